What follows belongs to an exercise in optimizing a design on an open flow for small area, a short achievable clock period and few clock cycles; a production flow would make more cautious choices. Where RTL was checked, it was by simulation tests only, not by an equivalence proof against the original. Order is by start time. A run may have started before the one above it ended, and the first run may already hold edits. Some runs may be left out. An edit can pass the tests and still lose a function that they never use. For runs 1 to 4, 10 and 19, only the layout was checked, not whether the RTL still works. Power is estimated from default activity; no workload was simulated.

`flow/design.v`:
```
`default_nettype none
module ram_sdp_init #(
  parameter int          DATA_W = 8,
  parameter int          ADDR_W = 8,
  parameter int unsigned FILL   = 0
) (
  input  logic              clk,
  input  logic              rst_n,
  input  logic              init_req,
  output logic              ready,
  input  logic              we,
  input  logic [ADDR_W-1:0] w_addr,
  input  logic [DATA_W-1:0] w_data,
  input  logic              re,
  input  logic [ADDR_W-1:0] r_addr,
  output logic [DATA_W-1:0] r_data,
  output logic              r_valid
);
  localparam int                c_depth = 2 ** ADDR_W;
  localparam logic [DATA_W-1:0] c_fill  = DATA_W'(FILL);
  logic                r_ready;
  logic                w_clr;
  logic [DATA_W-1:0]   w_wdata;
  logic [DATA_W-1:0]   r_mem [c_depth];
  assign w_clr   = !r_ready || init_req;
  assign w_wdata = w_clr ? c_fill : w_data;
  assign ready   = r_ready;
  always_ff @(posedge clk or negedge rst_n) begin
    if (!rst_n) begin
      r_ready <= 1'b0;
      r_valid <= 1'b0;
    end else begin
      r_ready <= 1'b1;
      r_valid <= r_ready && !init_req && re;
    end
  end
  for (genvar i = 0; i < c_depth; i++) begin : g_word
    always_ff @(posedge clk) begin
      if (w_clr || (we && (w_addr == ADDR_W'(i)))) begin
        r_mem[i] <= w_wdata;
      end
    end
  end
  always_ff @(posedge clk) begin
    r_data <= (we && (w_addr == r_addr)) ? w_data : r_mem[r_addr];
  end
endmodule
`default_nettype wire
```
`flow/run.sh`:
```
#!/bin/bash
# synth_recipe.tcl (not shown) runs the flow's synth.tcl, then flattens the netlist and writes it again
# the make line also repeats each setting of config.mk as NAME=value (left out here)
make -C /OpenROAD-flow-scripts/flow DESIGN_CONFIG=/design/flow/config.mk WORK_HOME=/design/flow/orfs CLKGATE_MAP_FILE= SYNTH_SCRIPT=/design/flow/synth_recipe.tcl finish
```
`flow/config.mk`:
```
export PLATFORM = sky130hd
export DESIGN_NAME = ram_sdp_init
export DESIGN_NICKNAME = ram_sdp_init
export VERILOG_FILES = /design/flow/design.v
export SDC_FILE = /design/flow/constraint.sdc
export NUM_CORES = 4
export LEC_CHECK = 0
export CAP_MARGIN = 20
export CORE_MARGIN = 2
export CORE_UTILIZATION = 40
export SLEW_MARGIN = 20
```
`flow/constraint.sdc`:
```
create_clock -name core_clock -period 5.0 [get_ports {clk}]
set_input_delay 1.0000 -clock core_clock [delete_from_list [all_inputs] [get_ports {clk}]]
set_output_delay 1.0000 -clock core_clock [all_outputs]
set_load 0.01 [all_outputs]
```
==> results of run 1 <==
==> stage by stage <==
stage                     hold slack [ns]  area, sq um  instances
final                               0.264        99300       8815
after global routing                0.256        99100       8753
after CTS                           0.253        99000       8734
after detailed placement            0.550        91900       8332
after global placement              0.553        91900       8329
after floorplan                     0.525        79300       4924
==> synth_stat cells (6+ instances only) <==
master        n  area, sq um
a2111oi_0    17          149
a21oi_1      63          315
a221o_1       6         60.1
a221oi_1     44          385
a222oi_1     72          721
a22o_1       68          596
a22oi_1     425         3190
a31oi_1      11         68.8
a32oi_1     118         1030
and2_1        9         56.3
and3_1       50          313
and4b_1       8         80.1
buf_1        45          169
buf_2       103          515
buf_4        10         75.1
buf_6        16          180
clkbuf_1    252          946
dfxtp_1       8          160
edfxtp_1   2048        61500
inv_1        10         37.5
nand2_1      82          308
nand3_1     440         2200
nand4_1     150          938
nand4b_1      9         78.8
nand4bb_1     8         90.1
nor2_1      127          477
nor2b_1      15         93.8
nor3_1       23          115
nor4_1       77          482
nor4b_1      10         87.6
nor4bb_1     12          120
o211ai_1     12         90.1
o21ai_0     272         1360
o22a_1        9         78.8
o22ai_1     181         1130
or3_1         7         43.8
or4_1        25          188
or4b_2        6         60.1
xnor2_1       9         78.8
==> layout by cell type (no fill, tap or decap), drive strengths merged, types with 118 or more instances in the layout <==
cell type  instances
edfxtp          2048
buf             1165
nand3            440
a22oi            426
o21ai            273
clkbuf           266
o22ai            181
nand4            150
nor2             128
a32oi            118
==> layer usage <==
layer	global-route usage [%]	share of wire [%]	up-vias
li1	-	-	22668
met1	64.4	33	34645
met2	71.0	38	8466
met3	33.1	18	2226
met4	45.6	11	62
met5	0.0473	0.093	-
==> cell families after synthesis <==
group / after synthesis / synth area share, %
XOR/XNOR: 13 / 0.144
flip-flops: 2058 / 77.9
buffers and inverters: 436 / 2.43
AO/OA/AOI/OAI: 1333 / 12.0
AND/OR/NAND/NOR: 1082 / 7.55
multiplexers: 1 / 0.0142
other: 1 / 0.00473
==> report_power, final <==
part / internal (mW) / leakage (nW) / switching, mW
Combinational: 0.749 / 9.74 / 2.69
Sequential: 20.5 / 22.1 / 0.584
Clock: 9.11 / 3.45 / 7.47
==> registers in the layout, indices dropped and copies added, names as in the netlist <==
signal	count
r_mem	2048
r_data	8
r_ready	1
r_valid	1
==> worst max-delay path by stage <==
stage / from / end / slack, ns / depth (start not counted)
final: r_addr[0] / r_data[0] / -0.11 / 14
after global placement: r_addr[0] / r_data[1] / -0.81 / 13
after detailed placement: r_addr[0] / r_data[4] / -0.61 / 12
after CTS: r_addr[0] / r_data[4] / 0.31 / 12
after global routing: r_addr[0] / r_data[4] / 0.09 / 12
after floorplan: init_req / r_mem[0][0] / 1.22 / 3
==> worst max-delay path, stage by stage <==
cell      delay, ns
buf_2          0.43
buf_4          0.25
nor4bb_4       0.06
buf_12         0.15
buf_12         0.17
buf_12         0.19
buf_4          0.20
a22oi_1        0.83
o22ai_1        0.40
or4_1          0.92
nor3_1         0.63
nand4_1        0.20
nor3_1         0.23
o31ai_1        0.12
==> final cells by class <==
class,instances,area share (%)
tap,2640,3.33
clock inverter,137,1.46
multi-input combinational,2430,16.2
timing repair buffer,1196,10.9
inverter,10,0.0378
sequential,2058,62.2
antenna,79,0.199
clock buffer,265,5.69
==> impl_metrics.ini, run 1 <==
[logic_synthesis]
yosysSeqAreaShare_pct = 77.9
ys_warn_count = 2
async_flop_share_pct = 0.0972
synth_nets = 4953
synth_area_sq_um = 79200
synth-seq-cells = 2058
syn_area_per_cell_sq_um = 16.1
synth_ff_type = edfxtp_1
synth_edf_count = 2048
postSynthCellCount = 4924
synthDistinctLibCells = 74

[clock_network]
postCtsSetupRepairBufs = 0
cts_hold_buf = 0
cts_buffers = 219
clockBufferDepth = 3
cts_resized = 0
tritoncts = built
worstSkewPairLatency_ns = 0.95
root_buffer = clkbuf_16
h-tree-depth = 4
clk_transition_reported_paths_ns = 0.06
cts.sinks = 2058

[run_status]
status = failed layout checks
violations = negative setup slack

[setup_path]
cp.required_ns = 5.79
rrSetupSlack_ns = 1.08
r2r_cells = 7
worstReg2RegStart = r_mem[203][0]
start_kind = primary input
end_kind = flop
crit_type = in -> reg
crit_arrival_ns = 5.90
path_max_fanout = 24
r2r-end = r_data[0]

[timing]
finalHoldViolations = 0
max_slew_margin_pct = 6.36
rsz0062_at_grt = no
setup_viol = 1
fmax_mhz = 196
skew_ns = 0.0726
tightestPinTransition_ns = 1.40
fin_tns_setup_ns = -0.112
worst_slack_ns = -0.112
period_share_pct = 102
slew_violations = 0
fin_crit_ns = 5.11

[global_route]
overflow = 0
grt_pass1_wl_um = 694000
grt_pass1_vias = 58184
antenna_found_initial = 92
grt_max_degree = 110
grt_usage_pct = 55.0

[die]
rows = 163
ios = 39
fp.dieW_um = 449
core_area_sq_um = 197000
initial_core_util_pct = 40.2
die-height_um = 449
die_area_sq_um = 202000

[job]
maxCapViolations = 0

[route]
wl_um = 568000
viasPerCell = 7.72
firstDrtPassIters = 10
drtIter0Drc = 17024
drc_errors = 0
routedWlPerCell_um = 64.4
vias = 68067
ant_nets = 0

[finish]
layout.nets = 5944
seqCellArea_sq_um = 61700
syn_to_final_growth_pct = 25.3
nFillCells = 16794
multi_input_area_sq_um = 16100
fin_util_pct = 50.4
drive_gt1_share_pct = 25.5

[power]
pwr_density_cell_nw_per_um2 = 414
vdd_drop_max_mv = 0.335
leakage_nw = 35.3
report.power.total_mw = 41.1

[placement]
place_ws_ns = -0.611
hpwlAfterDp_um = 403000
gp_congestion = 1.13
port_buffers = 38

[worst_hold_path]
hp-class = in -> async
==> run 2, diff against run 1 <==
--- a/flow/config.mk
+++ b/flow/config.mk
@@ -5,7 +5,9 @@
 export SDC_FILE = /design/flow/constraint.sdc
 export NUM_CORES = 4
 export LEC_CHECK = 0
+export ABC_AREA = 1
 export CAP_MARGIN = 20
 export CORE_MARGIN = 2
 export CORE_UTILIZATION = 40
+export SETUP_SLACK_MARGIN = 2.5
 export SLEW_MARGIN = 20
==> run 2 against run 1 <==
Against the previous run:
- the run now finishes clean
- cell area rose by 2.3%
- count of clock-buffer cells in the layout fell by 1
- combinational power fell by 42%
- non-clock buffer count fell by 384
==> impl_metrics.ini, run 2 <==
[run_status]
status = finished clean

[timing]
fin_tns_setup_ns = 0
tightestPinTransition_ns = 1.07
period_share_pct = 52.7
fin_crit_ns = 2.64
finalHoldViolations = 0
setup_viol = 0
fmax_mhz = 379
slew_violations = 0
rsz0062_at_grt = yes
skew_ns = 0.0713
max_slew_margin_pct = 28.5

[logic_synthesis]
synth_xor_area_share_pct = 0.0215
synth_compound_area_share_pct = 1.80
yosys-top-cells-count = nand2_1 (3014), edfxtp_1 (2048), nor2_1 (996)
synth_nets = 7090
async_flop_share_pct = 0.0972
synth_edf_count = 2048
synth_area_sq_um = 81600
muxShareOfSynthArea_pct = 0
yosysSeqAreaShare_pct = 75.6
synth-seq-cells = 2058
yosys.area.top_type_share_pct = 75.4
syn_area_per_cell_sq_um = 11.6
ys_warn_count = 2
synth_area_leader_cell = edfxtp_1
yosys.area_share.simple_pct = 21.4
synthDistinctLibCells = 24
synth_comb_area_leader = simple AND/OR/NAND/NOR gates
synth_ff_type = edfxtp_1
synth_adder_area_share_pct = 0
postSynthCellCount = 7061
yosysMostFrequentCell = nand2_1
synth_area_leaders = edfxtp_1 (75%), nand2_1 (14%), nor2_1 (4.6%)

[placement]
port_buffers = 38
hpwlAfterDp_um = 240000
dpl_cell_area_sq_um = 90100
gp_congestion = 1.06

[power]
pwr_density_cell_nw_per_um2 = 368
leakage_nw = 43.6
vdd_drop_max_mv = 0.368

[global_route]
overflow = 0
grt-busiest-layer = met2
grt_max_degree = 159
grt_usage_pct = 33.5
use_met3_pct = 11.0
antenna_found_initial = 24
use_met2_pct = 47.2
grt.met1_usage_pct = 44.9
grt_pass1_wl_um = 477000
grt_pass1_vias = 57253

[setup_path]
crit_arrival_ns = 3.42
start_kind = primary input
crit_buf_inv = 3
cp-startpoint = r_addr[3]
cp.required_ns = 5.78
cpMostUsedCell = nand2_1
crit_type = in -> reg
crit_family = simple AND/OR/NAND/NOR gates
cp_slowest_cell = nand3_1
worstReg2RegStart = r_ready
cpPeakStageDelay_ns = 0.24
end_kind = flop
path_max_fanout = 43
cp_cell_sequence = buf_6 > nand2_4 > buf_4 > nor2_4 > buf_12 > nand3_1 > nand2_1 > nor2_2 > nand2_1 > nor2_4 > nand2_2 > nor2_1 > nand3_1 > o21bai_1 > nand2_1

[die]
core_area_sq_um = 203000
rows = 165
die_area_sq_um = 208000
initial_core_util_pct = 40.3
fp.dieW_um = 456
die-height_um = 456
ios = 39

[route]
vias = 62166
drtIter0Drc = 11422
wl_um = 360000
ant_nets = 0
routedWlPerCell_um = 33.4
viasPerCell = 5.78
firstDrtPassIters = 7
drc_errors = 0

[finish]
drive_gt1_share_pct = 20.5
nFillCells = 17655
final_area_sq_um = 102000
final_cell_mix = nand2_1 (2856), edfxtp_1 (2048), buf_4 (616)
regMostFlops = r_mem
largest_reg_flops = 2048
seqCellArea_sq_um = 61700
reg_top3 = r_mem (2048), r_data (8)
syn_to_final_growth_pct = 24.5
layout.nets = 7934
multi_input_area_sq_um = 21700
layout_commonest_cell = nand2_1

[clock_network]
root_buffer = clkbuf_16
cts_buffers = 206
worstSkewPairLatency_ns = 0.90
clk_transition_reported_paths_ns = 0.06
h-tree-depth = 4
clockBufferDepth = 3
cts_hold_buf = 0
cts.sinks = 2058
tritoncts = built

[worst_hold_path]
hp-class = in -> async

[job]
maxCapViolations = 0
run 2: path summary, 6_finish.rpt:
path	to	slack, ns	cells after the start
worst max-delay path	r_data[1]	2.36	15
worst max register to register	r_mem[238][3]	2.55	5
min in group core_clock	r_data[3]	0.62	3
max in group asynchronous	r_valid	4.62	1
worst min-delay path	r_ready	0.26	1
worst min register to register	r_data[3]	0.62	3
run 2: metal layers:
metal  wire [um]  vias up
met5         142        -
met4       26200       16
met3       53200      979
met2      149000     4968
met1      131000    30339
li1            -    25864
run 2: cell type report:
cell class / count / share of cell area, %
sequential: 2058 / 60.8
multi-input combinational: 4776 / 21.4
timing repair buffer: 812 / 7.98
clock buffer: 264 / 5.34
tap: 2672 / 3.29
clock inverter: 117 / 0.963
inverter: 51 / 0.241
antenna: 10 / 0.0246
run 2: per-stage QoR:
step	power (mW)	util [%]	std cells	hold WS, ns	setup slack (ns)
final	37.4	50.2	10760	0.265	2.36
after global routing	38.2	50.1	10752	0.259	2.41
after CTS	37.3	49.1	10663	0.212	2.40
after detailed placement	22.4	44.5	10191	0.611	-0.0564
after global placement	22.3	44.5	10190	0.603	-0.0827
after floorplan	21.2	-	7061	0.569	0.922
run 2: cells by family after synthesis:
group                  after synthesis
other                                1
AND/OR/NAND/NOR                   4493
XOR/XNOR                             2
AO/OA/AOI/OAI                      278
flip-flops                        2058
buffers and inverters              229
run 2: worst reg2reg max path, delay by kind of cell, from the launching register on:
kind | cells | cell delay [ns]
flops | 1 | 0.34
buf+inv | 3 | 0.84
compound gates | 1 | 0.62
simple gates | 1 | 0.34
run 2: repair_timing:
action	in CTS	in global routing
setup buffers	83	81
cloned	8	6
pin swaps	38	83
endpoints found under the setup margin	2338	147
resized for setup	727	304
run 2: power by group:
group | switching (mW) | internal [mW]
combinational | 1.52 | 0.494
clock | 6.86 | 8.21
sequential | 0.293 | 20.1
total | 8.67 | 28.8
==> run 3, diff against run 2 <==
--- a/flow/config.mk
+++ b/flow/config.mk
@@ -8,6 +8,6 @@
 export ABC_AREA = 1
 export CAP_MARGIN = 20
 export CORE_MARGIN = 2
-export CORE_UTILIZATION = 40
+export CORE_UTILIZATION = 65
 export SETUP_SLACK_MARGIN = 2.5
 export SLEW_MARGIN = 20
==> run 3 against run 2 <==
Against the previous run:
- still clean
- total power down 2.3%
- cell area shrank 1.1%
- worst hold slack improved by 0.041 ns
- sequential share of layout area up 0.66 points
- sequential power is essentially flat
- utilization rose by 31 points
- critical path depth stayed put
- critical endpoint is now r_data[2]
- largest cell class unchanged
- largest power group unchanged
==> impl_metrics.ini, run 3 <==
[setup_path]
crit_family = simple AND/OR/NAND/NOR gates
crit_type = in -> reg
cp_slowest_cell = nor2_2
path_max_fanout = 10
cpPeakStageDelay_ns = 0.43
cp_cell_sequence = buf_12 > clkinv_8 > nand2_2 > nor2_4 > buf_4 > nand3_1 > nand2_1 > nor2_1 > nand2_1 > nor2_2 > nand2_1 > nor2_4 > nand3_1 > o21bai_1 > nand2_1
cp.required_ns = 5.74
end_kind = flop
crit_buf_inv = 3
crit_arrival_ns = 3.56
start_kind = primary input
cpMostUsedCell = nand2_1

[placement]
port_buffers = 38
placed_cells = 9098
gp_congestion = 1.08
hpwlAfterDp_um = 224000

[timing]
fin_crit_ns = 2.81
max_slew_margin_pct = 20.8
setup_viol = 0
skew_ns = 0.0367
tightestPinTransition_ns = 1.19
hold_ws_ns = 0.306
fmax_mhz = 356
fin_tns_setup_ns = 0
rsz0062_at_grt = yes
finalHoldViolations = 0
slew_violations = 0
period_share_pct = 56.2

[route]
firstDrtPassIters = 13
drtIter0Drc = 15098
vias = 66421
ant_nets = 0
wl_um = 348000
drc_errors = 0
viasPerCell = 6.83
routedWlPerCell_um = 35.8

[global_route]
grt_pass1_wl_um = 458000
grt_max_degree = 157
antenna_found_initial = 37
grt_pass1_vias = 58942
overflow = 0
grt_usage_pct = 53.4

[finish]
reg_top3 = r_mem (2048), r_data (8)
layout_commonest_cell = nand2_1
layout.nets = 7908
nFillCells = 7150
final_cell_mix = nand2_1 (2809), edfxtp_1 (2048), buf_4 (568)
largest_reg_flops = 2048
drive_gt1_share_pct = 21.5
regMostFlops = r_mem
fin_util_pct = 80.9
syn_to_final_growth_pct = 23.1
final_cells = 9723

[job]
maxCapViolations = 0

[clock_network]
cts_buffers = 196
clk_transition_reported_paths_ns = 0.06
h-tree-depth = 4
cts.sinks = 2058
root_buffer = clkbuf_16
worstSkewPairLatency_ns = 0.88
clockBufferDepth = 3
tritoncts = built

[die]
die-height_um = 358
core_area_sq_um = 124000
rows = 129
ios = 39
fp.dieW_um = 358
die_area_sq_um = 128000
initial_core_util_pct = 65.7

[logic_synthesis]
synth_comb_area_leader = simple AND/OR/NAND/NOR gates
async_flop_share_pct = 0.0972
synth_area_leader_cell = edfxtp_1
synth_xor_area_share_pct = 0.0215
synthDistinctLibCells = 24
synth_area_sq_um = 81600
synth_nets = 7090
synth_adder_area_share_pct = 0
yosys-top-cells-count = nand2_1 (3014), edfxtp_1 (2048), nor2_1 (996)
synth_area_leaders = edfxtp_1 (75%), nand2_1 (14%), nor2_1 (4.6%)
synth_ff_type = edfxtp_1
postSynthCellCount = 7061
muxShareOfSynthArea_pct = 0
syn_area_per_cell_sq_um = 11.6
synth_edf_count = 2048
ys_warn_count = 2
yosys.area.top_type_share_pct = 75.4
yosysMostFrequentCell = nand2_1
yosysSeqAreaShare_pct = 75.6
yosys.area_share.simple_pct = 21.4
synth-seq-cells = 2058
synth_compound_area_share_pct = 1.80

[power]
leakage_nw = 43.3
vdd_drop_max_mv = 0.468
pwr_density_cell_nw_per_um2 = 364

[run_status]
status = finished clean

[worst_hold_path]
hp-class = in -> async
-- run 3: cell counts after synthesis --
Identical to the previous run, type by type.
-- run 3: where the power goes --
part	internal, mW	switching (mW)
sequential	20.1	0.309
clock	7.64	6.50
combinational	0.503	1.55
-- run 3: routing by layer --
layer	GRT usage [%]	part of all wire [%]	vias up
met1	65.8	30	31065
met2	71.9	40	7533
met5	2.63	0.21	-
met3	25.8	19	1923
li1	-	-	25872
met4	42.2	11	28
-- run 3: worst paths after layout --
kind / cells past startpoint / end / slack [ns] / startpoint
max: 15 / r_data[2] / 2.19 / r_addr[2]
min: 1 / r_valid / 0.31 / rst_n
max reg2reg: 5 / r_mem[82][1] / 2.65 / r_ready
min reg2reg: 3 / r_data[5] / 0.64 / r_mem[0][5]
max in group asynchronous: 1 / r_ready / 4.57 / rst_n
min in group core_clock: 3 / r_data[5] / 0.64 / r_mem[0][5]
-- run 3: cells by family (layout without fill, tap and decap cells) --
kind of cell    count (synthesis)  after routing
buf+inv                       229           1198
flops                        2058           2058
compound gates                278            278
simple gates                 4493           4500
other cells                     1             50
xor+xnor                        2              2
-- run 3: final cells by class --
class | instances | area [sq um] | area share, %
Sequential cell | 2058 | 61700 | 61.4
Antenna cell | 49 | 123 | 0.122
Tap cell | 1637 | 2050 | 2.04
Timing Repair Buffer | 791 | 8000 | 7.96
Inverter | 51 | 262 | 0.260
Multi-Input combinational cell | 4781 | 22400 | 22.3
Clock inverter | 99 | 684 | 0.681
Clock buffer | 257 | 5220 | 5.19
-- run 3: worst register-to-register path: cells and delay by family, from the launching register on --
| family | cells | cell delay (ns) |
|---|---|---|
| buffers and inverters | 3 | 0.85 |
| DFF | 1 | 0.35 |
| and+or+nand+nor | 2 | 0.85 |
-- run 3: through the flow --
stage / instance area [sq um] / worst slack [ns] / power (mW)
CTS: 97600 / 2.33 / 36.1
floorplan: 81700 / 0.922 / 21.2
global placement: 88200 / 0.211 / 22.2
detailed placement: 88200 / 0.141 / 22.3
finish: 100000 / 2.19 / 36.6
global route: 100000 / 2.27 / 37.1
-- run 3: repair_timing --
item | in CTS | in global routing
gates resized for setup | 774 | 469
hold buffers | 0 | 0
cloned | 15 | 2
hold endpoints to repair | 0 | 0
setup buffers | 105 | 98
pin swaps | 55 | 156
endpoints found under the setup margin | 3718 | 793
==> run 4, diff against run 3 <==
--- a/flow/config.mk
+++ b/flow/config.mk
@@ -9,5 +9,8 @@
 export CAP_MARGIN = 20
 export CORE_MARGIN = 2
 export CORE_UTILIZATION = 65
-export SETUP_SLACK_MARGIN = 2.5
+export CTS_BUF_LIST = sky130_fd_sc_hd__clkbuf_16
+export CTS_CLUSTER_DIAMETER = 60
+export CTS_CLUSTER_SIZE = 50
+export SETUP_SLACK_MARGIN = 2.0
 export SLEW_MARGIN = 20
==> run 4 against run 3 <==
Against the previous run:
- total power down 5.4%
- maximum frequency decreased by 13%
- non-clock buffer count fell by 190
- worst hold slack better by 0.024 ns
- wire length down 5.1%
- die area unchanged
- count of clock-buffer cells in the layout shrank 115
- critical path type unchanged
- critical path depth down 8
- cell area fell by 6.1%
- cell count down 3.2%
- largest power group unchanged
- synthesized cell count stayed put
==> impl_metrics.ini, run 4 <==
[run_status]
status = finished clean

[logic_synthesis]
synth_area_leader_cell = edfxtp_1
synth_area_leaders = edfxtp_1 (75%), nand2_1 (14%), nor2_1 (4.6%)
synthDistinctLibCells = 24
synth_area_sq_um = 81600
synth-seq-cells = 2058
ys_warn_count = 2
postSynthCellCount = 7061
yosysSeqAreaShare_pct = 75.6
async_flop_share_pct = 0.0972
synth_edf_count = 2048
yosys.area.top_type_share_pct = 75.4
yosysMostFrequentCell = nand2_1
synth_ff_type = edfxtp_1
yosys-top-cells-count = nand2_1 (3014), edfxtp_1 (2048), nor2_1 (996)
synth_nets = 7090
syn_area_per_cell_sq_um = 11.6

[power]
p_clk_share_pct = 36.1
power.share.switching_pct = 23.1
pwr_density_cell_nw_per_um2 = 367
leakage_nw = 40.9
p_int_mw = 26.6
vdd_drop_max_mv = 0.464
switching_power_mw = 7.98
power_frac_seq_pct = 58.7
p_comb_share_pct = 5.1

[clock_network]
worstSkewPairLatency_ns = 0.83
cts.sinks = 2058
clockBufferDepth = 3
clk_transition_reported_paths_ns = 0.08
root_buffer = clkbuf_16
cts_buffers = 140
tritoncts = built
h-tree-depth = 4

[setup_path]
start_kind = primary input
cp_cell_sequence = clkdlybuf4s50_1 > inv_1 > nor2_1 > nand2_1 > buf_4 > o21ai_0 > buf_4
crit_type = in -> reg
cpPeakStageDelay_ns = 0.72
path_max_fanout = 10
crit_buf_inv = 4
crit_family = buffers and inverters
cp_slowest_cell = nand2_1
cpMostUsedCell = buf_4
crit_arrival_ns = 3.74
end_kind = flop
cp.required_ns = 5.53

[timing]
worst_slack_ns = 1.79
skew_ns = 0.0258
setup_viol = 0
rsz0062_at_grt = yes
period_share_pct = 64.3
fmax_mhz = 311
slew_violations = 0
finalHoldViolations = 0
max_slew_margin_pct = 8.48
tightestPinTransition_ns = 1.37
fin_crit_ns = 3.21
fin_tns_setup_ns = 0

[placement]
placed_cells = 9098
gp_congestion = 1.08
port_buffers = 38
dpl_cell_area_sq_um = 88200
hpwlAfterDp_um = 224000
place_ws_ns = 0.141

[route]
firstDrtPassIters = 9
ant_nets = 0
drc_errors = 0
routedWlPerCell_um = 35.0
wl_um = 330000
drtIter0Drc = 13647
viasPerCell = 6.70
vias = 63117

[die]
core_area_sq_um = 124000
die_area_sq_um = 128000
initial_core_util_pct = 65.7
die-height_um = 358
rows = 129
ios = 39
fp.dieW_um = 358

[finish]
drive_gt1_share_pct = 14.0
layout.nets = 7659
layout_commonest_cell = nand2_1
final_area_sq_um = 94300
regMostFlops = r_mem
reg_top3 = r_mem (2048), r_data (8)
final_cells = 9414
final_cell_mix = nand2_1 (2975), edfxtp_1 (2048), nor2_1 (775)
fin_util_pct = 76.0
largest_reg_flops = 2048
syn_to_final_growth_pct = 15.6

[global_route]
antenna_found_initial = 42
grt_usage_pct = 51.5
grt_pass1_vias = 57474
grt_pass1_wl_um = 443000
grt_max_degree = 157
overflow = 0

[job]
maxCapViolations = 0

[worst_hold_path]
hp-class = in -> async
run 4: worst register-to-register path, delay by kind of cell (launching register included):
kind,cells,cell delay [ns]
AND/OR/NAND/NOR,1,0.18
buffers and inverters,5,1.43
AO/OA/AOI/OAI,1,0.28
flip-flops,1,0.35
run 4: cell type report:
type	instances	area (sq um)
Inverter	51	208
Sequential cell	2058	61700
Multi-Input combinational cell	4778	20100
Clock buffer	142	3550
Clock inverter	104	1220
Timing Repair Buffer	601	5350
Tap cell	1637	2050
Antenna cell	43	108
Fill cell	8164	29800
run 4: repair_timing:
item,CTS,global route
hold buffers,0,0
setup buffers,10,12
endpoints found under the setup margin,428,449
pin swaps,12,6
cloned,4,1
resized for setup,287,83
run 4: path summary, 6_finish.rpt:
check	end	slack, ns	from	depth (start not counted)
worst max-delay path	r_mem[132][2]	1.79	w_addr[7]	7
worst min-delay path	r_valid	0.33	rst_n	1
worst max register to register	r_mem[54][1]	2.48	r_ready	7
worst min register to register	r_data[5]	0.60	r_mem[0][5]	3
max in group asynchronous	r_ready	4.55	rst_n	1
min in group core_clock	r_data[5]	0.60	r_mem[0][5]	3
run 4: power groups by stage:
stage,clock (mW),sequential (mW),combinational [mW]
2_1_floorplan,0,20.6,0.578
3_3_place_gp,0,20.6,1.56
3_5_place_dp,0,20.7,1.58
4_1_cts,12.4,20.3,1.63
5_1_grt,13.0,20.4,1.74
6_report,12.5,20.3,1.77
run 4: cell families (layout without fill, tap and decap cells):
logic type | after synthesis | after routing | synth area share, %
simple gates | 4493 | 4497 | 21.4
flops | 2058 | 2058 | 75.6
compound gates | 278 | 278 | 1.80
buf+inv | 229 | 898 | 1.11
xor+xnor | 2 | 2 | 0.0215
other cells | 1 | 44 | 0.00460
run 4: per-layer routing:
| layer | up-vias | track usage, % | wire length, um |
|---|---|---|---|
| li1 | 25280 | - | - |
| met1 | 29536 | 64.3 | 102000 |
| met2 | 6685 | 70.5 | 135000 |
| met3 | 1584 | 22.4 | 59700 |
| met4 | 32 | 40.4 | 32500 |
| met5 | - | 0.741 | 466 |
run 4: metrics by stage:
step / power, mW / hold WS (ns)
finish: 34.6 / 0.330
global route: 35.1 / 0.336
CTS: 34.3 / 0.310
detailed placement: 22.3 / 0.593
global placement: 22.2 / 0.590
floorplan: 21.2 / 0.569
==> run 5, diff against run 4 <==
--- a/flow/design.v
+++ b/flow/design.v
@@ -41,8 +41,21 @@
       end
     end
   end
+  localparam int c_half = c_depth / 2;
+  logic                w_collide;
+  logic                w_top;
+  logic [DATA_W-1:0]   w_rd_lo;
+  logic [DATA_W-1:0]   w_rd_hi;
+  logic [DATA_W-1:0]   r_rd_lo;
+  logic [DATA_W-1:0]   r_rd_hi;
+  assign w_collide = we && (w_addr == r_addr);
+  assign w_top     = r_addr[ADDR_W-1];
+  assign w_rd_lo   = w_collide ? w_data : r_mem[{1'b0, r_addr[ADDR_W-2:0]}];
+  assign w_rd_hi   = w_collide ? w_data : r_mem[{1'b1, r_addr[ADDR_W-2:0]}];
   always_ff @(posedge clk) begin
-    r_data <= (we && (w_addr == r_addr)) ? w_data : r_mem[r_addr];
+    r_rd_lo <= w_top ? '0 : w_rd_lo;
+    r_rd_hi <= w_top ? w_rd_hi : '0;
   end
+  assign r_data = r_rd_lo | r_rd_hi;
 endmodule
 `default_nettype wire
==> flow/config.mk (replaced) <==
export PLATFORM = sky130hd
export DESIGN_NAME = ram_sdp_init
export DESIGN_NICKNAME = ram_sdp_init
export VERILOG_FILES = /design/flow/design.v
export SDC_FILE = /design/flow/constraint.sdc
export NUM_CORES = 4
export LEC_CHECK = 0
export ABC_AREA = 1
export CAP_MARGIN = 20
export CORE_MARGIN = 2
export CORE_UTILIZATION = 40
export SETUP_SLACK_MARGIN = 2.5
export SLEW_MARGIN = 20
==> run 5 against run 4 <==
Against the previous run:
- maximum frequency grew 22%
- synthesized cell count shrank 0.42%
- cell area grew 4.7%
- sequential share of layout area shrank 2.7 points
- critical path depth shrank 5
- global-route usage shrank 26 points
- sequential power is essentially flat
- die area grew 63%
- combinational power grew 3%
- first-iteration DRC count shrank 39%
- largest power group unchanged
- highest routed layer unchanged
==> impl_metrics.ini, run 5 <==
[route]
routed-wl-met2_um = 123000
routedWlPerCell_um = 26.1
ant_nets = 0
viasPerCell = 5.47
drc_errors = 0
drtIter0Drc = 8336
dr_wl_met3_um = 30500
drt-met1-wl_um = 108000
top_layer = met5
firstDrtPassIters = 6
vias = 57461
wl_um = 275000

[placement]
placed_cells = 9990
port_buffers = 38
gp_congestion = 0.973
hpwlAfterDp_um = 177000

[setup_path]
end_kind = output pin
crit_family = flip-flops
path_max_fanout = 1
cp.required_ns = 4.00
rrSetupSlack_ns = 2.61
crit_arrival_ns = 1.63
start_kind = flop
cp_cell_sequence = or2_4 > buf_6
cpPeakStageDelay_ns = 0.31
crit_type = reg -> out
cp_slowest_cell = dfxtp_1
crit_buf_inv = 1

[logic_synthesis]
ys_warn_count = 2
synth_ff_type = edfxtp_1
yosys-top-cells-count = nand2_1 (2781), edfxtp_1 (2048), nor2_1 (823)
yosys.area.top_type_share_pct = 75.0
synth_area_leaders = edfxtp_1 (75%), nand2_1 (13%), nand3_1 (4.3%)
synth_area_leader_cell = edfxtp_1
synth-seq-cells = 2066
syn_area_per_cell_sq_um = 11.7
yosysMostFrequentCell = nand2_1
postSynthCellCount = 7031
synth_nets = 7060
synth_edf_count = 2048
async_flop_share_pct = 0.0968
synthDistinctLibCells = 28
yosysSeqAreaShare_pct = 75.4
synth_area_sq_um = 82000

[finish]
largest_reg_flops = 2048
final_cells = 10509
nFillCells = 17819
layout_commonest_cell = nand2_1
syn_to_final_growth_pct = 20.3
reg_top3 = r_mem (2048), r_rd_hi (8), r_rd_lo (8)
layout.nets = 7655
final_cell_mix = nand2_1 (2701), edfxtp_1 (2048), nand3_1 (691)
regMostFlops = r_mem
drive_gt1_share_pct = 16.4

[power]
switching_power_mw = 8.35
power.share.switching_pct = 22.2
p_int_mw = 29.2
leakage_nw = 42.3
p_comb_share_pct = 4.9
pwr_density_cell_nw_per_um2 = 380
power_frac_seq_pct = 54.3
p_clk_share_pct = 40.9
vdd_drop_max_mv = 0.293

[global_route]
overflow = 0
antenna_found_initial = 35
grt_max_degree = 154
grt_usage_pct = 25.7
grt_pass1_wl_um = 386000
grt_pass1_vias = 53275

[clock_network]
clockBufferDepth = 3
clk_transition_reported_paths_ns = 0.06
h-tree-depth = 4
tritoncts = built
cts_hold_buf = 0
cts.sinks = 2066
root_buffer = clkbuf_16
cts_buffers = 211
worstSkewPairLatency_ns = 0.89

[timing]
setup_viol = 0
fin_crit_ns = 2.63
finalHoldViolations = 0
fin_tns_setup_ns = 0
skew_ns = 0.0445
period_share_pct = 52.7
rsz0062_at_grt = yes
slew_violations = 0
tightestPinTransition_ns = 0.730
fmax_mhz = 380
max_slew_margin_pct = 51.3

[die]
die_area_sq_um = 209000
ios = 39
initial_core_util_pct = 40.2
core_area_sq_um = 204000
die-height_um = 457
fp.dieW_um = 457
rows = 166

[worst_hold_path]
hp-class = in -> async

[job]
maxCapViolations = 0

[run_status]
status = finished clean
[run 5: cell types whose count changed after synthesis, sizes merged, moves of 2 or more]
cell	change
nand2	-231
o21bai	-8
buf	+51
or2	+8
nor4	+2
clkbuf	+50
o21ai	-6
o22ai	-3
xor2	-2
a21oi	+19
dfxtp	+8
nand3	+232
nor2	-152
[run 5: worst paths after layout]
kind                               end        start  cells after the start
setup / recovery             r_data[6]   r_rd_lo[6]                      2
hold / removal                 r_ready        rst_n                      1
setup reg to reg           r_mem[5][5]      r_ready                      6
hold reg to reg             r_rd_lo[2]  r_mem[0][2]                      4
max in group asynchronous      r_valid        rst_n                      1
min in group core_clock        r_valid           re                      3
[run 5: layout make-up]
type / instances / area [sq um] / share of cell area [%]
flip-flops and latches: 2066 / 61900 / 62.7
multi-input cells: 4637 / 20400 / 20.7
repair buffers: 657 / 6100 / 6.18
clock buffers: 261 / 5530 / 5.60
well taps: 2688 / 3360 / 3.41
clock inverters: 125 / 1110 / 1.13
inverters: 52 / 260 / 0.264
diodes: 22 / 55.1 / 0.0558
repair inverters: 1 / 8.76 / 0.00887
[run 5: worst reg2reg max path, delay by kind of cell, from the launching register on]
family	cells	cell delay, ns
buffers and inverters	4	1.03
flip-flops	1	0.33
AND/OR/NAND/NOR	2	0.54
[run 5: timing repair]
action,4_1_cts,5_1_grt
gates resized for setup,459,134
setup buffers,65,34
cloned,9,3
endpoints found under the setup margin,2296,778
pin swaps,38,23
[run 5: through the flow]
stage               power, mW  util, %  hold WS [ns]  instance area, sq um  setup WS [ns]
CTS                      37.6     47.9         0.233                 97800           2.34
finish                   37.5     48.3         0.266                 98700           2.37
global placement         22.3     43.6         0.614                 89100        -0.0203
detailed placement       22.3     43.6         0.621                 89100          0.193
floorplan                21.3        -         0.581                 82100          0.922
global route             38.5     48.3         0.244                 98700           2.37
[run 5: power groups by stage]
stage | Sequential [mW] | Clock, mW | Combinational (mW)
6_report | 20.4 | 15.3 | 1.82
5_1_grt | 20.5 | 16.2 | 1.88
4_1_cts | 20.4 | 15.5 | 1.75
3_5_place_dp | 20.7 | 0 | 1.61
3_3_place_gp | 20.7 | 0 | 1.58
2_1_floorplan | 20.7 | 0 | 0.670
[run 5: routing by layer]
metal	track usage [%]	up-vias
li1	-	25388
met1	35.9	28025
met2	38.8	3461
met3	4.84	567
met4	12.1	20
met5	0	-
[run 5: logic make-up after synthesis]
group | count (synthesis) | share of synthesized area, %
xor gates and xnor gates | 1 | 0.0107
DFF | 2066 | 75.4
and+or+nand+nor | 4352 | 21.1
AOI/OAI and AO/OA | 280 | 1.77
other | 1 | 0.00457
buffers and inverters | 331 | 1.64
Testbench counts for the RTL of run 5, summed over its fixed seeds: cycles 32,784.
==> run 6, diff against run 5 <==
--- a/flow/config.mk
+++ b/flow/config.mk
@@ -9,5 +9,8 @@
 export CAP_MARGIN = 20
 export CORE_MARGIN = 2
 export CORE_UTILIZATION = 40
+export CTS_BUF_LIST = sky130_fd_sc_hd__clkbuf_16
+export CTS_CLUSTER_DIAMETER = 60
+export CTS_CLUSTER_SIZE = 50
 export SETUP_SLACK_MARGIN = 2.5
 export SLEW_MARGIN = 20
==> run 6 against run 5 <==
Against the previous run:
- highest routed layer unchanged
- worst hold slack gained 0.056 ns
- wire length shrank 0.59%
- first-iteration DRC count shrank 0.31%
==> impl_metrics.ini, run 6 <==
[run_status]
status = finished clean

[placement]
port_buffers = 38
hpwlAfterDp_um = 177000
placed_cells = 9990
dpl_cell_area_sq_um = 89100
gp_congestion = 0.973
place_ws_ns = 0.193

[finish]
final_area_sq_um = 97200
layout_commonest_cell = nand2_1
regMostFlops = r_mem
final_cells = 10384
drive_gt1_share_pct = 16.6
layout.nets = 7582
reg_top3 = r_mem (2048), r_rd_hi (8), r_rd_lo (8)
final_cell_mix = nand2_1 (2692), edfxtp_1 (2048), nand3_1 (689)
largest_reg_flops = 2048
syn_to_final_growth_pct = 18.5

[job]
maxCapViolations = 0

[timing]
tightestPinTransition_ns = 0.766
rsz0062_at_grt = yes
worst_slack_ns = 2.39
setup_viol = 0
finalHoldViolations = 0
fin_tns_setup_ns = 0
max_slew_margin_pct = 48.9
skew_ns = 0.0323
fin_crit_ns = 2.61
period_share_pct = 52.1
slew_violations = 0
fmax_mhz = 384

[route]
drtIter0Drc = 8310
viasPerCell = 5.49
drc_errors = 0
firstDrtPassIters = 6
wl_um = 273000
routedWlPerCell_um = 26.3
ant_nets = 0
vias = 56978

[clock_network]
h-tree-depth = 4
clockBufferDepth = 3
clk_transition_reported_paths_ns = 0.08
cts.sinks = 2066
worstSkewPairLatency_ns = 0.84
cts_hold_buf = 0
root_buffer = clkbuf_16
tritoncts = built
cts_buffers = 145

[power]
report.power.total_mw = 35.1
switching_power_mw = 8.38
p_clk_share_pct = 36.8
power.share.switching_pct = 23.9
leakage_nw = 41.5
p_comb_share_pct = 5.2
pwr_density_cell_nw_per_um2 = 361
power_frac_seq_pct = 58.0
p_int_mw = 26.7
vdd_drop_max_mv = 0.313

[setup_path]
cp_slowest_cell = dfxtp_1
worstReg2RegStart = r_ready
rrSetupSlack_ns = 2.63
cp_cell_sequence = or2_4 > buf_6
cp.required_ns = 4.00
cpPeakStageDelay_ns = 0.31
r2r_cells = 6
crit_type = reg -> out
end_kind = output pin
start_kind = flop
path_max_fanout = 1
r2r-end = r_mem[5][5]
crit_arrival_ns = 1.61

[logic_synthesis]
ys_warn_count = 2
yosysSeqAreaShare_pct = 75.4
yosys.area.top_type_share_pct = 75.0
synthDistinctLibCells = 28
synth_nets = 7060
synth_area_leaders = edfxtp_1 (75%), nand2_1 (13%), nand3_1 (4.3%)
synth_ff_type = edfxtp_1
syn_area_per_cell_sq_um = 11.7
postSynthCellCount = 7031
synth_area_sq_um = 82000
synth-seq-cells = 2066
synth_area_leader_cell = edfxtp_1
yosysMostFrequentCell = nand2_1
synth_edf_count = 2048
yosys-top-cells-count = nand2_1 (2781), edfxtp_1 (2048), nor2_1 (823)
async_flop_share_pct = 0.0968

[global_route]
grt_max_degree = 154
grt_pass1_vias = 52501
antenna_found_initial = 24
grt_usage_pct = 25.5
grt_pass1_wl_um = 382000
overflow = 0

[worst_hold_path]
hp-class = in -> async

[die]
ios = 39
initial_core_util_pct = 40.2
die_area_sq_um = 209000
fp.dieW_um = 457
rows = 166
die-height_um = 457
core_area_sq_um = 204000
==> run 6: cell counts after synthesis <==
No cell type changed its count.
==> run 6: final cells by class <==
type	count	area (sq um)
clock buffers	150	3750
diodes	19	47.5
inverters	52	253
well taps	2688	3360
repair inverters	1	8.76
flip-flops and latches	2066	61900
repair buffers	650	5940
clock inverters	121	1380
multi-input cells	4637	20500
fillers	17964	107000
==> run 6: worst max-delay path by stage <==
stage | cells after the start | to | slack [ns] | from
4_1_cts | 2 | r_data[0] | 2.35 | r_rd_lo[0]
5_1_grt | 2 | r_data[0] | 2.38 | r_rd_hi[0]
2_1_floorplan | 4 | r_mem[0][0] | 0.92 | init_req
3_3_place_gp | 15 | r_rd_lo[7] | -0.02 | r_addr[3]
6_report | 2 | r_data[4] | 2.39 | r_rd_lo[4]
3_5_place_dp | 17 | r_rd_hi[0] | 0.19 | r_addr[0]
==> run 6: power groups by stage <==
stage / combinational [mW] / sequential [mW] / clock (mW)
6_report: 1.82 / 20.3 / 12.9
5_1_grt: 1.88 / 20.4 / 13.6
4_1_cts: 1.74 / 20.3 / 13.0
3_5_place_dp: 1.61 / 20.7 / 0
3_3_place_gp: 1.58 / 20.7 / 0
2_1_floorplan: 0.670 / 20.7 / 0
==> run 6: timing repair <==
item | in CTS | in global routing
setup buffers | 62 | 30
cloned | 6 | 6
gates resized for setup | 462 | 180
pin swaps | 37 | 26
setup endpoints to repair | 2396 | 959
endpoints found under the hold margin | 0 | 0
==> run 6: kinds of logic (layout without fill, tap and decap cells) <==
logic type                count (synthesis)  after routing  share of synthesized area (%)
xor gates and xnor gates                  1              1                         0.0107
buffers and inverters                   331            974                           1.64
AOI/OAI and AO/OA                       280            280                           1.77
and+or+nand+nor                        4352           4355                           21.1
other                                     1             20                        0.00457
DFF                                    2066           2066                           75.4
==> run 6: per-stage QoR <==
step | util [%] | hold slack [ns]
after global routing | 47.6 | 0.304
after floorplan | - | 0.581
after CTS | 47.1 | 0.269
after detailed placement | 43.6 | 0.621
final | 47.6 | 0.322
after global placement | 43.6 | 0.614
==> run 6: critical path, delay by kind of cell, from the launching register on <==
| kind | cells | cell delay, ns |
|---|---|---|
| buf+inv | 1 | 0.14 |
| flops | 1 | 0.31 |
| simple gates | 1 | 0.31 |
==> run 6: layer usage <==
metal  part of all wire [%]  track usage, %
met2                     45            38.4
met4                    5.3            12.4
met5                 0.0095               0
met3                     10            4.65
met1                     40            35.6
==> run 7, diff against run 6 <==
--- a/flow/config.mk
+++ b/flow/config.mk
@@ -14,3 +14,4 @@
 export CTS_CLUSTER_SIZE = 50
 export SETUP_SLACK_MARGIN = 2.5
 export SLEW_MARGIN = 20
+export TNS_END_PERCENT = 10
==> run 7 against run 6 <==
Against the previous run:
- still clean on timing, DRC and antenna
- non-clock buffer count decreased by 24
- sequential share of layout area rose by 0.36 points
- cell area shrank 0.56%
- via count down 0.63%
- wire length fell by 1.0%
- critical endpoint is now r_rd_lo[7]
- largest cell class unchanged
==> impl_metrics.ini, run 7 <==
[placement]
port_buffers = 38
placed_cells = 9990
dpl_cell_area_sq_um = 89100
hpwlAfterDp_um = 177000
gp_congestion = 0.973

[finish]
layout_commonest_cell = nand2_1
largest_reg_flops = 2048
drive_gt1_share_pct = 15.5
layout.nets = 7558
multi_input_area_sq_um = 20300
nFillCells = 18010
reg_top3 = r_mem (2048), r_rd_hi (8), r_rd_lo (8)
seqCellArea_sq_um = 61900
final_cell_mix = nand2_1 (2709), edfxtp_1 (2048), nand3_1 (690)
final_cells = 10360
syn_to_final_growth_pct = 17.8
final_area_sq_um = 96600
regMostFlops = r_mem

[die]
die_area_sq_um = 209000
core_area_sq_um = 204000
die-height_um = 457
initial_core_util_pct = 40.2
rows = 166
fp.dieW_um = 457
ios = 39

[route]
vias = 56620
wl_um = 270000
firstDrtPassIters = 6
routedWlPerCell_um = 26.1
drc_errors = 0
drtIter0Drc = 8201
viasPerCell = 5.47
ant_nets = 0

[clock_network]
clockBufferDepth = 3
worstSkewPairLatency_ns = 0.83
cts_buffers = 145
root_buffer = clkbuf_16
h-tree-depth = 4
cts_hold_buf = 0
clk_transition_reported_paths_ns = 0.08
tritoncts = built
cts.sinks = 2066

[logic_synthesis]
yosys.area.top_type_share_pct = 75.0
yosysMostFrequentCell = nand2_1
synthDistinctLibCells = 28
async_flop_share_pct = 0.0968
yosys-top-cells-count = nand2_1 (2781), edfxtp_1 (2048), nor2_1 (823)
postSynthCellCount = 7031
syn_area_per_cell_sq_um = 11.7
synth_area_sq_um = 82000
synth_edf_count = 2048
synth-seq-cells = 2066
synth_area_leader_cell = edfxtp_1
yosysSeqAreaShare_pct = 75.4
synth_nets = 7060
synth_area_leaders = edfxtp_1 (75%), nand2_1 (13%), nand3_1 (4.3%)
ys_warn_count = 2
synth_ff_type = edfxtp_1

[timing]
setup_viol = 0
fmax_mhz = 371
rsz0062_at_grt = yes
tightestPinTransition_ns = 1.14
finalHoldViolations = 0
period_share_pct = 53.9
skew_ns = 0.0276
max_slew_margin_pct = 24.2
slew_violations = 0
fin_crit_ns = 2.70

[run_status]
status = finished clean

[power]
leakage_nw = 41.3
power.share.switching_pct = 23.8
vdd_drop_max_mv = 0.315
p_int_mw = 26.7
p_clk_share_pct = 36.8
power_frac_seq_pct = 58.1
switching_power_mw = 8.34
pwr_density_cell_nw_per_um2 = 363
p_comb_share_pct = 5.1

[setup_path]
path_max_fanout = 8
crit_type = in -> reg
end_kind = flop
r2r-end = r_mem[150][5]
crit_arrival_ns = 3.46
worstReg2RegStart = r_ready
cp.required_ns = 5.77
start_kind = primary input
r2r_cells = 6
rrSetupSlack_ns = 2.53

[global_route]
antenna_found_initial = 25
grt_pass1_vias = 52379
overflow = 0
grt_max_degree = 154
grt_pass1_wl_um = 382000
grt_usage_pct = 25.5

[worst_hold_path]
hp-class = in -> async

[job]
maxCapViolations = 0
==> run 7: changes by cell type in the layout (fill, tap and decap cells not counted), moves of 8 or more <==
cell and delta:
buf_4 -15, nand2_2 -16, nor2_2 -28, nor2_1 +43, nand2_1 +17, buf_6 -8
nor2_4 -15
==> run 7: timing repair <==
| item | in CTS | in global routing |
|---|---|---|
| cloned | 6 | 2 |
| endpoints found under the setup margin | 2396 | 1586 |
| setup buffers | 51 | 21 |
| resized for setup | 455 | 85 |
| pin swaps | 35 | 15 |
==> run 7: per-layer routing <==
metal	track usage, %	vias up	part of all wire, %
met5	0	-	0.017
met3	4.50	503	10
met1	35.7	27894	40
met2	38.5	3053	45
met4	12.1	6	4.9
li1	-	25164	-
==> run 7: worst max-delay path: stages <==
cell	delay (ns)
clkbuf_4	0.19
nor2_4	0.32
nand2_2	0.12
buf_12	0.21
nor2_1	0.17
buf_4	0.21
nand2_1	0.24
nand2_1	0.13
nor2_1	0.05
nand2_1	0.22
nor2_1	0.09
nand2_1	0.17
nor2_1	0.08
nand3_1	0.09
nand2_1	0.05
a21oi_1	0.11
==> run 7: worst max-delay path by stage <==
stage	cells after the start	end	start
3_5_place_dp	17	r_rd_hi[0]	r_addr[0]
2_1_floorplan	4	r_mem[0][0]	init_req
6_report	16	r_rd_lo[7]	r_addr[3]
4_1_cts	7	r_mem[109][6]	w_addr[5]
3_3_place_gp	15	r_rd_lo[7]	r_addr[3]
5_1_grt	18	r_rd_lo[5]	r_addr[1]
==> run 7: metrics by stage <==
| stage | utilization (%) | hold WS [ns] | worst slack (ns) | total power [mW] | TNS, ns |
|---|---|---|---|---|---|
| after floorplan | - | 0.581 | 0.922 | 21.3 | 0 |
| after global placement | 43.6 | 0.614 | -0.0203 | 22.3 | -0.0203 |
| after detailed placement | 43.6 | 0.621 | 0.193 | 22.3 | 0 |
| after CTS | 47.0 | 0.269 | 2.33 | 35.1 | 0 |
| after global routing | 47.3 | 0.304 | 2.31 | 35.9 | 0 |
| final | 47.3 | 0.318 | 2.30 | 35.0 | 0 |
==> run 7: cell type report <==
| cell class | count | area share (%) |
|---|---|---|
| inverters | 52 | 0.258 |
| diodes | 19 | 0.0492 |
| flip-flops and latches | 2066 | 64.0 |
| repair inverters | 1 | 0.00906 |
| multi-input cells | 4637 | 21.0 |
| clock buffers | 150 | 3.88 |
| repair buffers | 626 | 5.86 |
| clock inverters | 121 | 1.43 |
| well taps | 2688 | 3.48 |
==> run 7: kinds of logic after synthesis <==
logic type      share of synthesized area [%]
flops                                    75.4
compound gates                           1.77
xor+xnor                               0.0107
other cells                           0.00457
buf+inv                                  1.64
simple gates                             21.1
==> run 7: power groups by stage <==
stage / Combinational (mW) / Sequential, mW / Clock [mW]
6_report: 1.78 / 20.3 / 12.9
5_1_grt: 1.84 / 20.4 / 13.6
4_1_cts: 1.72 / 20.3 / 13.0
3_5_place_dp: 1.61 / 20.7 / 0
3_3_place_gp: 1.58 / 20.7 / 0
2_1_floorplan: 0.670 / 20.7 / 0
==> run 8, diff against run 7 <==
--- a/flow/config.mk
+++ b/flow/config.mk
@@ -12,6 +12,5 @@
 export CTS_BUF_LIST = sky130_fd_sc_hd__clkbuf_16
 export CTS_CLUSTER_DIAMETER = 60
 export CTS_CLUSTER_SIZE = 50
-export SETUP_SLACK_MARGIN = 2.5
+export SETUP_SLACK_MARGIN = 3.0
 export SLEW_MARGIN = 20
-export TNS_END_PERCENT = 10
==> run 8 against run 7 <==
Against the previous run:
- utilization increased by 3.9 points
- highest routed layer unchanged
- global-route usage grew 1.8 points
- cell area up 8.1%
- largest power group unchanged
- sequential share of layout area decreased by 4.8 points
- worst hold slack better by 0.0026 ns
- still clean on timing, DRC and antenna
- combinational power is 26% higher
- non-clock buffer count grew 275
- maximum frequency increased by 3.0%
==> impl_metrics.ini, run 8 <==
[logic_synthesis]
synth_area_leader_cell = edfxtp_1
synthDistinctLibCells = 28
yosys.area.top_type_share_pct = 75.0
postSynthCellCount = 7031
synth-seq-cells = 2066
synth_ff_type = edfxtp_1
yosysMostFrequentCell = nand2_1
yosys-top-cells-count = nand2_1 (2781), edfxtp_1 (2048), nor2_1 (823)
synth_area_leaders = edfxtp_1 (75%), nand2_1 (13%), nand3_1 (4.3%)
synth_edf_count = 2048
yosysSeqAreaShare_pct = 75.4
ys_warn_count = 2
synth_nets = 7060
syn_area_per_cell_sq_um = 11.7
async_flop_share_pct = 0.0968
synth_area_sq_um = 82000

[setup_path]
cp.required_ns = 4.00
cp_cell_sequence = or2_4 > buf_6
end_kind = output pin
crit_arrival_ns = 1.62
crit_type = reg -> out
cpPeakStageDelay_ns = 0.33
crit_family = flip-flops
cp_slowest_cell = dfxtp_1
path_max_fanout = 1
start_kind = flop
crit_buf_inv = 1

[timing]
skew_ns = 0.0318
period_share_pct = 52.4
slew_violations = 0
setup_viol = 0
fin_crit_ns = 2.62
tightestPinTransition_ns = 0.719
fmax_mhz = 382
worst_slack_ns = 2.38
finalHoldViolations = 0
max_slew_margin_pct = 52.0
rsz0062_at_grt = yes

[finish]
nFillCells = 17137
regMostFlops = r_mem
layout.nets = 7836
multi_input_area_sq_um = 23500
drive_gt1_share_pct = 26.2
largest_reg_flops = 2048
seqCellArea_sq_um = 61900
layout_commonest_cell = nand2_1
final_cell_mix = nand2_1 (2425), edfxtp_1 (2048), nand3_1 (666)
syn_to_final_growth_pct = 27.4
reg_top3 = r_mem (2048), r_rd_hi (8), r_rd_lo (8)

[die]
core_area_sq_um = 204000
initial_core_util_pct = 40.2
rows = 166
ios = 39
die_area_sq_um = 209000
die-height_um = 457
fp.dieW_um = 457

[route]
viasPerCell = 5.61
routedWlPerCell_um = 27.8
wl_um = 296000
drtIter0Drc = 9181
firstDrtPassIters = 6
vias = 59680
drc_errors = 0
ant_nets = 0

[clock_network]
cts_hold_buf = 0
cts.sinks = 2066
worstSkewPairLatency_ns = 0.85
cts_buffers = 145
tritoncts = built
clk_transition_reported_paths_ns = 0.08
h-tree-depth = 4
root_buffer = clkbuf_16
clockBufferDepth = 3

[global_route]
grt_max_degree = 96
antenna_found_initial = 20
grt_pass1_vias = 54559
overflow = 0
grt_pass1_wl_um = 405000
grt_usage_pct = 27.2

[run_status]
status = finished clean

[power]
power_frac_seq_pct = 57.2
p_clk_share_pct = 36.5
p_comb_share_pct = 6.3
switching_power_mw = 8.62
p_int_mw = 26.9
pwr_density_cell_nw_per_um2 = 340
leakage_nw = 44.4
report.power.total_mw = 35.6
vdd_drop_max_mv = 0.312
power.share.switching_pct = 24.2

[placement]
place_ws_ns = 0.193
hpwlAfterDp_um = 177000
gp_congestion = 0.973
port_buffers = 38

[job]
maxCapViolations = 0

[worst_hold_path]
hp-class = in -> async
==> run 8: cell counts after synthesis <==
No cell type changed its count.
==> run 8: worst register-to-register path: stages (launching register included) <==
cell and delay (ns):
dfrtp_1 0.39, inv_2 0.07, nor2_4 0.04, buf_16 0.13, buf_4 0.16, buf_12 0.17
buf_12 0.27, o21ai_1 0.23, buf_4 0.25
==> run 8: cell type report <==
cell class	count	area share, %
clock inverters	121	1.32
repair buffers	901	9.81
repair inverters	1	0.00838
flip-flops and latches	2066	59.2
well taps	2688	3.22
inverters	52	0.316
diodes	23	0.0551
multi-input cells	4640	22.5
clock buffers	150	3.59
==> run 8: per-layer routing <==
layer / vias up / routed length, um / GRT usage, %
met5: - / 67 / 0
met4: 10 / 19200 / 16.0
met3: 780 / 34100 / 5.32
met2: 3892 / 131000 / 40.3
met1: 29228 / 112000 / 37.4
li1: 25770 / - / -
==> run 8: worst paths after layout <==
kind	from	to	slack, ns	depth (start not counted)
worst max-delay path	r_rd_hi[4]	r_data[4]	2.38	2
worst min-delay path	rst_n	r_ready	0.32	1
worst max register to register	r_ready	r_mem[20][1]	3.02	8
worst min register to register	r_mem[0][1]	r_rd_lo[1]	0.63	4
max in group asynchronous	rst_n	r_valid	4.56	1
min in group core_clock	r_mem[0][1]	r_rd_lo[1]	0.63	4
==> run 8: kinds of logic after synthesis <==
family	count (synthesis)	share of synthesized area [%]
buf+inv	331	1.64
other cells	1	0.00457
simple gates	4352	21.1
xor+xnor	1	0.0107
compound gates	280	1.77
flops	2066	75.4
==> run 8: power by group through the flow <==
stage	Clock, mW	Sequential (mW)	Combinational, mW
after detailed placement	0	20.7	1.61
final	13.0	20.4	2.24
after global placement	0	20.7	1.58
after CTS	13.0	20.3	2.05
after global routing	13.7	20.4	2.28
after floorplan	0	20.7	0.670
==> run 8: through the flow <==
| step | instance area [sq um] | utilization (%) | std cells | setup TNS, ns | hold WS [ns] |
|---|---|---|---|---|---|
| floorplan | 82100 | - | 7031 | 0 | 0.581 |
| global placement | 89100 | 43.6 | 9988 | -0.0203 | 0.614 |
| detailed placement | 89100 | 43.6 | 9990 | 0 | 0.621 |
| CTS | 101000 | 49.6 | 10518 | 0 | 0.269 |
| global route | 104000 | 51.2 | 10626 | 0 | 0.305 |
| finish | 105000 | 51.2 | 10642 | 0 | 0.321 |
==> run 8: repair_timing <==
| item | in CTS | in global routing |
|---|---|---|
| resized for setup | 1245 | 605 |
| gates cloned | 45 | 23 |
| pin swaps | 268 | 312 |
| setup endpoints to repair | 4075 | 1547 |
| setup buffers | 212 | 78 |
| hold endpoints to repair | 0 | 0 |
==> run 9, diff against run 8 <==
--- a/flow/config.mk
+++ b/flow/config.mk
@@ -12,5 +12,5 @@
 export CTS_BUF_LIST = sky130_fd_sc_hd__clkbuf_16
 export CTS_CLUSTER_DIAMETER = 60
 export CTS_CLUSTER_SIZE = 50
-export SETUP_SLACK_MARGIN = 3.0
+export SETUP_SLACK_MARGIN = 2.3
 export SLEW_MARGIN = 20
==> run 9 against run 8 <==
Against the previous run:
- non-clock buffer count is 288 lower
- sequential share of layout area is 5.2 points higher
- combinational power is 22% lower
- count of clock-buffer cells in the layout stayed put
- synthesized cell count stayed put
- maximum frequency is 6.3% lower
- clock power hardly changed
- wire length is 8.9% lower
- utilization is 4.1 points lower
- worst hold slack better by 0.0056 ns
- highest routed layer unchanged
==> impl_metrics.ini, run 9 <==
[placement]
hpwlAfterDp_um = 177000
port_buffers = 38
placed_cells = 9990
place_ws_ns = 0.193
gp_congestion = 0.973

[setup_path]
crit_type = in -> reg
worstReg2RegStart = r_ready
r2r_cells = 6
rrSetupSlack_ns = 2.48
crit_arrival_ns = 3.34
end_kind = flop
cp-startpoint = w_addr[7]
cp.required_ns = 5.54
r2r-end = r_mem[178][1]
start_kind = primary input
path_max_fanout = 16

[finish]
final_cells = 10345
layout_commonest_cell = nand2_1
fin_util_pct = 47.1
syn_to_final_growth_pct = 17.1
reg_top3 = r_mem (2048), r_rd_hi (8), r_rd_lo (8)
regMostFlops = r_mem
largest_reg_flops = 2048
final_cell_mix = nand2_1 (2729), edfxtp_1 (2048), nand3_1 (692)
layout.nets = 7545
drive_gt1_share_pct = 14.6

[clock_network]
worstSkewPairLatency_ns = 0.83
root_buffer = clkbuf_16
h-tree-depth = 4
clockBufferDepth = 3
cts.sinks = 2066
tritoncts = built
clk_transition_reported_paths_ns = 0.08
cts_buffers = 145

[logic_synthesis]
yosys-top-cells-count = nand2_1 (2781), edfxtp_1 (2048), nor2_1 (823)
synth_nets = 7060
synth_area_leaders = edfxtp_1 (75%), nand2_1 (13%), nand3_1 (4.3%)
ys_warn_count = 2
yosys.area.top_type_share_pct = 75.0
synth_adder_area_share_pct = 0
yosysMostFrequentCell = nand2_1
synthDistinctLibCells = 28
synth_compound_area_share_pct = 1.77
synth_comb_area_leader = simple AND/OR/NAND/NOR gates
synth-seq-cells = 2066
synth_ff_type = edfxtp_1
postSynthCellCount = 7031
synth_xor_area_share_pct = 0.0107
async_flop_share_pct = 0.0968
synth_area_leader_cell = edfxtp_1
yosysSeqAreaShare_pct = 75.4
muxShareOfSynthArea_pct = 0
synth_edf_count = 2048
yosys.area_share.simple_pct = 21.1
syn_area_per_cell_sq_um = 11.7
synth_area_sq_um = 82000

[timing]
max_slew_margin_pct = 32.3
worst_slack_ns = 2.21
finalHoldViolations = 0
period_share_pct = 55.9
fmax_mhz = 358
slew_violations = 0
fin_crit_ns = 2.79
skew_ns = 0.0269
setup_viol = 0
rsz0062_at_grt = yes
tightestPinTransition_ns = 1.02

[die]
core_area_sq_um = 204000
rows = 166
fp.dieW_um = 457
die_area_sq_um = 209000
die-height_um = 457
ios = 39
initial_core_util_pct = 40.2

[power]
leakage_nw = 41.2
pwr_density_cell_nw_per_um2 = 364
vdd_drop_max_mv = 0.313

[route]
wl_um = 270000
drc_errors = 0
vias = 56551
viasPerCell = 5.47
ant_nets = 0
firstDrtPassIters = 6
routedWlPerCell_um = 26.1
drtIter0Drc = 8478

[global_route]
overflow = 0
grt_pass1_wl_um = 381000
grt_usage_pct = 25.4
grt_max_degree = 154
grt_pass1_vias = 52101
antenna_found_initial = 26

[job]
maxCapViolations = 0

[run_status]
status = finished clean

[worst_hold_path]
hp-class = in -> async
[run 9: timing repair]
action                      CTS  global route
setup endpoints to repair  1359           447
pin swaps                    23            13
setup buffers                36            26
gates cloned                  5             0
hold buffers                  0             0
resized for setup           292           132
[run 9: kinds of logic after synthesis]
| logic type | after synthesis |
|---|---|
| buf+inv | 331 |
| simple gates | 4352 |
| xor+xnor | 1 |
| compound gates | 280 |
| other cells | 1 |
| flops | 2066 |
[run 9: through the flow]
stage	area (sq um)	setup TNS, ns	power, mW	hold WS (ns)
2_1_floorplan	82100	0	21.3	0.581
3_3_place_gp	89100	-0.0203	22.3	0.614
3_5_place_dp	89100	0	22.3	0.621
4_1_cts	95400	0	35.1	0.269
5_1_grt	96100	0	35.9	0.304
6_report	96100	0	35.0	0.326
[run 9: worst max-delay path, cell delays in order]
cell and delay, ns:
clkdlybuf4s50_1 0.64, nor2_2 0.39, nand3_2 0.42, o31ai_1 0.57, buf_4 0.29
[run 9: where the power goes]
| group | leakage [nW] | total, mW | internal [mW] | switching (mW) |
|---|---|---|---|---|
| clock network | 2.52 | 12.9 | 6.17 | 6.74 |
| registers | 23.2 | 20.3 | 20.1 | 0.262 |
| logic | 15.4 | 1.74 | 0.411 | 1.33 |
[run 9: worst max path at each step]
stage	cells after the start	slack (ns)	end
floorplan	4	0.92	r_mem[0][0]
finish	5	2.21	r_mem[15][0]
detailed placement	17	0.19	r_rd_hi[0]
global placement	15	-0.02	r_rd_lo[7]
CTS	18	2.25	r_rd_hi[0]
global route	5	2.17	r_mem[214][4]
[run 9: area by class of cell]
| class | instances | area, sq um |
|---|---|---|
| inverter | 52 | 248 |
| tap | 2688 | 3360 |
| sequential | 2066 | 61900 |
| multi-input combinational | 4637 | 20000 |
| timing repair inverter | 1 | 8.76 |
| antenna | 17 | 42.5 |
| clock inverter | 121 | 1380 |
| fill | 18074 | 108000 |
| timing repair buffer | 613 | 5380 |
| clock buffer | 150 | 3750 |
[run 9: per-layer routing]
layer  GRT usage [%]  vias to the layer above  wire, um
met1            35.8                    27862    108000
met2            38.4                     3081    121000
li1                -                    25111         -
met4            11.7                       10     13000
met5               0                        -        68
met3            4.44                      487     27600
==> run 10, diff against run 9 <==
--- a/flow/design.v
+++ b/flow/design.v
@@ -22,7 +22,7 @@
   logic                w_clr;
   logic [DATA_W-1:0]   w_wdata;
   logic [DATA_W-1:0]   r_mem [c_depth];
-  assign w_clr   = !r_ready || init_req;
+  assign w_clr   = !r_ready;
   assign w_wdata = w_clr ? c_fill : w_data;
   assign ready   = r_ready;
   always_ff @(posedge clk or negedge rst_n) begin
@@ -30,7 +30,7 @@
       r_ready <= 1'b0;
       r_valid <= 1'b0;
     end else begin
-      r_ready <= 1'b1;
+      r_ready <= !(r_ready && init_req);
       r_valid <= r_ready && !init_req && re;
     end
   end
--- a/flow/config.mk
+++ b/flow/config.mk
@@ -12,5 +12,5 @@
 export CTS_BUF_LIST = sky130_fd_sc_hd__clkbuf_16
 export CTS_CLUSTER_DIAMETER = 60
 export CTS_CLUSTER_SIZE = 50
-export SETUP_SLACK_MARGIN = 2.3
+export SETUP_SLACK_MARGIN = 2.5
 export SLEW_MARGIN = 20
==> run 10 against run 9 <==
Against the previous run:
- utilization increased by 2.4 points
- non-clock buffer count up 4
- via count rose by 3.1%
- largest cell class unchanged
==> impl_metrics.ini, run 10 <==
[power]
report.power.total_mw = 36.0
pwr_density_cell_nw_per_um2 = 359
leakage_nw = 38.9
vdd_drop_max_mv = 0.333

[die]
fp.dieW_um = 456
core_area_sq_um = 203000
initial_core_util_pct = 40.3
ios = 39
die-height_um = 456
die_area_sq_um = 208000
rows = 165

[logic_synthesis]
syn_area_per_cell_sq_um = 11.7
yosys-top-cells-count = nand2_1 (2880), edfxtp_1 (2048), nor2_1 (816)
synthDistinctLibCells = 25
synth_area_leader_cell = edfxtp_1
synth-seq-cells = 2066
yosysMostFrequentCell = nand2_1
yosysSeqAreaShare_pct = 75.8
ys_warn_count = 2
synth_nets = 6997
synth_edf_count = 2048
async_flop_share_pct = 0.0968
synth_ff_type = edfxtp_1
yosys.area.top_type_share_pct = 75.3
synth_area_leaders = edfxtp_1 (75%), nand2_1 (13%), nor2_1 (3.8%)
synth_area_sq_um = 81700
postSynthCellCount = 6968

[setup_path]
path_max_fanout = 86
start_kind = flop
cp.required_ns = 5.45
crit_arrival_ns = 3.18
end_kind = flop
crit_type = reg -> reg
r2r_cells = 5

[global_route]
grt_pass1_wl_um = 422000
grt_usage_pct = 28.9
grt_max_degree = 117
overflow = 0
grt_pass1_vias = 54148
antenna_found_initial = 22

[placement]
hpwlAfterDp_um = 199000
port_buffers = 38
placed_cells = 9744
gp_congestion = 1.03

[clock_network]
clk_transition_reported_paths_ns = 0.09
h-tree-depth = 4
root_buffer = clkbuf_16
worstSkewPairLatency_ns = 0.84
cts_buffers = 135
clockBufferDepth = 3
cts.sinks = 2066
tritoncts = built

[timing]
period_share_pct = 54.4
finalHoldViolations = 0
fin_crit_ns = 2.72
skew_ns = 0.0515
tightestPinTransition_ns = 0.953
slew_violations = 0
fin_tns_setup_ns = 0
fmax_mhz = 368
setup_viol = 0
rsz0062_at_grt = yes
max_slew_margin_pct = 36.4

[route]
ant_nets = 0
drtIter0Drc = 8940
routedWlPerCell_um = 30.0
viasPerCell = 5.68
firstDrtPassIters = 6
vias = 58312
wl_um = 308000
drc_errors = 0

[finish]
layout_commonest_cell = nand2_1
syn_to_final_growth_pct = 22.7
largest_reg_flops = 2048
nFillCells = 17422
fin_util_pct = 49.5
drive_gt1_share_pct = 18.6
final_cells = 10265
final_cell_mix = nand2_1 (2798), edfxtp_1 (2048), nor2_1 (613)
reg_top3 = r_mem (2048), r_rd_hi (8), r_rd_lo (8)
layout.nets = 7500
regMostFlops = r_mem

[job]
maxCapViolations = 0

[worst_hold_path]
hp-class = in -> async

[run_status]
status = finished clean
## run 10: cell types whose count changed after synthesis, sizes merged, moves of 3 or more
cell	delta
buf	+24
a21oi	-3
nor3	+13
inv	+15
nand2	+97
nand4	+49
clkbuf	-43
nor2	-18
nand3	-195
## run 10: kinds of logic (layout without fill, tap and decap cells)
| group | count (synthesis) | count (layout) | synth area share (%) |
|---|---|---|---|
| simple gates | 4298 | 4304 | 20.8 |
| flops | 2066 | 2066 | 75.8 |
| buf+inv | 326 | 934 | 1.65 |
| xor+xnor | 3 | 3 | 0.0322 |
| compound gates | 275 | 275 | 1.74 |
| other cells | 0 | 11 | 0 |
## run 10: path summary, 6_finish.rpt
kind | start | to | slack (ns)
max in group asynchronous | rst_n | r_ready | 4.53
max | r_ready | r_mem[143][2] | 2.28
min reg2reg | r_mem[0][3] | r_rd_lo[3] | 0.74
min in group core_clock | init_req | r_ready | 0.72
min | rst_n | r_valid | 0.33
max reg2reg | r_ready | r_mem[143][2] | 2.28
## run 10: where the power goes
part | internal [mW] | total (mW) | switching [mW] | leakage, nW
clock network | 5.80 | 12.4 | 6.56 | 2.32
registers | 20.4 | 20.7 | 0.297 | 20.1
logic | 0.730 | 2.87 | 2.14 | 16.5
## run 10: final cells by class
class                           count  area [sq um]  area share (%)
Tap cell                         2672          3340            3.34
Timing Repair inverter              3          15.0          0.0150
Clock inverter                    109          1260            1.26
Inverter                           66           309           0.308
Timing Repair Buffer              617          7020            7.01
Clock buffer                      139          3480            3.47
Multi-Input combinational cell   4582         22900            22.8
Sequential cell                  2066         61900            61.8
Antenna cell                       11          27.5          0.0275
## run 10: per-stage QoR
| step | setup WS, ns | hold slack (ns) | area [sq um] |
|---|---|---|---|
| after global routing | 2.34 | 0.298 | 100000 |
| after detailed placement | 0.139 | 0.674 | 89400 |
| after CTS | 2.30 | 0.278 | 98600 |
| final | 2.28 | 0.329 | 100000 |
| after global placement | 0.106 | 0.685 | 89400 |
| after floorplan | 1.51 | 0.613 | 84000 |
## run 10: worst max-delay path, stage by stage, from the launching register on
cell and delay, ns:
dfrtp_4 0.57, buf_4 0.24, buf_16 0.20, nand2_4 0.26
clkinvlp_4 0.31, buf_12 0.30
## run 10: layer usage
layer / vias up / wire length (um) / track usage, %
li1: 24926 / - / -
met1: 28654 / 115000 / 38.7
met2: 3953 / 136000 / 43.4
met3: 771 / 37800 / 7.25
met4: 8 / 19800 / 15.7
met5: - / 66 / 0
## run 10: timing repair
item,4_1_cts,5_1_grt
hold buffers,0,0
cloned,16,4
pin swaps,122,65
setup endpoints to repair,3139,830
gates resized for setup,537,166
setup buffers,185,57
==> run 11, diff against run 10 <==
--- a/flow/design.v
+++ b/flow/design.v
@@ -22,7 +22,7 @@
   logic                w_clr;
   logic [DATA_W-1:0]   w_wdata;
   logic [DATA_W-1:0]   r_mem [c_depth];
-  assign w_clr   = !r_ready;
+  assign w_clr   = !r_ready || init_req;
   assign w_wdata = w_clr ? c_fill : w_data;
   assign ready   = r_ready;
   always_ff @(posedge clk or negedge rst_n) begin
@@ -30,13 +30,19 @@
       r_ready <= 1'b0;
       r_valid <= 1'b0;
     end else begin
-      r_ready <= !(r_ready && init_req);
+      r_ready <= 1'b1;
       r_valid <= r_ready && !init_req && re;
     end
   end
+  logic [15:0] w_we_hi;
+  logic [15:0] w_we_lo;
+  for (genvar j = 0; j < 16; j++) begin : g_we_dec
+    assign w_we_hi[j] = w_clr || (we && (w_addr[7:4] == 4'(j)));
+    assign w_we_lo[j] = w_clr || (w_addr[3:0] == 4'(j));
+  end
   for (genvar i = 0; i < c_depth; i++) begin : g_word
     always_ff @(posedge clk) begin
-      if (w_clr || (we && (w_addr == ADDR_W'(i)))) begin
+      if (w_we_hi[i / 16] && w_we_lo[i % 16]) begin
         r_mem[i] <= w_wdata;
       end
     end
==> run 11 against run 10 <==
Against the previous run:
- wire length fell by 19%
- still clean on timing, DRC and antenna
- count of clock-buffer cells in the layout is 1 higher
- maximum frequency grew 6.3%
- largest power group unchanged
==> impl_metrics.ini, run 11 <==
[clock_network]
tritoncts = built
worstSkewPairLatency_ns = 0.81
root_buffer = clkbuf_16
clockBufferDepth = 3
cts.sinks = 2066
cts_hold_buf = 0
clk_transition_reported_paths_ns = 0.08
h-tree-depth = 4
cts_buffers = 136

[global_route]
antenna_found_initial = 17
grt_pass1_wl_um = 352000
grt_max_degree = 121
grt_pass1_vias = 50689
grt_usage_pct = 23.0
overflow = 0

[logic_synthesis]
synth_area_leaders = edfxtp_1 (75%), nand2_1 (12%), nand3_1 (5.0%)
synth_area_leader_cell = edfxtp_1
synth_xor_area_share_pct = 0.0107
synth_compound_area_share_pct = 0.319
synthDistinctLibCells = 25
synth-seq-cells = 2066
yosysSeqAreaShare_pct = 75.8
ys_warn_count = 2
syn_area_per_cell_sq_um = 11.7
yosys-top-cells-count = nand2_1 (2642), edfxtp_1 (2048), nor2_1 (1083)
synth_ff_type = edfxtp_1
synth_comb_area_leader = simple AND/OR/NAND/NOR gates
synth_nets = 7038
synth_adder_area_share_pct = 0
muxShareOfSynthArea_pct = 0
yosys.area_share.simple_pct = 22.3
synth_area_sq_um = 81700
yosysMostFrequentCell = nand2_1
synth_edf_count = 2048
async_flop_share_pct = 0.0968
postSynthCellCount = 7009
yosys.area.top_type_share_pct = 75.3

[finish]
final_area_sq_um = 97400
final_cell_mix = nand2_1 (2557), edfxtp_1 (2048), nand3_1 (813)
reg_top3 = r_mem (2048), r_rd_hi (8), r_rd_lo (8)
fin_util_pct = 48.1
drive_gt1_share_pct = 17.6
layout_commonest_cell = nand2_1
syn_to_final_growth_pct = 19.3
regMostFlops = r_mem
largest_reg_flops = 2048
layout.nets = 7334

[setup_path]
start_kind = flop
rrSetupSlack_ns = 2.74
cp_cell_sequence = or2_4 > buf_6
end_kind = output pin
cp.required_ns = 4.00
worstReg2RegStart = r_ready
crit_type = reg -> out
crit_arrival_ns = 1.56
r2r_cells = 6
path_max_fanout = 1
r2r-end = r_mem[119][1]
cpPeakStageDelay_ns = 0.31
cp_slowest_cell = dfxtp_1

[timing]
fin_crit_ns = 2.56
slew_violations = 0
skew_ns = 0.0303
tightestPinTransition_ns = 0.830
worst_slack_ns = 2.44
fmax_mhz = 391
max_slew_margin_pct = 44.6
finalHoldViolations = 0
setup_viol = 0
rsz0062_at_grt = yes
period_share_pct = 51.2
fin_tns_setup_ns = 0

[power]
vdd_drop_max_mv = 0.275
pwr_density_cell_nw_per_um2 = 360
report.power.total_mw = 35.1
leakage_nw = 40.7

[route]
drtIter0Drc = 6982
ant_nets = 0
routedWlPerCell_um = 24.6
drc_errors = 0
firstDrtPassIters = 6
wl_um = 249000
viasPerCell = 5.40
vias = 54562

[worst_hold_path]
hp-class = in -> async

[die]
rows = 165
initial_core_util_pct = 40.3
die_area_sq_um = 208000
ios = 39
fp.dieW_um = 456
die-height_um = 456
core_area_sq_um = 203000

[placement]
port_buffers = 38
gp_congestion = 0.966
place_ws_ns = 0.132
hpwlAfterDp_um = 154000
dpl_cell_area_sq_um = 86700

[run_status]
status = finished clean

[job]
maxCapViolations = 0
-- run 11: timing repair --
action | 4_1_cts | 5_1_grt
setup buffers | 100 | 57
pin swaps | 53 | 77
cloned | 13 | 11
resized for setup | 833 | 370
setup endpoints to repair | 4078 | 1777
-- run 11: worst max-delay path by stage --
stage | endpoint | from
2_1_floorplan | r_mem[0][0] | init_req
3_3_place_gp | r_rd_lo[1] | r_addr[3]
3_5_place_dp | r_rd_lo[1] | r_addr[2]
4_1_cts | r_mem[194][4] | w_addr[1]
5_1_grt | r_rd_lo[5] | w_addr[5]
6_report | r_data[0] | r_rd_lo[0]
-- run 11: report_power, final --
group	internal (mW)	switching, mW
Clock	5.95	6.40
Combinational	0.529	1.74
Sequential	20.2	0.249
-- run 11: per-layer routing --
layer | routed length, um | GRT usage [%] | up-vias
li1 | - | - | 24623
met1 | 102000 | 32.2 | 26912
met2 | 113000 | 35.3 | 2525
met3 | 22600 | 3.91 | 498
met4 | 11700 | 9.95 | 4
met5 | 30 | 0 | -
-- run 11: final cells by class --
| class | count | area (sq um) |
|---|---|---|
| Timing Repair inverter | 1 | 8.76 |
| Clock buffer | 140 | 3500 |
| Multi-Input combinational cell | 4624 | 22400 |
| Timing Repair Buffer | 425 | 4730 |
| Antenna cell | 11 | 27.5 |
| Clock inverter | 111 | 1260 |
| Fill cell | 17480 | 105000 |
| Tap cell | 2672 | 3340 |
| Inverter | 51 | 284 |
| Sequential cell | 2066 | 61900 |
-- run 11: logic make-up (layout without fill, tap and decap cells) --
| family | after synthesis | count (layout) |
|---|---|---|
| xor gates and xnor gates | 1 | 1 |
| DFF | 2066 | 2066 |
| other | 1 | 12 |
| and+or+nand+nor | 4568 | 4573 |
| AOI/OAI and AO/OA | 49 | 49 |
| buffers and inverters | 324 | 728 |
-- run 11: worst max-delay path: cells and delay by family, from the launching register on --
kind	cells	cell delay [ns]
flops	1	0.31
simple gates	1	0.30
buf+inv	1	0.14
-- run 11: metrics by stage --
stage / hold WS (ns) / std cells
after floorplan: 0.581 / 7009
after global placement: 0.659 / 9657
after detailed placement: 0.627 / 9658
after CTS: 0.298 / 10022
after global routing: 0.326 / 10099
final: 0.345 / 10101
Testbench counts for the RTL of run 11, summed over its fixed seeds: cycles 32,784.
==> run 12, diff against run 11 <==
--- a/flow/design.v
+++ b/flow/design.v
@@ -34,15 +34,9 @@
       r_valid <= r_ready && !init_req && re;
     end
   end
-  logic [15:0] w_we_hi;
-  logic [15:0] w_we_lo;
-  for (genvar j = 0; j < 16; j++) begin : g_we_dec
-    assign w_we_hi[j] = w_clr || (we && (w_addr[7:4] == 4'(j)));
-    assign w_we_lo[j] = w_clr || (w_addr[3:0] == 4'(j));
-  end
   for (genvar i = 0; i < c_depth; i++) begin : g_word
     always_ff @(posedge clk) begin
-      if (w_we_hi[i / 16] && w_we_lo[i % 16]) begin
+      if (w_clr || (we && (w_addr == ADDR_W'(i)))) begin
         r_mem[i] <= w_wdata;
       end
     end
--- a/flow/config.mk
+++ b/flow/config.mk
@@ -12,5 +12,6 @@
 export CTS_BUF_LIST = sky130_fd_sc_hd__clkbuf_16
 export CTS_CLUSTER_DIAMETER = 60
 export CTS_CLUSTER_SIZE = 50
+export PLACE_DENSITY = 0.75
 export SETUP_SLACK_MARGIN = 2.5
 export SLEW_MARGIN = 20
==> run 12 against run 11 <==
Against the previous run:
- cell count grew 2.1%
- die area grew 0.43%
- flip-flop and latch count is the same
- sequential share of layout area grew 0.87 points
- largest cell class unchanged
==> impl_metrics.ini, run 12 <==
[clock_network]
h-tree-depth = 3
cts_buffers = 113
worstSkewPairLatency_ns = 0.81
clk_transition_reported_paths_ns = 0.09
tritoncts = built
cts.sinks = 2066
clockBufferDepth = 3
root_buffer = clkbuf_16

[die]
ios = 39
fp.dieW_um = 457
die_area_sq_um = 209000
die-height_um = 457
initial_core_util_pct = 40.2
core_area_sq_um = 204000
rows = 166

[finish]
regMostFlops = r_mem
layout.nets = 7545
reg_top3 = r_mem (2048), r_rd_hi (8), r_rd_lo (8)
layout_commonest_cell = nand2_1
syn_to_final_growth_pct = 17.2
largest_reg_flops = 2048
final_cell_mix = nand2_1 (2701), edfxtp_1 (2048), nand3_1 (690)
nFillCells = 17345
drive_gt1_share_pct = 15.5

[logic_synthesis]
synth_area_leaders = edfxtp_1 (75%), nand2_1 (13%), nand3_1 (4.3%)
synth-seq-cells = 2066
yosysMostFrequentCell = nand2_1
synth_area_leader_cell = edfxtp_1
muxShareOfSynthArea_pct = 0
synth_area_sq_um = 82000
synth_ff_type = edfxtp_1
synth_comb_area_leader = simple AND/OR/NAND/NOR gates
yosys.area.top_type_share_pct = 75.0
synthDistinctLibCells = 28
async_flop_share_pct = 0.0968
synth_nets = 7060
synth_adder_area_share_pct = 0
postSynthCellCount = 7031
synth_xor_area_share_pct = 0.0107
ys_warn_count = 2
synth_compound_area_share_pct = 1.77
synth_edf_count = 2048
yosys-top-cells-count = nand2_1 (2781), edfxtp_1 (2048), nor2_1 (823)
yosys.area_share.simple_pct = 21.1
syn_area_per_cell_sq_um = 11.7
yosysSeqAreaShare_pct = 75.4

[timing]
setup_viol = 0
slew_violations = 0
tightestPinTransition_ns = 0.846
period_share_pct = 52.8
rsz0062_at_grt = yes
fin_crit_ns = 2.64
fmax_mhz = 379
fin_tns_setup_ns = 0
skew_ns = 0.0470
finalHoldViolations = 0
max_slew_margin_pct = 43.5

[setup_path]
cpPeakStageDelay_ns = 0.37
crit_arrival_ns = 1.64
path_max_fanout = 1
rrSetupSlack_ns = 2.94
end_kind = output pin
cp_cell_sequence = or2_4 > buf_6
crit_family = flip-flops
cp_slowest_cell = dfxtp_2
start_kind = flop
crit_buf_inv = 1
cp.required_ns = 4.00
crit_type = reg -> out

[global_route]
antenna_found_initial = 18
overflow = 0
grt_pass1_wl_um = 363000
grt_max_degree = 133
grt_usage_pct = 23.7
grt_pass1_vias = 53663

[route]
drtIter0Drc = 9112
wl_um = 255000
viasPerCell = 5.55
vias = 57246
drc_errors = 0
firstDrtPassIters = 9
routedWlPerCell_um = 24.7
ant_nets = 0

[worst_hold_path]
hp-class = in -> async

[placement]
gp_congestion = 1.01
port_buffers = 38
hpwlAfterDp_um = 167000

[run_status]
status = finished clean

[job]
maxCapViolations = 0

[power]
report.power.total_mw = 33.4
pwr_density_cell_nw_per_um2 = 347
vdd_drop_max_mv = 0.293
leakage_nw = 41.0
==> run 12: area by class of cell <==
cell class              instances  area, sq um  area share (%)
flip-flops and latches       2066        61900            64.4
multi-input cells            4638        20500            21.3
repair buffers                645         5900            6.14
well taps                    2688         3360            3.50
clock buffers                 115         2880            2.99
clock inverters                99         1340            1.39
inverters                      52          248           0.258
diodes                          9         22.5          0.0234
==> run 12: timing repair <==
item,in CTS,in global routing
pin swaps,29,24
gates resized for setup,420,196
cloned,5,2
setup buffers,58,54
endpoints found under the hold margin,0,0
hold buffers,0,0
setup endpoints to repair,2928,975
==> run 12: cell families after synthesis <==
group	Yosys count
and+or+nand+nor	4352
DFF	2066
buffers and inverters	331
AOI/OAI and AO/OA	280
xor gates and xnor gates	1
other	1
==> run 12: worst register-to-register path, stage by stage (launching register included) <==
cell	delay [ns]
dfrtp_1	0.36
inv_1	0.07
nor2_4	0.09
buf_4	0.22
buf_12	0.38
o21ai_0	0.47
buf_4	0.26
==> run 12: layer usage <==
layer | global-route usage [%] | share of wire [%] | up-vias
li1 | - | - | 25088
met1 | 30.5 | 35 | 27470
met2 | 35.6 | 45 | 3956
met3 | 6.49 | 13 | 722
met4 | 14.8 | 6.9 | 10
met5 | 0 | 0.026 | -
==> run 12: per-stage QoR <==
| stage | setup WS (ns) | cell area, sq um | utilization, % | hold slack [ns] | std cells |
|---|---|---|---|---|---|
| after CTS | 2.38 | 95000 | 46.5 | 0.309 | 10247 |
| after global placement | 0.207 | 89000 | 43.6 | 0.607 | 9968 |
| after detailed placement | 0.184 | 89000 | 43.6 | 0.633 | 9970 |
| after global routing | 2.35 | 96100 | 47.1 | 0.340 | 10310 |
| final | 2.36 | 96100 | 47.1 | 0.345 | 10312 |
| after floorplan | 0.922 | 82100 | - | 0.581 | 7031 |
==> run 12: power by group <==
part,switching [mW],total (mW),internal (mW)
logic,1.32,1.77,0.452
registers,0.278,20.4,20.1
clock network,6.37,11.2,4.87
==> run 12: final timing paths <==
kind                           endpoint  cells past startpoint        start
max                           r_data[7]                      2   r_rd_hi[7]
min                             r_valid                      1        rst_n
max reg2reg                r_mem[61][5]                      6      r_ready
min reg2reg                  r_rd_lo[5]                      4  r_mem[0][5]
max in group asynchronous       r_ready                      1        rst_n
min in group core_clock      r_rd_lo[5]                      4  r_mem[0][5]
Testbench counts for the RTL of run 12, summed over its fixed seeds: cycles 32,784.
==> run 13, diff against run 12 <==
--- a/flow/config.mk
+++ b/flow/config.mk
@@ -12,6 +12,6 @@
 export CTS_BUF_LIST = sky130_fd_sc_hd__clkbuf_16
 export CTS_CLUSTER_DIAMETER = 60
 export CTS_CLUSTER_SIZE = 50
-export PLACE_DENSITY = 0.75
+export PLACE_DENSITY = 0.9
 export SETUP_SLACK_MARGIN = 2.5
 export SLEW_MARGIN = 20
==> run 13 against run 12 <==
Against the previous run:
- still clean
- sequential share of layout area about the same
- utilization about the same
- total power up 1.0%
- synthesized cell count unchanged
- global-route usage up 0.56 points
- worst hold slack worse by 0.064 ns
- sequential power about the same
- critical path depth up 15
- critical path type is now in -> reg
- critical endpoint is now r_rd_hi[0]
==> impl_metrics.ini, run 13 <==
[run_status]
status = finished clean

[clock_network]
cts.sinks = 2066
clk_transition_reported_paths_ns = 0.10
h-tree-depth = 3
clockBufferDepth = 3
cts_buffers = 117
tritoncts = built
root_buffer = clkbuf_16
worstSkewPairLatency_ns = 0.87
cts_hold_buf = 0

[logic_synthesis]
ys_warn_count = 2
syn_area_per_cell_sq_um = 11.7
yosysMostFrequentCell = nand2_1
synthDistinctLibCells = 28
yosysSeqAreaShare_pct = 75.4
yosys.area.top_type_share_pct = 75.0
synth_area_leader_cell = edfxtp_1
synth_area_sq_um = 82000
synth_area_leaders = edfxtp_1 (75%), nand2_1 (13%), nand3_1 (4.3%)
async_flop_share_pct = 0.0968
yosys-top-cells-count = nand2_1 (2781), edfxtp_1 (2048), nor2_1 (823)
synth_ff_type = edfxtp_1
synth-seq-cells = 2066
synth_nets = 7060
postSynthCellCount = 7031
synth_edf_count = 2048

[power]
p_clk_share_pct = 34.2
p_int_mw = 25.6
vdd_drop_max_mv = 0.316
pwr_density_cell_nw_per_um2 = 350
leakage_nw = 41.0
report.power.total_mw = 33.7
switching_power_mw = 8.16
p_comb_share_pct = 5.3
power.share.switching_pct = 24.2
power_frac_seq_pct = 60.5

[finish]
final_cells = 10333
largest_reg_flops = 2048
drive_gt1_share_pct = 15.0
final_cell_mix = nand2_1 (2729), edfxtp_1 (2048), nand3_1 (693)
fin_util_pct = 47.1
layout.nets = 7537
reg_top3 = r_mem (2048), r_rd_hi (8), r_rd_lo (8)
layout_commonest_cell = nand2_1
regMostFlops = r_mem
nFillCells = 16644
syn_to_final_growth_pct = 17.3

[setup_path]
cp_slowest_cell = nor2_1
cp.depth = 17
end_kind = flop
crit_arrival_ns = 3.36
rrSetupSlack_ns = 2.72
cp.required_ns = 5.74
crit_family = simple AND/OR/NAND/NOR gates
setup.worst_path.end = r_rd_hi[0]
crit_type = in -> reg
worstReg2RegStart = r_ready
cp-startpoint = r_addr[2]
cp_cell_sequence = buf_6 > inv_2 > nor2_4 > nand2_1 > buf_4 > nor2_4 > buf_2 > nand2_1 > nand2_1 > nor2_1 > nand2_1 > nor2_1 > nand2_1 > nor2_1 > nand2_1 > nand2_1 > a21oi_1
cpMostUsedCell = nand2_1
crit_buf_inv = 4
start_kind = primary input
cpPeakStageDelay_ns = 0.46
path_max_fanout = 8
r2r_cells = 5
r2r-end = r_mem[225][7]

[job]
maxCapViolations = 0

[timing]
fin_crit_ns = 2.61
fin_tns_setup_ns = 0
finalHoldViolations = 0
rsz0062_at_grt = yes
skew_ns = 0.0975
setup_viol = 0
tightestPinTransition_ns = 1.11
max_slew_margin_pct = 26.0
hold_ws_ns = 0.281
period_share_pct = 52.3
fmax_mhz = 382
slew_violations = 0

[global_route]
antenna_found_initial = 34
grt_pass1_wl_um = 373000
grt_max_degree = 177
grt_usage_pct = 24.2
overflow = 0
grt_pass1_vias = 56085

[placement]
hpwlAfterDp_um = 167000
port_buffers = 38
gp_congestion = 1.00
placed_cells = 9967

[die]
rows = 166
fp.dieW_um = 457
core_area_sq_um = 204000
die-height_um = 457
ios = 39
die_area_sq_um = 209000
initial_core_util_pct = 40.2

[route]
ant_nets = 0
routedWlPerCell_um = 25.7
drtIter0Drc = 12223
firstDrtPassIters = 10
viasPerCell = 5.82
wl_um = 265000
vias = 60089
drc_errors = 0

[worst_hold_path]
hp-class = in -> async
==> run 13: cell counts after synthesis <==
No cell type changed its count.
==> run 13: routing by layer <==
layer,global-route usage (%),up-vias,part of all wire [%]
li1,-,25086,-
met1,29.3,28336,32
met2,37.0,5411,45
met3,7.00,1238,15
met4,18.0,18,8.7
met5,0.0230,-,0.046
==> run 13: kinds of logic after synthesis <==
family,Yosys count,share of synthesized area [%]
compound gates,280,1.77
xor+xnor,1,0.0107
buf+inv,331,1.64
flops,2066,75.4
other cells,1,0.00457
simple gates,4352,21.1
==> run 13: area by class of cell <==
type	instances	area, sq um	share of cell area (%)
Sequential cell	2066	61900	64.3
Antenna cell	34	85.1	0.0884
Clock buffer	118	2950	3.07
Timing Repair Buffer	633	6000	6.23
Inverter	52	243	0.252
Multi-Input combinational cell	4638	20200	21.0
Tap cell	2688	3360	3.50
Clock inverter	104	1460	1.52
==> run 13: timing repair <==
action	CTS	global route
endpoints found under the setup margin	3612	453
endpoints found under the hold margin	0	0
gates cloned	8	11
resized for setup	373	214
pin swaps	26	39
setup buffers	47	44
==> run 13: worst min-delay path by stage <==
| stage | start | end | cells past startpoint |
|---|---|---|---|
| after global placement | r_mem[0][2] | r_rd_lo[2] | 4 |
| final | rst_n | r_ready | 1 |
| after detailed placement | r_mem[0][2] | r_rd_lo[2] | 4 |
| after floorplan | r_mem[0][0] | r_rd_lo[0] | 4 |
| after CTS | rst_n | r_ready | 1 |
| after global routing | rst_n | r_ready | 1 |
==> run 13: per-stage QoR <==
stage                     setup WS [ns]  area [sq um]
after floorplan                   0.922         82100
after global placement            0.192         88900
after detailed placement          0.170         88900
after CTS                          2.36         94800
after global routing               2.41         96100
final                              2.39         96200
==> run 13: power by group through the flow <==
stage	registers, mW	clock network, mW	logic, mW
global placement	20.7	0	1.48
CTS	20.4	11.5	1.64
floorplan	20.7	0	0.670
global route	20.5	12.1	1.83
detailed placement	20.8	0	1.53
finish	20.4	11.5	1.79
==> run 13: worst register-to-register path, stage by stage (launching register included) <==
cell      delay, ns
dfrtp_1        0.36
inv_1          0.06
nor2_4         0.17
clkinv_8       0.15
nor2_4         0.76
buf_4          0.50
==> run 14, diff against run 13 <==
--- a/flow/config.mk
+++ b/flow/config.mk
@@ -10,8 +10,7 @@
 export CORE_MARGIN = 2
 export CORE_UTILIZATION = 40
 export CTS_BUF_LIST = sky130_fd_sc_hd__clkbuf_16
-export CTS_CLUSTER_DIAMETER = 60
-export CTS_CLUSTER_SIZE = 50
-export PLACE_DENSITY = 0.9
+export CTS_CLUSTER_DIAMETER = 90
+export CTS_CLUSTER_SIZE = 24
 export SETUP_SLACK_MARGIN = 2.5
 export SLEW_MARGIN = 20
==> run 14 against run 13 <==
Against the previous run:
- still clean on timing, DRC and antenna
- sequential power is essentially flat
- clock power shrank 18%
- global-route usage grew 1.1 points
- cell area shrank 0.99%
- count of clock-buffer cells in the layout shrank 12
- cell count shrank 0.68%
- largest cell class unchanged
==> impl_metrics.ini, run 14 <==
[setup_path]
r2r_cells = 6
cp_slowest_cell = nor2_1
worstReg2RegStart = r_ready
cp.required_ns = 5.68
r2r-end = r_mem[184][3]
cpPeakStageDelay_ns = 0.23
path_max_fanout = 8
start_kind = primary input
crit_buf_inv = 5
crit_family = simple AND/OR/NAND/NOR gates
crit_arrival_ns = 3.30
rrSetupSlack_ns = 2.73
crit_type = in -> reg
cp_cell_sequence = clkbuf_4 > inv_4 > nor2_4 > buf_12 > nand2_8 > buf_8 > nor2_2 > buf_4 > nand2_1 > nand2_1 > nor2_1 > nand2_2 > nor2_1 > nand2_2 > nor2_1 > nand2_1 > nand2_1 > a21oi_1
end_kind = flop
cpMostUsedCell = nand2_1

[global_route]
grt_pass1_wl_um = 381000
overflow = 0
grt_max_degree = 118
grt_usage_pct = 25.3
grt_pass1_vias = 52101
antenna_found_initial = 24

[die]
die-height_um = 457
core_area_sq_um = 204000
initial_core_util_pct = 40.2
ios = 39
die_area_sq_um = 209000
rows = 166
fp.dieW_um = 457

[finish]
reg_top3 = r_mem (2048), r_rd_hi (8), r_rd_lo (8)
largest_reg_flops = 2048
drive_gt1_share_pct = 15.2
final_cell_mix = nand2_1 (2695), edfxtp_1 (2048), nand3_1 (690)
layout.nets = 7543
regMostFlops = r_mem
syn_to_final_growth_pct = 16.1
layout_commonest_cell = nand2_1

[logic_synthesis]
yosysSeqAreaShare_pct = 75.4
yosys.area.top_type_share_pct = 75.0
synth_adder_area_share_pct = 0
muxShareOfSynthArea_pct = 0
yosys-top-cells-count = nand2_1 (2781), edfxtp_1 (2048), nor2_1 (823)
synth-seq-cells = 2066
yosys.area_share.simple_pct = 21.1
synth_area_leader_cell = edfxtp_1
yosysMostFrequentCell = nand2_1
synth_area_leaders = edfxtp_1 (75%), nand2_1 (13%), nand3_1 (4.3%)
synth_compound_area_share_pct = 1.77
ys_warn_count = 2
async_flop_share_pct = 0.0968
synth_ff_type = edfxtp_1
synth_comb_area_leader = simple AND/OR/NAND/NOR gates
synth_xor_area_share_pct = 0.0107
synthDistinctLibCells = 28
syn_area_per_cell_sq_um = 11.7
synth_nets = 7060
postSynthCellCount = 7031
synth_edf_count = 2048
synth_area_sq_um = 82000

[clock_network]
cts_buffers = 102
clk_transition_reported_paths_ns = 0.10
tritoncts = built
cts_hold_buf = 0
h-tree-depth = 3
root_buffer = clkbuf_16
cts.sinks = 2066
clockBufferDepth = 3
worstSkewPairLatency_ns = 0.79

[timing]
fmax_mhz = 382
period_share_pct = 52.4
worst_slack_ns = 2.38
hold_ws_ns = 0.359
fin_tns_setup_ns = 0
tightestPinTransition_ns = 0.756
slew_violations = 0
max_slew_margin_pct = 49.6
setup_viol = 0
finalHoldViolations = 0
skew_ns = 0.0372
fin_crit_ns = 2.62
rsz0062_at_grt = yes

[route]
wl_um = 271000
vias = 56339
viasPerCell = 5.49
drc_errors = 0
firstDrtPassIters = 6
drtIter0Drc = 8419
routedWlPerCell_um = 26.5
ant_nets = 0

[placement]
port_buffers = 38
gp_congestion = 0.973
hpwlAfterDp_um = 177000
place_ws_ns = 0.193

[power]
vdd_drop_max_mv = 0.298
pwr_density_cell_nw_per_um2 = 332
leakage_nw = 40.6
p_int_mw = 24.4
p_comb_share_pct = 5.8
p_clk_share_pct = 29.8
power.share.switching_pct = 22.7
power_frac_seq_pct = 64.3
switching_power_mw = 7.17

[job]
maxCapViolations = 0

[worst_hold_path]
hp-class = in -> async

[run_status]
status = finished clean
## run 14: final cells by class
| class | instances | area [sq um] |
|---|---|---|
| Tap cell | 2688 | 3360 |
| Multi-Input combinational cell | 4637 | 20600 |
| Clock buffer | 106 | 2650 |
| Antenna cell | 19 | 47.5 |
| Timing Repair Buffer | 654 | 6140 |
| Fill cell | 18198 | 109000 |
| Sequential cell | 2066 | 61900 |
| Clock inverter | 40 | 294 |
| Inverter | 52 | 259 |
| Timing Repair inverter | 1 | 8.76 |
## run 14: repair_timing
| action | in CTS | in global routing |
|---|---|---|
| cloned | 6 | 5 |
| endpoints found under the hold margin | 0 | 0 |
| setup endpoints to repair | 2795 | 854 |
| pin swaps | 38 | 28 |
| resized for setup | 457 | 208 |
| setup buffers | 67 | 30 |
## run 14: kinds of logic after synthesis
group,after synthesis
DFF,2066
AOI/OAI and AO/OA,280
buffers and inverters,331
other,1
and+or+nand+nor,4352
xor gates and xnor gates,1
## run 14: how the worst max path moves through the flow
stage                           from          end  slack, ns  depth (start not counted)
after floorplan             init_req  r_mem[0][0]       0.92                          4
after global placement     r_addr[3]   r_rd_lo[7]      -0.02                         15
after detailed placement   r_addr[0]   r_rd_hi[0]       0.19                         17
after CTS                 r_rd_lo[0]    r_data[0]       2.37                          2
after global routing       r_addr[3]   r_rd_hi[0]       2.35                         18
final                      r_addr[2]   r_rd_hi[0]       2.38                         18
## run 14: per-layer routing
| metal | GRT usage (%) | vias up | routed length (um) |
|---|---|---|---|
| li1 | - | 24999 | - |
| met1 | 35.9 | 27705 | 108000 |
| met2 | 38.2 | 3112 | 121000 |
| met3 | 4.15 | 509 | 27700 |
| met4 | 12.0 | 14 | 14300 |
| met5 | 0 | - | 152 |
## run 14: per-stage QoR
stage,power (mW),utilization (%),instances,cell area (sq um)
2_1_floorplan,21.3,-,7031,82100
3_3_place_gp,22.3,43.6,9988,89100
3_5_place_dp,22.3,43.6,9990,89100
4_1_cts,31.6,46.1,10209,94100
5_1_grt,32.4,46.6,10255,95200
6_report,31.6,46.7,10263,95200
## run 14: worst register-to-register path: cells and delay by family (launching register included)
family | cells | cell delay, ns
buf+inv | 4 | 1.02
simple gates | 2 | 0.42
flops | 1 | 0.35
## run 14: power by group through the flow
stage	clock, mW	sequential [mW]	combinational [mW]
after floorplan	0	20.7	0.670
after global placement	0	20.7	1.58
after detailed placement	0	20.7	1.61
after CTS	9.50	20.3	1.74
after global routing	10.0	20.4	1.90
final	9.44	20.3	1.84
==> run 15, diff against run 14 <==
--- a/flow/config.mk
+++ b/flow/config.mk
@@ -8,7 +8,7 @@
 export ABC_AREA = 1
 export CAP_MARGIN = 20
 export CORE_MARGIN = 2
-export CORE_UTILIZATION = 40
+export CORE_UTILIZATION = 55
 export CTS_BUF_LIST = sky130_fd_sc_hd__clkbuf_16
 export CTS_CLUSTER_DIAMETER = 90
 export CTS_CLUSTER_SIZE = 24
==> run 15 against run 14 <==
Against the previous run:
- clock power decreased by 6.4%
- still clean on timing, DRC and antenna
- non-clock buffer count increased by 9
- count of clock-buffer cells in the layout decreased by 8
- critical path depth increased by 1
- sequential power about the same
- clock skew decreased by 0.0042 ns
- total power decreased by 1.9%
- worst setup slack improved by 0.061 ns
- register-to-register slack got worse by 0.03 ns
- synthesized cell count unchanged
==> impl_metrics.ini, run 15 <==
[route]
routedWlPerCell_um = 28.0
viasPerCell = 5.88
drc_errors = 0
vias = 55881
wl_um = 266000
drtIter0Drc = 8157
firstDrtPassIters = 6
ant_nets = 0

[setup_path]
cpMostUsedCell = nand2_1
cp-startpoint = r_addr[0]
cp_slowest_cell = nor2_4
cp_cell_sequence = buf_4 > buf_12 > clkinv_8 > nor2_4 > buf_12 > nand2_8 > buf_12 > nor2_1 > buf_6 > nand2_1 > nand2_1 > nor2_4 > nand2_2 > nor2_4 > nand2_1 > nor2_1 > nand2_1 > nand2_1 > a21oi_1
start_kind = primary input
cpPeakStageDelay_ns = 0.28
end_kind = flop
path_max_fanout = 9
cp.required_ns = 5.64
crit_arrival_ns = 3.20
worstReg2RegStart = r_ready
crit_type = in -> reg

[logic_synthesis]
synth_ff_type = edfxtp_1
synth_nets = 7060
synthDistinctLibCells = 28
syn_area_per_cell_sq_um = 11.7
synth_area_leaders = edfxtp_1 (75%), nand2_1 (13%), nand3_1 (4.3%)
yosys-top-cells-count = nand2_1 (2781), edfxtp_1 (2048), nor2_1 (823)
yosys.area.top_type_share_pct = 75.0
async_flop_share_pct = 0.0968
synth_edf_count = 2048
yosysSeqAreaShare_pct = 75.4
synth_area_leader_cell = edfxtp_1
postSynthCellCount = 7031
synth_area_sq_um = 82000
yosysMostFrequentCell = nand2_1
ys_warn_count = 2
synth-seq-cells = 2066

[global_route]
overflow = 0
use_met2_pct = 50.6
grt_pass1_vias = 50910
grt.met1_usage_pct = 50.3
use_met3_pct = 8.72
grt-busiest-layer = met2
grt_pass1_wl_um = 371000
grt_max_degree = 142
grt_usage_pct = 34.6
antenna_found_initial = 9

[clock_network]
tritoncts = built
h-tree-depth = 3
root_buffer = clkbuf_16
cts.sinks = 2066
cts_hold_buf = 0
worstSkewPairLatency_ns = 0.77
clk_transition_reported_paths_ns = 0.10
clockBufferDepth = 3
cts_buffers = 96

[power]
pwr_density_cell_nw_per_um2 = 328
leakage_nw = 40.7
vdd_drop_max_mv = 0.339

[timing]
tightestPinTransition_ns = 0.828
setup_viol = 0
slew_violations = 0
fmax_mhz = 391
fin_crit_ns = 2.56
period_share_pct = 51.2
max_slew_margin_pct = 44.8
worst_slack_ns = 2.44
fin_tns_setup_ns = 0
hold_ws_ns = 0.411
finalHoldViolations = 0
skew_ns = 0.0330
rsz0062_at_grt = yes

[finish]
drive_gt1_share_pct = 16.1
largest_reg_flops = 2048
regMostFlops = r_mem
fin_util_pct = 64.0
final_cell_mix = nand2_1 (2657), edfxtp_1 (2048), nand3_1 (690)
final_cells = 9510
nFillCells = 11410
reg_top3 = r_mem (2048), r_rd_hi (8), r_rd_lo (8)
layout.nets = 7547
syn_to_final_growth_pct = 15.3
layout_commonest_cell = nand2_1

[placement]
gp_congestion = 1.04
placed_cells = 9228
hpwlAfterDp_um = 173000
port_buffers = 38
place_ws_ns = 0.0682

[die]
fp.dieW_um = 390
initial_core_util_pct = 55.5
rows = 141
ios = 39
die-height_um = 390
core_area_sq_um = 148000
die_area_sq_um = 152000

[run_status]
status = finished clean

[job]
maxCapViolations = 0

[worst_hold_path]
hp-class = in -> async
[run 15: cell counts after synthesis]
Identical to the previous run, type by type.
[run 15: final cells by class]
| cell class | count | area (sq um) | area share [%] |
|---|---|---|---|
| antenna | 11 | 27.5 | 0.0291 |
| clock buffer | 98 | 2450 | 2.59 |
| clock inverter | 51 | 229 | 0.242 |
| inverter | 52 | 283 | 0.299 |
| multi-input combinational | 4639 | 21100 | 22.3 |
| sequential | 2066 | 61900 | 65.4 |
| tap | 1930 | 2410 | 2.55 |
| timing repair buffer | 663 | 6210 | 6.57 |
[run 15: logic make-up after synthesis]
logic type | count (synthesis) | share of synthesized area (%)
DFF | 2066 | 75.4
buffers and inverters | 331 | 1.64
xor gates and xnor gates | 1 | 0.0107
other | 1 | 0.00457
and+or+nand+nor | 4352 | 21.1
AOI/OAI and AO/OA | 280 | 1.77
[run 15: worst paths after layout]
path | end | cells past startpoint | slack (ns)
setup / recovery | r_rd_hi[6] | 19 | 2.44
hold / removal | r_valid | 1 | 0.41
setup reg to reg | r_mem[81][5] | 5 | 2.70
hold reg to reg | r_rd_lo[6] | 4 | 0.64
max in group asynchronous | r_ready | 1 | 4.46
min in group core_clock | r_rd_lo[6] | 4 | 0.64
[run 15: timing repair]
action | 4_1_cts | 5_1_grt
pin swaps | 56 | 80
setup buffers | 72 | 32
cloned | 9 | 9
resized for setup | 567 | 285
setup endpoints to repair | 2567 | 614
[run 15: stage by stage]
step,power [mW],area (sq um)
finish,31.0,94600
CTS,31.0,93100
global placement,22.3,88000
global route,31.8,94500
floorplan,21.3,82100
detailed placement,22.3,88100
[run 15: critical path: cells and delay by family]
family / cells / cell delay [ns]
AND/OR/NAND/NOR: 12 / 1.29
AO/OA/AOI/OAI: 1 / 0.06
buffers and inverters: 6 / 0.81
[run 15: metal layers]
layer  up-vias  routed length [um]  share of wire (%)
li1      24995                   -                  -
met2      3174              117000                 44
met5         -                  12             0.0045
met1     27229              106000                 40
met3       481               31600                 12
met4         2               11500                4.3
[run 15: power breakdown]
group          switching [mW]  internal (mW)
Sequential              0.260           20.1
Combinational            1.37          0.468
Clock                    5.27           3.57
Total                    6.90           24.1
==> run 16, diff against run 15 <==
--- a/flow/config.mk
+++ b/flow/config.mk
@@ -8,7 +8,7 @@
 export ABC_AREA = 1
 export CAP_MARGIN = 20
 export CORE_MARGIN = 2
-export CORE_UTILIZATION = 55
+export CORE_UTILIZATION = 62
 export CTS_BUF_LIST = sky130_fd_sc_hd__clkbuf_16
 export CTS_CLUSTER_DIAMETER = 90
 export CTS_CLUSTER_SIZE = 24
==> run 16 against run 15 <==
Against the previous run:
- cell area shrank 0.28%
- register-to-register slack gained 0.11 ns
- first-iteration DRC count grew 23%
- area after synthesis is the same
- worst setup slack lost 0.043 ns
- worst hold slack gained 0.0067 ns
- sequential share of layout area grew 0.20 points
- global-route usage grew 3.8 points
- combinational power is essentially flat
- critical path type unchanged
- wire length shrank 1.5%
- still clean on timing, DRC and antenna
- largest power group unchanged
- clock skew grew 0.013 ns
==> impl_metrics.ini, run 16 <==
[route]
wl_um = 262000
vias = 57221
drtIter0Drc = 10005
top_layer = met5
dr_wl_met3_um = 34600
drc_errors = 0
ant_nets = 0
routedWlPerCell_um = 28.0
drt-met1-wl_um = 101000
viasPerCell = 6.11
firstDrtPassIters = 9
routed-wl-met2_um = 115000

[power]
p_comb_share_pct = 5.9
p_clk_share_pct = 28.4
power_frac_seq_pct = 65.7
leakage_nw = 40.8
pwr_density_cell_nw_per_um2 = 328
vdd_drop_max_mv = 0.387
power.share.switching_pct = 22.0
p_int_mw = 24.2
switching_power_mw = 6.81

[logic_synthesis]
synth_ff_type = edfxtp_1
synthDistinctLibCells = 28
synth_comb_area_leader = simple AND/OR/NAND/NOR gates
synth_xor_area_share_pct = 0.0107
async_flop_share_pct = 0.0968
yosys-top-cells-count = nand2_1 (2781), edfxtp_1 (2048), nor2_1 (823)
synth_area_leaders = edfxtp_1 (75%), nand2_1 (13%), nand3_1 (4.3%)
muxShareOfSynthArea_pct = 0
ys_warn_count = 2
yosysSeqAreaShare_pct = 75.4
yosys.area.top_type_share_pct = 75.0
synth-seq-cells = 2066
synth_nets = 7060
postSynthCellCount = 7031
synth_compound_area_share_pct = 1.77
synth_edf_count = 2048
yosys.area_share.simple_pct = 21.1
synth_adder_area_share_pct = 0
synth_area_leader_cell = edfxtp_1
yosysMostFrequentCell = nand2_1
syn_area_per_cell_sq_um = 11.7
synth_area_sq_um = 82000

[placement]
hpwlAfterDp_um = 168000
gp_congestion = 1.02
port_buffers = 38
place_ws_ns = 0.0584

[die]
core_area_sq_um = 131000
ios = 39
rows = 133
initial_core_util_pct = 62.4
fp.dieW_um = 368
die_area_sq_um = 135000
die-height_um = 368

[global_route]
grt_pass1_wl_um = 367000
grt_usage_pct = 38.4
grt_pass1_vias = 51488
overflow = 0
antenna_found_initial = 25
grt_max_degree = 127

[timing]
finalHoldViolations = 0
setup_viol = 0
skew_ns = 0.0463
tightestPinTransition_ns = 0.879
period_share_pct = 52.1
slew_violations = 0
hold_ws_ns = 0.418
fin_crit_ns = 2.60
worst_slack_ns = 2.40
fin_tns_setup_ns = 0
max_slew_margin_pct = 41.4
fmax_mhz = 384
rsz0062_at_grt = yes

[clock_network]
h-tree-depth = 3
tritoncts = built
clk_transition_reported_paths_ns = 0.10
cts_buffers = 96
cts_hold_buf = 0
root_buffer = clkbuf_16
worstSkewPairLatency_ns = 0.77
clockBufferDepth = 3
cts.sinks = 2066

[setup_path]
end_kind = flop
cpPeakStageDelay_ns = 0.21
path_max_fanout = 16
crit_arrival_ns = 3.24
cp_slowest_cell = nor2_4
crit_type = in -> reg
crit_buf_inv = 5
crit_family = simple AND/OR/NAND/NOR gates
cp_cell_sequence = buf_4 > inv_4 > nor2_4 > buf_12 > nand2_4 > buf_6 > nor2_1 > buf_4 > nand2_1 > nand2_1 > nor2_1 > nand2_1 > nor2_4 > nand2_1 > nor2_1 > nand3_1 > nand2_1 > a21oi_1
cp.required_ns = 5.64
start_kind = primary input
cpMostUsedCell = nand2_1

[finish]
nFillCells = 9190
syn_to_final_growth_pct = 15.0
fin_util_pct = 71.7
layout.nets = 7569
drive_gt1_share_pct = 15.5
largest_reg_flops = 2048
layout_commonest_cell = nand2_1
final_cell_mix = nand2_1 (2678), edfxtp_1 (2048), nand3_1 (688)
regMostFlops = r_mem
reg_top3 = r_mem (2048), r_rd_hi (8), r_rd_lo (8)

[job]
maxCapViolations = 0

[run_status]
status = finished clean

[worst_hold_path]
hp-class = in -> async
==> run 16: cell counts after synthesis <==
No cell type changed its count.
==> run 16: final timing paths <==
kind                       startpoint            end  slack [ns]  cells past startpoint
min in group core_clock       r_ready        r_valid        0.74                      4
max in group asynchronous       rst_n        r_ready        4.46                      1
hold reg to reg               r_ready        r_valid        0.74                      4
setup reg to reg              r_ready  r_mem[209][7]        2.81                      5
setup / recovery            r_addr[1]     r_rd_lo[6]        2.40                     18
hold / removal                  rst_n        r_valid        0.42                      1
==> run 16: worst reg2reg max path, delay by kind of cell, from the launching register on <==
kind / cells / cell delay (ns)
flops: 1 / 0.35
simple gates: 2 / 0.78
buf+inv: 3 / 0.76
==> run 16: cell families after synthesis <==
kind of cell | count (synthesis)
other cells | 1
compound gates | 280
buf+inv | 331
xor+xnor | 1
simple gates | 4352
flops | 2066
==> run 16: area by class of cell <==
cell class                 instances  area, sq um  area share (%)
clock inverter                    21          123           0.130
timing repair inverter             1         8.76         0.00929
tap                             1755         2200            2.33
multi-input combinational       4637        20700            22.0
sequential                      2066        61900            65.6
inverter                          52          272           0.288
clock buffer                     100         2500            2.65
antenna                           42          105           0.111
timing repair buffer             686         6490            6.88
==> run 16: what timing repair did <==
item | in CTS | in global routing
setup buffers | 74 | 31
pin swaps | 38 | 38
resized for setup | 482 | 225
cloned | 7 | 5
setup endpoints to repair | 3779 | 1183
==> run 16: per-stage QoR <==
stage               instance area (sq um)  power (mW)  std cells
floorplan                           82100        21.3       7031
global placement                    88200        22.3       9079
detailed placement                  88200        22.3       9080
CTS                                 93000        30.9       9282
global route                        94200        31.7       9325
finish                              94300        31.0       9360
==> run 16: routing by layer <==
metal / vias up / global-route usage (%)
met5: - / 0.463
met4: 28 / 16.5
met3: 550 / 9.78
met2: 3829 / 55.4
met1: 27743 / 55.9
li1: 25071 / -
==> run 16: power groups by stage <==
| stage | combinational, mW | clock [mW] | sequential [mW] |
|---|---|---|---|
| finish | 1.82 | 8.80 | 20.3 |
| global route | 1.87 | 9.35 | 20.4 |
| global placement | 1.55 | 0 | 20.7 |
| CTS | 1.72 | 8.82 | 20.3 |
| floorplan | 0.670 | 0 | 20.7 |
| detailed placement | 1.57 | 0 | 20.7 |
==> run 17, diff against run 16 <==
--- a/flow/config.mk
+++ b/flow/config.mk
@@ -8,9 +8,9 @@
 export ABC_AREA = 1
 export CAP_MARGIN = 20
 export CORE_MARGIN = 2
-export CORE_UTILIZATION = 62
+export CORE_UTILIZATION = 55
 export CTS_BUF_LIST = sky130_fd_sc_hd__clkbuf_16
 export CTS_CLUSTER_DIAMETER = 90
 export CTS_CLUSTER_SIZE = 24
-export SETUP_SLACK_MARGIN = 2.5
+export SETUP_SLACK_MARGIN = 2.7
 export SLEW_MARGIN = 20
==> run 17 against run 16 <==
Against the previous run:
- cell area is 3.3% higher
- die area is 13% higher
- global-route usage is 3.3 points lower
- clock power is 0.6% higher
- worst hold slack worse by 0.0098 ns
- area after synthesis stayed put
- critical path depth is 1 lower
- cell count is 2.7% higher
- via count hardly changed
- highest routed layer unchanged
- sequential share of layout area is 2.1 points lower
- maximum frequency is 0.97% higher
==> impl_metrics.ini, run 17 <==
[run_status]
status = finished clean

[placement]
gp_congestion = 1.04
hpwlAfterDp_um = 173000
port_buffers = 38

[logic_synthesis]
synth-seq-cells = 2066
synth_area_leader_cell = edfxtp_1
async_flop_share_pct = 0.0968
yosys.area.top_type_share_pct = 75.0
yosysSeqAreaShare_pct = 75.4
yosys-top-cells-count = nand2_1 (2781), edfxtp_1 (2048), nor2_1 (823)
postSynthCellCount = 7031
ys_warn_count = 2
synth_nets = 7060
synth_edf_count = 2048
synthDistinctLibCells = 28
yosysMostFrequentCell = nand2_1
synth_area_leaders = edfxtp_1 (75%), nand2_1 (13%), nand3_1 (4.3%)
synth_ff_type = edfxtp_1
syn_area_per_cell_sq_um = 11.7
synth_area_sq_um = 82000

[clock_network]
cts_buffers = 96
cts_hold_buf = 0
clk_transition_reported_paths_ns = 0.10
root_buffer = clkbuf_16
cts.sinks = 2066
tritoncts = built
h-tree-depth = 3
worstSkewPairLatency_ns = 0.76
clockBufferDepth = 3

[global_route]
grt_usage_pct = 35.1
grt_pass1_vias = 51593
antenna_found_initial = 11
overflow = 0
grt.met1_usage_pct = 51.2
use_met2_pct = 51.3
grt_pass1_wl_um = 376000
grt-busiest-layer = met2
grt_max_degree = 142
use_met3_pct = 8.26

[power]
vdd_drop_max_mv = 0.336
report.power.total_mw = 31.2
leakage_nw = 41.7
pwr_density_cell_nw_per_um2 = 320

[setup_path]
cpPeakStageDelay_ns = 0.30
cp_cell_sequence = buf_8 > buf_4 > nand2_8 > clkinv_8 > nand2_8 > buf_6 > nor2_4 > nand2_1 > nand2_1 > nor2_1 > nand2_1 > nor2_2 > nand2_2 > nor2_1 > nand2_1 > nand2_1 > a21oi_1
path_max_fanout = 15
cp_slowest_cell = nor2_1
cp.required_ns = 5.64
end_kind = flop
cpMostUsedCell = nand2_1
crit_arrival_ns = 3.22
start_kind = primary input
crit_type = in -> reg

[die]
core_area_sq_um = 148000
initial_core_util_pct = 55.5
fp.dieW_um = 390
ios = 39
rows = 141
die-height_um = 390
die_area_sq_um = 152000

[timing]
slew_violations = 0
setup_viol = 0
fin_tns_setup_ns = 0
max_slew_margin_pct = 43.2
rsz0062_at_grt = yes
tightestPinTransition_ns = 0.853
finalHoldViolations = 0
fmax_mhz = 388
fin_crit_ns = 2.58
period_share_pct = 51.6
skew_ns = 0.0255

[job]
maxCapViolations = 0

[finish]
final_cell_mix = nand2_1 (2522), edfxtp_1 (2048), nand3_1 (682)
drive_gt1_share_pct = 20.8
syn_to_final_growth_pct = 18.8
nFillCells = 11101
reg_top3 = r_mem (2048), r_rd_hi (8), r_rd_lo (8)
regMostFlops = r_mem
layout.nets = 7654
layout_commonest_cell = nand2_1
largest_reg_flops = 2048

[worst_hold_path]
hp-class = in -> async

[route]
drc_errors = 0
firstDrtPassIters = 9
drtIter0Drc = 8807
routedWlPerCell_um = 28.6
wl_um = 275000
viasPerCell = 5.95
vias = 57190
ant_nets = 0
==> run 17: worst paths after layout <==
| check | startpoint | end | slack [ns] | cells past startpoint |
|---|---|---|---|---|
| max | r_addr[0] | r_rd_hi[3] | 2.42 | 17 |
| min | rst_n | r_valid | 0.41 | 1 |
| min reg2reg | r_mem[0][0] | r_rd_lo[0] | 0.65 | 4 |
| min in group core_clock | r_mem[0][0] | r_rd_lo[0] | 0.65 | 4 |
| max in group asynchronous | rst_n | r_ready | 4.47 | 1 |
| max reg2reg | r_ready | r_mem[81][5] | 2.97 | 5 |
==> run 17: cell type report <==
class                      instances  area, sq um  area share, %
antenna                            7         17.5         0.0180
clock buffer                      98         2450           2.52
clock inverter                    51          229          0.235
inverter                          52          323          0.331
multi-input combinational       4644        22300           22.9
sequential                      2066        61900           63.5
tap                             1930         2410           2.48
timing repair buffer             765         7810           8.01
==> run 17: power by group <==
part | switching, mW | internal (mW)
clock network | 5.28 | 3.57
registers | 0.267 | 20.1
logic | 1.44 | 0.546
==> run 17: cell families (layout without fill, tap and decap cells) <==
logic type / after synthesis / count (layout) / share of synthesized area, %
buffers and inverters: 331 / 966 / 1.64
and+or+nand+nor: 4352 / 4362 / 21.1
other: 1 / 8 / 0.00457
DFF: 2066 / 2066 / 75.4
AOI/OAI and AO/OA: 280 / 280 / 1.77
xor gates and xnor gates: 1 / 1 / 0.0107
==> run 17: metal layers <==
layer	routed length, um	vias up
li1	-	25229
met3	34200	542
met2	120000	3588
met4	12700	8
met5	192	-
met1	108000	27823
==> run 17: repair_timing <==
action	in CTS	in global routing
pin swaps	158	215
endpoints found under the setup margin	3559	657
setup buffers	121	69
gates resized for setup	931	445
cloned	20	19
==> run 17: stage by stage <==
stage / instances / util (%) / cell area, sq um / hold WS (ns) / setup slack (ns)
finish: 9613 / 65.9 / 97400 / 0.408 / 2.42
global route: 9607 / 65.9 / 97400 / 0.387 / 2.43
CTS: 9518 / 64.3 / 95000 / 0.368 / 2.44
detailed placement: 9228 / 59.6 / 88100 / 0.606 / 0.0682
global placement: 9224 / 59.5 / 88000 / 0.620 / 0.159
floorplan: 7031 / - / 82100 / 0.581 / 0.922
==> run 17: critical path: cells and delay by family <==
kind,cells,cell delay (ns)
AOI/OAI and AO/OA,1,0.06
and+or+nand+nor,12,1.63
buffers and inverters,4,0.50
==> run 18, diff against run 17 <==
--- a/flow/design.v
+++ b/flow/design.v
@@ -34,9 +34,15 @@
       r_valid <= r_ready && !init_req && re;
     end
   end
+  logic [15:0] w_we_hi;
+  logic [15:0] w_we_lo;
+  for (genvar j = 0; j < 16; j++) begin : g_we_dec
+    assign w_we_hi[j] = w_clr || (we && (w_addr[7:4] == 4'(j)));
+    assign w_we_lo[j] = w_clr || (w_addr[3:0] == 4'(j));
+  end
   for (genvar i = 0; i < c_depth; i++) begin : g_word
     always_ff @(posedge clk) begin
-      if (w_clr || (we && (w_addr == ADDR_W'(i)))) begin
+      if (w_we_hi[i / 16] && w_we_lo[i % 16]) begin
         r_mem[i] <= w_wdata;
       end
     end
--- a/flow/config.mk
+++ b/flow/config.mk
@@ -12,5 +12,5 @@
 export CTS_BUF_LIST = sky130_fd_sc_hd__clkbuf_16
 export CTS_CLUSTER_DIAMETER = 90
 export CTS_CLUSTER_SIZE = 24
-export SETUP_SLACK_MARGIN = 2.7
+export SETUP_SLACK_MARGIN = 2.5
 export SLEW_MARGIN = 20
==> run 18 against run 17 <==
Against the previous run:
- highest routed layer unchanged
- cell count shrank 4.0%
- clock power shrank 0.8%
- critical endpoint is now r_rd_lo[2]
- global-route usage shrank 4.1 points
- largest cell class unchanged
- first-iteration DRC count shrank 29%
- critical path type unchanged
- register-to-register slack lost 0.17 ns
- non-clock buffer count shrank 358
- flip-flop and latch count is the same
- largest power group unchanged
==> impl_metrics.ini, run 18 <==
[route]
wl_um = 237000
ant_nets = 0
drc_errors = 0
drtIter0Drc = 6253
routedWlPerCell_um = 25.7
vias = 53536
firstDrtPassIters = 6
viasPerCell = 5.80

[timing]
skew_ns = 0.0196
max_slew_margin_pct = 37.8
fmax_mhz = 390
setup_viol = 0
finalHoldViolations = 0
period_share_pct = 51.2
slew_violations = 0
tightestPinTransition_ns = 0.933
rsz0062_at_grt = yes
fin_tns_setup_ns = 0
fin_crit_ns = 2.56
worst_slack_ns = 2.44

[die]
die_area_sq_um = 152000
ios = 39
rows = 141
fp.dieW_um = 389
die-height_um = 389
initial_core_util_pct = 55.3
core_area_sq_um = 148000

[global_route]
grt_pass1_vias = 49675
grt_max_degree = 136
overflow = 0
grt_pass1_wl_um = 340000
antenna_found_initial = 7
grt_usage_pct = 31.0

[setup_path]
path_max_fanout = 8
crit_family = simple AND/OR/NAND/NOR gates
cp_slowest_cell = bufbuf_16
crit_buf_inv = 5
crit_arrival_ns = 3.17
cp_cell_sequence = clkbuf_4 > inv_2 > nand3_4 > buf_12 > bufbuf_16 > nor2_4 > clkbuf_4 > nand2_1 > nand2_1 > nor2_1 > nand2_2 > nor2_4 > nand2_4 > nor2_4 > nand3_1 > nand2_1 > a21oi_1
crit_type = in -> reg
end_kind = flop
cp.required_ns = 5.61
start_kind = primary input
cpPeakStageDelay_ns = 0.29

[logic_synthesis]
yosys-top-cells-count = nand2_1 (2642), edfxtp_1 (2048), nor2_1 (1083)
yosysSeqAreaShare_pct = 75.8
synth-seq-cells = 2066
synth_area_sq_um = 81700
synthDistinctLibCells = 25
synth_ff_type = edfxtp_1
synth_area_leader_cell = edfxtp_1
postSynthCellCount = 7009
synth_area_leaders = edfxtp_1 (75%), nand2_1 (12%), nand3_1 (5.0%)
ys_warn_count = 2
yosys.area.top_type_share_pct = 75.3
synth_edf_count = 2048
async_flop_share_pct = 0.0968
syn_area_per_cell_sq_um = 11.7
yosysMostFrequentCell = nand2_1
synth_nets = 7038

[placement]
place_ws_ns = 0.110
port_buffers = 38
dpl_cell_area_sq_um = 86100
gp_congestion = 0.907
hpwlAfterDp_um = 149000

[finish]
layout.nets = 7273
final_cell_mix = nand2_1 (2558), edfxtp_1 (2048), nand3_1 (813)
largest_reg_flops = 2048
drive_gt1_share_pct = 15.8
regMostFlops = r_mem
syn_to_final_growth_pct = 15.6
reg_top3 = r_mem (2048), r_rd_hi (8), r_rd_lo (8)
final_area_sq_um = 94400
layout_commonest_cell = nand2_1

[clock_network]
clk_transition_reported_paths_ns = 0.10
h-tree-depth = 3
clockBufferDepth = 3
worstSkewPairLatency_ns = 0.75
cts_hold_buf = 0
cts_buffers = 96
tritoncts = built
cts.sinks = 2066
root_buffer = clkbuf_16

[power]
leakage_nw = 39.8
vdd_drop_max_mv = 0.337
pwr_density_cell_nw_per_um2 = 334
report.power.total_mw = 31.5

[worst_hold_path]
hp-class = in -> async

[run_status]
status = finished clean

[job]
maxCapViolations = 0
==> run 18: cell families after synthesis <==
family / Yosys count / share of synthesized area (%)
DFF: 2066 / 75.8
other: 1 / 0.00459
xor gates and xnor gates: 1 / 0.0107
AOI/OAI and AO/OA: 49 / 0.319
and+or+nand+nor: 4568 / 22.3
buffers and inverters: 324 / 1.59
==> run 18: worst paths after layout <==
check	endpoint	slack, ns	startpoint	cells past startpoint
worst max-delay path	r_rd_lo[2]	2.44	r_addr[5]	17
worst min-delay path	r_valid	0.41	rst_n	1
worst max register to register	r_mem[47][7]	2.80	r_ready	6
worst min register to register	r_rd_lo[3]	0.64	r_mem[0][3]	4
max in group asynchronous	r_ready	4.47	rst_n	1
min in group core_clock	r_rd_lo[3]	0.64	r_mem[0][3]	4
==> run 18: worst reg2reg max path: stages, from the launching register on <==
cell,delay (ns)
dfrtp_1,0.36
inv_1,0.07
nor2_4,0.19
inv_6,0.16
buf_4,0.24
nor2_4,0.16
buf_12,0.33
==> run 18: area by class of cell <==
type / instances / area (sq um)
well taps: 1930 / 2410
inverters: 51 / 265
fillers: 11170 / 53300
multi-input cells: 4620 / 22500
repair buffers: 407 / 4670
flip-flops and latches: 2066 / 61900
clock buffers: 97 / 2430
diodes: 4 / 10.0
clock inverters: 53 / 235
repair inverters: 2 / 25.0
==> run 18: per-layer routing <==
layer  up-vias  track usage, %  share of wire, %
met1     26503            46.0                41
li1      24355               -                 -
met2      2352            47.8                46
met5         -               0             0.016
met4         4            8.77               3.1
met3       322            5.13               9.6
==> run 18: stage by stage <==
step	cells	util (%)	hold WS (ns)
floorplan	7009	-	0.581
global placement	8930	58.2	0.622
detailed placement	8937	58.3	0.619
CTS	9191	63.1	0.369
global route	9226	63.9	0.384
finish	9230	63.9	0.412
==> run 18: what timing repair did <==
| item | in CTS | in global routing |
|---|---|---|
| setup endpoints to repair | 3606 | 949 |
| pin swaps | 51 | 58 |
| cloned | 11 | 8 |
| setup buffers | 93 | 27 |
| gates resized for setup | 982 | 237 |
==> run 18: report_power, final <==
part / internal (mW) / total [mW] / switching [mW]
combinational: 0.530 / 2.26 / 1.73
sequential: 20.2 / 20.5 / 0.248
clock: 3.54 / 8.78 / 5.24
Testbench counts for the RTL of run 18, summed over its fixed seeds: cycles 32,784.
==> run 19, diff against run 18 <==
--- a/flow/design.v
+++ b/flow/design.v
@@ -22,7 +22,7 @@
   logic                w_clr;
   logic [DATA_W-1:0]   w_wdata;
   logic [DATA_W-1:0]   r_mem [c_depth];
-  assign w_clr   = !r_ready || init_req;
+  assign w_clr   = !r_ready;
   assign w_wdata = w_clr ? c_fill : w_data;
   assign ready   = r_ready;
   always_ff @(posedge clk or negedge rst_n) begin
@@ -30,7 +30,7 @@
       r_ready <= 1'b0;
       r_valid <= 1'b0;
     end else begin
-      r_ready <= 1'b1;
+      r_ready <= !(r_ready && init_req);
       r_valid <= r_ready && !init_req && re;
     end
   end
==> run 19 against run 18 <==
Against the previous run:
- maximum frequency up 0.47%
- worst hold slack got worse by 0.016 ns
- critical path type is now reg -> out
- total power is 1.5% higher
- worst setup slack improved by 0.012 ns
- clock skew rose by 0.025 ns
- clock power up 3.1%
- flip-flop and latch count unchanged
- wire length rose by 22%
- largest cell class unchanged
- still clean on timing, DRC and antenna
==> impl_metrics.ini, run 19 <==
[logic_synthesis]
synth_nets = 6949
synth_ff_type = edfxtp_1
async_flop_share_pct = 0.0968
synth_area_sq_um = 81000
yosysSeqAreaShare_pct = 76.4
synth_area_leader_cell = edfxtp_1
yosys.area.top_type_share_pct = 75.9
ys_warn_count = 2
synth_edf_count = 2048
syn_area_per_cell_sq_um = 11.7
postSynthCellCount = 6920
synth-seq-cells = 2066
synth_area_leaders = edfxtp_1 (76%), nand2_1 (14%), nor2_1 (5.0%)
yosys-top-cells-count = nand2_1 (2978), edfxtp_1 (2048), nor2_1 (1070)
synthDistinctLibCells = 27
yosysMostFrequentCell = nand2_1

[finish]
layout_commonest_cell = nand2_1
drive_gt1_share_pct = 18.9
regMostFlops = r_mem
reg_top3 = r_mem (2048), r_rd_hi (8), r_rd_lo (8)
layout.nets = 7405
fin_util_pct = 65.2
final_cell_mix = nand2_1 (2847), edfxtp_1 (2048), nor2_1 (557)
largest_reg_flops = 2048
syn_to_final_growth_pct = 17.5
final_area_sq_um = 95100
nFillCells = 10991

[power]
leakage_nw = 36.6
pwr_density_cell_nw_per_um2 = 336
report.power.total_mw = 32.0
vdd_drop_max_mv = 0.363

[setup_path]
crit_family = flip-flops
end_kind = output pin
path_max_fanout = 1
crit_arrival_ns = 1.55
worstReg2RegStart = r_ready
start_kind = flop
cp_slowest_cell = dfxtp_1
crit_buf_inv = 1
rrSetupSlack_ns = 2.51
cp-startpoint = r_rd_hi[2]
r2r_cells = 8
r2r-end = r_mem[205][1]
cp_cell_sequence = or2_4 > buf_6
cp.depth = 2
crit_type = reg -> out
setup.worst_path.end = r_data[2]
cp.required_ns = 4.00
cpPeakStageDelay_ns = 0.34

[global_route]
grt_pass1_vias = 51026
grt_max_degree = 173
grt_usage_pct = 37.6
overflow = 0
antenna_found_initial = 11
grt_pass1_wl_um = 393000

[route]
drtIter0Drc = 8550
firstDrtPassIters = 8
vias = 55952
drc_errors = 0
viasPerCell = 5.99
routedWlPerCell_um = 30.9
ant_nets = 0
wl_um = 289000

[clock_network]
cts.sinks = 2066
clockBufferDepth = 3
worstSkewPairLatency_ns = 0.77
root_buffer = clkbuf_16
tritoncts = built
clk_transition_reported_paths_ns = 0.10
cts_buffers = 97
h-tree-depth = 3

[die]
initial_core_util_pct = 55.5
die-height_um = 388
die_area_sq_um = 150000
fp.dieW_um = 388
core_area_sq_um = 146000
rows = 140
ios = 39

[timing]
period_share_pct = 51.0
slew_violations = 0
finalHoldViolations = 0
rsz0062_at_grt = yes
fmax_mhz = 392
fin_crit_ns = 2.55
skew_ns = 0.0442
fin_tns_setup_ns = 0
setup_viol = 0
max_slew_margin_pct = 31.3
tightestPinTransition_ns = 1.03

[job]
maxCapViolations = 0

[placement]
port_buffers = 38
dpl_cell_area_sq_um = 86200
hpwlAfterDp_um = 188000
gp_congestion = 1.07

[worst_hold_path]
hp-class = in -> async

[run_status]
status = finished clean
[run 19: changes by cell type after synthesis, moves of 3 or more]
cell	delta
o22ai_1	+3
nor2_2	+5
nor2_1	-13
clkbuf_1	-83
nand4_1	+46
buf_1	-22
inv_1	+19
buf_2	+63
nand3_1	-438
nand2_1	+336
[run 19: metal layers]
layer / wire, um / up-vias / global-route usage (%) / part of all wire, %
met5: 323 / - / 0 / 0.11
met4: 16500 / 16 / 17.6 / 5.7
met3: 39600 / 703 / 11.1 / 14
met2: 124000 / 3788 / 54.4 / 43
met1: 108000 / 27259 / 52.8 / 38
li1: - / 24186 / - / -
[run 19: power by group]
part | internal, mW | switching (mW) | total, mW
Combinational | 0.606 | 2.11 | 2.72
Sequential | 20.0 | 0.187 | 20.2
Clock | 3.68 | 5.37 | 9.05
Total | 24.3 | 7.66 | 32.0
[run 19: worst min-delay path by stage]
stage / startpoint / to / slack [ns] / depth (start not counted)
after global placement: r_mem[0][0] / r_rd_lo[0] / 0.63 / 4
after CTS: rst_n / r_valid / 0.36 / 1
final: rst_n / r_ready / 0.40 / 1
after detailed placement: r_mem[0][1] / r_rd_lo[1] / 0.65 / 4
after global routing: rst_n / r_ready / 0.38 / 1
after floorplan: r_mem[0][0] / r_rd_lo[0] / 0.60 / 4
[run 19: area by class of cell]
| cell class | instances | area (sq um) | share of cell area (%) |
|---|---|---|---|
| flip-flops and latches | 2066 | 61900 | 65.0 |
| multi-input cells | 4561 | 21700 | 22.8 |
| repair buffers | 581 | 6090 | 6.40 |
| clock buffers | 101 | 2530 | 2.66 |
| well taps | 1917 | 2400 | 2.52 |
| inverters | 67 | 340 | 0.358 |
| clock inverters | 44 | 223 | 0.234 |
| repair inverters | 2 | 10.0 | 0.0105 |
| diodes | 3 | 7.51 | 0.00789 |
[run 19: through the flow]
step	worst slack (ns)	std cells	hold slack, ns
6_report	2.45	9342	0.396
2_1_floorplan	1.51	6920	0.605
3_5_place_dp	0.337	8955	0.654
4_1_cts	2.33	9247	0.363
3_3_place_gp	0.321	8955	0.625
5_1_grt	2.41	9340	0.380
[run 19: cell families (layout without fill, tap and decap cells)]
| group | count (synthesis) | in the layout | synth area share [%] |
|---|---|---|---|
| simple gates | 4506 | 4509 | 21.7 |
| flops | 2066 | 2066 | 76.4 |
| buf+inv | 296 | 795 | 1.57 |
| compound gates | 50 | 50 | 0.323 |
| xor+xnor | 2 | 2 | 0.0216 |
| other cells | 0 | 3 | 0 |
[run 19: what timing repair did]
item	CTS	global route
endpoints found under the hold margin	0	0
setup endpoints to repair	2309	1733
gates cloned	6	11
hold buffers	0	0
setup buffers	141	81
resized for setup	712	376
pin swaps	75	87
==> run 20, diff against run 19 <==
--- a/flow/design.v
+++ b/flow/design.v
@@ -22,7 +22,7 @@
   logic                w_clr;
   logic [DATA_W-1:0]   w_wdata;
   logic [DATA_W-1:0]   r_mem [c_depth];
-  assign w_clr   = !r_ready;
+  assign w_clr   = !r_ready || init_req;
   assign w_wdata = w_clr ? c_fill : w_data;
   assign ready   = r_ready;
   always_ff @(posedge clk or negedge rst_n) begin
@@ -30,7 +30,7 @@
       r_ready <= 1'b0;
       r_valid <= 1'b0;
     end else begin
-      r_ready <= !(r_ready && init_req);
+      r_ready <= 1'b1;
       r_valid <= r_ready && !init_req && re;
     end
   end
--- a/flow/config.mk
+++ b/flow/config.mk
@@ -10,7 +10,7 @@
 export CORE_MARGIN = 2
 export CORE_UTILIZATION = 55
 export CTS_BUF_LIST = sky130_fd_sc_hd__clkbuf_16
-export CTS_CLUSTER_DIAMETER = 90
-export CTS_CLUSTER_SIZE = 24
+export CTS_CLUSTER_DIAMETER = 100
+export CTS_CLUSTER_SIZE = 28
 export SETUP_SLACK_MARGIN = 2.5
 export SLEW_MARGIN = 20
==> run 20 against run 19 <==
Against the previous run:
- sequential power barely moved
- cell count shrank 1.5%
- largest cell class unchanged
- global-route usage decreased by 6.7 points
- critical endpoint is now r_data[5]
- area after synthesis rose by 0.83%
- count of clock-buffer cells in the layout down 15
- clock skew down 0.0078 ns
- critical path type unchanged
==> impl_metrics.ini, run 20 <==
[run_status]
status = finished clean

[global_route]
use_met2_pct = 48.1
grt_pass1_wl_um = 340000
grt_pass1_vias = 49507
grt_usage_pct = 31.0
grt_max_degree = 136
antenna_found_initial = 6
grt.met1_usage_pct = 46.0
grt-busiest-layer = met2
use_met3_pct = 4.87
overflow = 0

[setup_path]
path_max_fanout = 1
worstReg2RegStart = r_ready
crit_arrival_ns = 1.57
cp.required_ns = 4.00
crit_type = reg -> out
end_kind = output pin
cp-startpoint = r_rd_lo[5]
start_kind = flop

[worst_hold_path]
hp-class = in -> async

[power]
report.power.total_mw = 31.0
vdd_drop_max_mv = 0.282
pwr_density_cell_nw_per_um2 = 330
leakage_nw = 39.5

[clock_network]
cts.sinks = 2066
cts_hold_buf = 0
clockBufferDepth = 3
cts_buffers = 83
root_buffer = clkbuf_16
h-tree-depth = 3
clk_transition_reported_paths_ns = 0.11
tritoncts = built
worstSkewPairLatency_ns = 0.76

[logic_synthesis]
synth_area_leader_cell = edfxtp_1
synthDistinctLibCells = 25
yosys.area.top_type_share_pct = 75.3
synth_edf_count = 2048
synth_area_sq_um = 81700
syn_area_per_cell_sq_um = 11.7
synth-seq-cells = 2066
yosys-top-cells-count = nand2_1 (2642), edfxtp_1 (2048), nor2_1 (1083)
yosysSeqAreaShare_pct = 75.8
ys_warn_count = 2
synth_nets = 7038
synth_ff_type = edfxtp_1
postSynthCellCount = 7009
synth_area_leaders = edfxtp_1 (75%), nand2_1 (12%), nand3_1 (5.0%)
yosysMostFrequentCell = nand2_1
async_flop_share_pct = 0.0968

[die]
rows = 141
ios = 39
die-height_um = 389
die_area_sq_um = 152000
core_area_sq_um = 148000
initial_core_util_pct = 55.3
fp.dieW_um = 389

[route]
viasPerCell = 5.79
ant_nets = 0
drc_errors = 0
routedWlPerCell_um = 25.8
vias = 53324
drtIter0Drc = 6291
firstDrtPassIters = 6
wl_um = 237000

[finish]
layout.nets = 7260
fin_util_pct = 63.6
nFillCells = 11165
syn_to_final_growth_pct = 15.1
layout_commonest_cell = nand2_1
final_cells = 9203
drive_gt1_share_pct = 15.6
reg_top3 = r_mem (2048), r_rd_hi (8), r_rd_lo (8)
regMostFlops = r_mem
final_cell_mix = nand2_1 (2552), edfxtp_1 (2048), nand3_1 (814)
largest_reg_flops = 2048

[timing]
fin_crit_ns = 2.57
rsz0062_at_grt = yes
tightestPinTransition_ns = 0.898
hold_ws_ns = 0.414
skew_ns = 0.0364
fmax_mhz = 389
period_share_pct = 51.4
finalHoldViolations = 0
setup_viol = 0
fin_tns_setup_ns = 0
max_slew_margin_pct = 40.1
slew_violations = 0

[placement]
placed_cells = 8937
hpwlAfterDp_um = 149000
gp_congestion = 0.907
port_buffers = 38

[job]
maxCapViolations = 0
==> run 20: cell types whose count changed after synthesis, moves of 19 or more <==
cell | previous run | this run
nand2_1 | 2978 | 2642
inv_1 | 66 | 47
buf_2 | 126 | 63
nand3_1 | 385 | 823
nand4_1 | 46 | 0
clkbuf_1 | 102 | 185
buf_1 | 1 | 23
==> run 20: routing by layer <==
layer,part of all wire (%),vias up
met5,0.0055,-
met4,2.7,2
met1,42,26412
met3,9.4,276
met2,46,2330
li1,-,24304
==> run 20: worst max-delay path: stages, from the launching register on <==
cell and delay (ns):
dfxtp_2 0.36, or2_4 0.30, buf_2 0.16
==> run 20: worst paths after layout <==
check	to	slack, ns	depth (start not counted)
hold / removal	r_ready	0.41	1
hold reg to reg	r_rd_lo[3]	0.65	4
max in group asynchronous	r_valid	4.46	1
setup / recovery	r_data[5]	2.43	2
setup reg to reg	r_mem[57][7]	2.78	6
min in group core_clock	r_rd_lo[3]	0.65	4
==> run 20: final cells by class <==
cell class	instances	area, sq um	area share, %
clock inverters	37	183	0.194
diodes	4	10.0	0.0107
flip-flops and latches	2066	61900	65.8
repair buffers	406	4680	4.98
inverters	51	258	0.274
multi-input cells	4621	22400	23.8
well taps	1930	2410	2.57
repair inverters	2	17.5	0.0186
clock buffers	86	2150	2.29
==> run 20: kinds of logic after synthesis <==
| kind of cell | share of synthesized area (%) |
|---|---|
| other | 0.00459 |
| XOR/XNOR | 0.0107 |
| AO/OA/AOI/OAI | 0.319 |
| flip-flops | 75.8 |
| AND/OR/NAND/NOR | 22.3 |
| buffers and inverters | 1.59 |
==> run 20: per-stage QoR <==
| step | cell area (sq um) | setup slack, ns |
|---|---|---|
| global placement | 85900 | 0.0709 |
| CTS | 92800 | 2.41 |
| floorplan | 81800 | 0.845 |
| detailed placement | 86100 | 0.110 |
| global route | 94000 | 2.36 |
| finish | 94000 | 2.43 |
==> run 20: power breakdown <==
group	leakage, nW	total [mW]	switching, mW	internal [mW]
logic	15.7	2.26	1.73	0.525
clock network	1.26	8.32	5.16	3.16
registers	22.6	20.5	0.248	20.2
==> run 20: repair_timing <==
| item | 4_1_cts | 5_1_grt |
|---|---|---|
| setup buffers | 93 | 32 |
| cloned | 9 | 5 |
| gates resized for setup | 989 | 218 |
| setup endpoints to repair | 3629 | 1083 |
| pin swaps | 58 | 58 |
Testbench counts for the RTL of run 20, summed over its fixed seeds: cycles 32,784.
==> run 21, diff against run 20 <==
--- a/flow/config.mk
+++ b/flow/config.mk
@@ -12,5 +12,6 @@
 export CTS_BUF_LIST = sky130_fd_sc_hd__clkbuf_16
 export CTS_CLUSTER_DIAMETER = 100
 export CTS_CLUSTER_SIZE = 28
+export GPL_ROUTABILITY_DRIVEN = 0
 export SETUP_SLACK_MARGIN = 2.5
 export SLEW_MARGIN = 20
==> run 21 against run 20 <==
Against the previous run:
- still clean
- worst hold slack worse by 0.029 ns
- synthesized cell count unchanged
- clock skew up 0.0080 ns
- count of clock-buffer cells in the layout down 2
- sequential share of layout area down 0.41 points
- critical path depth up 5
- utilization up 0.40 points
- die area unchanged
- flip-flop and latch count unchanged
- wire length up 1.8%
- clock power about the same
- maximum frequency down 4.2%
- critical path type is now in -> reg
- largest power group unchanged
- highest routed layer unchanged
==> impl_metrics.ini, run 21 <==
[run_status]
status = finished clean

[logic_synthesis]
yosys.area_share.simple_pct = 22.3
muxShareOfSynthArea_pct = 0
synth_area_sq_um = 81700
syn_area_per_cell_sq_um = 11.7
synth_nets = 7038
synth-seq-cells = 2066
synth_ff_type = edfxtp_1
yosys.area.top_type_share_pct = 75.3
synth_adder_area_share_pct = 0
synth_edf_count = 2048
yosysMostFrequentCell = nand2_1
synth_compound_area_share_pct = 0.319
postSynthCellCount = 7009
ys_warn_count = 2
synth_area_leader_cell = edfxtp_1
synth_xor_area_share_pct = 0.0107
synth_area_leaders = edfxtp_1 (75%), nand2_1 (12%), nand3_1 (5.0%)
async_flop_share_pct = 0.0968
synth_comb_area_leader = simple AND/OR/NAND/NOR gates
synthDistinctLibCells = 25
yosysSeqAreaShare_pct = 75.8
yosys-top-cells-count = nand2_1 (2642), edfxtp_1 (2048), nor2_1 (1083)

[timing]
hold_ws_ns = 0.385
fin_crit_ns = 2.68
fin_tns_setup_ns = 0
finalHoldViolations = 0
setup_viol = 0
tightestPinTransition_ns = 0.941
skew_ns = 0.0444
slew_violations = 0
rsz0062_at_grt = yes
max_slew_margin_pct = 37.3
fmax_mhz = 373
period_share_pct = 53.7

[finish]
nFillCells = 11104
regMostFlops = r_mem
fin_util_pct = 64.0
layout_commonest_cell = nand2_1
final_area_sq_um = 94600
drive_gt1_share_pct = 16.3
layout.nets = 7283
reg_top3 = r_mem (2048), r_rd_hi (8), r_rd_lo (8)
largest_reg_flops = 2048
syn_to_final_growth_pct = 15.8
final_cell_mix = nand2_1 (2553), edfxtp_1 (2048), nand3_1 (808)

[setup_path]
rrSetupSlack_ns = 2.79
path_max_fanout = 10
worstReg2RegStart = r_ready
crit_type = in -> reg
cp.required_ns = 5.59
end_kind = flop
start_kind = primary input
r2r_cells = 8
crit_arrival_ns = 3.27
r2r-end = r_mem[194][3]

[clock_network]
h-tree-depth = 3
root_buffer = clkbuf_16
clockBufferDepth = 3
tritoncts = built
worstSkewPairLatency_ns = 0.75
cts_hold_buf = 0
clk_transition_reported_paths_ns = 0.11
cts_buffers = 84
cts.sinks = 2066

[die]
die-height_um = 389
core_area_sq_um = 148000
ios = 39
die_area_sq_um = 152000
rows = 141
initial_core_util_pct = 55.3
fp.dieW_um = 389

[route]
firstDrtPassIters = 6
drtIter0Drc = 6842
wl_um = 241000
vias = 53806
ant_nets = 0
viasPerCell = 5.83
routedWlPerCell_um = 26.1
drc_errors = 0

[global_route]
grt_pass1_wl_um = 344000
antenna_found_initial = 8
grt_usage_pct = 31.4
grt_pass1_vias = 49501
overflow = 0
grt_max_degree = 106

[power]
p_clk_share_pct = 26.8
leakage_nw = 39.8
power_frac_seq_pct = 65.7
p_comb_share_pct = 7.5
vdd_drop_max_mv = 0.291
p_int_mw = 23.9
power.share.switching_pct = 23.1
pwr_density_cell_nw_per_um2 = 329
switching_power_mw = 7.19

[placement]
dpl_cell_area_sq_um = 86000
hpwlAfterDp_um = 149000
port_buffers = 38

[job]
maxCapViolations = 0

[worst_hold_path]
hp-class = in -> async
==> run 21: changes by cell type in the layout (fill, tap and decap cells not counted), moves of 4 or more <==
cell,before,now
buf_12,79,95
nand3_2,4,10
nand3_1,814,808
nor2_2,113,169
nand2_2,65,57
nor2_1,598,567
inv_6,3,8
buf_4,219,228
inv_1,60,71
nand2_8,8,12
buf_8,5,12
nor2_4,376,352
buf_6,59,43
==> run 21: power by group through the flow <==
stage / combinational [mW] / sequential (mW) / clock (mW)
finish: 2.33 / 20.5 / 8.35
global route: 2.43 / 20.5 / 8.95
CTS: 2.17 / 20.5 / 8.43
detailed placement: 1.79 / 20.9 / 0
global placement: 1.76 / 20.8 / 0
floorplan: 0.856 / 20.8 / 0
==> run 21: cells by family after synthesis <==
| logic type | Yosys count |
|---|---|
| other | 1 |
| xor gates and xnor gates | 1 |
| AOI/OAI and AO/OA | 49 |
| buffers and inverters | 324 |
| DFF | 2066 |
| and+or+nand+nor | 4568 |
==> run 21: layout make-up <==
cell class                 count  area (sq um)  area share (%)
antenna                        1          2.50         0.00265
clock buffer                  84          2100            2.22
multi-input combinational   4622         22500            23.7
tap                         1930          2410            2.55
sequential                  2066         61900            65.4
inverter                      51           280           0.296
clock inverter                50           277           0.292
timing repair inverter         1          11.3          0.0119
timing repair buffer         428          5160            5.46
==> run 21: how the worst max path moves through the flow <==
stage	startpoint	to	slack, ns	depth (start not counted)
2_1_floorplan	init_req	r_mem[0][0]	0.85	5
3_3_place_gp	r_addr[4]	r_rd_lo[2]	-0.005	15
3_5_place_dp	r_addr[5]	r_rd_lo[2]	-0.03	15
4_1_cts	r_addr[1]	r_rd_lo[4]	2.41	19
5_1_grt	w_addr[5]	r_mem[251][3]	2.35	6
6_report	r_addr[7]	r_rd_lo[0]	2.32	7
==> run 21: routing by layer <==
metal  global-route usage (%)  vias to the layer above  part of all wire, %
met5                        0                        -               0.0050
met4                     8.98                        2                  3.0
met3                     4.96                      320                  9.6
met2                     47.8                     2613                   46
met1                     47.3                    26487                   42
li1                         -                    24384                    -
==> run 21: metrics by stage <==
stage          total power [mW]  setup WS (ns)  std cells
3_5_place_dp               22.6        -0.0255       8925
2_1_floorplan              21.7          0.845       7009
3_3_place_gp               22.6       -0.00543       8921
6_report                   31.1           2.32       9233
5_1_grt                    31.9           2.35       9232
4_1_cts                    31.1           2.41       9182
==> run 21: repair_timing <==
| action | in CTS | in global routing |
|---|---|---|
| cloned | 13 | 6 |
| resized for setup | 920 | 322 |
| setup buffers | 110 | 44 |
| endpoints found under the setup margin | 4097 | 2007 |
| pin swaps | 65 | 64 |
==> run 21: critical path, cell delays in order <==
cell and delay [ns]:
dlygate4sd2_1 0.81, clkinv_2 0.46, nor2_1 0.27, nor4_1 0.08, and3_2 0.26, nand2_1 0.24
a21oi_1 0.12
==> run 22, diff against run 21 <==
--- a/flow/config.mk
+++ b/flow/config.mk
@@ -8,10 +8,9 @@
 export ABC_AREA = 1
 export CAP_MARGIN = 20
 export CORE_MARGIN = 2
-export CORE_UTILIZATION = 55
+export CORE_UTILIZATION = 50
 export CTS_BUF_LIST = sky130_fd_sc_hd__clkbuf_16
 export CTS_CLUSTER_DIAMETER = 100
 export CTS_CLUSTER_SIZE = 28
-export GPL_ROUTABILITY_DRIVEN = 0
 export SETUP_SLACK_MARGIN = 2.5
 export SLEW_MARGIN = 20
==> run 22 against run 21 <==
Against the previous run:
- total power grew 0.34%
- clock power grew 1%
- synthesized cell count is the same
- maximum frequency grew 3.5%
- utilization shrank 5.4 points
- clock skew grew 0.0069 ns
- first-iteration DRC count is essentially flat
- worst setup slack gained 0.090 ns
- via count grew 0.26%
- cell count grew 2.7%
- cell area grew 0.72%
==> impl_metrics.ini, run 22 <==
[global_route]
grt.met1_usage_pct = 42.0
antenna_found_initial = 5
overflow = 0
use_met3_pct = 5.64
grt_pass1_wl_um = 346000
grt_usage_pct = 28.6
grt_pass1_vias = 49755
use_met2_pct = 43.6
grt-busiest-layer = met2
grt_max_degree = 130

[timing]
tightestPinTransition_ns = 1.14
fin_crit_ns = 2.59
setup_viol = 0
rsz0062_at_grt = yes
slew_violations = 0
skew_ns = 0.0513
fin_tns_setup_ns = 0
period_share_pct = 51.9
finalHoldViolations = 0
fmax_mhz = 385
max_slew_margin_pct = 23.8
worst_slack_ns = 2.41

[logic_synthesis]
ys_warn_count = 2
synth_area_sq_um = 81700
synth_ff_type = edfxtp_1
synthDistinctLibCells = 25
syn_area_per_cell_sq_um = 11.7
synth_area_leaders = edfxtp_1 (75%), nand2_1 (12%), nand3_1 (5.0%)
synth_edf_count = 2048
synth-seq-cells = 2066
synth_area_leader_cell = edfxtp_1
synth_nets = 7038
yosys.area.top_type_share_pct = 75.3
yosys-top-cells-count = nand2_1 (2642), edfxtp_1 (2048), nor2_1 (1083)
postSynthCellCount = 7009
async_flop_share_pct = 0.0968
yosysSeqAreaShare_pct = 75.8
yosysMostFrequentCell = nand2_1

[placement]
place_ws_ns = 0.315
hpwlAfterDp_um = 150000
gp_congestion = 0.958
port_buffers = 38

[die]
rows = 148
fp.dieW_um = 408
initial_core_util_pct = 50.3
core_area_sq_um = 162000
ios = 39
die-height_um = 408
die_area_sq_um = 167000

[finish]
largest_reg_flops = 2048
regMostFlops = r_mem
syn_to_final_growth_pct = 16.6
layout_commonest_cell = nand2_1
final_cell_mix = nand2_1 (2542), edfxtp_1 (2048), nand3_1 (813)
layout.nets = 7300
nFillCells = 12961
reg_top3 = r_mem (2048), r_rd_hi (8), r_rd_lo (8)
fin_util_pct = 58.7
drive_gt1_share_pct = 16.9

[setup_path]
path_max_fanout = 16
crit_arrival_ns = 2.99
end_kind = flop
worstReg2RegStart = r_ready
crit_type = in -> reg
cp.required_ns = 5.40
r2r-end = r_mem[137][2]
start_kind = primary input
r2r_cells = 8
rrSetupSlack_ns = 2.67

[route]
wl_um = 247000
routedWlPerCell_um = 26.0
drtIter0Drc = 6841
vias = 53947
firstDrtPassIters = 6
ant_nets = 0
drc_errors = 0
viasPerCell = 5.69

[run_status]
status = finished clean

[power]
power.share.switching_pct = 23.2
power_frac_seq_pct = 65.5
switching_power_mw = 7.25
pwr_density_cell_nw_per_um2 = 328
p_clk_share_pct = 27.1
leakage_nw = 39.9
vdd_drop_max_mv = 0.279
p_comb_share_pct = 7.4
p_int_mw = 24.0
report.power.total_mw = 31.2

[clock_network]
clk_transition_reported_paths_ns = 0.10
clockBufferDepth = 3
h-tree-depth = 3
root_buffer = clkbuf_16
cts_buffers = 85
worstSkewPairLatency_ns = 0.77
cts.sinks = 2066
tritoncts = built

[worst_hold_path]
hp-class = in -> async

[job]
maxCapViolations = 0
-- run 22: cell counts after synthesis --
Identical to the previous run, type by type.
-- run 22: kinds of logic (layout without fill, tap and decap cells) --
family | Yosys count | count (layout) | synth area share (%)
and+or+nand+nor | 4568 | 4574 | 22.3
DFF | 2066 | 2066 | 75.8
buffers and inverters | 324 | 616 | 1.59
AOI/OAI and AO/OA | 49 | 49 | 0.319
other | 1 | 5 | 0.00459
xor gates and xnor gates | 1 | 1 | 0.0107
-- run 22: timing repair --
item | CTS | global route
setup endpoints to repair | 4100 | 1761
setup buffers | 119 | 50
hold buffers | 0 | 0
resized for setup | 991 | 322
gates cloned | 15 | 17
pin swaps | 79 | 96
-- run 22: layer usage --
| metal | vias up | wire length (um) |
|---|---|---|
| met4 | 2 | 7790 |
| met3 | 352 | 26100 |
| li1 | 24416 | - |
| met5 | - | 15 |
| met2 | 2598 | 112000 |
| met1 | 26579 | 101000 |
-- run 22: cell type report --
class / instances / area, sq um / share of cell area [%]
diodes: 4 / 10.0 / 0.0105
clock buffers: 87 / 2180 / 2.29
clock inverters: 36 / 224 / 0.235
inverters: 51 / 269 / 0.282
multi-input cells: 4625 / 22500 / 23.7
flip-flops and latches: 2066 / 61900 / 65.0
well taps: 2175 / 2720 / 2.86
repair buffers: 440 / 5410 / 5.68
repair inverters: 2 / 17.5 / 0.0184
-- run 22: worst max-delay path by stage --
stage,from,endpoint,cells past startpoint
5_1_grt,w_addr[5],r_mem[169][3],6
2_1_floorplan,init_req,r_mem[0][0],5
6_report,init_req,r_mem[137][2],8
4_1_cts,r_rd_lo[5],r_data[5],2
3_5_place_dp,r_addr[1],r_rd_hi[4],16
3_3_place_gp,r_addr[3],r_rd_hi[0],17
-- run 22: power groups by stage --
stage / Sequential (mW) / Combinational [mW] / Clock (mW)
after floorplan: 20.8 / 0.856 / 0
after global placement: 20.8 / 1.73 / 0
after detailed placement: 20.9 / 1.75 / 0
after CTS: 20.5 / 2.17 / 8.53
after global routing: 20.5 / 2.41 / 9.08
final: 20.5 / 2.31 / 8.46
-- run 22: critical path, cell delays in order --
cell	delay, ns
clkdlybuf4s50_1	0.51
nor2_4	0.05
buf_12	0.13
buf_4	0.16
inv_6	0.23
a31oi_2	0.06
buf_4	0.29
nor2_2	0.48
-- run 22: stage by stage --
stage | cell area, sq um | hold slack (ns) | instances
detailed placement | 86100 | 0.640 | 9158
finish | 95300 | 0.382 | 9486
CTS | 93300 | 0.340 | 9415
global placement | 86100 | 0.630 | 9156
floorplan | 81800 | 0.581 | 7009
global route | 95200 | 0.373 | 9482
==> run 23, diff against run 22 <==
--- a/flow/config.mk
+++ b/flow/config.mk
@@ -8,9 +8,10 @@
 export ABC_AREA = 1
 export CAP_MARGIN = 20
 export CORE_MARGIN = 2
-export CORE_UTILIZATION = 50
+export CORE_UTILIZATION = 55
 export CTS_BUF_LIST = sky130_fd_sc_hd__clkbuf_16
 export CTS_CLUSTER_DIAMETER = 100
 export CTS_CLUSTER_SIZE = 28
+export PLACE_DENSITY = 0.7
 export SETUP_SLACK_MARGIN = 2.5
 export SLEW_MARGIN = 20
==> run 23 against run 22 <==
Against the previous run:
- combinational power grew 3%
- wire length shrank 1.1%
- sequential power is essentially flat
- utilization grew 6.1 points
- critical path depth grew 11
- synthesized cell count is the same
- via count grew 2.6%
- worst setup slack lost 0.029 ns
- worst hold slack gained 0.016 ns
- first-iteration DRC count grew 25%
- sequential share of layout area shrank 0.27 points
- maximum frequency shrank 1.1%
==> impl_metrics.ini, run 23 <==
[placement]
gp_congestion = 0.943
placed_cells = 8875
place_ws_ns = 0.313
port_buffers = 38
hpwlAfterDp_um = 141000
dpl_cell_area_sq_um = 85500

[worst_hold_path]
hp-class = in -> async

[timing]
skew_ns = 0.0387
worst_slack_ns = 2.38
fin_tns_setup_ns = 0
finalHoldViolations = 0
setup_viol = 0
period_share_pct = 52.5
fmax_mhz = 381
tightestPinTransition_ns = 0.938
slew_violations = 0
fin_crit_ns = 2.62
max_slew_margin_pct = 37.5
rsz0062_at_grt = yes

[clock_network]
clk_transition_reported_paths_ns = 0.11
cts_buffers = 84
clockBufferDepth = 3
cts_hold_buf = 0
cts.sinks = 2066
worstSkewPairLatency_ns = 0.75
h-tree-depth = 3
tritoncts = built
root_buffer = clkbuf_16

[global_route]
grt_pass1_wl_um = 341000
grt_pass1_vias = 51185
grt_max_degree = 98
grt_usage_pct = 30.8
antenna_found_initial = 5
overflow = 0

[setup_path]
cp_slowest_cell = nor2_1
cpMostUsedCell = nand2_1
crit_arrival_ns = 3.26
crit_buf_inv = 7
start_kind = primary input
path_max_fanout = 6
cp_cell_sequence = buf_12 > clkinvlp_4 > buf_12 > nand2_8 > buf_6 > nor2_4 > buf_12 > buf_12 > clkbuf_16 > nand3_1 > nand2_1 > nor2_1 > nand2_1 > nor2_1 > nand2_1 > nor2_2 > nand2_1 > nand2_1 > a21oi_2
end_kind = flop
crit_type = in -> reg
cp.required_ns = 5.63
crit_family = simple AND/OR/NAND/NOR gates
cpPeakStageDelay_ns = 0.23

[die]
die-height_um = 389
core_area_sq_um = 148000
fp.dieW_um = 389
initial_core_util_pct = 55.3
ios = 39
rows = 141
die_area_sq_um = 152000

[logic_synthesis]
yosysSeqAreaShare_pct = 75.8
synth_area_sq_um = 81700
synth-seq-cells = 2066
yosysMostFrequentCell = nand2_1
synth_nets = 7038
synthDistinctLibCells = 25
async_flop_share_pct = 0.0968
synth_area_leader_cell = edfxtp_1
yosys.area.top_type_share_pct = 75.3
postSynthCellCount = 7009
synth_area_leaders = edfxtp_1 (75%), nand2_1 (12%), nand3_1 (5.0%)
synth_edf_count = 2048
ys_warn_count = 2
yosys-top-cells-count = nand2_1 (2642), edfxtp_1 (2048), nor2_1 (1083)
synth_ff_type = edfxtp_1
syn_area_per_cell_sq_um = 11.7

[power]
p_comb_share_pct = 7.6
power.share.switching_pct = 23.0
leakage_nw = 40.0
p_int_mw = 23.9
switching_power_mw = 7.14
pwr_density_cell_nw_per_um2 = 325
power_frac_seq_pct = 65.9
p_clk_share_pct = 26.5
vdd_drop_max_mv = 0.339

[finish]
syn_to_final_growth_pct = 17.1
final_cell_mix = nand2_1 (2524), edfxtp_1 (2048), nand3_1 (800)
reg_top3 = r_mem (2048), r_rd_hi (8), r_rd_lo (8)
final_area_sq_um = 95600
final_cells = 9211
layout.nets = 7281
layout_commonest_cell = nand2_1
largest_reg_flops = 2048
fin_util_pct = 64.8
drive_gt1_share_pct = 17.8
regMostFlops = r_mem

[route]
routedWlPerCell_um = 26.5
ant_nets = 0
wl_um = 244000
firstDrtPassIters = 9
vias = 55323
viasPerCell = 6.01
drc_errors = 0
drtIter0Drc = 8534

[run_status]
status = finished clean

[job]
maxCapViolations = 0
## run 23: per-stage QoR
stage          total power, mW  hold WS, ns
6_report                  31.1        0.397
4_1_cts                   30.8        0.367
3_3_place_gp              22.5        0.615
2_1_floorplan             21.7        0.581
5_1_grt                   31.8        0.400
3_5_place_dp              22.6        0.653
## run 23: path summary, 6_finish.rpt
path,startpoint,to,slack [ns],cells past startpoint
setup / recovery,r_addr[3],r_rd_hi[3],2.38,19
hold / removal,rst_n,r_valid,0.40,1
setup reg to reg,r_ready,r_mem[152][1],2.80,8
hold reg to reg,r_mem[0][6],r_rd_lo[6],0.67,4
max in group asynchronous,rst_n,r_ready,4.49,1
min in group core_clock,r_mem[0][6],r_rd_lo[6],0.67,4
## run 23: cells by family (layout without fill, tap and decap cells)
family                    Yosys count  in the layout  share of synthesized area [%]
other                               1              8                        0.00459
DFF                              2066           2066                           75.8
AOI/OAI and AO/OA                  49             49                          0.319
buffers and inverters             324            581                           1.59
and+or+nand+nor                  4568           4576                           22.3
xor gates and xnor gates            1              1                         0.0107
## run 23: power groups by stage
stage	clock network, mW	registers (mW)	logic, mW
global placement	0	20.8	1.66
global route	8.76	20.6	2.46
CTS	8.20	20.5	2.15
finish	8.22	20.5	2.37
detailed placement	0	20.9	1.69
floorplan	0	20.8	0.856
## run 23: final cells by class
type	count	area (sq um)
Sequential cell	2066	61900
Fill cell	10373	52000
Multi-Input combinational cell	4627	23100
Timing Repair Buffer	421	5700
Tap cell	1930	2410
Clock buffer	85	2130
Inverter	51	264
Clock inverter	23	151
Antenna cell	7	17.5
Timing Repair inverter	1	8.76
## run 23: routing by layer
metal  track usage [%]  vias to the layer above  part of all wire, %
met3              7.21                      527                   13
met4              12.0                        4                  4.6
met2              47.3                     3430                   45
li1                  -                    24336                    -
met1              43.2                    27026                   37
met5             0.478                        -                0.011
## run 23: repair_timing
item,4_1_cts,5_1_grt
setup buffers,115,56
endpoints found under the setup margin,4112,3163
gates resized for setup,1057,412
gates cloned,28,22
pin swaps,91,143
==> run 24, diff against run 23 <==
--- a/flow/config.mk
+++ b/flow/config.mk
@@ -6,12 +6,11 @@
 export NUM_CORES = 4
 export LEC_CHECK = 0
 export ABC_AREA = 1
-export CAP_MARGIN = 20
+export CAP_MARGIN = 0
 export CORE_MARGIN = 2
 export CORE_UTILIZATION = 55
 export CTS_BUF_LIST = sky130_fd_sc_hd__clkbuf_16
 export CTS_CLUSTER_DIAMETER = 100
 export CTS_CLUSTER_SIZE = 28
-export PLACE_DENSITY = 0.7
 export SETUP_SLACK_MARGIN = 2.5
-export SLEW_MARGIN = 20
+export SLEW_MARGIN = 0
==> run 24 against run 23 <==
Against the previous run:
- still clean on timing, DRC and antenna
- via count down 3.1%
- sequential power hardly changed
- wire length down 2.3%
- flip-flop and latch count stayed put
- total power grew 0.20%
- critical path depth shrank 17
- worst hold slack gained 0.011 ns
- critical endpoint is now r_data[5]
- clock skew about the same
- area after synthesis did not move
- combinational power fell by 4%
- sequential share of layout area is 0.85 points higher
- first-iteration DRC count is 24% lower
==> impl_metrics.ini, run 24 <==
[run_status]
status = finished clean

[placement]
hpwlAfterDp_um = 147000
place_ws_ns = 0.123
placed_cells = 8930
port_buffers = 38
gp_congestion = 0.907

[clock_network]
clk_transition_reported_paths_ns = 0.11
tritoncts = built
cts.sinks = 2066
clockBufferDepth = 3
root_buffer = clkbuf_16
h-tree-depth = 3
cts_hold_buf = 0
worstSkewPairLatency_ns = 0.75
cts_buffers = 84

[finish]
syn_to_final_growth_pct = 15.6
fin_util_pct = 63.9
final_cell_mix = nand2_1 (2527), edfxtp_1 (2048), nand3_1 (812)
layout.nets = 7294
regMostFlops = r_mem
drive_gt1_share_pct = 16.8
largest_reg_flops = 2048
layout_commonest_cell = nand2_1
final_cells = 9235
reg_top3 = r_mem (2048), r_rd_hi (8), r_rd_lo (8)

[timing]
rsz0062_at_grt = yes
skew_ns = 0.0386
finalHoldViolations = 0
fmax_mhz = 391
worst_slack_ns = 2.44
period_share_pct = 51.1
tightestPinTransition_ns = 0.715
setup_viol = 0
fin_tns_setup_ns = 0
fin_crit_ns = 2.56
slew_violations = 0
max_slew_margin_pct = 52.3

[route]
ant_nets = 0
routedWlPerCell_um = 25.8
viasPerCell = 5.81
vias = 53633
drc_errors = 0
drtIter0Drc = 6493
firstDrtPassIters = 5
wl_um = 238000

[die]
initial_core_util_pct = 55.3
core_area_sq_um = 148000
rows = 141
fp.dieW_um = 389
die_area_sq_um = 152000
ios = 39
die-height_um = 389

[global_route]
overflow = 0
grt_pass1_vias = 49864
grt_max_degree = 136
grt_usage_pct = 30.7
grt_pass1_wl_um = 339000
antenna_found_initial = 9

[setup_path]
cp.required_ns = 4.00
cp_cell_sequence = or2_4 > buf_2
crit_arrival_ns = 1.56
crit_family = flip-flops
crit_type = reg -> out
cpPeakStageDelay_ns = 0.36
end_kind = output pin
path_max_fanout = 1
cp_slowest_cell = dfxtp_2
start_kind = flop
crit_buf_inv = 1

[logic_synthesis]
yosysMostFrequentCell = nand2_1
synth_area_sq_um = 81700
synth-seq-cells = 2066
yosys-top-cells-count = nand2_1 (2642), edfxtp_1 (2048), nor2_1 (1083)
synth_area_leader_cell = edfxtp_1
synth_area_leaders = edfxtp_1 (75%), nand2_1 (12%), nand3_1 (5.0%)
postSynthCellCount = 7009
ys_warn_count = 2
synth_ff_type = edfxtp_1
async_flop_share_pct = 0.0968
yosysSeqAreaShare_pct = 75.8
yosys.area.top_type_share_pct = 75.3
synth_edf_count = 2048
synthDistinctLibCells = 25
syn_area_per_cell_sq_um = 11.7
synth_nets = 7038

[power]
power_frac_seq_pct = 65.7
p_comb_share_pct = 7.3
p_clk_share_pct = 27.0
switching_power_mw = 7.19
vdd_drop_max_mv = 0.328
pwr_density_cell_nw_per_um2 = 330
power.share.switching_pct = 23.1
leakage_nw = 39.7
p_int_mw = 23.9

[worst_hold_path]
hp-class = in -> async

[job]
maxCapViolations = 0
## run 24: worst paths after layout
| path | startpoint | to | slack, ns | depth (start not counted) |
|---|---|---|---|---|
| max in group asynchronous | rst_n | r_ready | 4.47 | 1 |
| hold / removal | rst_n | r_valid | 0.41 | 1 |
| min in group core_clock | r_mem[0][3] | r_rd_lo[3] | 0.63 | 4 |
| setup reg to reg | r_ready | r_mem[45][7] | 2.75 | 7 |
| hold reg to reg | r_mem[0][3] | r_rd_lo[3] | 0.63 | 4 |
| setup / recovery | r_rd_lo[5] | r_data[5] | 2.44 | 2 |
## run 24: area by class of cell
cell class / count / area, sq um
clock inverters: 35 / 191
multi-input cells: 4622 / 22500
clock buffers: 87 / 2180
well taps: 1930 / 2410
inverters: 51 / 287
repair inverters: 3 / 31.3
fillers: 11155 / 53300
diodes: 4 / 10.0
repair buffers: 437 / 4870
flip-flops and latches: 2066 / 61900
## run 24: logic make-up (layout without fill, tap and decap cells)
kind of cell           after synthesis  count (layout)  share of synthesized area (%)
AO/OA/AOI/OAI                       49              49                          0.319
XOR/XNOR                             1               1                         0.0107
flip-flops                        2066            2066                           75.8
AND/OR/NAND/NOR                   4568            4571                           22.3
buffers and inverters              324             613                           1.59
other                                1               5                        0.00459
## run 24: worst reg2reg max path: stages, from the launching register on
cell	delay (ns)
dfrtp_1	0.39
inv_1	0.09
nor2_4	0.07
inv_6	0.26
buf_12	0.27
a31oi_2	0.11
buf_6	0.23
nor2_2	0.49
## run 24: routing by layer
| layer | vias to the layer above | share of wire [%] | track usage [%] |
|---|---|---|---|
| li1 | 24385 | - | - |
| met5 | - | 0.017 | 0 |
| met4 | 6 | 3.2 | 9.47 |
| met2 | 2302 | 46 | 47.3 |
| met1 | 26622 | 43 | 45.9 |
| met3 | 318 | 8.5 | 4.31 |
## run 24: through the flow
stage                     hold WS, ns  instance area [sq um]  total power [mW]
after floorplan                 0.581                  81800              21.7
after global placement          0.622                  85900              22.6
after detailed placement        0.614                  85900              22.6
after CTS                       0.378                  92600              31.0
after global routing            0.406                  94400              31.9
final                           0.408                  94400              31.1
## run 24: what timing repair did
item | in CTS | in global routing
gates cloned | 5 | 10
resized for setup | 961 | 313
setup buffers | 114 | 50
setup endpoints to repair | 3712 | 1538
endpoints found under the hold margin | 0 | 0
pin swaps | 49 | 72
## run 24: power groups by stage
stage / Combinational [mW] / Sequential (mW) / Clock [mW]
floorplan: 0.856 / 20.8 / 0
global route: 2.38 / 20.5 / 8.98
finish: 2.28 / 20.5 / 8.39
detailed placement: 1.78 / 20.9 / 0
CTS: 2.14 / 20.5 / 8.44
global placement: 1.76 / 20.8 / 0

[what the ideal ports hide]
How much do the figures lean on ideal ports? The routed layouts below were timed once more, with nothing changed but the port constraints. Step 1: set_driving_cell puts a clkbuf_16 on clk and a buf_2 on each other input, an assumption about the parent block. Step 2 also shifts input and output timing later by t, the mid clock arrival at the registers, as if the neighbouring blocks saw the same clock. Three values: no drivers, after step 1, after step 2; two values: the first two.
| run | t, ns | setup slack, ns | latest minus earliest clock arrival (ns) |
|---|---|---|---|
| run 1 | 0.994 | -0.112 / -0.058 / -1.052 | 0.100 / 0.100 |
| run 2 | 0.961 | 2.364 / 2.318 / 1.358 | 0.073 / 0.073 |
| run 3 | 0.950 | 2.188 / 2.187 / 1.237 | 0.039 / 0.039 |
| run 4 | 0.902 | 1.785 / 1.740 / 0.838 | 0.033 / 0.034 |
| run 5 | 0.953 | 2.367 / 2.285 / 1.413 | 0.051 / 0.051 |
| run 6 | 0.921 | 2.395 / 2.300 / 1.420 | 0.042 / 0.042 |
| run 7 | 0.923 | 2.304 / 2.217 / 1.294 | 0.046 / 0.046 |
| run 8 | 0.928 | 2.382 / 2.287 / 1.623 | 0.045 / 0.045 |
| run 9 | 0.922 | 2.206 / 2.177 / 1.255 | 0.044 / 0.045 |
| run 10 | 0.904 | 2.279 / 2.265 / 1.399 | 0.064 / 0.064 |
| run 11 | 0.893 | 2.441 / 2.327 / 1.434 | 0.045 / 0.046 |
| run 12 | 0.892 | 2.359 / 2.264 / 1.417 | 0.076 / 0.076 |
| run 13 | 0.898 | 2.385 / 2.328 / 1.429 | 0.101 / 0.101 |
| run 14 | 0.871 | 2.379 / 2.332 / 1.463 | 0.059 / 0.059 |
| run 15 | 0.832 | 2.440 / 2.366 / 1.621 | 0.034 / 0.034 |
| run 16 | 0.836 | 2.397 / 2.324 / 1.498 | 0.050 / 0.050 |
| run 17 | 0.826 | 2.422 / 2.376 / 1.608 | 0.034 / 0.034 |
| run 18 | 0.825 | 2.438 / 2.381 / 1.572 | 0.027 / 0.027 |
| run 19 | 0.835 | 2.450 / 2.363 / 1.666 | 0.049 / 0.049 |
| run 20 | 0.821 | 2.429 / 2.345 / 1.608 | 0.038 / 0.038 |
| run 21 | 0.823 | 2.316 / 2.370 / 1.568 | 0.048 / 0.049 |
| run 22 | 0.832 | 2.406 / 2.342 / 1.510 | 0.062 / 0.062 |
| run 23 | 0.809 | 2.376 / 2.354 / 1.545 | 0.041 / 0.040 |
| run 24 | 0.818 | 2.444 / 2.359 / 1.647 | 0.042 / 0.043 |
The setup slack of run 7, which loses most, moves by -0.087 ns with the drivers and by -1.010 ns with both steps.
